Background: an optimization exercise with open tools, aiming at small area and a short achievable clock period. Do not read the settings as production practice. At most, simulation tests tie the RTL to the original design; equivalence was not proved. Runs are listed by start time; runs that overlapped did not see each other's results, and the first one shown may already differ from the original design. Some runs may be left out. An edit can pass the tests and still lose a function that they never use. For runs 5, 6, 8, 9 and 12 to 14, only the layout was checked, not whether the RTL still works.

$ cat flow/config.mk
export PLATFORM = sky130hd
export DESIGN_NAME = store_buffer_fwd
export DESIGN_NICKNAME = store_buffer_fwd
export VERILOG_FILES = /design/flow/design.v
export SDC_FILE = /design/flow/constraint.sdc
export NUM_CORES = 4
export LEC_CHECK = 0
export CAP_MARGIN = 20
export CORE_MARGIN = 2
export CORE_UTILIZATION = 40
export SLEW_MARGIN = 20
$ cat flow/constraint.sdc
create_clock -name core_clock -period 9.0 [get_ports {clk}]
set_input_delay 1.8000 -clock core_clock [delete_from_list [all_inputs] [get_ports {clk}]]
set_output_delay 1.8000 -clock core_clock [all_outputs]
set_load 0.01 [all_outputs]
$ cat flow/design.v
module store_buffer_fwd #(
    parameter int SB_DEPTH = 8,
    parameter int TAG_W    = 5,
    parameter int ADDR_W   = 32
) (
    input  logic                      clk,
    input  logic                      rst,
    input  logic                      alloc_valid,
    output logic                      alloc_ready,
    input  logic [TAG_W-1:0]          alloc_rob_tag,
    input  logic [ADDR_W-1:0]         alloc_addr,
    input  logic [31:0]               alloc_wdata,
    input  logic [3:0]                alloc_wmask,
    input  logic                      commit_valid,
    input  logic [TAG_W-1:0]          commit_rob_tag,
    output logic                      commit_err,
    input  logic                      flush,
    output logic                      dmem_req_valid,
    input  logic                      dmem_req_ready,
    output logic [ADDR_W-1:0]         dmem_addr,
    output logic [31:0]               dmem_wdata,
    output logic [3:0]                dmem_wmask,
    input  logic                      dmem_resp,
    input  logic [ADDR_W-1:0]         ld_addr,
    input  logic [3:0]                ld_rmask,
    output logic [3:0]                fwd_mask,
    output logic [31:0]               fwd_data,
    output logic [$clog2(SB_DEPTH):0] count,
    output logic                      empty,
    output logic                      full
);
    localparam int PW = $clog2(SB_DEPTH);
    localparam int CW = PW + 1;
    localparam int WA = ADDR_W - 2;
    typedef enum logic [1:0] {
        ST_IDLE = 2'd0,
        ST_REQ  = 2'd1,
        ST_WAIT = 2'd2
    } drain_state_e;
    logic [TAG_W-1:0] tag_r  [SB_DEPTH];
    logic [WA-1:0]    addr_r [SB_DEPTH];
    logic [31:0]      data_r [SB_DEPTH];
    logic [3:0]       mask_r [SB_DEPTH];
    logic [CW-1:0] head_r;
    logic [CW-1:0] cptr_r;
    logic [CW-1:0] tail_r;
    logic [CW-1:0] head_nxt_s;
    logic [CW-1:0] cptr_nxt_s;
    logic [CW-1:0] tail_nxt_s;
    logic [CW-1:0] count_nxt_s;
    logic [CW-1:0] used_s;
    logic          alloc_fire_s;
    logic          commit_ok_s;
    logic          pop_s;
    logic          wr_en_s;
    logic          full_nxt_s;
    logic [CW-1:0] count_r;
    logic          empty_r;
    logic          full_r;
    logic          alloc_ready_r;
    logic          commit_err_r;
    drain_state_e      state_r;
    logic              dmem_req_valid_r;
    logic [ADDR_W-1:0] dmem_addr_r;
    logic [31:0]       dmem_wdata_r;
    logic [3:0]        dmem_wmask_r;
    logic [3:0]  fwd_mask_s;
    logic [31:0] fwd_data_s;
    logic        unused_s;
    assign unused_s = ^{alloc_addr[1:0], ld_addr[1:0]};
    assign used_s = tail_r - head_r;
    always_comb begin
        alloc_fire_s = alloc_valid & alloc_ready_r;
        if (commit_valid && (cptr_r != tail_r)) begin
            commit_ok_s = (tag_r[cptr_r[PW-1:0]] == commit_rob_tag);
        end else begin
            commit_ok_s = 1'b0;
        end
        pop_s      = (state_r == ST_WAIT) && dmem_resp;
        head_nxt_s = head_r + CW'(pop_s);
        cptr_nxt_s = cptr_r + CW'(commit_ok_s);
        if (flush) begin
            tail_nxt_s = cptr_nxt_s;
        end else begin
            tail_nxt_s = tail_r + CW'(alloc_fire_s);
        end
        wr_en_s     = alloc_fire_s & ~flush;
        count_nxt_s = tail_nxt_s - head_nxt_s;
        full_nxt_s  = (tail_nxt_s[PW-1:0] == head_nxt_s[PW-1:0]) &&
                      (tail_nxt_s[PW] != head_nxt_s[PW]);
    end
    always_ff @(posedge clk or negedge rst) begin
        if (!rst) begin
            head_r        <= {CW{1'b0}};
            cptr_r        <= {CW{1'b0}};
            tail_r        <= {CW{1'b0}};
            count_r       <= {CW{1'b0}};
            empty_r       <= 1'b1;
            full_r        <= 1'b0;
            alloc_ready_r <= 1'b1;
            commit_err_r  <= 1'b0;
        end else begin
            head_r        <= head_nxt_s;
            cptr_r        <= cptr_nxt_s;
            tail_r        <= tail_nxt_s;
            count_r       <= count_nxt_s;
            empty_r       <= (count_nxt_s == {CW{1'b0}});
            full_r        <= full_nxt_s;
            alloc_ready_r <= ~full_nxt_s;
            commit_err_r  <= commit_valid & ~commit_ok_s;
        end
    end
    always_ff @(posedge clk) begin
        if (wr_en_s) begin
            tag_r[tail_r[PW-1:0]]  <= alloc_rob_tag;
            addr_r[tail_r[PW-1:0]] <= alloc_addr[ADDR_W-1:2];
            data_r[tail_r[PW-1:0]] <= alloc_wdata;
            mask_r[tail_r[PW-1:0]] <= alloc_wmask;
        end
    end
    always_ff @(posedge clk or negedge rst) begin
        if (!rst) begin
            state_r          <= ST_IDLE;
            dmem_req_valid_r <= 1'b0;
            dmem_addr_r      <= {ADDR_W{1'b0}};
            dmem_wdata_r     <= 32'h0000_0000;
            dmem_wmask_r     <= 4'b0000;
        end else begin
            case (state_r)
                ST_IDLE: begin
                    if (head_r != cptr_r) begin
                        state_r          <= ST_REQ;
                        dmem_req_valid_r <= 1'b1;
                        dmem_addr_r      <= {addr_r[head_r[PW-1:0]], 2'b00};
                        dmem_wdata_r     <= data_r[head_r[PW-1:0]];
                        dmem_wmask_r     <= mask_r[head_r[PW-1:0]];
                    end else begin
                        state_r          <= ST_IDLE;
                        dmem_req_valid_r <= 1'b0;
                    end
                end
                ST_REQ: begin
                    if (dmem_req_ready) begin
                        state_r          <= ST_WAIT;
                        dmem_req_valid_r <= 1'b0;
                    end else begin
                        state_r          <= ST_REQ;
                        dmem_req_valid_r <= 1'b1;
                    end
                end
                ST_WAIT: begin
                    if (dmem_resp) begin
                        if (head_nxt_s != cptr_r) begin
                            state_r          <= ST_REQ;
                            dmem_req_valid_r <= 1'b1;
                            dmem_addr_r      <= {addr_r[head_nxt_s[PW-1:0]], 2'b00};
                            dmem_wdata_r     <= data_r[head_nxt_s[PW-1:0]];
                            dmem_wmask_r     <= mask_r[head_nxt_s[PW-1:0]];
                        end else begin
                            state_r          <= ST_IDLE;
                            dmem_req_valid_r <= 1'b0;
                            dmem_addr_r      <= {ADDR_W{1'b0}};
                            dmem_wdata_r     <= 32'h0000_0000;
                            dmem_wmask_r     <= 4'b0000;
                        end
                    end else begin
                        state_r          <= ST_WAIT;
                        dmem_req_valid_r <= 1'b0;
                    end
                end
                default: begin
                    state_r          <= ST_IDLE;
                    dmem_req_valid_r <= 1'b0;
                end
            endcase
        end
    end
    always_comb begin : fwd_scan
        logic [PW-1:0] idx_v;
        logic          hit_v;
        fwd_mask_s = 4'b0000;
        fwd_data_s = 32'h0000_0000;
        idx_v      = {PW{1'b0}};
        hit_v      = 1'b0;
        for (int i = 0; i < SB_DEPTH; i++) begin
            idx_v = head_r[PW-1:0] + PW'(i);
            hit_v = (CW'(i) < used_s) && (addr_r[idx_v] == ld_addr[ADDR_W-1:2]);
            for (int b = 0; b < 4; b++) begin
                if (hit_v && mask_r[idx_v][b] && ld_rmask[b]) begin
                    fwd_mask_s[b]       = 1'b1;
                    fwd_data_s[8*b +: 8] = data_r[idx_v][8*b +: 8];
                end else begin
                    fwd_mask_s[b]       = fwd_mask_s[b];
                    fwd_data_s[8*b +: 8] = fwd_data_s[8*b +: 8];
                end
            end
        end
    end
    assign alloc_ready    = alloc_ready_r;
    assign commit_err     = commit_err_r;
    assign dmem_req_valid = dmem_req_valid_r;
    assign dmem_addr      = dmem_addr_r;
    assign dmem_wdata     = dmem_wdata_r;
    assign dmem_wmask     = dmem_wmask_r;
    assign fwd_mask       = fwd_mask_s;
    assign fwd_data       = fwd_data_s;
    assign count          = count_r;
    assign empty          = empty_r;
    assign full           = full_r;
endmodule
$ cat flow/run.sh
#!/bin/bash
# synth_recipe.tcl (not shown) runs the flow's synth.tcl, then flattens the netlist and writes it again
# the make line also repeats each setting of config.mk as NAME=value (left out here)
make -C /OpenROAD-flow-scripts/flow DESIGN_CONFIG=/design/flow/config.mk WORK_HOME=/design/flow/orfs CLKGATE_MAP_FILE= SYNTH_SCRIPT=/design/flow/synth_recipe.tcl finish
==> results.txt, run 1 <==
| Step | Quantity | Value |
|---|---|---|
| run status | Result of the run | complete, no violations |
| sta | Final count of pins violating max slew | 0 |
| clock tree | Buffers from clock root to sink, at most | 3 |
| global routing | Maximum number of pins on one net before global-route repair | 145 |
| worst setup path | Startpoint of the most critical setup path | head_r[1]$_DFF_PN0_ |
| die | Row Count | 133 |
| synthesis | Share of Yosys cell area claimed by the top area cell type | 0.324 |
| global routing | Initial antenna violation count | 29 |
| global routing | Number of global-route vias before repair | 38700 |
| synthesis | EDFF count, synth | 568 |
| worst setup path | Worst Path Class, Setup | reg -> out |
| worst setup path | Arr. time, crit path | 7060 ps |
| die | Area of the die | 0.134 mm2 |
| clock tree | Depth of the CTS H-tree | 3 |
| drt | Avg Vias per Cell | 6.75 |
| cells and area | Post-layout net count | 4271 |
| clock tree | CTS tree | done |
| clock tree | Number of sinks handled by clock tree synthesis | 656 |
| die | Placeable core region | 0.131 mm2 |
| clock tree | Inserted Clock Buffers | 79 |
| job | Max-cap violations | 0 |
| clock tree | Cell at the root of the clock tree | clkbuf_16 |
| hold path | Count of cells along the worst hold path | 1 |
| synthesis | Number of warnings printed during yosys synthesis | 1 |
| drt | Post-route ant nets | 0 |
| worst setup path | Critical path required time | 7200 ps |
| worst setup path | Worst reg2reg setup slack | 4070 ps |
| synthesis | Post-synthesis sequential element count | 656 |
| global routing | First-pass GRT wire length | 277 mm |
| die | Horizontal extent of the die | 367 um |
| synthesis | Mapped cell area | 0.0526 mm2 |
| synthesis | Sequential share of the synthesized area | 0.366 |
| synthesis | Post-synth top cells | 628 x mux4_2, 568 x edfxtp_1, 549 x nand2_1, 495 x mux2i_1, 181 x xnor2_1 |
| drt | Routed WL | 190 mm |
| sta | Slew at the pin closest to its max-slew limit | 1090 ps |
| hold path | Worst hold-check path type | reg -> reg |
| synthesis | Leading area contributor after synthesis | edfxtp_1 |
| sta | Final total negative setup slack | 0 ps |
| drt | DRC errors left | 0 |
| sta | Normalized max-slew margin | 0.269 |
| clock tree | Post-cts repair resize count | 0 |
| drt | Violation count after the first detailed-routing iteration | 5619 |
| placement | Final estimated routing congestion in global placement | 1.05 |
| synthesis | Synthesized netlist cell count | 4071 |
| sta | Worst setup skew after layout | 38.9 ps |
| global routing | GRT Total Usage | 0.278 |
| worst setup path | RR Startpoint | head_r[0]$_DFF_PN0_ |
| worst setup path | Cell depth of the worst flop-to-flop path | 9 |
| sta | Final number of setup-violating endpoints | 0 |
| synthesis | Dominant cell by count in the synthesized netlist | mux4_2 |
| clock tree | Post-CTS Setup Repair Bufs | 0 |
| drt | TritonRoute pass-1 iters | 6 |
| worst setup path | Endpoint type of the worst setup path | output pin |
| sta | RSZ-0062 raised after global routing | false |
| placement | Count of buffers inserted at the top-level ports | 227 |
| die | Chip height | 367 um |
| hold path | Hold Crit Endpoint | dmem_addr_r[11]$_DFFE_PN0P_ |
| global routing | Total overflow reported by the global router | 0 |
| sta | Final worst path period share | 0.984 |
| worst setup path | Launching element type of the critical path | flip-flop |
| clock tree | Post-CTS clock slew at the launch and capture registers of the worst setup and hold paths | 60 ps |
| placement | Detailed Place HPWL | 125 mm |
| sta | Minimum clock period after layout | 8860 ps |
| cells and area | Ratio of cells with drive above 1 in the final layout | 0.242 |
| worst setup path | Crit-path max FO | 20 |
| synthesis | Netlist cell types | 97 |
| synthesis | Most used flip-flop cell after synthesis | edfxtp_1 |
| worst setup path | Endpoint of the lowest-slack register-to-register path | dmem_addr_r[4]$_DFFE_PN0P_ |
| synthesis | Cell types with the largest area share after synthesis | edfxtp_1 32%, mux4_2 27%, mux2i_1 9.4% |
| synthesis | Avg Inst Size Synth | 12.9 um2 |
| clock tree | CTS Hold Bufs | 0 |
| sta | Max Fclk | 113 MHz |
| sta | Final hold violation count | 0 |
| drt | Total via count after detailed routing | 40300 |
| drt | Post-DR wirelength/cell | 31.9 um |
| clock tree | Insertion delay to the later sink of the worst-skew pair | 710 ps |
| synthesis | Async SR Flop Fraction | 0.134 |
| die | IO Count | 234 |
| hold path | Launch point of the worst hold path | dmem_addr_r[11]$_DFFE_PN0P_ |
| die | Starting Density | 0.402 |
| cells and area | Area added between synthesis and finish | 12.7% |
## state kept, by name, summed over array words and instances (netlist names)
name           flops
count_r            4
alloc_ready_r      1
data_r           256
state_r            2
empty_r            1
dmem_addr_r       30
addr_r           240
full_r             1
tail_r             4
dmem_wdata_r      32
tag_r             40
mask_r            32
dmem_wmask_r       4
commit_err_r       1
cptr_r             4
head_r             4
## worst max path at each step
stage	depth (start not counted)	endpoint
after floorplan	27	fwd_data[27]
after global placement	12	fwd_data[22]
after detailed placement	12	fwd_data[22]
after CTS	14	fwd_data[25]
after global routing	15	fwd_data[29]
final	14	fwd_data[31]
## placed cells by master, fill, tap and decap left out, types with 47 or more instances in the layout
cell type | netlist | layout
edfxtp_1 | 568 | 568
buf_4 | 29 | 118
o22ai_1 | 85 | 85
o21ai_0 | 66 | 66
clkdlybuf4s50_1 | 0 | 226
nand4_1 | 47 | 47
mux4_2 | 628 | 628
dfrtp_1 | 86 | 83
a22oi_1 | 65 | 65
xor2_1 | 83 | 80
o221ai_1 | 51 | 51
a21oi_1 | 132 | 132
mux2i_1 | 495 | 495
nor2_1 | 109 | 103
clkbuf_16 | 0 | 81
nand2_1 | 549 | 549
xnor2_1 | 181 | 179
mux2_2 | 58 | 58
## per-stage QoR
| step | hold slack (ps) | setup slack, ps | util | area, um2 | std cells |
|---|---|---|---|---|---|
| after global placement | 475 | 628 | 0.432 | 56500 | 5807 |
| after global routing | 513 | 59.2 | 0.452 | 59300 | 5958 |
| after CTS | 500 | 271 | 0.452 | 59200 | 5953 |
| after floorplan | 475 | 817 | - | 52600 | 4072 |
| after detailed placement | 483 | 625 | 0.432 | 56500 | 5807 |
| final | 494 | 140 | 0.453 | 59300 | 5962 |
## critical path, cell delays in order, from the launching register on
cell and delay (ps):
dfrtp_4 660, inv_1 210, ha_4 580, buf_4 350
mux4_2 560, xnor2_1 350, nand2_1 180, or4_1 570
a21oi_1 170, nand4b_1 540, nor3b_1 810, inv_1 360
o2111ai_1 200, a31o_2 240, clkdlybuf4s50_1 560
## cell type report
type	instances	area [um2]
fill	11600	71700
multi-input combinational	2999	31500
sequential	656	19300
timing repair buffer	358	3420
clock buffer	105	2220
tap	1755	2200
clock inverter	41	515
inverter	39	148
antenna	9	22.5
## metal layers
| metal | share of wire | track usage |
|---|---|---|
| met1 | 0.39 | 0.382 |
| met2 | 0.45 | 0.420 |
| met3 | 0.11 | 0.0693 |
| met4 | 0.044 | 0.118 |
| met5 | 0.0012 | 0 |
## logic make-up (layout without fill, tap and decap cells)
logic type | after synthesis | after routing | synth area share
AO/OA/AOI/OAI | 621 | 621 | 0.0813
other | 1 | 11 | 0.0000713
AND/OR/NAND/NOR | 888 | 888 | 0.0763
flip-flops | 656 | 656 | 0.366
multiplexers | 1207 | 1207 | 0.388
XOR/XNOR | 264 | 264 | 0.0440
adder cells (fa/ha/maj) | 17 | 17 | 0.00433
buffers and inverters | 417 | 543 | 0.0395
Power of run 1 is not shown: the default activity estimate is doubtful for this run.
==> run 2, diff against run 1 <==
==> flow/design.v (replaced) <==
module store_buffer_fwd #(
    parameter int SB_DEPTH = 8,
    parameter int TAG_W    = 5,
    parameter int ADDR_W   = 32
) (
    input  logic                      clk,
    input  logic                      rst,
    input  logic                      alloc_valid,
    output logic                      alloc_ready,
    input  logic [TAG_W-1:0]          alloc_rob_tag,
    input  logic [ADDR_W-1:0]         alloc_addr,
    input  logic [31:0]               alloc_wdata,
    input  logic [3:0]                alloc_wmask,
    input  logic                      commit_valid,
    input  logic [TAG_W-1:0]          commit_rob_tag,
    output logic                      commit_err,
    input  logic                      flush,
    output logic                      dmem_req_valid,
    input  logic                      dmem_req_ready,
    output logic [ADDR_W-1:0]         dmem_addr,
    output logic [31:0]               dmem_wdata,
    output logic [3:0]                dmem_wmask,
    input  logic                      dmem_resp,
    input  logic [ADDR_W-1:0]         ld_addr,
    input  logic [3:0]                ld_rmask,
    output logic [3:0]                fwd_mask,
    output logic [31:0]               fwd_data,
    output logic [$clog2(SB_DEPTH):0] count,
    output logic                      empty,
    output logic                      full
);
    localparam int PW = $clog2(SB_DEPTH);
    localparam int CW = PW + 1;
    localparam int WA = ADDR_W - 2;
    logic [TAG_W-1:0] tag_r  [SB_DEPTH];
    logic [WA-1:0]    addr_r [SB_DEPTH];
    logic [31:0]      data_r [SB_DEPTH];
    logic [3:0]       mask_r [SB_DEPTH];
    logic [CW-1:0] head_r, cptr_r, tail_r;
    logic [CW-1:0] head_nxt_s, cptr_nxt_s, tail_nxt_s;
    logic [CW-1:0] used_s;
    logic          full_s;
    logic req_r, wait_r;
    logic commit_err_r;
    logic alloc_fire_s, commit_ok_s, pop_s, wr_en_s;
    logic unused_s;
    assign unused_s = ^{alloc_addr[1:0], ld_addr[1:0]};
    assign used_s = tail_r - head_r;
    assign full_s = used_s[PW];
    always_comb begin
        alloc_fire_s = alloc_valid & ~full_s;
        commit_ok_s  = commit_valid && (cptr_r != tail_r) &&
                       (tag_r[cptr_r[PW-1:0]] == commit_rob_tag);
        pop_s        = wait_r & dmem_resp;
        head_nxt_s   = head_r + CW'(pop_s);
        cptr_nxt_s   = cptr_r + CW'(commit_ok_s);
        tail_nxt_s   = flush ? cptr_nxt_s : tail_r + CW'(alloc_fire_s);
        wr_en_s      = alloc_fire_s & ~flush;
    end
    always_ff @(posedge clk or negedge rst) begin
        if (!rst) begin
            head_r       <= '0;
            cptr_r       <= '0;
            tail_r       <= '0;
            commit_err_r <= 1'b0;
            req_r        <= 1'b0;
            wait_r       <= 1'b0;
        end else begin
            head_r       <= head_nxt_s;
            cptr_r       <= cptr_nxt_s;
            tail_r       <= tail_nxt_s;
            commit_err_r <= commit_valid & ~commit_ok_s;
            if (req_r) begin
                req_r  <= ~dmem_req_ready;
                wait_r <= dmem_req_ready;
            end else if (wait_r) begin
                req_r  <= dmem_resp & (head_nxt_s != cptr_r);
                wait_r <= ~dmem_resp;
            end else begin
                req_r  <= (head_r != cptr_r);
            end
        end
    end
    always_ff @(posedge clk) begin
        for (int j = 0; j < SB_DEPTH; j++) begin
            if (wr_en_s && tail_r[PW-1:0] == PW'(j)) begin
                tag_r[j]  <= alloc_rob_tag;
                addr_r[j] <= alloc_addr[ADDR_W-1:2];
                data_r[j] <= alloc_wdata;
                mask_r[j] <= alloc_wmask;
            end
        end
    end
    always_comb begin
        logic [WA-1:0] a_v;
        logic [31:0]   d_v;
        logic [3:0]    m_v;
        a_v = '0;
        d_v = '0;
        m_v = '0;
        for (int j = 0; j < SB_DEPTH; j++) begin
            if (head_r[PW-1:0] == PW'(j)) begin
                a_v = a_v | addr_r[j];
                d_v = d_v | data_r[j];
                m_v = m_v | mask_r[j];
            end
        end
        dmem_addr  = {a_v, 2'b00};
        dmem_wdata = d_v;
        dmem_wmask = m_v;
    end
    always_comb begin : fwd
        logic [PW-1:0] rank_v [SB_DEPTH];
        logic [SB_DEPTH-1:0] valid_v;
        logic [SB_DEPTH-1:0] match_v;
        logic [SB_DEPTH-1:0] hit_v;
        logic [SB_DEPTH-1:0] sel_v;
        logic [7:0] byte_v;
        for (int j = 0; j < SB_DEPTH; j++) begin
            rank_v[j]  = PW'(j) - head_r[PW-1:0];
            valid_v[j] = ({1'b0, rank_v[j]} < used_s);
            match_v[j] = (addr_r[j] == ld_addr[ADDR_W-1:2]);
        end
        for (int b = 0; b < 4; b++) begin
            for (int j = 0; j < SB_DEPTH; j++) begin
                hit_v[j] = valid_v[j] & mask_r[j][b] & match_v[j];
            end
            for (int j = 0; j < SB_DEPTH; j++) begin
                sel_v[j] = hit_v[j];
                for (int k = 0; k < SB_DEPTH; k++) begin
                    if (rank_v[k] > rank_v[j]) sel_v[j] = sel_v[j] & ~hit_v[k];
                end
            end
            byte_v = '0;
            for (int j = 0; j < SB_DEPTH; j++) begin
                byte_v = byte_v | ({8{sel_v[j]}} & data_r[j][8*b +: 8]);
            end
            fwd_mask[b]        = ld_rmask[b] & (|hit_v);
            fwd_data[8*b +: 8] = byte_v;
        end
    end
    assign alloc_ready    = ~full_s;
    assign commit_err     = commit_err_r;
    assign dmem_req_valid = req_r;
    assign count          = used_s;
    assign empty          = (used_s == '0);
    assign full           = full_s;
endmodule
==> run 2 against run 1 <==
Compared with the run above: count of clock-buffer cells in the layout down 24; flip-flop and latch count down 73; first-iteration DRC count down 33%; final area down 40%; utilization up 2.8 points.
==> results.txt, run 2 <==
| Step | Quantity | Value |
|---|---|---|
| die | Row Count | 100 |
| clock tree | Post-CTS Setup Repair Bufs | 0 |
| clock tree | Post-cts repair resize count | 0 |
| clock tree | Depth of the CTS H-tree | 2 |
| cells and area | Highest-count cells in the layout ignoring fill and taps | 568 x edfxtp_1, 227 x clkdlybuf4s50_1, 178 x a22oi_1 |
| drt | Violation count after the first detailed-routing iteration | 3767 |
| synthesis | Most used flip-flop cell after synthesis | edfxtp_1 |
| sta | Final worst path period share | 0.932 |
| synthesis | Leading area contributor after synthesis | edfxtp_1 |
| worst setup path | Launching element type of the critical path | primary input |
| drt | Total via count after detailed routing | 22900 |
| synthesis | Number of warnings printed during yosys synthesis | 6 |
| cells and area | Area added between synthesis and finish | 18.8% |
| worst setup path | Endpoint type of the worst setup path | output pin |
| clock tree | Inserted Clock Buffers | 61 |
| sta | Normalized max-slew margin | 0.249 |
| cells and area | Post-layout net count | 2673 |
| sta | RSZ-0062 raised after global routing | false |
| sta | Post-layout worst setup margin | 610 ps |
| drt | Post-DR wirelength/cell | 32.1 um |
| sta | Minimum clock period after layout | 8390 ps |
| synthesis | Share of Yosys cell area claimed by the top area cell type | 0.565 |
| die | Area of the die | 0.0776 mm2 |
| job | Max-cap violations | 0 |
| drt | Avg Vias per Cell | 6.49 |
| cells and area | Max FFs per register | 256 |
| sta | Final hold violation count | 0 |
| die | IO Count | 234 |
| clock tree | Post-CTS clock slew at the launch and capture registers of the worst setup and hold paths | 60 ps |
| synthesis | Netlist cell types | 107 |
| sta | Max Fclk | 119 MHz |
| die | Placeable core region | 0.0746 mm2 |
| worst setup path | Worst path slowest cell | a2111oi_0 |
| worst setup path | Critical path required time | 7200 ps |
| global routing | Total overflow reported by the global router | 0 |
| drt | Routed WL | 113 mm |
| synthesis | Synthesized netlist cell count | 2250 |
| synthesis | Dominant cell by count in the synthesized netlist | edfxtp_1 |
| worst setup path | Worst Path Class, Setup | in -> out |
| clock tree | Number of sinks handled by clock tree synthesis | 583 |
| global routing | Maximum number of pins on one net before global-route repair | 59 |
| synthesis | Sequential share of the synthesized area | 0.578 |
| cells and area | Area occupied by registers | 0.0174 mm2 |
| synthesis | EDFF count, synth | 568 |
| synthesis | Avg Inst Size Synth | 13.4 um2 |
| cells and area | Util after Layout | 0.481 |
| cells and area | Number of fill cells | 6478 |
| global routing | GRT Total Usage | 0.284 |
| sta | Slew at the pin closest to its max-slew limit | 1120 ps |
| placement | Count of buffers inserted at the top-level ports | 227 |
| placement | Post-Place Worst Slack | 767 ps |
| drt | TritonRoute pass-1 iters | 9 |
| drt | DRC errors left | 0 |
| placement | Final estimated routing congestion in global placement | 0.973 |
| synthesis | Post-synthesis sequential element count | 583 |
| worst setup path | Largest stage delay, worst path | 850 ps |
| sta | Worst setup skew after layout | 35.9 ps |
| placement | Detailed Place HPWL | 77.4 mm |
| worst setup path | Arr. time, crit path | 6590 ps |
| worst setup path | Crit-path cells | clkdlybuf4s50_1 > xor2_1 > nor4_1 > nand4_1 > a2111oi_0 > nor4b_2 > buf_4 > and4_1 > a2111o_1 > a2111o_1 > clkdlybuf4s50_1 |
| die | Starting Density | 0.405 |
| clock tree | Insertion delay to the later sink of the worst-skew pair | 660 ps |
| clock tree | CTS Hold Bufs | 0 |
| clock tree | Cell at the root of the clock tree | clkbuf_16 |
| synthesis | Cell types with the largest area share after synthesis | edfxtp_1 57%, a22oi_1 4.4%, xor2_1 4.4% |
| sta | Final count of pins violating max slew | 0 |
| sta | Final number of setup-violating endpoints | 0 |
| global routing | Number of global-route vias before repair | 22500 |
| sta | Final total negative setup slack | 0 ps |
| clock tree | Buffers from clock root to sink, at most | 3 |
| synthesis | Async SR Flop Fraction | 0.0257 |
| worst setup path | Crit-path max FO | 8 |
| global routing | First-pass GRT wire length | 161 mm |
| global routing | Initial antenna violation count | 2 |
| synthesis | Post-synth top cells | 568 x edfxtp_1, 178 x a22oi_1, 150 x xor2_1, 112 x xnor2_1, 103 x nand3_1 |
| cells and area | Most frequent standard cell in the layout excluding fill and tap cells | edfxtp_1 |
| drt | Post-route ant nets | 0 |
| hold path | Worst hold-check path type | reg -> reg |
| clock tree | CTS tree | done |
| cells and area | Ratio of cells with drive above 1 in the final layout | 0.141 |
| run status | Result of the run | complete, no violations |
| die | Chip height | 279 um |
| synthesis | Mapped cell area | 0.0302 mm2 |
| die | Horizontal extent of the die | 279 um |
| cells and area | Multi-input logic area | 0.0118 mm2 |
==> run 2: routing by layer <==
metal / part of all wire / vias to the layer above / GRT usage
met1: 0.39 / 11500 / 0.376
li1: - / 9743 / -
met3: 0.080 / 227 / 0.0361
met5: 0 / - / 0
met4: 0.039 / 0 / 0.102
met2: 0.49 / 1404 / 0.481
==> run 2: per-stage QoR <==
stage                     cells  hold WS, ps  cell area [um2]
after detailed placement   3411          516            33800
after global routing       3526          578            35800
after floorplan            2251          493            30200
final                      3528          525            35800
after CTS                  3526          531            35800
after global placement     3411          508            33800
==> run 2: cell type report <==
class,count,area share
antenna,2,0.000140
clock buffer,81,0.0464
clock inverter,34,0.0103
inverter,77,0.00817
multi-input combinational,1457,0.331
sequential,583,0.487
tap,969,0.0338
timing repair buffer,325,0.0839
==> run 2: critical path: cells and delay by family <==
kind	cells	cell delay (ps)
AND/OR/NAND/NOR	4	1380
buffers and inverters	3	1520
AO/OA/AOI/OAI	3	1640
XOR/XNOR	1	220
==> run 2: cell families after synthesis <==
kind of cell,Yosys count,synth area share
compound gates,554,0.154
xor+xnor,269,0.0806
fa+ha+maj,51,0.0213
buf+inv,211,0.0336
flops,583,0.578
mux,73,0.0281
other cells,1,0.000124
simple gates,508,0.104
==> run 2: worst paths after layout <==
path	start	endpoint	slack (ps)	depth (start not counted)
min in group asynchronous	rst	commit_err_r$_DFF_PN0_	1560	1
max in group asynchronous	rst	head_r[2]$_DFF_PN0_	6920	1
worst min register to register	req_r$_DFF_PN0_	req_r$_DFF_PN0_	520	1
worst min-delay path	req_r$_DFF_PN0_	req_r$_DFF_PN0_	520	1
worst max-delay path	ld_addr[19]	fwd_data[18]	610	11
worst max register to register	head_r[1]$_DFF_PN0_	data_r[5][24]$_DFFE_PP_	4050	10
Power of run 2 is not shown: the default activity estimate is doubtful for this run.
==> run 3, diff against run 2 <==
==> flow/design.v (replaced) <==
module store_buffer_fwd #(
    parameter int SB_DEPTH = 8,
    parameter int TAG_W    = 5,
    parameter int ADDR_W   = 32
) (
    input  logic                      clk,
    input  logic                      rst,
    input  logic                      alloc_valid,
    output logic                      alloc_ready,
    input  logic [TAG_W-1:0]          alloc_rob_tag,
    input  logic [ADDR_W-1:0]         alloc_addr,
    input  logic [31:0]               alloc_wdata,
    input  logic [3:0]                alloc_wmask,
    input  logic                      commit_valid,
    input  logic [TAG_W-1:0]          commit_rob_tag,
    output logic                      commit_err,
    input  logic                      flush,
    output logic                      dmem_req_valid,
    input  logic                      dmem_req_ready,
    output logic [ADDR_W-1:0]         dmem_addr,
    output logic [31:0]               dmem_wdata,
    output logic [3:0]                dmem_wmask,
    input  logic                      dmem_resp,
    input  logic [ADDR_W-1:0]         ld_addr,
    input  logic [3:0]                ld_rmask,
    output logic [3:0]                fwd_mask,
    output logic [31:0]               fwd_data,
    output logic [$clog2(SB_DEPTH):0] count,
    output logic                      empty,
    output logic                      full
);
    localparam int N  = SB_DEPTH;
    localparam int CW = $clog2(SB_DEPTH) + 1;
    localparam int WA = ADDR_W - 2;
    logic [TAG_W-1:0] tag_r  [N];
    logic [WA-1:0]    addr_r [N];
    logic [31:0]      data_r [N];
    logic [3:0]       mask_r [N];
    logic [N-1:0] valid_r, comm_r;
    logic [N-1:0] valid_nxt_s, comm_nxt_s;
    logic req_r, wait_r;
    logic commit_err_r;
    logic [N-1:0] old_s;     
    logic [N-1:0] unc_s;     
    logic [N-1:0] shift_s;   
    logic         any_unc_s, two_comm_s;
    logic         full_s, alloc_fire_s, commit_ok_s, pop_s, wr_s;
    logic [TAG_W-1:0] unc_tag_s;
    logic         unused_s;
    assign unused_s = ^{alloc_addr[1:0], ld_addr[1:0]};
    assign full_s = &valid_r;
    always_comb begin
        logic seen_v, seen_u, seen_c;
        logic [N-1:0] u_v;
        seen_v     = 1'b0;
        seen_u     = 1'b0;
        seen_c     = 1'b0;
        two_comm_s = 1'b0;
        u_v        = valid_r & ~comm_r;
        for (int j = N - 1; j >= 0; j--) begin
            old_s[j]   = valid_r[j] & ~seen_v;
            unc_s[j]   = u_v[j] & ~seen_u;
            two_comm_s = two_comm_s | (comm_r[j] & seen_c);
            seen_v     = seen_v | valid_r[j];
            seen_u     = seen_u | u_v[j];
            seen_c     = seen_c | comm_r[j];
        end
        any_unc_s = seen_u;
        shift_s[0] = 1'b1;
        for (int j = 1; j < N; j++) shift_s[j] = shift_s[j-1] & valid_r[j-1];
        unc_tag_s = '0;
        for (int j = 0; j < N; j++) unc_tag_s = unc_tag_s | ({TAG_W{unc_s[j]}} & tag_r[j]);
    end
    always_comb begin
        logic [N-1:0] v1, c1;
        alloc_fire_s = alloc_valid & ~full_s;
        commit_ok_s  = commit_valid & any_unc_s & (unc_tag_s == commit_rob_tag);
        pop_s        = wait_r & dmem_resp;
        wr_s         = alloc_fire_s & ~flush;
        v1 = valid_r & ~({N{pop_s}} & old_s);
        c1 = (comm_r | ({N{commit_ok_s}} & unc_s)) & ~({N{pop_s}} & old_s);
        if (flush) begin
            valid_nxt_s = v1 & c1;
            comm_nxt_s  = c1;
        end else if (wr_s) begin
            for (int j = 0; j < N; j++) begin
                if (shift_s[j]) begin
                    valid_nxt_s[j] = (j == 0) ? 1'b1 : v1[(j == 0) ? 0 : j-1];
                    comm_nxt_s[j]  = (j == 0) ? 1'b0 : c1[(j == 0) ? 0 : j-1];
                end else begin
                    valid_nxt_s[j] = v1[j];
                    comm_nxt_s[j]  = c1[j];
                end
            end
        end else begin
            valid_nxt_s = v1;
            comm_nxt_s  = c1;
        end
    end
    always_ff @(posedge clk or negedge rst) begin
        if (!rst) begin
            valid_r      <= '0;
            comm_r       <= '0;
            commit_err_r <= 1'b0;
            req_r        <= 1'b0;
            wait_r       <= 1'b0;
        end else begin
            valid_r      <= valid_nxt_s;
            comm_r       <= comm_nxt_s;
            commit_err_r <= commit_valid & ~commit_ok_s;
            if (req_r) begin
                req_r  <= ~dmem_req_ready;
                wait_r <= dmem_req_ready;
            end else if (wait_r) begin
                req_r  <= dmem_resp & two_comm_s;
                wait_r <= ~dmem_resp;
            end else begin
                req_r  <= |comm_r;
            end
        end
    end
    always_ff @(posedge clk) begin
        if (wr_s) begin
            tag_r[0]  <= alloc_rob_tag;
            addr_r[0] <= alloc_addr[ADDR_W-1:2];
            data_r[0] <= alloc_wdata;
            mask_r[0] <= alloc_wmask;
        end
        for (int j = 1; j < N; j++) begin
            if (wr_s && shift_s[j]) begin
                tag_r[j]  <= tag_r[j-1];
                addr_r[j] <= addr_r[j-1];
                data_r[j] <= data_r[j-1];
                mask_r[j] <= mask_r[j-1];
            end
        end
    end
    always_comb begin
        logic [WA-1:0] a_v;
        logic [31:0]   d_v;
        logic [3:0]    m_v;
        a_v = '0;
        d_v = '0;
        m_v = '0;
        for (int j = 0; j < N; j++) begin
            a_v = a_v | ({WA{old_s[j]}} & addr_r[j]);
            d_v = d_v | ({32{old_s[j]}} & data_r[j]);
            m_v = m_v | ({4{old_s[j]}} & mask_r[j]);
        end
        dmem_addr  = {a_v, 2'b00};
        dmem_wdata = d_v;
        dmem_wmask = m_v;
    end
    always_comb begin : fwd
        logic [N-1:0] match_v, hit_v, sel_v;
        logic         seen_v;
        logic [7:0]   byte_v;
        for (int j = 0; j < N; j++) match_v[j] = valid_r[j] & (addr_r[j] == ld_addr[ADDR_W-1:2]);
        for (int b = 0; b < 4; b++) begin
            seen_v = 1'b0;
            for (int j = 0; j < N; j++) begin
                hit_v[j] = match_v[j] & mask_r[j][b];
                sel_v[j] = hit_v[j] & ~seen_v;
                seen_v   = seen_v | hit_v[j];
            end
            byte_v = '0;
            for (int j = 0; j < N; j++) byte_v = byte_v | ({8{sel_v[j]}} & data_r[j][8*b +: 8]);
            fwd_mask[b]        = ld_rmask[b] & seen_v;
            fwd_data[8*b +: 8] = byte_v;
        end
    end
    always_comb begin
        count = '0;
        for (int j = 0; j < N; j++) count = count + CW'(valid_r[j]);
    end
    assign alloc_ready    = ~full_s;
    assign commit_err     = commit_err_r;
    assign dmem_req_valid = req_r;
    assign empty          = ~|valid_r;
    assign full           = full_s;
endmodule
--- a/flow/config.mk
+++ b/flow/config.mk
@@ -8,4 +8,5 @@
 export CAP_MARGIN = 20
 export CORE_MARGIN = 2
 export CORE_UTILIZATION = 40
+export SETUP_SLACK_MARGIN = 3
 export SLEW_MARGIN = 20
==> run 3 against run 2 <==
Compared with the run above: still clean on timing, DRC and antenna; flip-flop and latch count up 4; hold slack worse by 78 ps; setup slack gained 2000 ps; highest routed layer is now met5; global-route usage is 3.6 points lower.
==> results.txt, run 3 <==
| Step | Quantity | Value |
|---|---|---|
| run status | Result of the run | complete, no violations |
| sta | Final worst path period share | 0.713 |
| worst setup path | Endpoint type of the worst setup path | output pin |
| placement | Final estimated routing congestion in global placement | 0.929 |
| cells and area | Area occupied by registers | 0.0175 mm2 |
| drt | DRC errors left | 0 |
| global routing | Maximum number of pins on one net before global-route repair | 75 |
| global routing | Met1 demand-to-capacity share in global routing | 0.348 |
| global routing | Initial antenna violation count | 2 |
| clock tree | CTS tree | done |
| synthesis | Most used flip-flop cell after synthesis | edfxtp_1 |
| worst setup path | Crit-path max FO | 6 |
| sta | Final hold violation count | 0 |
| clock tree | Cell at the root of the clock tree | clkbuf_16 |
| worst setup path | Launching element type of the critical path | primary input |
| drt | Total via count after detailed routing | 19600 |
| clock tree | Number of sinks handled by clock tree synthesis | 587 |
| cells and area | Area added between synthesis and finish | 24.8% |
| drt | Violation count after the first detailed-routing iteration | 2241 |
| job | Max-cap violations | 0 |
| synthesis | Share of Yosys cell area claimed by the top area cell type | 0.628 |
| die | Placeable core region | 0.0673 mm2 |
| cells and area | Max FFs per register | 256 |
| clock tree | CTS Hold Bufs | 0 |
| synthesis | Dominant cell by count in the synthesized netlist | edfxtp_1 |
| sta | Normalized max-slew margin | 0.204 |
| clock tree | Depth of the CTS H-tree | 3 |
| cells and area | Number of fill cells | 5770 |
| synthesis | EDFF count, synth | 568 |
| synthesis | Number of warnings printed during yosys synthesis | 5 |
| global routing | First-pass GRT wire length | 129 mm |
| die | Starting Density | 0.404 |
| synthesis | Synthesized netlist cell count | 2032 |
| hold path | Worst hold-check path type | reg -> reg |
| sta | RSZ-0062 raised after global routing | true |
| sta | Slew at the pin closest to its max-slew limit | 1190 ps |
| worst setup path | Cell depth of the worst flop-to-flop path | 9 |
| global routing | GRT Total Usage | 0.249 |
| die | Area of the die | 0.0700 mm2 |
| synthesis | Post-synth top cells | 568 x edfxtp_1, 169 x nand2_1, 165 x a22oi_1, 140 x xnor2_1, 101 x xor2_1 |
| synthesis | Post-synthesis sequential element count | 587 |
| sta | Final count of pins violating max slew | 0 |
| clock tree | Inserted Clock Buffers | 68 |
| clock tree | Buffers from clock root to sink, at most | 3 |
| sta | Minimum clock period after layout | 6410 ps |
| drt | Routed WL | 89.0 mm |
| placement | Count of buffers inserted at the top-level ports | 227 |
| synthesis | Mapped cell area | 0.0272 mm2 |
| placement | Detailed Place HPWL | 56.7 mm |
| clock tree | Insertion delay to the later sink of the worst-skew pair | 620 ps |
| sta | Final total negative setup slack | 0 ps |
| global routing | Met2 routing resource usage after global routing | 0.388 |
| sta | Max Fclk | 156 MHz |
| worst setup path | Critical path required time | 7200 ps |
| drt | Post-DR wirelength/cell | 27.3 um |
| global routing | Number of global-route vias before repair | 19400 |
| cells and area | Most frequent standard cell in the layout excluding fill and tap cells | edfxtp_1 |
| global routing | Total overflow reported by the global router | 0 |
| hold path | Count of cells along the worst hold path | 0 |
| clock tree | Post-CTS clock slew at the launch and capture registers of the worst setup and hold paths | 50 ps |
| cells and area | Ratio of cells with drive above 1 in the final layout | 0.183 |
| die | IO Count | 234 |
| synthesis | Sequential share of the synthesized area | 0.645 |
| synthesis | Cell types with the largest area share after synthesis | edfxtp_1 63%, a22oi_1 4.6%, xnor2_1 4.5% |
| synthesis | Netlist cell types | 69 |
| synthesis | Leading area contributor after synthesis | edfxtp_1 |
| global routing | Layer with the highest usage after global routing | met2 |
| cells and area | Highest-count cells in the layout ignoring fill and taps | 568 x edfxtp_1, 164 x nand2_1, 164 x a22oi_1 |
| drt | TritonRoute pass-1 iters | 5 |
| global routing | Global-route met3 utilization | 0.0416 |
| die | Horizontal extent of the die | 265 um |
| drt | Avg Vias per Cell | 6.01 |
| sta | Final number of setup-violating endpoints | 0 |
| worst setup path | Worst reg2reg setup slack | 3640 ps |
| die | Row Count | 95 |
| die | Chip height | 265 um |
| synthesis | Async SR Flop Fraction | 0.0324 |
| cells and area | Multi-input logic area | 0.00967 mm2 |
| sta | Worst setup skew after layout | 19.3 ps |
| cells and area | Post-layout net count | 2461 |
| worst setup path | Arr. time, crit path | 4610 ps |
| drt | Post-route ant nets | 0 |
| worst setup path | Worst Path Class, Setup | in -> out |
| synthesis | Avg Inst Size Synth | 13.4 um2 |
## run 3: changes by cell type after synthesis, moves of 34 or more
cell	change
ha_1	-40
nor4_1	-45
xor2_1	-49
a221oi_1	+66
nor3_1	+41
nand2_1	+100
nand4_1	-40
o21ai_0	+55
o2111ai_1	-34
a222oi_1	-64
## run 3: worst paths after layout
path | from | to
min in group asynchronous | rst | valid_r[1]$_DFF_PN0_
hold / removal | tag_r[3][3]$_DFFE_PP_ | tag_r[4][3]$_DFFE_PP_
setup / recovery | ld_addr[13] | fwd_data[0]
setup reg to reg | valid_r[6]$_DFF_PN0_ | data_r[5][5]$_DFFE_PP_
max in group asynchronous | rst | valid_r[7]$_DFF_PN0_
hold reg to reg | tag_r[3][3]$_DFFE_PP_ | tag_r[4][3]$_DFFE_PP_
## run 3: through the flow
step	utilization	area, um2	std cells	hold WS, ps	worst slack, ps
2_1_floorplan	-	27300	2033	417	3010
3_3_place_gp	0.452	30400	3051	434	910
3_5_place_dp	0.452	30400	3051	433	859
4_1_cts	0.499	33600	3233	446	2560
5_1_grt	0.504	33900	3255	453	2540
6_report	0.504	33900	3256	447	2590
## run 3: cell families after synthesis
| kind of cell | synth area share |
|---|---|
| fa+ha+maj | 0.00598 |
| compound gates | 0.135 |
| other cells | 0.000138 |
| mux | 0.0148 |
| buf+inv | 0.0289 |
| simple gates | 0.0924 |
| flops | 0.645 |
| xor+xnor | 0.0777 |
## run 3: metal layers
layer | wire (um) | part of all wire | up-vias
met2 | 41000 | 0.46 | 1180
met5 | 13 | 0.00015 | -
met4 | 3490 | 0.039 | 2
li1 | - | - | 8547
met1 | 36800 | 0.41 | 9667
met3 | 7750 | 0.087 | 182
## run 3: final cells by class
| class | count | share of cell area |
|---|---|---|
| flip-flops and latches | 587 | 0.517 |
| multi-input cells | 1258 | 0.285 |
| repair buffers | 350 | 0.0944 |
| clock buffers | 84 | 0.0532 |
| well taps | 873 | 0.0322 |
| clock inverters | 37 | 0.0101 |
| inverters | 65 | 0.00749 |
| repair inverters | 1 | 0.000148 |
| diodes | 1 | 0.0000738 |
## run 3: critical path, stage by stage
cell,delay [ps]
buf_6,90
buf_8,130
xor2_1,140
a221o_1,310
nor4b_4,370
and4_4,390
buf_4,170
nand2_8,50
nand4_1,130
buf_4,160
buf_6,100
buf_6,120
nor3_2,40
a2111o_1,430
buf_2,160
## run 3: timing repair
action,in CTS,in global routing
resized for setup,411,45
setup buffers,58,20
cloned,3,1
pin swaps,66,30
endpoints found under the hold margin,0,0
endpoints found under the setup margin,147,120
Power of run 3 is not shown: the default activity estimate is doubtful for this run.
==> run 4, diff against run 3 <==
--- a/flow/config.mk
+++ b/flow/config.mk
@@ -7,6 +7,7 @@
 export LEC_CHECK = 0
 export CAP_MARGIN = 20
 export CORE_MARGIN = 2
-export CORE_UTILIZATION = 40
+export CORE_UTILIZATION = 60
+export PLACE_DENSITY = 0.7
 export SETUP_SLACK_MARGIN = 3
 export SLEW_MARGIN = 20
==> run 4 against run 3 <==
Compared with the run above: setup slack better by 11 ps; first-iteration DRC count grew 23%; sequential share of layout area rose by 1.3 points; critical endpoint is now fwd_data[31].
==> results.txt, run 4 <==
| Step | Quantity | Value |
|---|---|---|
| run status | Result of the run | complete, no violations |
| cells and area | Most frequent standard cell in the layout excluding fill and tap cells | edfxtp_1 |
| synthesis | Leading area contributor after synthesis | edfxtp_1 |
| sta | Normalized max-slew margin | 0.222 |
| clock tree | Number of sinks handled by clock tree synthesis | 587 |
| cells and area | Area added between synthesis and finish | 21.8% |
| placement | Count of buffers inserted at the top-level ports | 227 |
| sta | Final hold violation count | 0 |
| worst setup path | Worst path slowest cell | a2111o_1 |
| synthesis | Avg Inst Size Synth | 13.4 um2 |
| die | Horizontal extent of the die | 217 um |
| die | Starting Density | 0.611 |
| drt | Violation count after the first detailed-routing iteration | 2753 |
| cells and area | Util after Layout | 0.744 |
| sta | Min Hold Slack | 449 ps |
| cells and area | Post-layout net count | 2445 |
| synthesis | Post-synthesis sequential element count | 587 |
| synthesis | EDFF count, synth | 568 |
| drt | Avg Vias per Cell | 6.68 |
| die | Row Count | 77 |
| sta | Slew at the pin closest to its max-slew limit | 1170 ps |
| clock tree | CTS tree | done |
| synthesis | Sequential share of the synthesized area | 0.645 |
| job | Max-cap violations | 0 |
| hold path | Worst hold-check path type | reg -> reg |
| placement | Final estimated routing congestion in global placement | 0.929 |
| synthesis | Number of warnings printed during yosys synthesis | 5 |
| global routing | GRT Total Usage | 0.350 |
| sta | RSZ-0062 raised after global routing | true |
| synthesis | Post-synth top cells | 568 x edfxtp_1, 169 x nand2_1, 165 x a22oi_1, 140 x xnor2_1, 101 x xor2_1 |
| worst setup path | Crit-path cells | buf_6 > buf_8 > xor2_2 > a221o_1 > nor4b_4 > and4_4 > buf_12 > nand2_8 > nand4_1 > buf_4 > nor4b_4 > buf_4 > a2111o_1 > buf_2 |
| die | IO Count | 234 |
| worst setup path | Largest stage delay, worst path | 450 ps |
| drt | DRC errors left | 0 |
| die | Placeable core region | 0.0445 mm2 |
| clock tree | Insertion delay to the later sink of the worst-skew pair | 640 ps |
| hold path | Count of cells along the worst hold path | 0 |
| global routing | Initial antenna violation count | 3 |
| clock tree | Depth of the CTS H-tree | 2 |
| global routing | Total overflow reported by the global router | 0 |
| global routing | First-pass GRT wire length | 122 mm |
| worst setup path | Cell depth of the worst flop-to-flop path | 9 |
| die | Area of the die | 0.0470 mm2 |
| synthesis | Synthesized netlist cell count | 2032 |
| global routing | Number of global-route vias before repair | 19600 |
| global routing | Maximum number of pins on one net before global-route repair | 93 |
| worst setup path | Worst Path Class, Setup | in -> out |
| cells and area | Highest-count cells in the layout ignoring fill and taps | 568 x edfxtp_1, 165 x a22oi_1, 164 x nand2_1 |
| clock tree | CTS Hold Bufs | 0 |
| synthesis | Cell types with the largest area share after synthesis | edfxtp_1 63%, a22oi_1 4.6%, xnor2_1 4.5% |
| clock tree | Post-CTS clock slew at the launch and capture registers of the worst setup and hold paths | 60 ps |
| sta | Worst setup skew after layout | 31.4 ps |
| cells and area | Max FFs per register | 256 |
| sta | Max Fclk | 156 MHz |
| synthesis | Most used flip-flop cell after synthesis | edfxtp_1 |
| synthesis | Async SR Flop Fraction | 0.0324 |
| placement | Area after detailed placement | 0.0301 mm2 |
| placement | Detailed Place HPWL | 52.0 mm |
| synthesis | Netlist cell types | 69 |
| drt | Post-DR wirelength/cell | 28.0 um |
| die | Chip height | 217 um |
| cells and area | Design area | 0.0331 mm2 |
| sta | Final number of setup-violating endpoints | 0 |
| drt | Total via count after detailed routing | 19800 |
| worst setup path | Endpoint type of the worst setup path | output pin |
| synthesis | Dominant cell by count in the synthesized netlist | edfxtp_1 |
| worst setup path | Arr. time, crit path | 4600 ps |
| sta | Final worst path period share | 0.712 |
| drt | Routed WL | 82.7 mm |
| worst setup path | Launching element type of the critical path | primary input |
| synthesis | Share of Yosys cell area claimed by the top area cell type | 0.628 |
| clock tree | Buffers from clock root to sink, at most | 3 |
| drt | Post-route ant nets | 0 |
| synthesis | Mapped cell area | 0.0272 mm2 |
| worst setup path | Crit-path max FO | 5 |
| drt | TritonRoute pass-1 iters | 6 |
| cells and area | Ratio of cells with drive above 1 in the final layout | 0.179 |
| sta | Final count of pins violating max slew | 0 |
| worst setup path | Critical path required time | 7200 ps |
| sta | Final total negative setup slack | 0 ps |
| clock tree | Inserted Clock Buffers | 59 |
| sta | Minimum clock period after layout | 6400 ps |
| clock tree | Cell at the root of the clock tree | clkbuf_16 |
[run 4: cell count changes in the layout (fill, tap and decap cells not counted), sizes merged]
cell           previous run  this run
clkbuf                   87        82
bufinv                    6         2
clkdlybuf4s50           160       161
dlymetal6s2s              1         0
diode                     1         2
clkdlybuf4s15             7         6
dlygate4sd2               0         3
inv                      65        62
nor2                     25        26
buf                     179       169
[run 4: final cells by class]
class | count | area, um2
flip-flops and latches | 587 | 17500
fillers | 2899 | 11400
multi-input cells | 1259 | 9740
repair buffers | 343 | 3080
clock buffers | 78 | 1550
well taps | 592 | 741
inverters | 65 | 256
clock inverters | 31 | 196
diodes | 2 | 5.00
[run 4: cell families (layout without fill, tap and decap cells)]
kind of cell    after synthesis  after routing  share of synthesized area
compound gates              478            478                      0.135
xor+xnor                    241            241                     0.0777
fa+ha+maj                    11             11                    0.00598
buf+inv                     190            517                     0.0289
flops                       587            587                      0.645
mux                          36             36                     0.0148
other cells                   1              4                   0.000138
simple gates                488            491                     0.0924
[run 4: metrics by stage]
step | worst slack, ps | std cells
after floorplan | 3010 | 2033
after global placement | 991 | 2772
after detailed placement | 875 | 2772
after CTS | 2600 | 2940
after global routing | 2540 | 2956
final | 2600 | 2957
[run 4: worst max-delay path: cells and delay by family]
family	cells	cell delay, ps
simple gates	5	1050
buf+inv	6	830
compound gates	2	750
xor+xnor	1	140
[run 4: metal layers]
metal | track usage | part of all wire | wire [um]
met1 | 0.495 | 0.39 | 32100
met2 | 0.521 | 0.45 | 37300
met3 | 0.0752 | 0.12 | 9830
met4 | 0.165 | 0.042 | 3510
met5 | 0 | 0.000097 | 8
[run 4: final timing paths]
path / startpoint / endpoint / slack [ps]
worst max register to register: valid_r[6]$_DFF_PN0_ / data_r[5][4]$_DFFE_PP_ / 3410
worst min register to register: tag_r[3][3]$_DFFE_PP_ / tag_r[4][3]$_DFFE_PP_ / 450
worst min-delay path: tag_r[3][3]$_DFFE_PP_ / tag_r[4][3]$_DFFE_PP_ / 450
worst max-delay path: ld_addr[13] / fwd_data[31] / 2600
max in group asynchronous: rst / valid_r[6]$_DFF_PN0_ / 6640
min in group asynchronous: rst / commit_err_r$_DFF_PN0_ / 1700
[run 4: repair_timing]
item / CTS / global route
setup buffers: 56 / 14
hold endpoints to repair: 0 / 0
setup endpoints to repair: 102 / 94
gates cloned: 3 / 1
gates resized for setup: 401 / 33
pin swaps: 81 / 15
Power of run 4 is not shown: the default activity estimate is doubtful for this run.
==> run 5, diff against run 4 <==
--- a/flow/design.v
+++ b/flow/design.v
@@ -151,24 +151,26 @@
         dmem_wdata = d_v;
         dmem_wmask = m_v;
     end
-    always_comb begin : fwd
-        logic [N-1:0] match_v, hit_v, sel_v;
-        logic         seen_v;
-        logic [7:0]   byte_v;
-        for (int j = 0; j < N; j++) match_v[j] = valid_r[j] & (addr_r[j] == ld_addr[ADDR_W-1:2]);
-        for (int b = 0; b < 4; b++) begin
-            seen_v = 1'b0;
-            for (int j = 0; j < N; j++) begin
-                hit_v[j] = match_v[j] & mask_r[j][b];
-                sel_v[j] = hit_v[j] & ~seen_v;
-                seen_v   = seen_v | hit_v[j];
-            end
-            byte_v = '0;
-            for (int j = 0; j < N; j++) byte_v = byte_v | ({8{sel_v[j]}} & data_r[j][8*b +: 8]);
-            fwd_mask[b]        = ld_rmask[b] & seen_v;
-            fwd_data[8*b +: 8] = byte_v;
-        end
-    end
+    logic [N*WA-1:0] addr_flat_s;
+    logic [N*32-1:0] data_flat_s;
+    logic [N*4-1:0]  mask_flat_s;
+    always_comb begin
+        for (int j = 0; j < N; j++) begin
+            addr_flat_s[j*WA +: WA] = addr_r[j];
+            data_flat_s[j*32 +: 32] = data_r[j];
+            mask_flat_s[j*4 +: 4]   = mask_r[j];
+        end
+    end
+    sb_fwd_match #(.N(N), .WA(WA)) u_fwd (
+        .ld_word  (ld_addr[ADDR_W-1:2]),
+        .ld_rmask (ld_rmask),
+        .valid    (valid_r),
+        .addr     (addr_flat_s),
+        .data     (data_flat_s),
+        .mask     (mask_flat_s),
+        .fwd_mask (fwd_mask),
+        .fwd_data (fwd_data)
+    );
     always_comb begin
         count = '0;
         for (int j = 0; j < N; j++) count = count + CW'(valid_r[j]);
@@ -179,3 +181,35 @@
     assign empty          = ~|valid_r;
     assign full           = full_s;
 endmodule
+module sb_fwd_match #(
+    parameter int N  = 8,
+    parameter int WA = 30
+) (
+    input  logic [WA-1:0] ld_word,
+    input  logic [3:0]    ld_rmask,
+    input  logic [N-1:0]  valid,
+    input  logic [N*WA-1:0] addr,
+    input  logic [N*32-1:0] data,
+    input  logic [N*4-1:0]  mask,
+    output logic [3:0]    fwd_mask,
+    output logic [31:0]   fwd_data
+);
+    always_comb begin
+        logic [N-1:0] match_v, hit_v, sel_v;
+        logic         seen_v;
+        logic [7:0]   byte_v;
+        for (int j = 0; j < N; j++) match_v[j] = valid[j] & (addr[j*WA +: WA] == ld_word);
+        for (int b = 0; b < 4; b++) begin
+            seen_v = 1'b0;
+            for (int j = 0; j < N; j++) begin
+                hit_v[j] = match_v[j] & mask[j*4+b];
+                sel_v[j] = hit_v[j] & ~seen_v;
+                seen_v   = seen_v | hit_v[j];
+            end
+            byte_v = '0;
+            for (int j = 0; j < N; j++) byte_v = byte_v | ({8{sel_v[j]}} & data[j*32+8*b +: 8]);
+            fwd_mask[b]        = ld_rmask[b] & seen_v;
+            fwd_data[8*b +: 8] = byte_v;
+        end
+    end
+endmodule
--- a/flow/config.mk
+++ b/flow/config.mk
@@ -9,5 +9,6 @@
 export CORE_MARGIN = 2
 export CORE_UTILIZATION = 60
 export PLACE_DENSITY = 0.7
-export SETUP_SLACK_MARGIN = 3
+export SETUP_SLACK_MARGIN = 4
 export SLEW_MARGIN = 20
+export SYNTH_HIERARCHICAL = 1
==> run 5 against run 4 <==
Compared with the run above: count of clock-buffer cells in the layout is 3 higher; hold slack got worse by 1.9 ps; via count rose by 15%; wire length rose by 23%; final area increased by 8.9%; synthesized cell count grew 8.3%; non-clock buffer count increased by 51; die area increased by 2.9%; utilization is 3.6 points higher; sequential share of layout area decreased by 4.3 points; clock skew is 17 ps lower; critical path type unchanged; highest routed layer unchanged.
==> results.txt, run 5 <==
| Step | Quantity | Value |
|---|---|---|
| run status | Result of the run | complete, no violations |
| synthesis | Post-synthesis sequential element count | 587 |
| sta | Final worst path period share | 0.672 |
| global routing | GRT Total Usage | 0.416 |
| clock tree | Depth of the CTS H-tree | 2 |
| drt | Post-DR wirelength/cell | 32.1 um |
| drt | Total via count after detailed routing | 22700 |
| clock tree | Insertion delay to the later sink of the worst-skew pair | 640 ps |
| drt | Post-route ant nets | 0 |
| drt | Avg Vias per Cell | 7.15 |
| drt | Routed WL | 102 mm |
| die | Placeable core region | 0.0463 mm2 |
| drt | Violation count after the first detailed-routing iteration | 3650 |
| sta | Final total negative setup slack | 0 ps |
| global routing | Total overflow reported by the global router | 0 |
| synthesis | Most used flip-flop cell after synthesis | edfxtp_1 |
| worst setup path | Arr. time, crit path | 4250 ps |
| drt | TritonRoute pass-1 iters | 6 |
| job | Max-cap violations | 0 |
| cells and area | Highest-count cells in the layout ignoring fill and taps | 568 x edfxtp_1, 186 x nand2_1, 138 x a22oi_1 |
| global routing | Maximum number of pins on one net before global-route repair | 55 |
| global routing | First-pass GRT wire length | 146 mm |
| synthesis | Async SR Flop Fraction | 0.0324 |
| worst setup path | Crit-path max FO | 8 |
| worst setup path | Launching element type of the critical path | primary input |
| sta | RSZ-0062 raised after global routing | true |
| placement | Final estimated routing congestion in global placement | 0.947 |
| sta | Max Fclk | 165 MHz |
| placement | Post-Place Worst Slack | 940 ps |
| clock tree | Number of sinks handled by clock tree synthesis | 587 |
| cells and area | Final std cells w/o fill | 3174 |
| clock tree | Inserted Clock Buffers | 61 |
| worst setup path | Worst Path Class, Setup | in -> out |
| sta | Minimum clock period after layout | 6050 ps |
| clock tree | CTS Hold Bufs | 0 |
| sta | Final number of setup-violating endpoints | 0 |
| synthesis | Synthesized netlist cell count | 2201 |
| cells and area | Max FFs per register | 256 |
| cells and area | Most frequent standard cell in the layout excluding fill and tap cells | edfxtp_1 |
| die | Horizontal extent of the die | 220 um |
| sta | Worst setup skew after layout | 14.6 ps |
| synthesis | Post-synth top cells | 568 x edfxtp_1, 193 x xnor2_1, 189 x nand2_1, 163 x a22oi_1, 134 x nand3_1 |
| placement | Inst Count DP | 2920 |
| cells and area | Post-layout net count | 2649 |
| synthesis | Netlist cell types | 74 |
| cells and area | Number of fill cells | 2842 |
| synthesis | Dominant cell by count in the synthesized netlist | edfxtp_1 |
| clock tree | Cell at the root of the clock tree | clkbuf_16 |
| die | Starting Density | 0.605 |
| sta | Slew at the pin closest to its max-slew limit | 1110 ps |
| sta | Final count of pins violating max slew | 0 |
| die | Chip height | 220 um |
| sta | Normalized max-slew margin | 0.255 |
| synthesis | EDFF count, synth | 568 |
| sta | Post-layout worst setup margin | 2950 ps |
| die | Row Count | 79 |
| synthesis | Avg Inst Size Synth | 12.7 um2 |
| cells and area | Ratio of cells with drive above 1 in the final layout | 0.260 |
| cells and area | Area added between synthesis and finish | 28.8% |
| clock tree | Post-CTS clock slew at the launch and capture registers of the worst setup and hold paths | 60 ps |
| synthesis | Sequential share of the synthesized area | 0.626 |
| sta | Min Hold Slack | 447 ps |
| hold path | Worst hold-check path type | reg -> reg |
| die | IO Count | 234 |
| placement | Detailed Place HPWL | 55.2 mm |
| synthesis | Number of warnings printed during yosys synthesis | 12 |
| global routing | Number of global-route vias before repair | 22000 |
| clock tree | CTS tree | done |
| die | Area of the die | 0.0484 mm2 |
| global routing | Initial antenna violation count | 4 |
| synthesis | Leading area contributor after synthesis | edfxtp_1 |
| synthesis | Mapped cell area | 0.0280 mm2 |
| placement | Count of buffers inserted at the top-level ports | 227 |
| worst setup path | Endpoint type of the worst setup path | output pin |
| worst setup path | Critical path required time | 7200 ps |
| sta | Final hold violation count | 0 |
| synthesis | Cell types with the largest area share after synthesis | edfxtp_1 61%, xnor2_1 6.0%, a22oi_1 4.4% |
| drt | DRC errors left | 0 |
| synthesis | Share of Yosys cell area claimed by the top area cell type | 0.609 |
| clock tree | Buffers from clock root to sink, at most | 3 |
run 5: critical path, stage by stage:
cell,delay (ps)
buf_12,120
xnor2_4,150
nand4_1,340
or4_4,590
or2_4,350
buf_6,150
o2111ai_4,230
buf_6,150
o2111ai_2,170
buf_2,190
run 5: layout make-up:
cell class	count	area [um2]	share of cell area
Timing Repair inverter	4	23.8	0.000659
Timing Repair Buffer	394	4090	0.113
Antenna cell	3	7.51	0.000208
Inverter	97	404	0.0112
Clock buffer	81	1650	0.0459
Multi-Input combinational cell	1374	11400	0.316
Sequential cell	587	17500	0.487
Tap cell	607	759	0.0211
Clock inverter	27	196	0.00545
run 5: routing by layer:
| layer | global-route usage | vias to the layer above | wire length, um |
|---|---|---|---|
| li1 | - | 9187 | - |
| met1 | 0.574 | 11100 | 36100 |
| met2 | 0.619 | 1989 | 44600 |
| met3 | 0.106 | 419 | 15000 |
| met4 | 0.203 | 8 | 6140 |
| met5 | 0.00625 | - | 79 |
run 5: through the flow:
step | instance area, um2 | utilization
2_1_floorplan | 28200 | -
3_3_place_gp | 30700 | 0.665
3_5_place_dp | 30700 | 0.665
4_1_cts | 35500 | 0.767
5_1_grt | 36100 | 0.779
6_report | 36100 | 0.780
run 5: path summary, 6_finish.rpt:
| path | from | endpoint | slack, ps | cells past startpoint |
|---|---|---|---|---|
| setup / recovery | ld_addr[2] | fwd_data[7] | 2950 | 10 |
| max in group asynchronous | rst | valid_r[7]$_DFF_PN0_ | 7460 | 1 |
| hold / removal | tag_r[3][2]$_DFFE_PP_ | tag_r[4][2]$_DFFE_PP_ | 450 | 0 |
| hold reg to reg | tag_r[3][2]$_DFFE_PP_ | tag_r[4][2]$_DFFE_PP_ | 450 | 0 |
| min in group asynchronous | rst | commit_err_r$_DFF_PN0_ | 1130 | 1 |
| setup reg to reg | valid_r[6]$_DFF_PN0_ | valid_r[6]$_DFF_PN0_ | 4650 | 9 |
run 5: what timing repair did:
item / in CTS / in global routing
endpoints found under the setup margin: 310 / 287
pin swaps: 97 / 43
cloned: 24 / 3
setup buffers: 104 / 12
resized for setup: 746 / 151
run 5: cells by family after synthesis:
kind of cell,after synthesis,synth area share
fa+ha+maj,10,0.00545
xor+xnor,242,0.0757
mux,39,0.0154
simple gates,578,0.108
compound gates,494,0.128
other cells,1,0.000134
flops,587,0.626
buf+inv,250,0.0407
Power of run 5 is not shown: the default activity estimate is doubtful for this run.
==> run 6, diff against run 5 <==
==> flow/flow/run.sh (new file) <==
#!/bin/bash
# Standard layout, with the ports buffered by the smallest plain buffer
# (the resizer upsizes the ones on critical paths). Full tool output goes
# to flow_standard.log in the work folder.
set -euo pipefail
export BUFFER_PORTS_ARGS="-buffer_cell sky130_fd_sc_hd__buf_1"
bash standard.sh finish > flow_standard.log 2>&1
==> flow/standard.sh (new file) <==
#!/bin/bash
# synth_recipe.tcl (not shown) runs the flow's synth.tcl, then flattens the netlist and writes it again
# the make line also repeats each setting of config.mk as NAME=value (left out here)
make -C /OpenROAD-flow-scripts/flow DESIGN_CONFIG=/design/flow/config.mk WORK_HOME=/design/flow/orfs CLKGATE_MAP_FILE= SYNTH_SCRIPT=/design/flow/synth_recipe.tcl "${@:-finish}"
--- a/flow/config.mk
+++ b/flow/config.mk
@@ -8,7 +8,8 @@
 export CAP_MARGIN = 20
 export CORE_MARGIN = 2
 export CORE_UTILIZATION = 60
+export CTS_BUF_LIST = sky130_fd_sc_hd__clkbuf_4 sky130_fd_sc_hd__clkbuf_8
 export PLACE_DENSITY = 0.7
-export SETUP_SLACK_MARGIN = 4
+export SETUP_SLACK_MARGIN = 3
 export SLEW_MARGIN = 20
 export SYNTH_HIERARCHICAL = 1
removed: flow/run.sh
==> run 6 against run 5 <==
Compared with the run above: still clean; register-to-register slack got worse by 540 ps; clock skew rose by 31 ps; setup slack gained 34 ps; via count is 4.4% lower; wire length shrank 11%; hold slack worse by 28 ps; first-iteration DRC count is 19% lower; flip-flop and latch count unchanged; final area decreased by 7.8%; synthesized cell count unchanged; critical path type unchanged; highest routed layer unchanged.
==> results.txt, run 6 <==
| Step | Quantity | Value |
|---|---|---|
| run status | Result of the run | complete, no violations |
| sta | Final hold violation count | 0 |
| synthesis | Cell types with the largest area share after synthesis | edfxtp_1 61%, xnor2_1 6.0%, a22oi_1 4.4% |
| worst setup path | WP buf/inv | 3 |
| cells and area | Area added between synthesis and finish | 18.8% |
| sta | Minimum clock period after layout | 6020 ps |
| worst setup path | Arr. time, crit path | 4220 ps |
| hold path | Launch point of the worst hold path | tag_r[3][2]$_DFFE_PP_ |
| placement | Count of buffers inserted at the top-level ports | 227 |
| drt | Post-route ant nets | 0 |
| worst setup path | Worst path slowest cell | o2111ai_2 |
| cells and area | Post-layout net count | 2604 |
| synthesis | Xor-xnor portion of the synthesized cell area | 0.0757 |
| global routing | Number of global-route vias before repair | 20800 |
| hold path | Worst hold-check path type | reg -> reg |
| die | Chip height | 220 um |
| synthesis | Mapped cell area | 0.0280 mm2 |
| sta | Final count of pins violating max slew | 0 |
| sta | Normalized max-slew margin | 0.255 |
| cells and area | Area occupied by registers | 0.0175 mm2 |
| sta | Max Fclk | 166 MHz |
| global routing | Initial antenna violation count | 6 |
| worst setup path | Critical path required time | 7200 ps |
| clock tree | CTS Hold Bufs | 0 |
| sta | Final total negative setup slack | 0 ps |
| die | IO Count | 234 |
| clock tree | Cell at the root of the clock tree | clkbuf_8 |
| synthesis | Dominant cell by count in the synthesized netlist | edfxtp_1 |
| synthesis | Dominant combinational cell family by area after synthesis | compound AO/OA/AOI/OAI gates |
| placement | Post-Place Worst Slack | 1440 ps |
| sta | Slew at the pin closest to its max-slew limit | 1120 ps |
| global routing | Maximum number of pins on one net before global-route repair | 77 |
| sta | Worst setup skew after layout | 45.1 ps |
| die | Area of the die | 0.0484 mm2 |
| drt | Avg Vias per Cell | 6.86 |
| synthesis | Post-synthesis share of cell area spent on and, or, nand and nor gates | 0.108 |
| synthesis | Adder and majority cell fraction of the synthesized area | 0.00545 |
| synthesis | Share of synthesized area spent on multiplexers | 0.0154 |
| worst setup path | Crit-path cells | buf_4 > xnor2_2 > nand4_1 > nor4_1 > nand4_1 > buf_4 > a211oi_2 > o2111ai_4 > o2111ai_2 > clkbuf_2 |
| die | Placeable core region | 0.0463 mm2 |
| cells and area | Multi-input logic area | 0.0107 mm2 |
| worst setup path | Largest stage delay, worst path | 330 ps |
| cells and area | Number of fill cells | 3113 |
| worst setup path | Worst Path Class, Setup | in -> out |
| synthesis | Synthesized netlist cell count | 2201 |
| global routing | Total overflow reported by the global router | 0 |
| clock tree | Number of sinks handled by clock tree synthesis | 587 |
| drt | Total via count after detailed routing | 21700 |
| worst setup path | Launching element type of the critical path | primary input |
| synthesis | Share of Yosys cell area claimed by the top area cell type | 0.609 |
| global routing | First-pass GRT wire length | 132 mm |
| worst setup path | Worst reg2reg setup slack | 4110 ps |
| worst setup path | RR Startpoint | valid_r[6]$_DFF_PN0_ |
| sta | Final number of setup-violating endpoints | 0 |
| sta | Post-layout worst setup margin | 2980 ps |
| cells and area | Most frequent standard cell in the layout excluding fill and tap cells | edfxtp_1 |
| clock tree | Buffers from clock root to sink, at most | 3 |
| clock tree | Post-CTS clock slew at the launch and capture registers of the worst setup and hold paths | 70 ps |
| drt | Violation count after the first detailed-routing iteration | 2943 |
| sta | RSZ-0062 raised after global routing | true |
| synthesis | Compound-cell area share of the yosys netlist | 0.128 |
| synthesis | Leading area contributor after synthesis | edfxtp_1 |
| placement | Final estimated routing congestion in global placement | 0.963 |
| placement | Detailed Place HPWL | 54.2 mm |
| hold path | Hold Crit Endpoint | tag_r[4][2]$_DFFE_PP_ |
| die | Horizontal extent of the die | 220 um |
| cells and area | Max FFs per register | 256 |
| job | Max-cap violations | 0 |
| cells and area | Highest-count cells in the layout ignoring fill and taps | 568 x edfxtp_1, 187 x nand2_1, 184 x buf_1 |
| worst setup path | Endpoint of the lowest-slack register-to-register path | data_r[6][25]$_DFFE_PP_ |
| clock tree | Inserted Clock Buffers | 97 |
| worst setup path | Endpoint type of the worst setup path | output pin |
| worst setup path | Crit-path max FO | 8 |
| synthesis | Most used flip-flop cell after synthesis | edfxtp_1 |
| drt | DRC errors left | 0 |
| die | Starting Density | 0.605 |
| synthesis | EDFF count, synth | 568 |
| hold path | Count of cells along the worst hold path | 0 |
| synthesis | Number of warnings printed during yosys synthesis | 12 |
| cells and area | Ratio of cells with drive above 1 in the final layout | 0.199 |
| synthesis | Netlist cell types | 74 |
| global routing | GRT Total Usage | 0.371 |
| synthesis | Async SR Flop Fraction | 0.0324 |
| die | Row Count | 79 |
| synthesis | Avg Inst Size Synth | 12.7 um2 |
| worst setup path | Cell depth of the worst flop-to-flop path | 8 |
| sta | Final worst path period share | 0.668 |
| worst setup path | Top cell family by delay on the critical path | compound AO/OA/AOI/OAI gates |
| clock tree | Depth of the CTS H-tree | 3 |
| clock tree | Insertion delay to the later sink of the worst-skew pair | 710 ps |
| synthesis | Sequential share of the synthesized area | 0.626 |
| drt | TritonRoute pass-1 iters | 6 |
| drt | Post-DR wirelength/cell | 28.9 um |
| clock tree | CTS tree | done |
| drt | Routed WL | 91.2 mm |
| synthesis | Post-synthesis sequential element count | 587 |
| synthesis | Post-synth top cells | 568 x edfxtp_1, 193 x xnor2_1, 189 x nand2_1, 163 x a22oi_1, 134 x nand3_1 |
==> run 6: cell counts after synthesis <==
Identical to the previous run, type by type.
==> run 6: layout make-up <==
type	instances	area share
timing repair buffer	322	0.0600
inverter	97	0.0122
sequential	587	0.527
clock buffer	138	0.0500
multi-input combinational	1369	0.322
clock inverter	38	0.00519
antenna	3	0.000226
tap	607	0.0228
==> run 6: how the worst max path moves through the flow <==
stage | from | endpoint | slack [ps] | depth (start not counted)
floorplan | alloc_valid | valid_r[7]$_DFF_PN0_ | 2090 | 6
global placement | ld_addr[13] | fwd_data[26] | 1470 | 9
detailed placement | ld_addr[13] | fwd_data[26] | 1440 | 9
CTS | ld_addr[26] | fwd_data[26] | 3010 | 10
global route | ld_addr[25] | fwd_data[7] | 2940 | 11
finish | ld_addr[10] | fwd_data[13] | 2980 | 10
==> run 6: what timing repair did <==
action	in CTS	in global routing
endpoints found under the setup margin	44	37
pin swaps	29	54
gates cloned	3	3
resized for setup	180	140
setup buffers	31	26
==> run 6: cell families (layout without fill, tap and decap cells) <==
family,Yosys count,count (layout)
xor+xnor,242,242
fa+ha+maj,10,10
other cells,1,5
simple gates,578,582
mux,39,39
flops,587,587
compound gates,494,494
buf+inv,250,595
==> run 6: per-stage QoR <==
step                      utilization  std cells  hold WS [ps]  area [um2]
final                           0.719       3161           419       33300
after CTS                       0.698       3129           416       32300
after detailed placement        0.632       2919           430       29200
after global placement          0.632       2919           427       29200
after floorplan                     -       2202           417       28100
after global routing            0.719       3160           419       33300
==> run 6: layer usage <==
metal / up-vias / share of wire / track usage
li1: 9096 / - / -
met1: 10700 / 0.37 / 0.513
met2: 1679 / 0.46 / 0.565
met3: 249 / 0.13 / 0.0857
met4: 6 / 0.040 / 0.166
met5: - / 0.00043 / 0
Power of run 6 is not shown: the default activity estimate is doubtful for this run.
==> run 7, diff against run 6 <==
==> flow/design.v: back to that of run 3 <==
--- a/flow/config.mk
+++ b/flow/config.mk
@@ -12,4 +12,3 @@
 export PLACE_DENSITY = 0.7
 export SETUP_SLACK_MARGIN = 3
 export SLEW_MARGIN = 20
-export SYNTH_HIERARCHICAL = 1
==> run 7 against run 6 <==
Compared with the run above: setup slack lost 180 ps; critical endpoint is now fwd_data[25]; die area decreased by 2.8%; final area is 4.6% lower.
==> results.txt, run 7 <==
| Step | Quantity | Value |
|---|---|---|
| run status | Result of the run | complete, no violations |
| synthesis | Sequential share of the synthesized area | 0.645 |
| sta | RSZ-0062 raised after global routing | true |
| synthesis | Avg Inst Size Synth | 13.4 um2 |
| placement | Inst Count DP | 2767 |
| global routing | Maximum number of pins on one net before global-route repair | 77 |
| worst setup path | Worst Path Class, Setup | in -> out |
| clock tree | CTS tree | done |
| drt | Routed WL | 80.7 mm |
| synthesis | Leading area contributor after synthesis | edfxtp_1 |
| clock tree | Depth of the CTS H-tree | 3 |
| sta | Final worst path period share | 0.689 |
| worst setup path | Critical path required time | 7200 ps |
| clock tree | Cell at the root of the clock tree | clkbuf_8 |
| die | Area of the die | 0.0470 mm2 |
| synthesis | Mapped cell area | 0.0272 mm2 |
| sta | Max Fclk | 161 MHz |
| sta | Minimum clock period after layout | 6200 ps |
| sta | Final number of setup-violating endpoints | 0 |
| drt | TritonRoute pass-1 iters | 6 |
| placement | Final estimated routing congestion in global placement | 0.981 |
| drt | Avg Vias per Cell | 6.64 |
| synthesis | Most used flip-flop cell after synthesis | edfxtp_1 |
| worst setup path | Arr. time, crit path | 4400 ps |
| global routing | Total overflow reported by the global router | 0 |
| synthesis | Synthesized netlist cell count | 2032 |
| sta | Final total negative setup slack | 0 ps |
| drt | Total via count after detailed routing | 19800 |
| sta | Normalized max-slew margin | 0.243 |
| global routing | Number of global-route vias before repair | 19500 |
| clock tree | CTS Hold Bufs | 0 |
| synthesis | Netlist cell types | 69 |
| job | Max-cap violations | 0 |
| sta | Worst setup skew after layout | 32.5 ps |
| global routing | First-pass GRT wire length | 119 mm |
| die | Chip height | 217 um |
| synthesis | Dominant cell by count in the synthesized netlist | edfxtp_1 |
| worst setup path | Startpoint of the most critical setup path | ld_addr[31] |
| drt | Post-route ant nets | 0 |
| worst setup path | Launching element type of the critical path | primary input |
| cells and area | Most frequent standard cell in the layout excluding fill and tap cells | edfxtp_1 |
| drt | DRC errors left | 0 |
| worst setup path | Crit-path max FO | 8 |
| synthesis | EDFF count, synth | 568 |
| die | IO Count | 234 |
| clock tree | Inserted Clock Buffers | 95 |
| synthesis | Post-synth top cells | 568 x edfxtp_1, 169 x nand2_1, 165 x a22oi_1, 140 x xnor2_1, 101 x xor2_1 |
| placement | Detailed Place HPWL | 51.7 mm |
| die | Placeable core region | 0.0445 mm2 |
| cells and area | Highest-count cells in the layout ignoring fill and taps | 568 x edfxtp_1, 169 x buf_1, 166 x nand2_1 |
| cells and area | Ratio of cells with drive above 1 in the final layout | 0.178 |
| drt | Violation count after the first detailed-routing iteration | 2576 |
| clock tree | Insertion delay to the later sink of the worst-skew pair | 710 ps |
| worst setup path | RR Startpoint | valid_r[7]$_DFF_PN0_ |
| hold path | Worst hold-check path type | reg -> reg |
| clock tree | Number of sinks handled by clock tree synthesis | 587 |
| global routing | GRT Total Usage | 0.341 |
| cells and area | Post-layout net count | 2453 |
| synthesis | Share of Yosys cell area claimed by the top area cell type | 0.628 |
| sta | Final hold violation count | 0 |
| drt | Post-DR wirelength/cell | 27.0 um |
| clock tree | Post-CTS clock slew at the launch and capture registers of the worst setup and hold paths | 60 ps |
| cells and area | Area added between synthesis and finish | 16.7% |
| cells and area | Final std cells w/o fill | 2988 |
| clock tree | Buffers from clock root to sink, at most | 3 |
| sta | Slew at the pin closest to its max-slew limit | 1140 ps |
| global routing | Initial antenna violation count | 2 |
| worst setup path | Endpoint type of the worst setup path | output pin |
| placement | Count of buffers inserted at the top-level ports | 227 |
| synthesis | Cell types with the largest area share after synthesis | edfxtp_1 63%, a22oi_1 4.6%, xnor2_1 4.5% |
| die | Horizontal extent of the die | 217 um |
| die | Starting Density | 0.611 |
| hold path | Launch point of the worst hold path | tag_r[4][4]$_DFFE_PP_ |
| die | Row Count | 77 |
| synthesis | Number of warnings printed during yosys synthesis | 5 |
| cells and area | Max FFs per register | 256 |
| synthesis | Async SR Flop Fraction | 0.0324 |
| sta | Final count of pins violating max slew | 0 |
| synthesis | Post-synthesis sequential element count | 587 |
[run 7: changes by cell type after synthesis, moves of 14 or more]
cell	previous run	this run
xnor2_1	193	140
xor2_1	49	101
nand3_1	134	92
a22o_1	0	34
o2111ai_1	33	0
inv_1	96	64
o2bb2ai_1	0	32
a2111o_1	1	32
o22ai_1	35	4
nor3b_1	33	3
o21ai_0	111	84
nand2_1	189	169
buf_2	27	42
buf_6	15	1
[run 7: layout make-up]
type,count,area (um2)
Clock inverter,45,292
Fill cell,3112,12800
Clock buffer,123,1520
Sequential cell,587,17500
Antenna cell,2,5.00
Multi-Input combinational cell,1256,9570
Inverter,65,254
Tap cell,592,741
Timing Repair Buffer,318,1800
[run 7: repair_timing]
item	in CTS	in global routing
setup buffers	46	4
resized for setup	147	41
pin swaps	55	14
setup endpoints to repair	69	66
cloned	1	0
[run 7: cell families (layout without fill, tap and decap cells)]
group           Yosys count  count (layout)  synth area share
flops                   587             587             0.645
simple gates            488             488            0.0924
compound gates          478             478             0.135
xor+xnor                241             241            0.0777
buf+inv                 190             551            0.0289
mux                      36              36            0.0148
fa+ha+maj                11              11           0.00598
other cells               1               4          0.000138
[run 7: final timing paths]
check	end	slack (ps)	depth (start not counted)
setup / recovery	fwd_data[25]	2800	13
hold reg to reg	tag_r[5][4]$_DFFE_PP_	450	0
max in group asynchronous	valid_r[7]$_DFF_PN0_	7540	1
setup reg to reg	addr_r[5][21]$_DFFE_PP_	4450	8
min in group asynchronous	valid_r[3]$_DFF_PN0_	1060	1
hold / removal	tag_r[5][4]$_DFFE_PP_	450	0
[run 7: per-stage QoR]
step / hold slack [ps] / setup WS, ps / util / area (um2)
global route: 461 / 2770 / 0.713 / 31700
CTS: 452 / 2810 / 0.706 / 31400
floorplan: 417 / 3010 / - / 27300
global placement: 426 / 1640 / 0.643 / 28600
finish: 451 / 2800 / 0.713 / 31700
detailed placement: 432 / 1550 / 0.643 / 28600
[run 7: layer usage]
layer | vias to the layer above | part of all wire | GRT usage
met2 | 1277 | 0.46 | 0.528
met5 | - | 0 | 0
met1 | 9849 | 0.40 | 0.484
met3 | 172 | 0.11 | 0.0744
li1 | 8535 | - | -
met4 | 0 | 0.032 | 0.115
[run 7: worst max-delay path: stages]
cell and delay [ps]:
buf_1 80, buf_4 190, xor2_1 210, nor4_4 390
nand4_1 160, buf_4 200, nor3_1 200, buf_4 180
buf_4 190, nor4b_4 60, buf_4 160, a2111o_1 400
buf_2 170
Power of run 7 is not shown: the default activity estimate is doubtful for this run.
==> run 8, diff against run 7 <==
--- a/flow/design.v
+++ b/flow/design.v
@@ -151,24 +151,26 @@
         dmem_wdata = d_v;
         dmem_wmask = m_v;
     end
-    always_comb begin : fwd
-        logic [N-1:0] match_v, hit_v, sel_v;
-        logic         seen_v;
-        logic [7:0]   byte_v;
-        for (int j = 0; j < N; j++) match_v[j] = valid_r[j] & (addr_r[j] == ld_addr[ADDR_W-1:2]);
-        for (int b = 0; b < 4; b++) begin
-            seen_v = 1'b0;
-            for (int j = 0; j < N; j++) begin
-                hit_v[j] = match_v[j] & mask_r[j][b];
-                sel_v[j] = hit_v[j] & ~seen_v;
-                seen_v   = seen_v | hit_v[j];
-            end
-            byte_v = '0;
-            for (int j = 0; j < N; j++) byte_v = byte_v | ({8{sel_v[j]}} & data_r[j][8*b +: 8]);
-            fwd_mask[b]        = ld_rmask[b] & seen_v;
-            fwd_data[8*b +: 8] = byte_v;
-        end
-    end
+    logic [N*WA-1:0] addr_flat_s;
+    logic [N*32-1:0] data_flat_s;
+    logic [N*4-1:0]  mask_flat_s;
+    always_comb begin
+        for (int j = 0; j < N; j++) begin
+            addr_flat_s[j*WA +: WA] = addr_r[j];
+            data_flat_s[j*32 +: 32] = data_r[j];
+            mask_flat_s[j*4 +: 4]   = mask_r[j];
+        end
+    end
+    sb_fwd_match #(.N(N), .WA(WA)) u_fwd (
+        .ld_word  (ld_addr[ADDR_W-1:2]),
+        .ld_rmask (ld_rmask),
+        .valid    (valid_r),
+        .addr     (addr_flat_s),
+        .data     (data_flat_s),
+        .mask     (mask_flat_s),
+        .fwd_mask (fwd_mask),
+        .fwd_data (fwd_data)
+    );
     always_comb begin
         count = '0;
         for (int j = 0; j < N; j++) count = count + CW'(valid_r[j]);
@@ -179,3 +181,109 @@
     assign empty          = ~|valid_r;
     assign full           = full_s;
 endmodule
+module sb_fwd_match #(
+    parameter int N  = 8,
+    parameter int WA = 30
+) (
+    input  logic [WA-1:0]   ld_word,
+    input  logic [3:0]      ld_rmask,
+    input  logic [N-1:0]    valid,
+    input  logic [N*WA-1:0] addr,
+    input  logic [N*32-1:0] data,
+    input  logic [N*4-1:0]  mask,
+    output logic [3:0]      fwd_mask,
+    output logic [31:0]     fwd_data
+);
+    logic [N-1:0] match_n_s;
+    for (genvar j = 0; j < N; j++) begin : g_eq
+        sb_word_eq #(.WA(WA)) u_eq (
+            .a     (addr[j*WA +: WA]),
+            .b     (ld_word),
+            .en      (valid[j]),
+            .match_n (match_n_s[j])
+        );
+    end
+    sb_fwd_pick #(.N(N)) u_pick (
+        .match_n  (match_n_s),
+        .ld_rmask (ld_rmask),
+        .data     (data),
+        .mask     (mask),
+        .fwd_mask (fwd_mask),
+        .fwd_data (fwd_data)
+    );
+endmodule
+module sb_word_eq #(
+    parameter int WA = 30
+) (
+    input  logic [WA-1:0] a,
+    input  logic [WA-1:0] b,
+    input  logic          en,
+    output logic          match_n
+);
+    logic [7:0] ne_s;
+    logic [3:0] eq_s;
+    for (genvar g = 0; g < 7; g++) begin : g_ne
+        sb_ne4 u_ne (.a(a[4*g +: 4]), .b(b[4*g +: 4]), .ne(ne_s[g]));
+    end
+    sb_ne2e u_ne_top (.a(a[29:28]), .b(b[29:28]), .en(en), .ne(ne_s[7]));
+    for (genvar p = 0; p < 4; p++) begin : g_eq
+        sb_nor2 u_eq (.a(ne_s[2*p]), .b(ne_s[2*p+1]), .y(eq_s[p]));
+    end
+    sb_nand4 u_match (.a(eq_s), .y(match_n));
+endmodule
+module sb_ne4 (
+    input  logic [3:0] a,
+    input  logic [3:0] b,
+    output logic       ne
+);
+    assign ne = (a != b);
+endmodule
+module sb_ne2e (
+    input  logic [1:0] a,
+    input  logic [1:0] b,
+    input  logic       en,
+    output logic       ne
+);
+    assign ne = ~en | (a != b);
+endmodule
+module sb_nor2 (
+    input  logic a,
+    input  logic b,
+    output logic y
+);
+    assign y = ~(a | b);
+endmodule
+module sb_nand4 (
+    input  logic [3:0] a,
+    output logic       y
+);
+    assign y = ~&a;
+endmodule
+module sb_fwd_pick #(
+    parameter int N = 8
+) (
+    input  logic [N-1:0]    match_n,
+    input  logic [3:0]      ld_rmask,
+    input  logic [N*32-1:0] data,
+    input  logic [N*4-1:0]  mask,
+    output logic [3:0]      fwd_mask,
+    output logic [31:0]     fwd_data
+);
+    always_comb begin
+        logic [N-1:0] hit_v, sel_v;
+        logic         seen_v;
+        logic [7:0]   byte_v;
+        for (int b = 0; b < 4; b++) begin
+            seen_v = 1'b0;
+            for (int j = 0; j < N; j++) begin
+                hit_v[j] = ~match_n[j] & mask[j*4+b];
+                sel_v[j] = hit_v[j] & ~seen_v;
+                seen_v   = seen_v | hit_v[j];
+            end
+            byte_v = '0;
+            for (int j = 0; j < N; j++) byte_v = byte_v | ({8{sel_v[j]}} & data[j*32+8*b +: 8]);
+            fwd_mask[b]        = ld_rmask[b] & seen_v;
+            fwd_data[8*b +: 8] = byte_v;
+        end
+    end
+endmodule
--- a/flow/config.mk
+++ b/flow/config.mk
@@ -8,7 +8,10 @@
 export CAP_MARGIN = 20
 export CORE_MARGIN = 2
 export CORE_UTILIZATION = 60
-export CTS_BUF_LIST = sky130_fd_sc_hd__clkbuf_4 sky130_fd_sc_hd__clkbuf_8
+export CTS_CLUSTER_DIAMETER = 60
+export CTS_CLUSTER_SIZE = 30
 export PLACE_DENSITY = 0.7
 export SETUP_SLACK_MARGIN = 3
 export SLEW_MARGIN = 20
+export SYNTH_HIERARCHICAL = 1
+export SYNTH_MINIMUM_KEEP_SIZE = 0
==> run 8 against run 7 <==
Compared with the run above: synthesized cell count increased by 3.5%; maximum frequency increased by 2.7%; global-route usage decreased by 1.8 points; critical endpoint is now fwd_data[26]; highest routed layer is now met5.
==> results.txt, run 8 <==
| Step | Quantity | Value |
|---|---|---|
| synthesis | Dominant combinational cell family by area after synthesis | compound AO/OA/AOI/OAI gates |
| worst setup path | Endpoint type of the worst setup path | output pin |
| global routing | Maximum number of pins on one net before global-route repair | 77 |
| sta | Minimum clock period after layout | 6040 ps |
| synthesis | Cell types with the largest area share after synthesis | edfxtp_1 62%, xnor2_1 7.7%, a22oi_1 3.6% |
| synthesis | Netlist cell types | 68 |
| worst setup path | Critical path required time | 7200 ps |
| clock tree | CTS Hold Bufs | 0 |
| clock tree | Number of sinks handled by clock tree synthesis | 587 |
| drt | Post-route ant nets | 0 |
| worst setup path | Worst reg2reg setup slack | 3620 ps |
| clock tree | Cell at the root of the clock tree | clkbuf_16 |
| sta | Worst setup skew after layout | 21.7 ps |
| synthesis | Xor-xnor portion of the synthesized cell area | 0.0767 |
| drt | Post-DR wirelength/cell | 26.3 um |
| sta | Slew at the pin closest to its max-slew limit | 1050 ps |
| drt | Avg Vias per Cell | 6.75 |
| clock tree | Post-CTS clock slew at the launch and capture registers of the worst setup and hold paths | 100 ps |
| synthesis | Most used flip-flop cell after synthesis | edfxtp_1 |
| sta | Final total negative setup slack | 0 ps |
| synthesis | Dominant cell by count in the synthesized netlist | edfxtp_1 |
| cells and area | Highest-count cells in the layout ignoring fill and taps | 568 x edfxtp_1, 227 x xnor2_1, 181 x buf_1 |
| synthesis | Post-synthesis sequential element count | 587 |
| cells and area | Max FFs per register | 256 |
| synthesis | Sequential share of the synthesized area | 0.634 |
| placement | Count of buffers inserted at the top-level ports | 227 |
| synthesis | Share of Yosys cell area claimed by the top area cell type | 0.617 |
| sta | Normalized max-slew margin | 0.299 |
| sta | Final worst path period share | 0.671 |
| synthesis | Async SR Flop Fraction | 0.0324 |
| global routing | Layer with the highest usage after global routing | met2 |
| placement | Final estimated routing congestion in global placement | 0.873 |
| drt | Total via count after detailed routing | 20000 |
| drt | Routed WL | 78.0 mm |
| cells and area | Util after Layout | 0.697 |
| sta | Max Fclk | 166 MHz |
| clock tree | Insertion delay to the later sink of the worst-skew pair | 610 ps |
| sta | RSZ-0062 raised after global routing | true |
| synthesis | Synthesized netlist cell count | 2103 |
| synthesis | Post-synthesis share of cell area spent on and, or, nand and nor gates | 0.113 |
| synthesis | Adder and majority cell fraction of the synthesized area | 0.00552 |
| drt | TritonRoute pass-1 iters | 6 |
| run status | Result of the run | complete, no violations |
| synthesis | Post-synth top cells | 568 x edfxtp_1, 242 x xnor2_1, 160 x nand2_1, 134 x a22oi_1, 85 x nand3_1 |
| synthesis | Mapped cell area | 0.0276 mm2 |
| die | Row Count | 78 |
| sta | Final hold violation count | 0 |
| synthesis | Compound-cell area share of the yosys netlist | 0.139 |
| cells and area | Area added between synthesis and finish | 14.3% |
| cells and area | Ratio of cells with drive above 1 in the final layout | 0.125 |
| hold path | Launch point of the worst hold path | tag_r[3][0]$_DFFE_PP_ |
| clock tree | CTS tree | done |
| synthesis | EDFF count, synth | 568 |
| global routing | Met1 demand-to-capacity share in global routing | 0.445 |
| sta | Final number of setup-violating endpoints | 0 |
| cells and area | Number of fill cells | 3202 |
| synthesis | Leading area contributor after synthesis | edfxtp_1 |
| die | IO Count | 234 |
| die | Area of the die | 0.0478 mm2 |
| worst setup path | RR Startpoint | valid_r[7]$_DFF_PN0_ |
| die | Horizontal extent of the die | 219 um |
| worst setup path | Launching element type of the critical path | primary input |
| synthesis | Avg Inst Size Synth | 13.1 um2 |
| clock tree | Depth of the CTS H-tree | 2 |
| clock tree | Inserted Clock Buffers | 43 |
| clock tree | Buffers from clock root to sink, at most | 3 |
| global routing | Initial antenna violation count | 4 |
| drt | Violation count after the first detailed-routing iteration | 2411 |
| global routing | Met2 routing resource usage after global routing | 0.519 |
| cells and area | Most frequent standard cell in the layout excluding fill and tap cells | edfxtp_1 |
| synthesis | Number of warnings printed during yosys synthesis | 12 |
| global routing | GRT Total Usage | 0.323 |
| synthesis | Share of synthesized area spent on multiplexers | 0.00253 |
| worst setup path | Crit-path max FO | 18 |
| worst setup path | Worst Path Class, Setup | in -> out |
| placement | Detailed Place HPWL | 48.5 mm |
| die | Placeable core region | 0.0454 mm2 |
| global routing | First-pass GRT wire length | 116 mm |
| cells and area | Post-layout net count | 2461 |
| worst setup path | Arr. time, crit path | 4240 ps |
| global routing | Number of global-route vias before repair | 19600 |
| drt | DRC errors left | 0 |
| worst setup path | Endpoint of the lowest-slack register-to-register path | data_r[6][1]$_DFFE_PP_ |
| worst setup path | Cell depth of the worst flop-to-flop path | 9 |
| die | Chip height | 219 um |
| die | Starting Density | 0.609 |
| hold path | Count of cells along the worst hold path | 0 |
| hold path | Hold Crit Endpoint | tag_r[4][0]$_DFFE_PP_ |
| global routing | Global-route met3 utilization | 0.0614 |
| hold path | Worst hold-check path type | reg -> reg |
| job | Max-cap violations | 0 |
| global routing | Total overflow reported by the global router | 0 |
| sta | Final count of pins violating max slew | 0 |
-- run 8: per-module statistics from Yosys, one instance, submodules excluded, a selection --
module | area, um2 | copies in the design
store_buffer_fwd | 22300 | 1
sb_ne4 | 41.3 | 56
sb_ne2e | 22.5 | 8
sb_nand4 | 6.26 | 8
sb_nor2 | 3.75 | 32
-- run 8: worst max path at each step --
| stage | from | slack (ps) | to | depth (start not counted) |
|---|---|---|---|---|
| 6_report | ld_addr[18] | 2960 | fwd_data[26] | 13 |
| 5_1_grt | ld_addr[7] | 2940 | fwd_data[26] | 13 |
| 4_1_cts | ld_addr[22] | 3000 | fwd_data[8] | 11 |
| 3_5_place_dp | ld_addr[18] | 1670 | fwd_data[28] | 11 |
| 3_3_place_gp | ld_addr[18] | 1700 | fwd_data[27] | 11 |
| 2_1_floorplan | alloc_valid | 2090 | valid_r[7]$_DFF_PN0_ | 6 |
-- run 8: through the flow --
stage	hold WS (ps)	instance area, um2	instances	setup WS (ps)
after floorplan	417	27800	2104	2090
after global placement	422	29000	2836	1700
after detailed placement	424	29000	2836	1670
after CTS	445	31200	2956	3000
after global routing	465	31600	2967	2940
final	446	31600	2969	2960
-- run 8: logic make-up after synthesis --
| group | after synthesis |
|---|---|
| adder cells (fa/ha/maj) | 10 |
| AND/OR/NAND/NOR | 559 |
| other | 1 |
| XOR/XNOR | 242 |
| flip-flops | 587 |
| buffers and inverters | 183 |
| multiplexers | 7 |
| AO/OA/AOI/OAI | 514 |
-- run 8: area by class of cell --
class	count	area, um2	area share
repair buffers	302	1640	0.0519
inverters	62	277	0.00875
multi-input cells	1335	9840	0.311
clock inverters	33	443	0.0140
flip-flops and latches	587	17500	0.555
diodes	3	7.51	0.000238
clock buffers	47	1110	0.0352
well taps	600	751	0.0238
-- run 8: metal layers --
| metal | share of wire | vias to the layer above |
|---|---|---|
| met1 | 0.39 | 9861 |
| met3 | 0.10 | 225 |
| met5 | 0.00012 | - |
| met4 | 0.035 | 2 |
| li1 | - | 8730 |
| met2 | 0.47 | 1220 |
-- run 8: repair_timing --
action | 4_1_cts | 5_1_grt
resized for setup | 115 | 67
setup endpoints to repair | 38 | 43
setup buffers | 40 | 9
gates cloned | 0 | 1
pin swaps | 25 | 24
-- run 8: critical path, stage by stage --
cell	delay [ps]
buf_4	170
xnor2_2	180
nand4_1	230
nor2_4	230
nand4_1	130
buf_6	160
buf_12	150
nand2b_4	210
nand3b_1	200
buf_6	160
o221ai_1	120
a221o_1	330
buf_2	160
Power of run 8 is not shown: the default activity estimate is doubtful for this run.
==> run 9, diff against run 8 <==
--- a/flow/design.v
+++ b/flow/design.v
@@ -194,23 +194,32 @@
     output logic [3:0]      fwd_mask,
     output logic [31:0]     fwd_data
 );
-    logic [N-1:0] match_n_s;
+    logic [N*4-1:0] eq_s;
     for (genvar j = 0; j < N; j++) begin : g_eq
         sb_word_eq #(.WA(WA)) u_eq (
-            .a     (addr[j*WA +: WA]),
-            .b     (ld_word),
-            .en      (valid[j]),
-            .match_n (match_n_s[j])
+            .a  (addr[j*WA +: WA]),
+            .b  (ld_word),
+            .en (valid[j]),
+            .eq (eq_s[j*4 +: 4])
         );
     end
-    sb_fwd_pick #(.N(N)) u_pick (
-        .match_n  (match_n_s),
-        .ld_rmask (ld_rmask),
-        .data     (data),
-        .mask     (mask),
-        .fwd_mask (fwd_mask),
-        .fwd_data (fwd_data)
-    );
+    for (genvar b = 0; b < 4; b++) begin : g_lane
+        logic [N-1:0]   m_s;
+        logic [N*8-1:0] d_s;
+        logic           any_s;
+        for (genvar j = 0; j < N; j++) begin : g_in
+            assign m_s[j]         = mask[j*4 + b];
+            assign d_s[j*8 +: 8]  = data[j*32 + 8*b +: 8];
+        end
+        sb_fwd_lane #(.N(N)) u_lane (
+            .eq   (eq_s),
+            .m    (m_s),
+            .d    (d_s),
+            .any  (any_s),
+            .y    (fwd_data[8*b +: 8])
+        );
+        assign fwd_mask[b] = ld_rmask[b] & any_s;
+    end
 endmodule
 module sb_word_eq #(
     parameter int WA = 30
@@ -218,18 +227,16 @@
     input  logic [WA-1:0] a,
     input  logic [WA-1:0] b,
     input  logic          en,
-    output logic          match_n
+    output logic [3:0]    eq
 );
     logic [7:0] ne_s;
-    logic [3:0] eq_s;
     for (genvar g = 0; g < 7; g++) begin : g_ne
         sb_ne4 u_ne (.a(a[4*g +: 4]), .b(b[4*g +: 4]), .ne(ne_s[g]));
     end
     sb_ne2e u_ne_top (.a(a[29:28]), .b(b[29:28]), .en(en), .ne(ne_s[7]));
     for (genvar p = 0; p < 4; p++) begin : g_eq
-        sb_nor2 u_eq (.a(ne_s[2*p]), .b(ne_s[2*p+1]), .y(eq_s[p]));
+        sb_nor2 u_eq (.a(ne_s[2*p]), .b(ne_s[2*p+1]), .y(eq[p]));
     end
-    sb_nand4 u_match (.a(eq_s), .y(match_n));
 endmodule
 module sb_ne4 (
     input  logic [3:0] a,
@@ -246,6 +253,47 @@
 );
     assign ne = ~en | (a != b);
 endmodule
+module sb_fwd_lane #(
+    parameter int N = 8
+) (
+    input  logic [N*4-1:0] eq,
+    input  logic [N-1:0]   m,
+    input  logic [N*8-1:0] d,
+    output logic           any,
+    output logic [7:0]     y
+);
+    logic [N-1:0] mn_s, hn_s, sel_s;
+    logic         lo_s, hi_s;
+    logic [N-1:0] pb_s;
+    for (genvar j = 0; j < N; j++) begin : g_hit
+        sb_nand4 u_mn (.a(eq[j*4 +: 4]), .y(mn_s[j]));
+        sb_hit_n u_hn (.match_n(mn_s[j]), .m(m[j]), .hit_n(hn_s[j]));
+    end
+    sb_nand4 u_lo (.a(hn_s[3:0]), .y(lo_s));
+    sb_nand4 u_hi (.a(hn_s[7:4]), .y(hi_s));
+    assign sel_s[0] = ~hn_s[0];
+    sb_sel2 u_s1 (.hn(hn_s[1]), .p(~hn_s[0]), .sel(sel_s[1]));
+    sb_sel2 u_s2 (.hn(hn_s[2]), .p(~&hn_s[1:0]), .sel(sel_s[2]));
+    sb_sel2 u_s3 (.hn(hn_s[3]), .p(~&hn_s[2:0]), .sel(sel_s[3]));
+    sb_sel2 u_s4 (.hn(hn_s[4]), .p(lo_s), .sel(sel_s[4]));
+    sb_sel3 u_s5 (.hn(hn_s[5]), .p(lo_s), .q(~hn_s[4]), .sel(sel_s[5]));
+    sb_sel3 u_s6 (.hn(hn_s[6]), .p(lo_s), .q(~&hn_s[5:4]), .sel(sel_s[6]));
+    sb_sel3 u_s7 (.hn(hn_s[7]), .p(lo_s), .q(~&hn_s[6:4]), .sel(sel_s[7]));
+    assign any = lo_s | hi_s;
+    for (genvar i = 0; i < 8; i++) begin : g_bit
+        logic [N-1:0] dj_s;
+        for (genvar j = 0; j < N; j++) begin : g_d
+            assign dj_s[j] = d[j*8 + i];
+        end
+        sb_and_or #(.N(N)) u_ao (.sel(sel_s), .d(dj_s), .y(y[i]));
+    end
+endmodule
+module sb_nand4 (
+    input  logic [3:0] a,
+    output logic       y
+);
+    assign y = ~&a;
+endmodule
 module sb_nor2 (
     input  logic a,
     input  logic b,
@@ -253,37 +301,34 @@
 );
     assign y = ~(a | b);
 endmodule
-module sb_nand4 (
-    input  logic [3:0] a,
-    output logic       y
+module sb_hit_n (
+    input  logic match_n,
+    input  logic m,
+    output logic hit_n
 );
-    assign y = ~&a;
+    assign hit_n = match_n | ~m;
+endmodule
+module sb_sel2 (
+    input  logic hn,
+    input  logic p,
+    output logic sel
+);
+    assign sel = ~(hn | p);
 endmodule
-module sb_fwd_pick #(
+module sb_sel3 (
+    input  logic hn,
+    input  logic p,
+    input  logic q,
+    output logic sel
+);
+    assign sel = ~(hn | p | q);
+endmodule
+module sb_and_or #(
     parameter int N = 8
 ) (
-    input  logic [N-1:0]    match_n,
-    input  logic [3:0]      ld_rmask,
-    input  logic [N*32-1:0] data,
-    input  logic [N*4-1:0]  mask,
-    output logic [3:0]      fwd_mask,
-    output logic [31:0]     fwd_data
+    input  logic [N-1:0] sel,
+    input  logic [N-1:0] d,
+    output logic         y
 );
-    always_comb begin
-        logic [N-1:0] hit_v, sel_v;
-        logic         seen_v;
-        logic [7:0]   byte_v;
-        for (int b = 0; b < 4; b++) begin
-            seen_v = 1'b0;
-            for (int j = 0; j < N; j++) begin
-                hit_v[j] = ~match_n[j] & mask[j*4+b];
-                sel_v[j] = hit_v[j] & ~seen_v;
-                seen_v   = seen_v | hit_v[j];
-            end
-            byte_v = '0;
-            for (int j = 0; j < N; j++) byte_v = byte_v | ({8{sel_v[j]}} & data[j*32+8*b +: 8]);
-            fwd_mask[b]        = ld_rmask[b] & seen_v;
-            fwd_data[8*b +: 8] = byte_v;
-        end
-    end
+    assign y = |(sel & d);
 endmodule
==> run 9 against run 8 <==
Compared with the run above: count of clock-buffer cells in the layout decreased by 3; die area decreased by 2.8%; final area down 3.5%; utilization down 0.66 points; global-route usage grew 0.15 points; via count shrank 3.4%; clock skew increased by 0.92 ps; final cell count fell by 3.3%; setup slack improved by 64 ps; register-to-register slack improved by 410 ps; synthesized cell count decreased by 3.8%; critical endpoint is now fwd_data[4].
==> results.txt, run 9 <==
| Step | Quantity | Value |
|---|---|---|
| sta | Final worst path period share | 0.664 |
| synthesis | Synthesized netlist cell count | 2023 |
| worst setup path | Crit-path max FO | 8 |
| die | Placeable core region | 0.0442 mm2 |
| die | IO Count | 234 |
| sta | Minimum clock period after layout | 5970 ps |
| cells and area | Area occupied by registers | 0.0175 mm2 |
| clock tree | Inserted Clock Buffers | 40 |
| synthesis | Avg Inst Size Synth | 13.3 um2 |
| global routing | Initial antenna violation count | 7 |
| die | Starting Density | 0.607 |
| placement | Detailed Place HPWL | 47.7 mm |
| synthesis | Async SR Flop Fraction | 0.0324 |
| worst setup path | Critical path required time | 7200 ps |
| sta | Normalized max-slew margin | 0.224 |
| drt | Violation count after the first detailed-routing iteration | 2242 |
| synthesis | Leading area contributor after synthesis | edfxtp_1 |
| worst setup path | Worst Path Class, Setup | in -> out |
| cells and area | Highest-count cells in the layout ignoring fill and taps | 568 x edfxtp_1, 261 x a22oi_1, 232 x xnor2_1 |
| drt | Routed WL | 76.5 mm |
| cells and area | Area added between synthesis and finish | 13.6% |
| sta | Final total negative setup slack | 0 ps |
| placement | Final estimated routing congestion in global placement | 0.887 |
| die | Chip height | 216 um |
| synthesis | Post-synth top cells | 568 x edfxtp_1, 262 x a22oi_1, 242 x xnor2_1, 164 x nand2_1, 135 x nand4_1 |
| cells and area | Ratio of cells with drive above 1 in the final layout | 0.106 |
| cells and area | Post-layout net count | 2374 |
| clock tree | Depth of the CTS H-tree | 2 |
| drt | Post-route ant nets | 0 |
| sta | Final number of setup-violating endpoints | 0 |
| synthesis | Dominant cell by count in the synthesized netlist | edfxtp_1 |
| drt | Total via count after detailed routing | 19400 |
| run status | Result of the run | complete, no violations |
| global routing | GRT Total Usage | 0.325 |
| cells and area | Final std cells w/o fill | 2872 |
| sta | Final hold violation count | 0 |
| synthesis | Post-synthesis sequential element count | 587 |
| sta | Slew at the pin closest to its max-slew limit | 1160 ps |
| global routing | Maximum number of pins on one net before global-route repair | 85 |
| sta | Max Fclk | 167 MHz |
| global routing | Layer with the highest usage after global routing | met2 |
| die | Area of the die | 0.0465 mm2 |
| global routing | Global-route met3 utilization | 0.0575 |
| global routing | Met1 demand-to-capacity share in global routing | 0.451 |
| worst setup path | Endpoint type of the worst setup path | output pin |
| hold path | Worst hold-check path type | reg -> reg |
| job | Max-cap violations | 0 |
| worst setup path | Launching element type of the critical path | primary input |
| clock tree | Buffers from clock root to sink, at most | 3 |
| synthesis | Cell types with the largest area share after synthesis | edfxtp_1 64%, xnor2_1 7.9%, a22oi_1 7.3% |
| cells and area | Multi-input logic area | 0.00934 mm2 |
| synthesis | Number of warnings printed during yosys synthesis | 11 |
| synthesis | Mapped cell area | 0.0268 mm2 |
| cells and area | Max FFs per register | 256 |
| sta | RSZ-0062 raised after global routing | true |
| sta | Worst setup skew after layout | 22.6 ps |
| synthesis | Sequential share of the synthesized area | 0.653 |
| cells and area | Most frequent standard cell in the layout excluding fill and tap cells | edfxtp_1 |
| clock tree | Post-CTS clock slew at the launch and capture registers of the worst setup and hold paths | 70 ps |
| clock tree | Number of sinks handled by clock tree synthesis | 587 |
| drt | Avg Vias per Cell | 6.74 |
| global routing | Number of global-route vias before repair | 19000 |
| clock tree | Insertion delay to the later sink of the worst-skew pair | 610 ps |
| drt | DRC errors left | 0 |
| clock tree | CTS tree | done |
| global routing | Met2 routing resource usage after global routing | 0.524 |
| worst setup path | Arr. time, crit path | 4170 ps |
| synthesis | Netlist cell types | 65 |
| die | Horizontal extent of the die | 216 um |
| placement | Inst Count DP | 2777 |
| clock tree | Cell at the root of the clock tree | clkbuf_16 |
| cells and area | Number of fill cells | 3142 |
| placement | Count of buffers inserted at the top-level ports | 227 |
| global routing | Total overflow reported by the global router | 0 |
| drt | Post-DR wirelength/cell | 26.6 um |
| sta | Final count of pins violating max slew | 0 |
| drt | TritonRoute pass-1 iters | 8 |
| synthesis | Most used flip-flop cell after synthesis | edfxtp_1 |
| die | Row Count | 77 |
| synthesis | EDFF count, synth | 568 |
| synthesis | Share of Yosys cell area claimed by the top area cell type | 0.635 |
| global routing | First-pass GRT wire length | 114 mm |
==> run 9: cell type report <==
cell class                 instances  area share
clock buffer                      44      0.0340
clock inverter                    30      0.0123
multi-input combinational       1319       0.306
sequential                       587       0.575
antenna                            4    0.000328
timing repair buffer             263      0.0425
tap                              592      0.0243
inverter                          33     0.00574
==> run 9: worst max-delay path, cell delays in order <==
cell      delay (ps)
clkbuf_4         190
xnor2_1          200
nand4_1          210
nor2_4           270
nand4_1          150
nand2b_2         270
nand4_1          150
buf_12           150
nor3_4            40
buf_12           150
a22oi_1          190
nand4_1          200
buf_1            190
==> run 9: per-stage QoR <==
step	setup WS [ps]	util	area [um2]	hold slack (ps)
3_5_place_dp	2340	0.641	28400	435
5_1_grt	2960	0.690	30500	457
2_1_floorplan	2090	-	27000	417
3_3_place_gp	2400	0.641	28300	424
4_1_cts	3000	0.682	30200	453
6_report	3030	0.690	30500	453
==> run 9: path summary, 6_finish.rpt <==
| path | cells after the start | from | endpoint | slack [ps] |
|---|---|---|---|---|
| max in group asynchronous | 2 | rst | valid_r[7]$_DFF_PN0_ | 7580 |
| min in group asynchronous | 2 | rst | req_r$_DFF_PN0_ | 1170 |
| worst min-delay path | 0 | tag_r[4][0]$_DFFE_PP_ | tag_r[5][0]$_DFFE_PP_ | 450 |
| worst max register to register | 6 | valid_r[7]$_DFF_PN0_ | addr_r[4][25]$_DFFE_PP_ | 4030 |
| worst min register to register | 0 | tag_r[4][0]$_DFFE_PP_ | tag_r[5][0]$_DFFE_PP_ | 450 |
| worst max-delay path | 13 | ld_addr[10] | fwd_data[4] | 3030 |
==> run 9: repair_timing <==
action / CTS / global route
hold buffers: 0 / 0
pin swaps: 11 / 33
gates cloned: 0 / 1
setup buffers: 12 / 4
resized for setup: 86 / 65
setup endpoints to repair: 102 / 85
==> run 9: cells by family after synthesis <==
group / synth area share
flip-flops: 0.653
AO/OA/AOI/OAI: 0.128
other: 0.000140
multiplexers: 0.00261
XOR/XNOR: 0.0789
buffers and inverters: 0.0182
adder cells (fa/ha/maj): 0.00569
AND/OR/NAND/NOR: 0.114
==> run 9: Yosys stat by module, one instance, submodules excluded, excerpt <==
module	times used	cells inside	flops+latches	area, um2
sb_ne4	56	5	0	41.3
sb_sel2	16	1	0	3.75
sb_hit_n	32	1	0	6.26
store_buffer_fwd	1	1395	587	22300
sb_nor2	32	1	0	3.75
sb_nand4	40	1	0	6.26
sb_ne2e	8	3	0	22.5
sb_sel3	12	1	0	10.0
==> run 9: layer usage <==
metal	vias to the layer above	wire length (um)
met4	8	2590
met2	1199	36500
met5	-	47
met3	194	7730
met1	9518	29600
li1	8432	-
Power of run 9 is not shown: the default activity estimate is doubtful for this run.
==> run 10, diff against run 9 <==
--- a/flow/design.v
+++ b/flow/design.v
@@ -194,32 +194,23 @@
     output logic [3:0]      fwd_mask,
     output logic [31:0]     fwd_data
 );
-    logic [N*4-1:0] eq_s;
+    logic [N-1:0] match_n_s;
     for (genvar j = 0; j < N; j++) begin : g_eq
         sb_word_eq #(.WA(WA)) u_eq (
-            .a  (addr[j*WA +: WA]),
-            .b  (ld_word),
-            .en (valid[j]),
-            .eq (eq_s[j*4 +: 4])
+            .a     (addr[j*WA +: WA]),
+            .b     (ld_word),
+            .en      (valid[j]),
+            .match_n (match_n_s[j])
         );
     end
-    for (genvar b = 0; b < 4; b++) begin : g_lane
-        logic [N-1:0]   m_s;
-        logic [N*8-1:0] d_s;
-        logic           any_s;
-        for (genvar j = 0; j < N; j++) begin : g_in
-            assign m_s[j]         = mask[j*4 + b];
-            assign d_s[j*8 +: 8]  = data[j*32 + 8*b +: 8];
-        end
-        sb_fwd_lane #(.N(N)) u_lane (
-            .eq   (eq_s),
-            .m    (m_s),
-            .d    (d_s),
-            .any  (any_s),
-            .y    (fwd_data[8*b +: 8])
-        );
-        assign fwd_mask[b] = ld_rmask[b] & any_s;
-    end
+    sb_fwd_pick #(.N(N)) u_pick (
+        .match_n  (match_n_s),
+        .ld_rmask (ld_rmask),
+        .data     (data),
+        .mask     (mask),
+        .fwd_mask (fwd_mask),
+        .fwd_data (fwd_data)
+    );
 endmodule
 module sb_word_eq #(
     parameter int WA = 30
@@ -227,16 +218,18 @@
     input  logic [WA-1:0] a,
     input  logic [WA-1:0] b,
     input  logic          en,
-    output logic [3:0]    eq
+    output logic          match_n
 );
     logic [7:0] ne_s;
+    logic [3:0] eq_s;
     for (genvar g = 0; g < 7; g++) begin : g_ne
         sb_ne4 u_ne (.a(a[4*g +: 4]), .b(b[4*g +: 4]), .ne(ne_s[g]));
     end
     sb_ne2e u_ne_top (.a(a[29:28]), .b(b[29:28]), .en(en), .ne(ne_s[7]));
     for (genvar p = 0; p < 4; p++) begin : g_eq
-        sb_nor2 u_eq (.a(ne_s[2*p]), .b(ne_s[2*p+1]), .y(eq[p]));
+        sb_nor2 u_eq (.a(ne_s[2*p]), .b(ne_s[2*p+1]), .y(eq_s[p]));
     end
+    sb_nand4 u_match (.a(eq_s), .y(match_n));
 endmodule
 module sb_ne4 (
     input  logic [3:0] a,
@@ -253,40 +246,12 @@
 );
     assign ne = ~en | (a != b);
 endmodule
-module sb_fwd_lane #(
-    parameter int N = 8
-) (
-    input  logic [N*4-1:0] eq,
-    input  logic [N-1:0]   m,
-    input  logic [N*8-1:0] d,
-    output logic           any,
-    output logic [7:0]     y
-);
-    logic [N-1:0] mn_s, hn_s, sel_s;
-    logic         lo_s, hi_s;
-    logic [N-1:0] pb_s;
-    for (genvar j = 0; j < N; j++) begin : g_hit
-        sb_nand4 u_mn (.a(eq[j*4 +: 4]), .y(mn_s[j]));
-        sb_hit_n u_hn (.match_n(mn_s[j]), .m(m[j]), .hit_n(hn_s[j]));
-    end
-    sb_nand4 u_lo (.a(hn_s[3:0]), .y(lo_s));
-    sb_nand4 u_hi (.a(hn_s[7:4]), .y(hi_s));
-    assign sel_s[0] = ~hn_s[0];
-    sb_sel2 u_s1 (.hn(hn_s[1]), .p(~hn_s[0]), .sel(sel_s[1]));
-    sb_sel2 u_s2 (.hn(hn_s[2]), .p(~&hn_s[1:0]), .sel(sel_s[2]));
-    sb_sel2 u_s3 (.hn(hn_s[3]), .p(~&hn_s[2:0]), .sel(sel_s[3]));
-    sb_sel2 u_s4 (.hn(hn_s[4]), .p(lo_s), .sel(sel_s[4]));
-    sb_sel3 u_s5 (.hn(hn_s[5]), .p(lo_s), .q(~hn_s[4]), .sel(sel_s[5]));
-    sb_sel3 u_s6 (.hn(hn_s[6]), .p(lo_s), .q(~&hn_s[5:4]), .sel(sel_s[6]));
-    sb_sel3 u_s7 (.hn(hn_s[7]), .p(lo_s), .q(~&hn_s[6:4]), .sel(sel_s[7]));
-    assign any = lo_s | hi_s;
-    for (genvar i = 0; i < 8; i++) begin : g_bit
-        logic [N-1:0] dj_s;
-        for (genvar j = 0; j < N; j++) begin : g_d
-            assign dj_s[j] = d[j*8 + i];
-        end
-        sb_and_or #(.N(N)) u_ao (.sel(sel_s), .d(dj_s), .y(y[i]));
-    end
+module sb_nor2 (
+    input  logic a,
+    input  logic b,
+    output logic y
+);
+    assign y = ~(a | b);
 endmodule
 module sb_nand4 (
     input  logic [3:0] a,
@@ -294,34 +259,50 @@
 );
     assign y = ~&a;
 endmodule
-module sb_nor2 (
-    input  logic a,
-    input  logic b,
-    output logic y
+module sb_fwd_pick #(
+    parameter int N = 8
+) (
+    input  logic [N-1:0]    match_n,
+    input  logic [3:0]      ld_rmask,
+    input  logic [N*32-1:0] data,
+    input  logic [N*4-1:0]  mask,
+    output logic [3:0]      fwd_mask,
+    output logic [31:0]     fwd_data
 );
-    assign y = ~(a | b);
+    for (genvar b = 0; b < 4; b++) begin : g_lane
+        logic [N-1:0] m_s, sel_s;
+        logic         any_s;
+        for (genvar j = 0; j < N; j++) begin : g_m
+            assign m_s[j] = mask[j*4+b];
+        end
+        sb_sel_first #(.N(N)) u_sel (.match_n(match_n), .en(m_s), .sel(sel_s), .any(any_s));
+        assign fwd_mask[b] = ld_rmask[b] & any_s;
+        for (genvar i = 0; i < 8; i++) begin : g_bit
+            logic [N-1:0] d_s;
+            for (genvar j = 0; j < N; j++) begin : g_d
+                assign d_s[j] = data[j*32 + 8*b + i];
+            end
+            sb_and_or #(.N(N)) u_ao (.sel(sel_s), .d(d_s), .y(fwd_data[8*b + i]));
+        end
+    end
 endmodule
-module sb_hit_n (
-    input  logic match_n,
-    input  logic m,
-    output logic hit_n
-);
-    assign hit_n = match_n | ~m;
-endmodule
-module sb_sel2 (
-    input  logic hn,
-    input  logic p,
-    output logic sel
-);
-    assign sel = ~(hn | p);
-endmodule
-module sb_sel3 (
-    input  logic hn,
-    input  logic p,
-    input  logic q,
-    output logic sel
-);
-    assign sel = ~(hn | p | q);
+module sb_sel_first #(
+    parameter int N = 8
+) (
+    input  logic [N-1:0] match_n,
+    input  logic [N-1:0] en,
+    output logic [N-1:0] sel,
+    output logic         any
+);
+    always_comb begin
+        logic seen_v;
+        seen_v = 1'b0;
+        for (int j = 0; j < N; j++) begin
+            sel[j] = ~match_n[j] & en[j] & ~seen_v;
+            seen_v = seen_v | (~match_n[j] & en[j]);
+        end
+        any = seen_v;
+    end
 endmodule
 module sb_and_or #(
     parameter int N = 8
==> run 10 against run 9 <==
Compared with the run above: final area shrank 1.7%; final cell count shrank 1.2%; synthesized area shrank 0.32%; clock skew grew 10 ps; maximum frequency grew 0.13%.
==> results.txt, run 10 <==
| Step | Quantity | Value |
|---|---|---|
| run status | Result of the run | complete, no violations |
| cells and area | Highest-count cells in the layout ignoring fill and taps | 568 x edfxtp_1, 262 x a22oi_1, 239 x xnor2_1 |
| worst setup path | Arr. time, crit path | 4160 ps |
| cells and area | Most frequent standard cell in the layout excluding fill and tap cells | edfxtp_1 |
| clock tree | Post-CTS clock slew at the launch and capture registers of the worst setup and hold paths | 80 ps |
| cells and area | Area added between synthesis and finish | 12.0% |
| global routing | Total overflow reported by the global router | 0 |
| synthesis | Sequential share of the synthesized area | 0.655 |
| global routing | Maximum number of pins on one net before global-route repair | 77 |
| sta | Minimum clock period after layout | 5960 ps |
| sta | Worst setup skew after layout | 33.0 ps |
| synthesis | Number of warnings printed during yosys synthesis | 12 |
| drt | Total via count after detailed routing | 19200 |
| synthesis | Cell types with the largest area share after synthesis | edfxtp_1 64%, xnor2_1 7.9%, a22oi_1 7.3% |
| job | Max-cap violations | 0 |
| global routing | First-pass GRT wire length | 114 mm |
| clock tree | Buffers from clock root to sink, at most | 3 |
| hold path | Worst hold-check path type | reg -> reg |
| synthesis | Xor-xnor portion of the synthesized cell area | 0.0792 |
| sta | Final number of setup-violating endpoints | 0 |
| sta | Slew at the pin closest to its max-slew limit | 1150 ps |
| clock tree | Insertion delay to the later sink of the worst-skew pair | 610 ps |
| sta | Final count of pins violating max slew | 0 |
| synthesis | Compound-cell area share of the yosys netlist | 0.132 |
| placement | Detailed Place HPWL | 46.4 mm |
| drt | Post-DR wirelength/cell | 26.9 um |
| global routing | Initial antenna violation count | 6 |
| placement | Final estimated routing congestion in global placement | 0.890 |
| synthesis | Post-synthesis sequential element count | 587 |
| synthesis | Dominant cell by count in the synthesized netlist | edfxtp_1 |
| synthesis | Avg Inst Size Synth | 13.5 um2 |
| cells and area | Ratio of cells with drive above 1 in the final layout | 0.0964 |
| sta | Final hold violation count | 0 |
| synthesis | Leading area contributor after synthesis | edfxtp_1 |
| sta | RSZ-0062 raised after global routing | true |
| synthesis | EDFF count, synth | 568 |
| die | IO Count | 234 |
| clock tree | CTS tree | done |
| synthesis | Dominant combinational cell family by area after synthesis | compound AO/OA/AOI/OAI gates |
| synthesis | Post-synthesis share of cell area spent on and, or, nand and nor gates | 0.107 |
| die | Chip height | 215 um |
| worst setup path | Worst Path Class, Setup | in -> out |
| drt | Violation count after the first detailed-routing iteration | 2746 |
| clock tree | CTS Hold Bufs | 0 |
| worst setup path | Critical path required time | 7200 ps |
| worst setup path | Crit-path max FO | 9 |
| die | Row Count | 77 |
| cells and area | Post-layout net count | 2341 |
| sta | Max Fclk | 168 MHz |
| drt | DRC errors left | 0 |
| clock tree | Cell at the root of the clock tree | clkbuf_16 |
| synthesis | Netlist cell types | 68 |
| drt | Routed WL | 76.3 mm |
| synthesis | Share of synthesized area spent on multiplexers | 0.00262 |
| worst setup path | Endpoint type of the worst setup path | output pin |
| die | Starting Density | 0.607 |
| synthesis | Post-synth top cells | 568 x edfxtp_1, 262 x a22oi_1, 242 x xnor2_1, 164 x nand2_1, 103 x nand4_1 |
| global routing | GRT Total Usage | 0.325 |
| drt | Avg Vias per Cell | 6.76 |
| synthesis | Share of Yosys cell area claimed by the top area cell type | 0.637 |
| clock tree | Number of sinks handled by clock tree synthesis | 587 |
| clock tree | Inserted Clock Buffers | 38 |
| drt | Post-route ant nets | 0 |
| synthesis | Most used flip-flop cell after synthesis | edfxtp_1 |
| die | Horizontal extent of the die | 215 um |
| die | Area of the die | 0.0463 mm2 |
| die | Placeable core region | 0.0441 mm2 |
| synthesis | Async SR Flop Fraction | 0.0324 |
| cells and area | Max FFs per register | 256 |
| clock tree | Depth of the CTS H-tree | 2 |
| placement | Count of buffers inserted at the top-level ports | 227 |
| sta | Min Hold Slack | 449 ps |
| synthesis | Synthesized netlist cell count | 1987 |
| synthesis | Adder and majority cell fraction of the synthesized area | 0.00570 |
| global routing | Number of global-route vias before repair | 19000 |
| drt | TritonRoute pass-1 iters | 6 |
| sta | Normalized max-slew margin | 0.233 |
| sta | Final total negative setup slack | 0 ps |
| sta | Final worst path period share | 0.663 |
| synthesis | Mapped cell area | 0.0268 mm2 |
| worst setup path | Launching element type of the critical path | primary input |
## run 10: worst paths after layout
kind | from | endpoint | slack (ps) | cells past startpoint
max | ld_addr[9] | fwd_data[11] | 3040 | 12
min | tag_r[5][3]$_DFFE_PP_ | tag_r[6][3]$_DFFE_PP_ | 450 | 0
max reg2reg | valid_r[6]$_DFF_PN0_ | addr_r[4][13]$_DFFE_PP_ | 4180 | 8
min in group asynchronous | rst | comm_r[7]$_DFF_PN0_ | 1180 | 1
max in group asynchronous | rst | valid_r[7]$_DFF_PN0_ | 7400 | 1
min reg2reg | tag_r[5][3]$_DFFE_PP_ | tag_r[6][3]$_DFFE_PP_ | 450 | 0
## run 10: layout make-up
cell class	count	area, um2
sequential	587	17500
fill	3225	14100
multi-input combinational	1282	8930
timing repair buffer	269	1250
clock buffer	43	1030
tap	592	741
clock inverter	27	308
inverter	33	179
antenna	4	10.0
## run 10: routing by layer
metal  routed length (um)  GRT usage  up-vias
li1                     -          -     8288
met1                29300      0.449     9381
met2                35900      0.515     1292
met3                 8280     0.0617      202
met4                 2820      0.131        4
met5                   22          0        -
## run 10: modules after synthesis, one instance, submodules excluded, excerpt
module / flip-flops and latches / cells
sb_ne4: 0 / 5
store_buffer_fwd: 587 / 1395
sb_nand4: 0 / 1
sb_nor2: 0 / 1
sb_ne2e: 0 / 3
## run 10: critical path, stage by stage
cell	delay (ps)
clkbuf_4	190
xnor2_2	160
nand4_1	190
nor2_2	90
nand4_1	80
buf_4	170
nand2b_4	180
clkinvlp_4	250
nor2_2	570
a22oi_1	150
nand4_1	160
buf_1	170
## run 10: what timing repair did
| item | CTS | global route |
|---|---|---|
| gates resized for setup | 53 | 20 |
| endpoints found under the setup margin | 60 | 65 |
| pin swaps | 5 | 13 |
| setup buffers | 5 | 5 |
## run 10: per-stage QoR
stage / instances / utilization / cell area [um2] / setup WS, ps
final: 2837 / 0.680 / 30000 / 3040
after detailed placement: 2753 / 0.643 / 28400 / 2230
after floorplan: 1988 / - / 26900 / 2090
after global placement: 2753 / 0.643 / 28400 / 2290
after CTS: 2828 / 0.676 / 29800 / 2990
after global routing: 2834 / 0.679 / 30000 / 2960
## run 10: kinds of logic after synthesis
family | count (synthesis)
and+or+nand+nor | 547
AOI/OAI and AO/OA | 474
xor gates and xnor gates | 242
muxes | 7
DFF | 587
buffers and inverters | 119
adders and majority gates | 10
other | 1
Power of run 10 is not shown: the default activity estimate is doubtful for this run.
==> run 11, diff against run 10 <==
--- a/flow/config.mk
+++ b/flow/config.mk
@@ -11,7 +11,7 @@
 export CTS_CLUSTER_DIAMETER = 60
 export CTS_CLUSTER_SIZE = 30
 export PLACE_DENSITY = 0.7
-export SETUP_SLACK_MARGIN = 3
+export SETUP_SLACK_MARGIN = 4
 export SLEW_MARGIN = 20
 export SYNTH_HIERARCHICAL = 1
 export SYNTH_MINIMUM_KEEP_SIZE = 0
==> run 11 against run 10 <==
Compared with the run above: flip-flop and latch count stayed put; critical endpoint is now fwd_data[21]; register-to-register slack better by 170 ps; final area is 6.0% higher; still clean on timing, DRC and antenna; via count is 3.0% higher; non-clock buffer count is 32 higher; count of clock-buffer cells in the layout is 1 higher; utilization is 4.1 points higher; global-route usage is 1.2 points higher; die area stayed put; synthesized cell count stayed put; hold slack worse by 5.5 ps.
==> results.txt, run 11 <==
| Step | Quantity | Value |
|---|---|---|
| clock tree | Post-CTS clock slew at the launch and capture registers of the worst setup and hold paths | 80 ps |
| clock tree | Number of sinks handled by clock tree synthesis | 587 |
| worst setup path | Startpoint of the most critical setup path | ld_addr[8] |
| sta | Max Fclk | 170 MHz |
| cells and area | Number of fill cells | 3016 |
| synthesis | Xor-xnor portion of the synthesized cell area | 0.0792 |
| synthesis | Leading area contributor after synthesis | edfxtp_1 |
| worst setup path | Worst path slowest cell | nor4b_2 |
| worst setup path | WP buf/inv | 4 |
| placement | Final estimated routing congestion in global placement | 0.891 |
| sta | Final number of setup-violating endpoints | 0 |
| sta | Worst setup skew after layout | 42.1 ps |
| worst setup path | Crit-path max FO | 8 |
| worst setup path | Endpoint of the lowest-slack register-to-register path | addr_r[6][3]$_DFFE_PP_ |
| synthesis | Sequential share of the synthesized area | 0.655 |
| synthesis | Async SR Flop Fraction | 0.0324 |
| placement | Count of buffers inserted at the top-level ports | 227 |
| synthesis | Mapped cell area | 0.0268 mm2 |
| worst setup path | Arr. time, crit path | 4070 ps |
| sta | Slew at the pin closest to its max-slew limit | 1110 ps |
| worst setup path | Endpoint type of the worst setup path | output pin |
| cells and area | Post-layout net count | 2379 |
| synthesis | Number of warnings printed during yosys synthesis | 12 |
| worst setup path | Crit-path cells | buf_8 > xnor2_1 > nand4_1 > nor2_1 > nand4_1 > buf_4 > nor2b_1 > nor4b_2 > buf_4 > a22oi_1 > nand4_1 > buf_1 |
| synthesis | Synthesized netlist cell count | 1987 |
| sta | RSZ-0062 raised after global routing | true |
| synthesis | Dominant combinational cell family by area after synthesis | compound AO/OA/AOI/OAI gates |
| die | Starting Density | 0.607 |
| global routing | GRT Total Usage | 0.337 |
| clock tree | CTS tree | done |
| die | Chip height | 215 um |
| die | Area of the die | 0.0463 mm2 |
| cells and area | Ratio of cells with drive above 1 in the final layout | 0.198 |
| global routing | Number of global-route vias before repair | 19200 |
| die | Placeable core region | 0.0441 mm2 |
| synthesis | Compound-cell area share of the yosys netlist | 0.132 |
| sta | Final worst path period share | 0.652 |
| clock tree | Insertion delay to the later sink of the worst-skew pair | 620 ps |
| global routing | First-pass GRT wire length | 118 mm |
| synthesis | Netlist cell types | 68 |
| worst setup path | Critical path required time | 7200 ps |
| worst setup path | Most used cell along the critical path | nand4_1 |
| die | Row Count | 77 |
| synthesis | Cell types with the largest area share after synthesis | edfxtp_1 64%, xnor2_1 7.9%, a22oi_1 7.3% |
| cells and area | Util after Layout | 0.720 |
| global routing | Maximum number of pins on one net before global-route repair | 78 |
| synthesis | Most used flip-flop cell after synthesis | edfxtp_1 |
| cells and area | Area added between synthesis and finish | 18.8% |
| clock tree | Buffers from clock root to sink, at most | 3 |
| global routing | Initial antenna violation count | 4 |
| synthesis | Post-synthesis sequential element count | 587 |
| sta | Final count of pins violating max slew | 0 |
| worst setup path | Cell depth of the worst flop-to-flop path | 8 |
| job | Max-cap violations | 0 |
| clock tree | Inserted Clock Buffers | 38 |
| sta | Final hold violation count | 0 |
| sta | Minimum clock period after layout | 5870 ps |
| worst setup path | Endpoint of the most critical setup path | fwd_data[21] |
| drt | TritonRoute pass-1 iters | 7 |
| worst setup path | Largest stage delay, worst path | 310 ps |
| clock tree | Cell at the root of the clock tree | clkbuf_16 |
| hold path | Worst hold-check path type | reg -> reg |
| cells and area | Highest-count cells in the layout ignoring fill and taps | 568 x edfxtp_1, 208 x a22oi_1, 183 x xnor2_1 |
| hold path | Count of cells along the worst hold path | 0 |
| die | Horizontal extent of the die | 215 um |
| synthesis | Post-synth top cells | 568 x edfxtp_1, 262 x a22oi_1, 242 x xnor2_1, 164 x nand2_1, 103 x nand4_1 |
| drt | Routed WL | 80.2 mm |
| drt | Violation count after the first detailed-routing iteration | 2463 |
| drt | DRC errors left | 0 |
| drt | Post-DR wirelength/cell | 27.9 um |
| worst setup path | Total number of cells along the worst setup path | 12 |
| sta | Final total negative setup slack | 0 ps |
| cells and area | Max FFs per register | 256 |
| placement | Detailed Place HPWL | 47.0 mm |
| global routing | Total overflow reported by the global router | 0 |
| worst setup path | Launching element type of the critical path | primary input |
| run status | Result of the run | complete, no violations |
| clock tree | Depth of the CTS H-tree | 2 |
| die | IO Count | 234 |
| drt | Post-route ant nets | 0 |
| drt | Avg Vias per Cell | 6.88 |
| synthesis | Adder and majority cell fraction of the synthesized area | 0.00570 |
| synthesis | Share of Yosys cell area claimed by the top area cell type | 0.637 |
| worst setup path | Worst Path Class, Setup | in -> out |
| drt | Total via count after detailed routing | 19700 |
| cells and area | Most frequent standard cell in the layout excluding fill and tap cells | edfxtp_1 |
| synthesis | Share of synthesized area spent on multiplexers | 0.00262 |
| worst setup path | Top cell family by delay on the critical path | simple AND/OR/NAND/NOR gates |
| synthesis | Dominant cell by count in the synthesized netlist | edfxtp_1 |
| sta | Normalized max-slew margin | 0.258 |
| worst setup path | RR Startpoint | valid_r[2]$_DFF_PN0_ |
| synthesis | Avg Inst Size Synth | 13.5 um2 |
| synthesis | EDFF count, synth | 568 |
| clock tree | CTS Hold Bufs | 0 |
| worst setup path | Worst reg2reg setup slack | 4350 ps |
| synthesis | Post-synthesis share of cell area spent on and, or, nand and nor gates | 0.107 |
[run 11: changes by cell type in the layout (fill, tap and decap cells not counted), moves of 24 or more]
| cell | delta |
|---|---|
| buf_6 | +24 |
| xnor2_1 | -56 |
| a22oi_1 | -54 |
| buf_1 | -33 |
| a22oi_2 | +54 |
| xnor2_2 | +52 |
[run 11: metal layers]
metal / track usage / vias to the layer above / share of wire
li1: - / 8382 / -
met1: 0.475 / 9727 / 0.39
met2: 0.524 / 1371 / 0.47
met3: 0.0532 / 255 / 0.10
met4: 0.151 / 4 / 0.046
met5: 0 / - / 0.00037
[run 11: cells by family after synthesis]
| family | count (synthesis) |
|---|---|
| xor gates and xnor gates | 242 |
| other | 1 |
| DFF | 587 |
| muxes | 7 |
| and+or+nand+nor | 547 |
| buffers and inverters | 119 |
| adders and majority gates | 10 |
| AOI/OAI and AO/OA | 474 |
[run 11: modules after synthesis (local to each module, per instance), excerpt]
module            copies in the design  flops+latches
sb_nand4                             8              0
sb_ne4                              56              0
sb_ne2e                              8              0
store_buffer_fwd                     1            587
sb_nor2                             32              0
[run 11: how the worst min path moves through the flow]
stage / from / end / slack, ps
after floorplan: tag_r[3][1]$_DFFE_PP_ / tag_r[4][1]$_DFFE_PP_ / 420
after global placement: tag_r[1][2]$_DFFE_PP_ / tag_r[2][2]$_DFFE_PP_ / 420
after detailed placement: tag_r[3][1]$_DFFE_PP_ / tag_r[4][1]$_DFFE_PP_ / 430
after CTS: tag_r[3][1]$_DFFE_PP_ / tag_r[4][1]$_DFFE_PP_ / 440
after global routing: tag_r[3][1]$_DFFE_PP_ / tag_r[4][1]$_DFFE_PP_ / 450
final: tag_r[3][1]$_DFFE_PP_ / tag_r[4][1]$_DFFE_PP_ / 440
[run 11: through the flow]
step / instances / worst slack [ps] / hold slack, ps / area, um2
global route: 2871 / 3030 / 454 / 31800
global placement: 2754 / 2170 / 422 / 28400
finish: 2871 / 3130 / 444 / 31800
detailed placement: 2755 / 2120 / 425 / 28400
CTS: 2858 / 3310 / 444 / 31200
floorplan: 1988 / 2090 / 417 / 26900
[run 11: area by class of cell]
class	instances	area, um2	share of cell area
Timing Repair inverter	2	12.5	0.000394
Multi-Input combinational cell	1286	10000	0.315
Sequential cell	587	17500	0.552
Clock buffer	44	1040	0.0326
Timing Repair Buffer	301	1910	0.0601
Tap cell	592	741	0.0233
Clock inverter	25	314	0.00988
Antenna cell	1	2.50	0.0000787
Inverter	33	196	0.00618
[run 11: what timing repair did]
item | CTS | global route
endpoints found under the setup margin | 231 | 115
gates cloned | 5 | 1
gates resized for setup | 279 | 132
setup buffers | 29 | 11
pin swaps | 88 | 73
endpoints found under the hold margin | 0 | 0
Power of run 11 is not shown: the default activity estimate is doubtful for this run.
==> run 12, diff against run 11 <==
==> flow/design.v: back to that of run 9 <==
==> run 12 against run 11 <==
Compared with the run above: still clean on timing, DRC and antenna; final area grew 2.1%; first-iteration DRC count shrank 4.8%; count of clock-buffer cells in the layout grew 2; critical path type unchanged; critical endpoint is now fwd_data[28]; highest routed layer is now met4.
==> results.txt, run 12 <==
| Step | Quantity | Value |
|---|---|---|
| synthesis | Post-synth top cells | 568 x edfxtp_1, 262 x a22oi_1, 242 x xnor2_1, 164 x nand2_1, 135 x nand4_1 |
| clock tree | Depth of the CTS H-tree | 2 |
| drt | Post-route ant nets | 0 |
| synthesis | EDFF count, synth | 568 |
| hold path | Count of cells along the worst hold path | 0 |
| clock tree | Cell at the root of the clock tree | clkbuf_16 |
| die | IO Count | 234 |
| cells and area | Max FFs per register | 256 |
| cells and area | Highest-count cells in the layout ignoring fill and taps | 568 x edfxtp_1, 186 x xnor2_1, 170 x a22oi_1 |
| clock tree | Insertion delay to the later sink of the worst-skew pair | 610 ps |
| die | Placeable core region | 0.0442 mm2 |
| worst setup path | Worst Path Class, Setup | in -> out |
| sta | Worst setup skew after layout | 35.1 ps |
| cells and area | Design area | 0.0324 mm2 |
| sta | RSZ-0062 raised after global routing | true |
| drt | TritonRoute pass-1 iters | 5 |
| cells and area | Area added between synthesis and finish | 20.9% |
| drt | Post-DR wirelength/cell | 27.3 um |
| drt | Total via count after detailed routing | 19900 |
| synthesis | Post-synthesis sequential element count | 587 |
| run status | Result of the run | complete, no violations |
| die | Starting Density | 0.607 |
| drt | Violation count after the first detailed-routing iteration | 2346 |
| die | Area of the die | 0.0465 mm2 |
| global routing | Maximum number of pins on one net before global-route repair | 96 |
| synthesis | Mapped cell area | 0.0268 mm2 |
| die | Horizontal extent of the die | 216 um |
| worst setup path | Crit-path max FO | 8 |
| sta | Normalized max-slew margin | 0.278 |
| cells and area | Ratio of cells with drive above 1 in the final layout | 0.217 |
| cells and area | Most frequent standard cell in the layout excluding fill and tap cells | edfxtp_1 |
| sta | Final number of setup-violating endpoints | 0 |
| synthesis | Cell types with the largest area share after synthesis | edfxtp_1 64%, xnor2_1 7.9%, a22oi_1 7.3% |
| synthesis | Leading area contributor after synthesis | edfxtp_1 |
| synthesis | Synthesized netlist cell count | 2023 |
| worst setup path | Cell depth of the worst flop-to-flop path | 9 |
| drt | DRC errors left | 0 |
| sta | Final worst path period share | 0.648 |
| synthesis | Netlist cell types | 65 |
| hold path | Worst hold-check path type | reg -> reg |
| worst setup path | Launching element type of the critical path | primary input |
| worst setup path | Endpoint type of the worst setup path | output pin |
| synthesis | Most used flip-flop cell after synthesis | edfxtp_1 |
| cells and area | Post-layout net count | 2417 |
| placement | Area after detailed placement | 0.0284 mm2 |
| sta | Minimum clock period after layout | 5830 ps |
| synthesis | Sequential share of the synthesized area | 0.653 |
| synthesis | Dominant cell by count in the synthesized netlist | edfxtp_1 |
| sta | Final hold violation count | 0 |
| sta | Final count of pins violating max slew | 0 |
| clock tree | CTS tree | done |
| job | Max-cap violations | 0 |
| placement | Detailed Place HPWL | 46.7 mm |
| worst setup path | Critical path required time | 7200 ps |
| drt | Avg Vias per Cell | 6.82 |
| die | Row Count | 77 |
| global routing | Number of global-route vias before repair | 19600 |
| placement | Count of buffers inserted at the top-level ports | 227 |
| global routing | Initial antenna violation count | 1 |
| global routing | GRT Total Usage | 0.334 |
| clock tree | Buffers from clock root to sink, at most | 3 |
| clock tree | Post-CTS clock slew at the launch and capture registers of the worst setup and hold paths | 70 ps |
| global routing | Total overflow reported by the global router | 0 |
| synthesis | Avg Inst Size Synth | 13.3 um2 |
| sta | Slew at the pin closest to its max-slew limit | 1080 ps |
| synthesis | Async SR Flop Fraction | 0.0324 |
| sta | Max Fclk | 172 MHz |
| synthesis | Share of Yosys cell area claimed by the top area cell type | 0.635 |
| placement | Final estimated routing congestion in global placement | 0.902 |
| global routing | First-pass GRT wire length | 118 mm |
| sta | Final total negative setup slack | 0 ps |
| die | Chip height | 216 um |
| drt | Routed WL | 79.6 mm |
| clock tree | Number of sinks handled by clock tree synthesis | 587 |
| worst setup path | Arr. time, crit path | 4030 ps |
| synthesis | Number of warnings printed during yosys synthesis | 11 |
| clock tree | CTS Hold Bufs | 0 |
| clock tree | Inserted Clock Buffers | 41 |
-- run 12: changes by cell type after synthesis, sizes merged, moves of 8 or more --
cell / change
nand4: +32
nand2b: +12
nor3: +12
nor2b: -8
nor4b: -8
-- run 12: per-layer routing --
layer	up-vias	global-route usage	part of all wire
li1	8560	-	-
met5	-	0	0
met4	0	0.124	0.031
met2	1237	0.539	0.48
met1	9900	0.461	0.38
met3	172	0.0581	0.10
-- run 12: cell families (layout without fill, tap and decap cells) --
family	Yosys count	count (layout)	share of synthesized area
other cells	1	3	0.000140
mux	7	7	0.00261
simple gates	587	589	0.114
xor+xnor	242	242	0.0789
compound gates	470	470	0.128
buf+inv	119	413	0.0182
fa+ha+maj	10	10	0.00569
flops	587	587	0.653
-- run 12: repair_timing --
item	in CTS	in global routing
setup endpoints to repair	273	201
pin swaps	167	67
setup buffers	45	9
gates cloned	1	3
resized for setup	407	90
-- run 12: per-stage QoR --
stage	hold slack, ps	util	setup slack (ps)	instances
floorplan	417	-	2090	2024
global placement	422	0.642	2420	2778
detailed placement	426	0.642	2370	2778
CTS	446	0.722	3270	2900
global route	450	0.734	3160	2913
finish	445	0.734	3170	2913
-- run 12: final cells by class --
class                      count  area [um2]
antenna                        1        2.50
clock buffer                  46        1090
clock inverter                30         352
fill                        2820       11800
inverter                      33         175
multi-input combinational   1320       10500
sequential                   587       17500
tap                          592         741
timing repair buffer         304        2090
-- run 12: final timing paths --
kind                                          endpoint  slack [ps]                   from
worst max-delay path                      fwd_data[28]        3170             ld_addr[6]
worst min-delay path             tag_r[5][0]$_DFFE_PP_         450  tag_r[4][0]$_DFFE_PP_
worst max register to register  data_r[6][0]$_DFFE_PP_        4670   valid_r[7]$_DFF_PN0_
worst min register to register   tag_r[5][0]$_DFFE_PP_         450  tag_r[4][0]$_DFFE_PP_
max in group asynchronous         valid_r[6]$_DFF_PN0_        7560                    rst
min in group asynchronous         valid_r[2]$_DFF_PN0_        1180                    rst
-- run 12: critical path, stage by stage --
cell and delay [ps]:
buf_6 140, xnor2_2 150, nand4_1 200, nor2_4 240, nand4_1 190, nand2b_4 220
nand4_1 150, buf_6 160, nor3_4 60, buf_4 160, a22oi_2 170, nand4_1 180
buf_2 190
-- run 12: per-module statistics from Yosys (local to each module, per instance), excerpt --
module,copies in the design,cell area [um2],cells,flops+latches
store_buffer_fwd,1,22300,1395,587
sb_ne4,56,41.3,5,0
sb_nor2,32,3.75,1,0
sb_sel2,16,3.75,1,0
sb_ne2e,8,22.5,3,0
sb_sel3,12,10.0,1,0
sb_nand4,40,6.26,1,0
sb_hit_n,32,6.26,1,0
Power of run 12 is not shown: the default activity estimate is doubtful for this run.
==> run 13, diff against run 12 <==
--- a/flow/design.v
+++ b/flow/design.v
@@ -135,22 +135,24 @@
             end
         end
     end
-    always_comb begin
-        logic [WA-1:0] a_v;
-        logic [31:0]   d_v;
-        logic [3:0]    m_v;
-        a_v = '0;
-        d_v = '0;
-        m_v = '0;
-        for (int j = 0; j < N; j++) begin
-            a_v = a_v | ({WA{old_s[j]}} & addr_r[j]);
-            d_v = d_v | ({32{old_s[j]}} & data_r[j]);
-            m_v = m_v | ({4{old_s[j]}} & mask_r[j]);
-        end
-        dmem_addr  = {a_v, 2'b00};
-        dmem_wdata = d_v;
-        dmem_wmask = m_v;
+    for (genvar i = 0; i < WA + 36; i++) begin : g_dmem
+        logic [N-1:0] d_s;
+        logic         y_s;
+        for (genvar j = 0; j < N; j++) begin : g_d
+            assign d_s[j] = (i < WA) ? addr_r[j][(i < WA) ? i : 0] :
+                            (i < WA + 32) ? data_r[j][(i >= WA && i < WA + 32) ? i - WA : 0] :
+                            mask_r[j][(i >= WA + 32) ? i - WA - 32 : 0];
+        end
+        sb_and_or #(.N(N)) u_ao (.sel(old_s), .d(d_s), .y(y_s));
+        if (i < WA) begin : g_a
+            assign dmem_addr[i + 2] = y_s;
+        end else if (i < WA + 32) begin : g_w
+            assign dmem_wdata[i - WA] = y_s;
+        end else begin : g_m
+            assign dmem_wmask[i - WA - 32] = y_s;
+        end
     end
+    assign dmem_addr[1:0] = 2'b00;
     logic [N*WA-1:0] addr_flat_s;
     logic [N*32-1:0] data_flat_s;
     logic [N*4-1:0]  mask_flat_s;
@@ -194,32 +196,23 @@
     output logic [3:0]      fwd_mask,
     output logic [31:0]     fwd_data
 );
-    logic [N*4-1:0] eq_s;
+    logic [N-1:0] match_n_s;
     for (genvar j = 0; j < N; j++) begin : g_eq
         sb_word_eq #(.WA(WA)) u_eq (
-            .a  (addr[j*WA +: WA]),
-            .b  (ld_word),
-            .en (valid[j]),
-            .eq (eq_s[j*4 +: 4])
-        );
-    end
-    for (genvar b = 0; b < 4; b++) begin : g_lane
-        logic [N-1:0]   m_s;
-        logic [N*8-1:0] d_s;
-        logic           any_s;
-        for (genvar j = 0; j < N; j++) begin : g_in
-            assign m_s[j]         = mask[j*4 + b];
-            assign d_s[j*8 +: 8]  = data[j*32 + 8*b +: 8];
-        end
-        sb_fwd_lane #(.N(N)) u_lane (
-            .eq   (eq_s),
-            .m    (m_s),
-            .d    (d_s),
-            .any  (any_s),
-            .y    (fwd_data[8*b +: 8])
+            .a     (addr[j*WA +: WA]),
+            .b     (ld_word),
+            .en      (valid[j]),
+            .match_n (match_n_s[j])
         );
-        assign fwd_mask[b] = ld_rmask[b] & any_s;
     end
+    sb_fwd_pick #(.N(N)) u_pick (
+        .match_n  (match_n_s),
+        .ld_rmask (ld_rmask),
+        .data     (data),
+        .mask     (mask),
+        .fwd_mask (fwd_mask),
+        .fwd_data (fwd_data)
+    );
 endmodule
 module sb_word_eq #(
     parameter int WA = 30
@@ -227,16 +220,18 @@
     input  logic [WA-1:0] a,
     input  logic [WA-1:0] b,
     input  logic          en,
-    output logic [3:0]    eq
+    output logic          match_n
 );
     logic [7:0] ne_s;
+    logic [3:0] eq_s;
     for (genvar g = 0; g < 7; g++) begin : g_ne
         sb_ne4 u_ne (.a(a[4*g +: 4]), .b(b[4*g +: 4]), .ne(ne_s[g]));
     end
     sb_ne2e u_ne_top (.a(a[29:28]), .b(b[29:28]), .en(en), .ne(ne_s[7]));
     for (genvar p = 0; p < 4; p++) begin : g_eq
-        sb_nor2 u_eq (.a(ne_s[2*p]), .b(ne_s[2*p+1]), .y(eq[p]));
+        sb_nor2 u_eq (.a(ne_s[2*p]), .b(ne_s[2*p+1]), .y(eq_s[p]));
     end
+    sb_nand4 u_match (.a(eq_s), .y(match_n));
 endmodule
 module sb_ne4 (
     input  logic [3:0] a,
@@ -253,40 +248,12 @@
 );
     assign ne = ~en | (a != b);
 endmodule
-module sb_fwd_lane #(
-    parameter int N = 8
-) (
-    input  logic [N*4-1:0] eq,
-    input  logic [N-1:0]   m,
-    input  logic [N*8-1:0] d,
-    output logic           any,
-    output logic [7:0]     y
-);
-    logic [N-1:0] mn_s, hn_s, sel_s;
-    logic         lo_s, hi_s;
-    logic [N-1:0] pb_s;
-    for (genvar j = 0; j < N; j++) begin : g_hit
-        sb_nand4 u_mn (.a(eq[j*4 +: 4]), .y(mn_s[j]));
-        sb_hit_n u_hn (.match_n(mn_s[j]), .m(m[j]), .hit_n(hn_s[j]));
-    end
-    sb_nand4 u_lo (.a(hn_s[3:0]), .y(lo_s));
-    sb_nand4 u_hi (.a(hn_s[7:4]), .y(hi_s));
-    assign sel_s[0] = ~hn_s[0];
-    sb_sel2 u_s1 (.hn(hn_s[1]), .p(~hn_s[0]), .sel(sel_s[1]));
-    sb_sel2 u_s2 (.hn(hn_s[2]), .p(~&hn_s[1:0]), .sel(sel_s[2]));
-    sb_sel2 u_s3 (.hn(hn_s[3]), .p(~&hn_s[2:0]), .sel(sel_s[3]));
-    sb_sel2 u_s4 (.hn(hn_s[4]), .p(lo_s), .sel(sel_s[4]));
-    sb_sel3 u_s5 (.hn(hn_s[5]), .p(lo_s), .q(~hn_s[4]), .sel(sel_s[5]));
-    sb_sel3 u_s6 (.hn(hn_s[6]), .p(lo_s), .q(~&hn_s[5:4]), .sel(sel_s[6]));
-    sb_sel3 u_s7 (.hn(hn_s[7]), .p(lo_s), .q(~&hn_s[6:4]), .sel(sel_s[7]));
-    assign any = lo_s | hi_s;
-    for (genvar i = 0; i < 8; i++) begin : g_bit
-        logic [N-1:0] dj_s;
-        for (genvar j = 0; j < N; j++) begin : g_d
-            assign dj_s[j] = d[j*8 + i];
-        end
-        sb_and_or #(.N(N)) u_ao (.sel(sel_s), .d(dj_s), .y(y[i]));
-    end
+module sb_nor2 (
+    input  logic a,
+    input  logic b,
+    output logic y
+);
+    assign y = ~(a | b);
 endmodule
 module sb_nand4 (
     input  logic [3:0] a,
@@ -294,34 +261,50 @@
 );
     assign y = ~&a;
 endmodule
-module sb_nor2 (
-    input  logic a,
-    input  logic b,
-    output logic y
+module sb_fwd_pick #(
+    parameter int N = 8
+) (
+    input  logic [N-1:0]    match_n,
+    input  logic [3:0]      ld_rmask,
+    input  logic [N*32-1:0] data,
+    input  logic [N*4-1:0]  mask,
+    output logic [3:0]      fwd_mask,
+    output logic [31:0]     fwd_data
 );
-    assign y = ~(a | b);
+    for (genvar b = 0; b < 4; b++) begin : g_lane
+        logic [N-1:0] m_s, sel_s;
+        logic         any_s;
+        for (genvar j = 0; j < N; j++) begin : g_m
+            assign m_s[j] = mask[j*4+b];
+        end
+        sb_sel_first #(.N(N)) u_sel (.match_n(match_n), .en(m_s), .sel(sel_s), .any(any_s));
+        assign fwd_mask[b] = ld_rmask[b] & any_s;
+        for (genvar i = 0; i < 8; i++) begin : g_bit
+            logic [N-1:0] d_s;
+            for (genvar j = 0; j < N; j++) begin : g_d
+                assign d_s[j] = data[j*32 + 8*b + i];
+            end
+            sb_and_or #(.N(N)) u_ao (.sel(sel_s), .d(d_s), .y(fwd_data[8*b + i]));
+        end
+    end
 endmodule
-module sb_hit_n (
-    input  logic match_n,
-    input  logic m,
-    output logic hit_n
-);
-    assign hit_n = match_n | ~m;
-endmodule
-module sb_sel2 (
-    input  logic hn,
-    input  logic p,
-    output logic sel
-);
-    assign sel = ~(hn | p);
-endmodule
-module sb_sel3 (
-    input  logic hn,
-    input  logic p,
-    input  logic q,
-    output logic sel
+module sb_sel_first #(
+    parameter int N = 8
+) (
+    input  logic [N-1:0] match_n,
+    input  logic [N-1:0] en,
+    output logic [N-1:0] sel,
+    output logic         any
 );
-    assign sel = ~(hn | p | q);
+    always_comb begin
+        logic seen_v;
+        seen_v = 1'b0;
+        for (int j = 0; j < N; j++) begin
+            sel[j] = ~match_n[j] & en[j] & ~seen_v;
+            seen_v = seen_v | (~match_n[j] & en[j]);
+        end
+        any = seen_v;
+    end
 endmodule
 module sb_and_or #(
     parameter int N = 8
--- a/flow/config.mk
+++ b/flow/config.mk
@@ -11,7 +11,7 @@
 export CTS_CLUSTER_DIAMETER = 60
 export CTS_CLUSTER_SIZE = 30
 export PLACE_DENSITY = 0.7
-export SETUP_SLACK_MARGIN = 4
+export SETUP_SLACK_MARGIN = 3
 export SLEW_MARGIN = 20
 export SYNTH_HIERARCHICAL = 1
 export SYNTH_MINIMUM_KEEP_SIZE = 0
==> run 13 against run 12 <==
Compared with the run above: still clean on timing, DRC and antenna; setup slack worse by 210 ps; count of clock-buffer cells in the layout down 1; first-iteration DRC count up 9.9%; highest routed layer is now met5.
==> results.txt, run 13 <==
| Step | Quantity | Value |
|---|---|---|
| run status | Result of the run | complete, no violations |
| worst setup path | Worst path slowest cell | nor2_2 |
| worst setup path | Crit-path max FO | 8 |
| sta | Final hold violation count | 0 |
| synthesis | Post-synthesis sequential element count | 587 |
| worst setup path | Arr. time, crit path | 4240 ps |
| synthesis | Share of Yosys cell area claimed by the top area cell type | 0.639 |
| synthesis | Cell types with the largest area share after synthesis | edfxtp_1 64%, a22oi_1 11%, xnor2_1 8.0% |
| synthesis | Leading area contributor after synthesis | edfxtp_1 |
| sta | Final total negative setup slack | 0 ps |
| cells and area | Max FFs per register | 256 |
| clock tree | Insertion delay to the later sink of the worst-skew pair | 610 ps |
| drt | Post-DR wirelength/cell | 28.9 um |
| cells and area | Post-layout net count | 2209 |
| cells and area | Multi-input logic area | 0.00873 mm2 |
| die | Placeable core region | 0.0440 mm2 |
| placement | Detailed Place HPWL | 47.0 mm |
| drt | DRC errors left | 0 |
| global routing | Maximum number of pins on one net before global-route repair | 62 |
| clock tree | Post-CTS clock slew at the launch and capture registers of the worst setup and hold paths | 90 ps |
| die | Chip height | 215 um |
| worst setup path | Worst Path Class, Setup | in -> out |
| sta | RSZ-0062 raised after global routing | true |
| drt | Violation count after the first detailed-routing iteration | 2579 |
| placement | Final estimated routing congestion in global placement | 0.878 |
| clock tree | Cell at the root of the clock tree | clkbuf_16 |
| worst setup path | Most used cell along the critical path | nand4_1 |
| die | Starting Density | 0.606 |
| sta | Final count of pins violating max slew | 0 |
| drt | Total via count after detailed routing | 18700 |
| cells and area | Number of fill cells | 3204 |
| sta | Minimum clock period after layout | 6040 ps |
| global routing | GRT Total Usage | 0.331 |
| synthesis | Number of warnings printed during yosys synthesis | 12 |
| worst setup path | Top cell family by delay on the critical path | simple AND/OR/NAND/NOR gates |
| global routing | Number of global-route vias before repair | 18500 |
| clock tree | Number of sinks handled by clock tree synthesis | 587 |
| cells and area | Highest-count cells in the layout ignoring fill and taps | 568 x edfxtp_1, 393 x a22oi_1, 235 x xnor2_1 |
| clock tree | Inserted Clock Buffers | 40 |
| die | Area of the die | 0.0462 mm2 |
| drt | Post-route ant nets | 0 |
| synthesis | Mapped cell area | 0.0267 mm2 |
| synthesis | Netlist cell types | 74 |
| clock tree | CTS tree | done |
| cells and area | Area added between synthesis and finish | 11.8% |
| synthesis | Most used flip-flop cell after synthesis | edfxtp_1 |
| worst setup path | Endpoint type of the worst setup path | output pin |
| sta | Worst setup skew after layout | 38.9 ps |
| synthesis | Async SR Flop Fraction | 0.0324 |
| die | IO Count | 234 |
| sta | Max Fclk | 165 MHz |
| sta | Normalized max-slew margin | 0.188 |
| synthesis | Dominant cell by count in the synthesized netlist | edfxtp_1 |
| cells and area | Area occupied by registers | 0.0175 mm2 |
| synthesis | Sequential share of the synthesized area | 0.657 |
| cells and area | Ratio of cells with drive above 1 in the final layout | 0.119 |
| clock tree | CTS Hold Bufs | 0 |
| worst setup path | Largest stage delay, worst path | 480 ps |
| synthesis | Synthesized netlist cell count | 1844 |
| die | Horizontal extent of the die | 215 um |
| worst setup path | WP buf/inv | 3 |
| global routing | Initial antenna violation count | 12 |
| placement | Count of buffers inserted at the top-level ports | 227 |
| synthesis | EDFF count, synth | 568 |
| worst setup path | Crit-path cells | clkbuf_4 > xnor2_2 > nand4_1 > nor2_2 > nand4_1 > buf_4 > nand2b_2 > nor2_2 > a22oi_1 > nand4_1 > buf_1 |
| sta | Final number of setup-violating endpoints | 0 |
| cells and area | Most frequent standard cell in the layout excluding fill and tap cells | edfxtp_1 |
| clock tree | Buffers from clock root to sink, at most | 3 |
| drt | Routed WL | 78.5 mm |
| drt | TritonRoute pass-1 iters | 8 |
| worst setup path | Critical path required time | 7200 ps |
| synthesis | Avg Inst Size Synth | 14.5 um2 |
| sta | Final worst path period share | 0.672 |
| worst setup path | Launching element type of the critical path | primary input |
| global routing | First-pass GRT wire length | 114 mm |
| die | Row Count | 77 |
| drt | Avg Vias per Cell | 6.89 |
| global routing | Total overflow reported by the global router | 0 |
| hold path | Worst hold-check path type | reg -> reg |
| clock tree | Depth of the CTS H-tree | 2 |
| sta | Slew at the pin closest to its max-slew limit | 1210 ps |
| synthesis | Post-synth top cells | 568 x edfxtp_1, 393 x a22oi_1, 243 x xnor2_1, 165 x nand4_1, 70 x buf_4 |
| job | Max-cap violations | 0 |
## run 13: cell types whose count changed after synthesis, sizes merged, moves of 65 or more
cell / previous run / this run
a22oi: 262 / 393
nand2: 164 / 41
nand3: 94 / 25
o21ai: 79 / 10
a221oi: 69 / 2
clkbuf: 69 / 4
## run 13: per-layer routing
layer,part of all wire,wire length (um),track usage
met5,0.00029,23,0
met4,0.031,2460,0.131
met3,0.12,9140,0.0696
met2,0.47,37000,0.513
met1,0.38,29900,0.461
## run 13: per-module statistics from Yosys, one instance, submodules excluded, a selection
module,cells,times used
sb_ne4,5,56
sb_nor2,1,32
sb_nand4,1,8
store_buffer_fwd,922,1
sb_ne2e,3,8
## run 13: through the flow
stage,area (um2),hold WS [ps],instances,utilization,setup WS [ps]
after floorplan,26800,417,1845,-,2660
after CTS,29600,444,2697,0.672,2970
after detailed placement,28000,426,2612,0.636,2090
after global routing,29800,451,2712,0.678,2930
after global placement,28000,424,2612,0.636,2140
final,29800,444,2712,0.678,2960
## run 13: what timing repair did
action,4_1_cts,5_1_grt
setup buffers,11,4
gates cloned,0,2
gates resized for setup,59,42
pin swaps,8,13
endpoints found under the setup margin,74,70
## run 13: cells by family (layout without fill, tap and decap cells)
| kind of cell | count (synthesis) | after routing | share of synthesized area |
|---|---|---|---|
| adders and majority gates | 10 | 10 | 0.00572 |
| buffers and inverters | 119 | 383 | 0.0277 |
| DFF | 587 | 587 | 0.657 |
| xor gates and xnor gates | 244 | 244 | 0.0801 |
| AOI/OAI and AO/OA | 468 | 468 | 0.135 |
| and+or+nand+nor | 411 | 413 | 0.0925 |
| muxes | 4 | 4 | 0.00150 |
| other | 1 | 11 | 0.000141 |
## run 13: layout make-up
| type | instances | area share |
|---|---|---|
| Clock buffer | 45 | 0.0349 |
| Tap cell | 592 | 0.0248 |
| Clock inverter | 29 | 0.00994 |
| Multi-Input combinational cell | 1141 | 0.293 |
| Antenna cell | 9 | 0.000755 |
| Timing Repair Buffer | 272 | 0.0434 |
| Inverter | 37 | 0.00583 |
| Sequential cell | 587 | 0.588 |
## run 13: path summary, 6_finish.rpt
path | startpoint | to | slack (ps) | cells after the start
setup / recovery | ld_addr[11] | fwd_data[20] | 2960 | 11
setup reg to reg | valid_r[7]$_DFF_PN0_ | data_r[4][6]$_DFFE_PP_ | 3900 | 9
hold reg to reg | tag_r[1][2]$_DFFE_PP_ | tag_r[2][2]$_DFFE_PP_ | 440 | 0
hold / removal | tag_r[1][2]$_DFFE_PP_ | tag_r[2][2]$_DFFE_PP_ | 440 | 0
min in group asynchronous | rst | wait_r$_DFF_PN0_ | 1150 | 2
max in group asynchronous | rst | valid_r[7]$_DFF_PN0_ | 7590 | 2
Power of run 13 is not shown: the default activity estimate is doubtful for this run.
==> run 14, diff against run 13 <==
--- a/flow/config.mk
+++ b/flow/config.mk
@@ -7,10 +7,10 @@
 export LEC_CHECK = 0
 export CAP_MARGIN = 20
 export CORE_MARGIN = 2
-export CORE_UTILIZATION = 60
+export CORE_UTILIZATION = 70
 export CTS_CLUSTER_DIAMETER = 60
 export CTS_CLUSTER_SIZE = 30
-export PLACE_DENSITY = 0.7
+export PLACE_DENSITY = 0.8
 export SETUP_SLACK_MARGIN = 3
 export SLEW_MARGIN = 20
 export SYNTH_HIERARCHICAL = 1
==> run 14 against run 13 <==
Compared with the run above: utilization up 11 points; wire length down 1.9%; maximum frequency about the same; sequential share of layout area up 0.21 points; hold slack worse by 9.9 ps; final cell count down 3.6%; via count up 1.3%; global-route usage up 5.1 points; synthesized area unchanged; register-to-register slack worse by 260 ps; synthesized cell count unchanged; count of clock-buffer cells in the layout down 8; critical endpoint is now fwd_data[22]; largest cell class unchanged.
==> results.txt, run 14 <==
| Step | Quantity | Value |
|---|---|---|
| run status | Result of the run | complete, no violations |
| synthesis | Share of synthesized area spent on multiplexers | 0.00150 |
| global routing | Maximum number of pins on one net before global-route repair | 68 |
| sta | Normalized max-slew margin | 0.243 |
| die | IO Count | 234 |
| cells and area | Most frequent standard cell in the layout excluding fill and tap cells | edfxtp_1 |
| sta | Slew at the pin closest to its max-slew limit | 1140 ps |
| clock tree | Cell at the root of the clock tree | clkbuf_16 |
| synthesis | Mapped cell area | 0.0267 mm2 |
| hold path | Launch point of the worst hold path | tag_r[5][4]$_DFFE_PP_ |
| synthesis | Share of Yosys cell area claimed by the top area cell type | 0.639 |
| cells and area | Post-layout net count | 2204 |
| global routing | First-pass GRT wire length | 111 mm |
| global routing | Total overflow reported by the global router | 0 |
| die | Placeable core region | 0.0376 mm2 |
| drt | DRC errors left | 0 |
| clock tree | Post-CTS clock slew at the launch and capture registers of the worst setup and hold paths | 90 ps |
| synthesis | Post-synthesis share of cell area spent on and, or, nand and nor gates | 0.0925 |
| drt | Post-route ant nets | 0 |
| placement | Inst Count DP | 2528 |
| cells and area | Area added between synthesis and finish | 11.4% |
| synthesis | Compound-cell area share of the yosys netlist | 0.135 |
| synthesis | Leading area contributor after synthesis | edfxtp_1 |
| worst setup path | Critical path required time | 7200 ps |
| hold path | Worst hold-check path type | reg -> reg |
| sta | Final worst path period share | 0.672 |
| placement | Post-Place Worst Slack | 1880 ps |
| worst setup path | Endpoint type of the worst setup path | output pin |
| global routing | GRT Total Usage | 0.381 |
| cells and area | Final std cells w/o fill | 2615 |
| synthesis | Dominant cell by count in the synthesized netlist | edfxtp_1 |
| synthesis | Most used flip-flop cell after synthesis | edfxtp_1 |
| worst setup path | Arr. time, crit path | 4240 ps |
| placement | Final estimated routing congestion in global placement | 0.932 |
| sta | Post-layout worst setup margin | 2960 ps |
| clock tree | Inserted Clock Buffers | 37 |
| synthesis | Post-synth top cells | 568 x edfxtp_1, 393 x a22oi_1, 243 x xnor2_1, 165 x nand4_1, 70 x buf_4 |
| placement | Detailed Place HPWL | 45.2 mm |
| placement | Count of buffers inserted at the top-level ports | 227 |
| sta | Final hold violation count | 0 |
| drt | Routed WL | 77.0 mm |
| worst setup path | Launching element type of the critical path | primary input |
| synthesis | Sequential share of the synthesized area | 0.657 |
| synthesis | EDFF count, synth | 568 |
| sta | Final number of setup-violating endpoints | 0 |
| die | Row Count | 71 |
| synthesis | Netlist cell types | 74 |
| cells and area | Max FFs per register | 256 |
| synthesis | Async SR Flop Fraction | 0.0324 |
| sta | Final total negative setup slack | 0 ps |
| clock tree | Number of sinks handled by clock tree synthesis | 587 |
| drt | TritonRoute pass-1 iters | 6 |
| global routing | Initial antenna violation count | 6 |
| sta | Worst setup skew after layout | 37.7 ps |
| cells and area | Highest-count cells in the layout ignoring fill and taps | 568 x edfxtp_1, 390 x a22oi_1, 225 x xnor2_1 |
| synthesis | Cell types with the largest area share after synthesis | edfxtp_1 64%, a22oi_1 11%, xnor2_1 8.0% |
| drt | Violation count after the first detailed-routing iteration | 2668 |
| synthesis | Avg Inst Size Synth | 14.5 um2 |
| synthesis | Synthesized netlist cell count | 1844 |
| job | Max-cap violations | 0 |
| clock tree | Insertion delay to the later sink of the worst-skew pair | 600 ps |
| drt | Post-DR wirelength/cell | 29.5 um |
| sta | Max Fclk | 165 MHz |
| global routing | Number of global-route vias before repair | 18800 |
| die | Chip height | 199 um |
| clock tree | CTS tree | done |
| clock tree | Buffers from clock root to sink, at most | 3 |
| sta | Final count of pins violating max slew | 0 |
| die | Starting Density | 0.710 |
| synthesis | Adder and majority cell fraction of the synthesized area | 0.00572 |
| synthesis | Dominant combinational cell family by area after synthesis | compound AO/OA/AOI/OAI gates |
| clock tree | CTS Hold Bufs | 0 |
| sta | RSZ-0062 raised after global routing | true |
| worst setup path | Crit-path max FO | 8 |
| synthesis | Post-synthesis sequential element count | 587 |
| die | Area of the die | 0.0397 mm2 |
| die | Horizontal extent of the die | 199 um |
| worst setup path | RR Startpoint | valid_r[7]$_DFF_PN0_ |
| worst setup path | Startpoint of the most critical setup path | ld_addr[10] |
| drt | Avg Vias per Cell | 7.24 |
| drt | Total via count after detailed routing | 18900 |
| worst setup path | Worst reg2reg setup slack | 3640 ps |
| synthesis | Number of warnings printed during yosys synthesis | 12 |
| sta | Minimum clock period after layout | 6040 ps |
| synthesis | Xor-xnor portion of the synthesized cell area | 0.0801 |
| cells and area | Ratio of cells with drive above 1 in the final layout | 0.123 |
| clock tree | Depth of the CTS H-tree | 2 |
| worst setup path | Worst Path Class, Setup | in -> out |
-- run 14: timing repair --
item / in CTS / in global routing
gates resized for setup: 57 / 65
setup buffers: 12 / 4
setup endpoints to repair: 79 / 75
cloned: 0 / 2
pin swaps: 8 / 12
-- run 14: critical path, cell delays in order --
cell and delay (ps):
clkbuf_4 190, xnor2_1 200, nand4_1 150, nor2_1 290, nand4_1 150, buf_4 200, nand2b_4 170, o2111ai_4 160
nor3b_2 90, buf_4 200, a22oi_2 230, nand4_1 200, buf_2 200
-- run 14: cell families (layout without fill, tap and decap cells) --
group	count (synthesis)	after routing
flops	587	587
compound gates	468	468
simple gates	411	413
xor+xnor	244	244
buf+inv	119	372
fa+ha+maj	10	10
mux	4	4
other cells	1	6
-- run 14: final timing paths --
kind,to,cells after the start
hold reg to reg,tag_r[6][4]$_DFFE_PP_,0
min in group asynchronous,comm_r[5]$_DFF_PN0_,2
hold / removal,tag_r[6][4]$_DFFE_PP_,0
setup / recovery,fwd_data[22],13
setup reg to reg,addr_r[4][18]$_DFFE_PP_,10
max in group asynchronous,valid_r[7]$_DFF_PN0_,2
-- run 14: layout make-up --
type | instances | area (um2)
Sequential cell | 587 | 17500
Multi-Input combinational cell | 1141 | 8850
Fill cell | 2190 | 7850
Timing Repair Buffer | 270 | 1240
Clock buffer | 37 | 926
Tap cell | 511 | 639
Clock inverter | 28 | 353
Inverter | 37 | 174
Antenna cell | 4 | 10.0
-- run 14: per-module statistics from Yosys, one instance, submodules excluded, a selection --
module	flops+latches	copies in the design	cells inside	area, um2
store_buffer_fwd	587	1	922	19800
sb_ne4	0	56	5	41.3
sb_ne2e	0	8	3	22.5
sb_nand4	0	8	1	6.26
sb_nor2	0	32	1	3.75
-- run 14: per-layer routing --
layer	vias to the layer above	GRT usage	wire length, um
li1	7912	-	-
met1	9166	0.518	26500
met2	1608	0.595	36100
met3	245	0.0847	11300
met4	4	0.175	3150
met5	-	0	23
-- run 14: through the flow --
step                area, um2   util  hold slack [ps]
floorplan               26800      -              417
global placement        27900  0.742              424
detailed placement      27900  0.742              424
CTS                     29400  0.782              436
global route            29700  0.791              446
finish                  29700  0.791              434
Power of run 14 is not shown: the default activity estimate is doubtful for this run.
==> run 15, diff against run 14 <==
--- a/flow/design.v
+++ b/flow/design.v
@@ -135,24 +135,22 @@
             end
         end
     end
-    for (genvar i = 0; i < WA + 36; i++) begin : g_dmem
-        logic [N-1:0] d_s;
-        logic         y_s;
-        for (genvar j = 0; j < N; j++) begin : g_d
-            assign d_s[j] = (i < WA) ? addr_r[j][(i < WA) ? i : 0] :
-                            (i < WA + 32) ? data_r[j][(i >= WA && i < WA + 32) ? i - WA : 0] :
-                            mask_r[j][(i >= WA + 32) ? i - WA - 32 : 0];
-        end
-        sb_and_or #(.N(N)) u_ao (.sel(old_s), .d(d_s), .y(y_s));
-        if (i < WA) begin : g_a
-            assign dmem_addr[i + 2] = y_s;
-        end else if (i < WA + 32) begin : g_w
-            assign dmem_wdata[i - WA] = y_s;
-        end else begin : g_m
-            assign dmem_wmask[i - WA - 32] = y_s;
+    always_comb begin
+        logic [WA-1:0] a_v;
+        logic [31:0]   d_v;
+        logic [3:0]    m_v;
+        a_v = '0;
+        d_v = '0;
+        m_v = '0;
+        for (int j = 0; j < N; j++) begin
+            a_v = a_v | ({WA{old_s[j]}} & addr_r[j]);
+            d_v = d_v | ({32{old_s[j]}} & data_r[j]);
+            m_v = m_v | ({4{old_s[j]}} & mask_r[j]);
         end
+        dmem_addr  = {a_v, 2'b00};
+        dmem_wdata = d_v;
+        dmem_wmask = m_v;
     end
-    assign dmem_addr[1:0] = 2'b00;
     logic [N*WA-1:0] addr_flat_s;
     logic [N*32-1:0] data_flat_s;
     logic [N*4-1:0]  mask_flat_s;
--- a/flow/config.mk
+++ b/flow/config.mk
@@ -7,10 +7,11 @@
 export LEC_CHECK = 0
 export CAP_MARGIN = 20
 export CORE_MARGIN = 2
-export CORE_UTILIZATION = 70
-export CTS_CLUSTER_DIAMETER = 60
-export CTS_CLUSTER_SIZE = 30
-export PLACE_DENSITY = 0.8
+export CORE_UTILIZATION = 60
+export CTS_BUF_LIST = sky130_fd_sc_hd__clkbuf_8
+export CTS_CLUSTER_DIAMETER = 50
+export CTS_CLUSTER_SIZE = 20
+export PLACE_DENSITY = 0.7
 export SETUP_SLACK_MARGIN = 3
 export SLEW_MARGIN = 20
 export SYNTH_HIERARCHICAL = 1
==> run 15 against run 14 <==
Compared with the run above: synthesized cell count increased by 7.8%; highest routed layer unchanged; die area grew 17%; hold slack better by 17 ps; flip-flop and latch count unchanged; wire length decreased by 0.75%; non-clock buffer count down 1; count of clock-buffer cells in the layout up 14.
==> results.txt, run 15 <==
| Step | Quantity | Value |
|---|---|---|
| sta | Slew at the pin closest to its max-slew limit | 1170 ps |
| synthesis | Cell types with the largest area share after synthesis | edfxtp_1 64%, xnor2_1 7.9%, a22oi_1 7.3% |
| cells and area | Highest-count cells in the layout ignoring fill and taps | 568 x edfxtp_1, 262 x a22oi_1, 240 x xnor2_1 |
| cells and area | Design area | 0.0299 mm2 |
| synthesis | Synthesized netlist cell count | 1987 |
| placement | Count of buffers inserted at the top-level ports | 227 |
| die | Starting Density | 0.607 |
| sta | Final total negative setup slack | 0 ps |
| global routing | First-pass GRT wire length | 115 mm |
| synthesis | Share of synthesized area spent on multiplexers | 0.00262 |
| clock tree | CTS tree | done |
| synthesis | Post-synth top cells | 568 x edfxtp_1, 262 x a22oi_1, 242 x xnor2_1, 164 x nand2_1, 103 x nand4_1 |
| synthesis | Mapped cell area | 0.0268 mm2 |
| global routing | Total overflow reported by the global router | 0 |
| sta | RSZ-0062 raised after global routing | true |
| worst setup path | Worst path slowest cell | nor2_2 |
| worst setup path | Largest stage delay, worst path | 580 ps |
| drt | Routed WL | 76.4 mm |
| die | Chip height | 215 um |
| die | Row Count | 77 |
| synthesis | Number of warnings printed during yosys synthesis | 12 |
| sta | Minimum clock period after layout | 5950 ps |
| sta | Worst setup skew after layout | 36.3 ps |
| drt | Violation count after the first detailed-routing iteration | 2778 |
| hold path | Worst hold-check path type | reg -> reg |
| placement | Final estimated routing congestion in global placement | 0.890 |
| cells and area | Max FFs per register | 256 |
| die | Horizontal extent of the die | 215 um |
| drt | Avg Vias per Cell | 6.71 |
| worst setup path | Launching element type of the critical path | primary input |
| cells and area | Most frequent standard cell in the layout excluding fill and tap cells | edfxtp_1 |
| sta | Final hold violation count | 0 |
| sta | Max Fclk | 168 MHz |
| cells and area | Post-layout net count | 2353 |
| sta | Final worst path period share | 0.661 |
| worst setup path | Most used cell along the critical path | nand4_1 |
| cells and area | Number of fill cells | 3266 |
| synthesis | Adder and majority cell fraction of the synthesized area | 0.00570 |
| placement | Area after detailed placement | 0.0284 mm2 |
| worst setup path | Arr. time, crit path | 4150 ps |
| clock tree | Cell at the root of the clock tree | clkbuf_8 |
| synthesis | Leading area contributor after synthesis | edfxtp_1 |
| run status | Result of the run | complete, no violations |
| drt | DRC errors left | 0 |
| clock tree | Depth of the CTS H-tree | 2 |
| global routing | Initial antenna violation count | 4 |
| die | Placeable core region | 0.0441 mm2 |
| worst setup path | Crit-path max FO | 9 |
| clock tree | CTS Hold Bufs | 0 |
| die | Area of the die | 0.0463 mm2 |
| worst setup path | Endpoint type of the worst setup path | output pin |
| worst setup path | Critical path required time | 7200 ps |
| drt | Post-DR wirelength/cell | 26.8 um |
| cells and area | Ratio of cells with drive above 1 in the final layout | 0.106 |
| global routing | Number of global-route vias before repair | 19100 |
| clock tree | Buffers from clock root to sink, at most | 3 |
| synthesis | Xor-xnor portion of the synthesized cell area | 0.0792 |
| sta | Final number of setup-violating endpoints | 0 |
| synthesis | Avg Inst Size Synth | 13.5 um2 |
| synthesis | Share of Yosys cell area claimed by the top area cell type | 0.637 |
| die | IO Count | 234 |
| sta | Normalized max-slew margin | 0.220 |
| synthesis | Dominant combinational cell family by area after synthesis | compound AO/OA/AOI/OAI gates |
| synthesis | Post-synthesis sequential element count | 587 |
| cells and area | Area added between synthesis and finish | 11.6% |
| drt | Post-route ant nets | 0 |
| sta | Min Hold Slack | 451 ps |
| job | Max-cap violations | 0 |
| global routing | Maximum number of pins on one net before global-route repair | 77 |
| worst setup path | Crit-path cells | buf_2 > xnor2_1 > nand4_1 > nor2_2 > nand4_1 > buf_4 > nand2b_4 > clkinvlp_4 > nor2_2 > a22oi_1 > nand4_1 > buf_1 |
| clock tree | Inserted Clock Buffers | 50 |
| worst setup path | Worst Path Class, Setup | in -> out |
| synthesis | Netlist cell types | 68 |
| drt | Total via count after detailed routing | 19200 |
| synthesis | Compound-cell area share of the yosys netlist | 0.132 |
| clock tree | Number of sinks handled by clock tree synthesis | 587 |
| synthesis | Most used flip-flop cell after synthesis | edfxtp_1 |
| synthesis | Post-synthesis share of cell area spent on and, or, nand and nor gates | 0.107 |
| global routing | GRT Total Usage | 0.328 |
| placement | Detailed Place HPWL | 46.4 mm |
| synthesis | EDFF count, synth | 568 |
| synthesis | Sequential share of the synthesized area | 0.655 |
| synthesis | Dominant cell by count in the synthesized netlist | edfxtp_1 |
| clock tree | Post-CTS clock slew at the launch and capture registers of the worst setup and hold paths | 90 ps |
| clock tree | Insertion delay to the later sink of the worst-skew pair | 700 ps |
| sta | Final count of pins violating max slew | 0 |
| drt | TritonRoute pass-1 iters | 6 |
| synthesis | Async SR Flop Fraction | 0.0324 |
run 15: cell types whose count changed after synthesis, moves of 7 or more:
cell,before,now
a22oi_1,393,262
nand2_1,41,164
a221oi_1,1,69
buf_4,70,2
clkbuf_1,4,69
o21ai_0,10,75
nand3_1,25,89
nand4_1,165,103
buf_1,0,7
run 15: path summary, 6_finish.rpt:
path / from / cells past startpoint / endpoint / slack [ps]
setup / recovery: ld_addr[6] / 12 / fwd_data[11] / 3050
hold / removal: tag_r[3][1]$_DFFE_PP_ / 0 / tag_r[4][1]$_DFFE_PP_ / 450
setup reg to reg: valid_r[6]$_DFF_PN0_ / 8 / addr_r[4][9]$_DFFE_PP_ / 4150
hold reg to reg: tag_r[3][1]$_DFFE_PP_ / 0 / tag_r[4][1]$_DFFE_PP_ / 450
max in group asynchronous: rst / 1 / valid_r[7]$_DFF_PN0_ / 7490
min in group asynchronous: rst / 1 / comm_r[3]$_DFF_PN0_ / 1080
run 15: cell type report:
| type | instances | area, um2 | share of cell area |
|---|---|---|---|
| Antenna cell | 2 | 5.00 | 0.000168 |
| Clock buffer | 51 | 702 | 0.0235 |
| Clock inverter | 41 | 518 | 0.0173 |
| Inverter | 33 | 179 | 0.00599 |
| Multi-Input combinational cell | 1282 | 8930 | 0.299 |
| Sequential cell | 587 | 17500 | 0.587 |
| Tap cell | 592 | 741 | 0.0248 |
| Timing Repair Buffer | 269 | 1250 | 0.0418 |
run 15: per-stage QoR:
stage,cells,util,setup slack [ps]
6_report,2857,0.677,3050
5_1_grt,2857,0.677,2950
4_1_cts,2851,0.674,2990
3_5_place_dp,2753,0.643,2230
3_3_place_gp,2753,0.643,2290
2_1_floorplan,1988,-,2090
run 15: cells by family after synthesis:
| kind of cell | after synthesis |
|---|---|
| other | 1 |
| buffers and inverters | 119 |
| XOR/XNOR | 242 |
| adder cells (fa/ha/maj) | 10 |
| AND/OR/NAND/NOR | 547 |
| AO/OA/AOI/OAI | 474 |
| multiplexers | 7 |
| flip-flops | 587 |
run 15: critical path, delay by kind of cell:
| kind | cells | cell delay (ps) |
|---|---|---|
| simple gates | 6 | 1280 |
| buf+inv | 4 | 800 |
| compound gates | 1 | 150 |
| xor+xnor | 1 | 110 |
run 15: layer usage:
layer	up-vias	wire length [um]	global-route usage
met5	-	27	0
li1	8311	-	-
met4	4	2440	0.114
met2	1296	36000	0.519
met1	9365	29500	0.455
met3	199	8480	0.0695
run 15: what timing repair did:
action                                  4_1_cts  5_1_grt
gates resized for setup                      54       23
pin swaps                                     5       12
setup buffers                                 6        4
endpoints found under the setup margin       82       40
run 15: per-module statistics from Yosys (local to each module, per instance), a selection:
module | copies in the design | cell area (um2) | cells
store_buffer_fwd | 1 | 22300 | 1395
sb_ne4 | 56 | 41.3 | 5
sb_ne2e | 8 | 22.5 | 3
sb_nand4 | 8 | 6.26 | 1
sb_nor2 | 32 | 3.75 | 1
Power of run 15 is not shown: the default activity estimate is doubtful for this run.
==> run 16, diff against run 15 <==
--- a/flow/config.mk
+++ b/flow/config.mk
@@ -8,11 +8,10 @@
 export CAP_MARGIN = 20
 export CORE_MARGIN = 2
 export CORE_UTILIZATION = 60
-export CTS_BUF_LIST = sky130_fd_sc_hd__clkbuf_8
-export CTS_CLUSTER_DIAMETER = 50
-export CTS_CLUSTER_SIZE = 20
+export CTS_CLUSTER_DIAMETER = 60
+export CTS_CLUSTER_SIZE = 30
 export PLACE_DENSITY = 0.7
-export SETUP_SLACK_MARGIN = 3
+export SETUP_SLACK_MARGIN = 3.2
 export SLEW_MARGIN = 20
 export SYNTH_HIERARCHICAL = 1
 export SYNTH_MINIMUM_KEEP_SIZE = 0
==> run 16 against run 15 <==
Compared with the run above: count of clock-buffer cells in the layout is 8 lower; maximum frequency is 2.5% higher; utilization is 2.9 points higher; critical path depth is 1 higher; via count is 0.61% higher; final area is 4.3% higher; still clean on timing, DRC and antenna; global-route usage is 0.42 points lower; flip-flop and latch count stayed put; synthesized cell count stayed put; register-to-register slack worse by 490 ps.
==> results.txt, run 16 <==
| Step | Quantity | Value |
|---|---|---|
| run status | Result of the run | complete, no violations |
| cells and area | Area occupied by registers | 0.0175 mm2 |
| clock tree | Inserted Clock Buffers | 41 |
| worst setup path | Crit-path max FO | 8 |
| cells and area | Most frequent standard cell in the layout excluding fill and tap cells | edfxtp_1 |
| global routing | First-pass GRT wire length | 114 mm |
| clock tree | Cell at the root of the clock tree | clkbuf_16 |
| die | Row Count | 77 |
| die | Chip height | 215 um |
| placement | Final estimated routing congestion in global placement | 0.879 |
| synthesis | EDFF count, synth | 568 |
| clock tree | Buffers from clock root to sink, at most | 3 |
| drt | Routed WL | 76.7 mm |
| cells and area | Max FFs per register | 256 |
| clock tree | Depth of the CTS H-tree | 2 |
| synthesis | Number of warnings printed during yosys synthesis | 12 |
| drt | Total via count after detailed routing | 19300 |
| sta | Final total negative setup slack | 0 ps |
| drt | Violation count after the first detailed-routing iteration | 2338 |
| worst setup path | Worst Path Class, Setup | in -> out |
| synthesis | Cell types with the largest area share after synthesis | edfxtp_1 64%, xnor2_1 7.9%, a22oi_1 7.3% |
| worst setup path | Endpoint type of the worst setup path | output pin |
| drt | TritonRoute pass-1 iters | 7 |
| die | IO Count | 234 |
| clock tree | CTS tree | done |
| cells and area | Multi-input logic area | 0.00974 mm2 |
| hold path | Count of cells along the worst hold path | 0 |
| global routing | Maximum number of pins on one net before global-route repair | 91 |
| sta | Normalized max-slew margin | 0.259 |
| synthesis | Share of Yosys cell area claimed by the top area cell type | 0.637 |
| sta | Final worst path period share | 0.645 |
| clock tree | Post-CTS clock slew at the launch and capture registers of the worst setup and hold paths | 80 ps |
| drt | Post-DR wirelength/cell | 26.9 um |
| cells and area | Ratio of cells with drive above 1 in the final layout | 0.156 |
| die | Starting Density | 0.607 |
| placement | Area after detailed placement | 0.0284 mm2 |
| global routing | Initial antenna violation count | 3 |
| sta | Final count of pins violating max slew | 0 |
| sta | Final number of setup-violating endpoints | 0 |
| hold path | Hold Crit Endpoint | tag_r[2][4]$_DFFE_PP_ |
| global routing | Total overflow reported by the global router | 0 |
| cells and area | Area added between synthesis and finish | 16.4% |
| drt | Avg Vias per Cell | 6.77 |
| sta | Min Hold Slack | 447 ps |
| global routing | GRT Total Usage | 0.324 |
| die | Area of the die | 0.0463 mm2 |
| worst setup path | Launching element type of the critical path | primary input |
| global routing | Number of global-route vias before repair | 18800 |
| worst setup path | RR Startpoint | valid_r[7]$_DFF_PN0_ |
| synthesis | Leading area contributor after synthesis | edfxtp_1 |
| sta | Worst setup skew after layout | 40.9 ps |
| synthesis | Avg Inst Size Synth | 13.5 um2 |
| sta | RSZ-0062 raised after global routing | true |
| placement | Count of buffers inserted at the top-level ports | 227 |
| job | Max-cap violations | 0 |
| drt | DRC errors left | 0 |
| worst setup path | Arr. time, crit path | 4010 ps |
| synthesis | Synthesized netlist cell count | 1987 |
| synthesis | Async SR Flop Fraction | 0.0324 |
| sta | Final hold violation count | 0 |
| synthesis | Post-synth top cells | 568 x edfxtp_1, 262 x a22oi_1, 242 x xnor2_1, 164 x nand2_1, 103 x nand4_1 |
| worst setup path | Endpoint of the lowest-slack register-to-register path | addr_r[3][1]$_DFFE_PP_ |
| hold path | Worst hold-check path type | reg -> reg |
| cells and area | Design area | 0.0311 mm2 |
| cells and area | Number of fill cells | 3027 |
| worst setup path | Cell depth of the worst flop-to-flop path | 11 |
| hold path | Launch point of the worst hold path | tag_r[1][4]$_DFFE_PP_ |
| drt | Post-route ant nets | 0 |
| synthesis | Most used flip-flop cell after synthesis | edfxtp_1 |
| synthesis | Mapped cell area | 0.0268 mm2 |
| cells and area | Highest-count cells in the layout ignoring fill and taps | 568 x edfxtp_1, 254 x a22oi_1, 193 x buf_1 |
| synthesis | Sequential share of the synthesized area | 0.655 |
| clock tree | Insertion delay to the later sink of the worst-skew pair | 620 ps |
| die | Placeable core region | 0.0441 mm2 |
| sta | Slew at the pin closest to its max-slew limit | 1110 ps |
| worst setup path | Worst reg2reg setup slack | 3660 ps |
| worst setup path | Critical path required time | 7200 ps |
| synthesis | Netlist cell types | 68 |
| sta | Minimum clock period after layout | 5810 ps |
| placement | Detailed Place HPWL | 45.7 mm |
| synthesis | Post-synthesis sequential element count | 587 |
| die | Horizontal extent of the die | 215 um |
| cells and area | Post-layout net count | 2353 |
| sta | Max Fclk | 172 MHz |
| synthesis | Dominant cell by count in the synthesized netlist | edfxtp_1 |
| clock tree | Number of sinks handled by clock tree synthesis | 587 |
==> run 16: cells by family after synthesis <==
kind of cell	synth area share
and+or+nand+nor	0.107
muxes	0.00262
xor gates and xnor gates	0.0792
DFF	0.655
adders and majority gates	0.00570
AOI/OAI and AO/OA	0.132
other	0.000140
buffers and inverters	0.0183
==> run 16: area by class of cell <==
class,instances,share of cell area
sequential,587,0.563
tap,592,0.0238
clock inverter,33,0.0127
multi-input combinational,1282,0.313
clock buffer,43,0.0345
antenna,1,0.0000803
inverter,33,0.00574
timing repair buffer,278,0.0474
==> run 16: how the worst max path moves through the flow <==
stage           startpoint                    to  slack, ps  cells after the start
6_report       ld_addr[19]          fwd_data[31]       3190                     13
5_1_grt        ld_addr[19]          fwd_data[31]       3120                     13
4_1_cts         ld_addr[7]          fwd_data[31]       3200                     13
3_5_place_dp    ld_addr[9]          fwd_data[31]       2260                     11
3_3_place_gp    ld_addr[9]          fwd_data[12]       2290                     10
2_1_floorplan  alloc_valid  valid_r[7]$_DFF_PN0_       2090                      6
==> run 16: through the flow <==
stage / instances / util / worst slack, ps
global placement: 2756 / 0.643 / 2290
floorplan: 1988 / - / 2090
detailed placement: 2756 / 0.643 / 2260
global route: 2848 / 0.706 / 3120
finish: 2849 / 0.706 / 3190
CTS: 2844 / 0.684 / 3200
==> run 16: per-module statistics from Yosys, one instance, submodules excluded, a selection <==
module / area (um2) / copies in the design
store_buffer_fwd: 22300 / 1
sb_ne4: 41.3 / 56
sb_ne2e: 22.5 / 8
sb_nand4: 6.26 / 8
sb_nor2: 3.75 / 32
==> run 16: what timing repair did <==
| item | in CTS | in global routing |
|---|---|---|
| pin swaps | 12 | 74 |
| resized for setup | 85 | 191 |
| hold buffers | 0 | 0 |
| setup endpoints to repair | 50 | 39 |
| setup buffers | 12 | 3 |
| endpoints found under the hold margin | 0 | 0 |
| gates cloned | 0 | 0 |
==> run 16: critical path: stages <==
cell and delay, ps:
buf_6 130, xnor2_2 160, nand4_1 150, nor2_2 250
nand4_1 160, buf_6 170, nand2b_4 170, o2111ai_4 120
buf_4 180, nor2_4 60, a22oi_1 190, nand4_1 230
buf_2 210
==> run 16: metal layers <==
metal	global-route usage	vias up	routed length, um
li1	-	8336	-
met1	0.455	9468	29500
met2	0.508	1308	36000
met3	0.0645	176	8560
met4	0.112	4	2620
met5	0	-	22
Power of run 16 is not shown: the default activity estimate is doubtful for this run.
==> run 17, diff against run 16 <==
--- a/flow/config.mk
+++ b/flow/config.mk
@@ -11,7 +11,7 @@
 export CTS_CLUSTER_DIAMETER = 60
 export CTS_CLUSTER_SIZE = 30
 export PLACE_DENSITY = 0.7
-export SETUP_SLACK_MARGIN = 3.2
+export SETUP_SLACK_MARGIN = 3.4
 export SLEW_MARGIN = 20
 export SYNTH_HIERARCHICAL = 1
 export SYNTH_MINIMUM_KEEP_SIZE = 0
==> run 17 against run 16 <==
Compared with the run above: hold slack better by 5.5 ps; maximum frequency down 1.3%; setup slack worse by 78 ps; critical path depth down 1; sequential share of layout area down 1.1 points; register-to-register slack better by 710 ps; critical endpoint is now fwd_data[18]; highest routed layer is now met4.
==> results.txt, run 17 <==
| Step | Quantity | Value |
|---|---|---|
| synthesis | Leading area contributor after synthesis | edfxtp_1 |
| worst setup path | Cell depth of the worst flop-to-flop path | 6 |
| drt | TritonRoute pass-1 iters | 6 |
| global routing | Maximum number of pins on one net before global-route repair | 81 |
| die | Placeable core region | 0.0441 mm2 |
| drt | DRC errors left | 0 |
| worst setup path | Most used cell along the critical path | nand4_1 |
| drt | Avg Vias per Cell | 6.86 |
| global routing | Initial antenna violation count | 0 |
| sta | Final worst path period share | 0.654 |
| synthesis | EDFF count, synth | 568 |
| sta | Post-layout worst setup margin | 3110 ps |
| hold path | Count of cells along the worst hold path | 0 |
| sta | Final total negative setup slack | 0 ps |
| clock tree | Depth of the CTS H-tree | 2 |
| sta | RSZ-0062 raised after global routing | true |
| worst setup path | Launching element type of the critical path | primary input |
| worst setup path | Arr. time, crit path | 4090 ps |
| clock tree | Post-CTS clock slew at the launch and capture registers of the worst setup and hold paths | 80 ps |
| die | IO Count | 234 |
| clock tree | Number of sinks handled by clock tree synthesis | 587 |
| die | Row Count | 77 |
| clock tree | CTS tree | done |
| worst setup path | Worst path slowest cell | o2111ai_4 |
| placement | Final estimated routing congestion in global placement | 0.883 |
| drt | Violation count after the first detailed-routing iteration | 2535 |
| cells and area | Highest-count cells in the layout ignoring fill and taps | 568 x edfxtp_1, 206 x a22oi_1, 196 x xnor2_1 |
| worst setup path | Crit-path max FO | 8 |
| global routing | Total overflow reported by the global router | 0 |
| worst setup path | Endpoint of the lowest-slack register-to-register path | tag_r[6][4]$_DFFE_PP_ |
| synthesis | Share of Yosys cell area claimed by the top area cell type | 0.637 |
| cells and area | Ratio of cells with drive above 1 in the final layout | 0.191 |
| hold path | Worst hold-check path type | reg -> reg |
| sta | Min Hold Slack | 452 ps |
| job | Max-cap violations | 0 |
| clock tree | Inserted Clock Buffers | 43 |
| die | Chip height | 215 um |
| synthesis | Post-synth top cells | 568 x edfxtp_1, 262 x a22oi_1, 242 x xnor2_1, 164 x nand2_1, 103 x nand4_1 |
| drt | Post-route ant nets | 0 |
| synthesis | Synthesized netlist cell count | 1987 |
| sta | Final number of setup-violating endpoints | 0 |
| drt | Total via count after detailed routing | 19700 |
| clock tree | Buffers from clock root to sink, at most | 3 |
| cells and area | Most frequent standard cell in the layout excluding fill and tap cells | edfxtp_1 |
| synthesis | Post-synthesis sequential element count | 587 |
| sta | Normalized max-slew margin | 0.176 |
| sta | Final hold violation count | 0 |
| hold path | Hold Crit Endpoint | tag_r[2][0]$_DFFE_PP_ |
| worst setup path | Endpoint type of the worst setup path | output pin |
| die | Horizontal extent of the die | 215 um |
| hold path | Launch point of the worst hold path | tag_r[1][0]$_DFFE_PP_ |
| sta | Worst setup skew after layout | 24.8 ps |
| global routing | GRT Total Usage | 0.339 |
| clock tree | Insertion delay to the later sink of the worst-skew pair | 600 ps |
| sta | Final count of pins violating max slew | 0 |
| synthesis | Netlist cell types | 68 |
| worst setup path | Critical path required time | 7200 ps |
| clock tree | Cell at the root of the clock tree | clkbuf_16 |
| cells and area | Post-layout net count | 2378 |
| cells and area | Area added between synthesis and finish | 18.8% |
| drt | Post-DR wirelength/cell | 28.1 um |
| drt | Routed WL | 80.8 mm |
| placement | Count of buffers inserted at the top-level ports | 227 |
| worst setup path | Crit-path cells | buf_8 > xnor2_2 > nand4_1 > nor2_2 > nand4_1 > buf_12 > o2111ai_4 > nor4b_2 > buf_4 > a22oi_2 > nand4_1 > buf_2 |
| worst setup path | Worst reg2reg setup slack | 4370 ps |
| synthesis | Sequential share of the synthesized area | 0.655 |
| worst setup path | Worst Path Class, Setup | in -> out |
| synthesis | Dominant cell by count in the synthesized netlist | edfxtp_1 |
| synthesis | Number of warnings printed during yosys synthesis | 12 |
| placement | Post-Place Worst Slack | 2310 ps |
| synthesis | Avg Inst Size Synth | 13.5 um2 |
| die | Area of the die | 0.0463 mm2 |
| synthesis | Cell types with the largest area share after synthesis | edfxtp_1 64%, xnor2_1 7.9%, a22oi_1 7.3% |
| global routing | First-pass GRT wire length | 119 mm |
| worst setup path | RR Startpoint | valid_r[2]$_DFF_PN0_ |
| sta | Minimum clock period after layout | 5890 ps |
| placement | Detailed Place HPWL | 46.4 mm |
| global routing | Number of global-route vias before repair | 19600 |
| die | Starting Density | 0.607 |
| cells and area | Max FFs per register | 256 |
| synthesis | Mapped cell area | 0.0268 mm2 |
| synthesis | Most used flip-flop cell after synthesis | edfxtp_1 |
| synthesis | Async SR Flop Fraction | 0.0324 |
| sta | Slew at the pin closest to its max-slew limit | 1230 ps |
| sta | Max Fclk | 170 MHz |
| worst setup path | Largest stage delay, worst path | 340 ps |
| run status | Result of the run | complete, no violations |
## run 17: cell type report
type                            count  area (um2)
Multi-Input combinational cell   1285        9880
Antenna cell                        1        2.50
Sequential cell                   587       17500
Inverter                           33         179
Fill cell                        2984       12300
Timing Repair inverter              3        17.5
Timing Repair Buffer              295        1870
Tap cell                          592         741
Clock inverter                     32         439
Clock buffer                       46        1130
## run 17: per-layer routing
layer	part of all wire	global-route usage	vias up
li1	-	-	8382
met1	0.38	0.468	9659
met2	0.47	0.537	1425
met3	0.12	0.0597	244
met4	0.041	0.144	0
met5	0	0	-
## run 17: modules after synthesis, one instance, submodules excluded, excerpt
module,times used,flops+latches
sb_nand4,8,0
store_buffer_fwd,1,587
sb_nor2,32,0
sb_ne4,56,0
sb_ne2e,8,0
## run 17: per-stage QoR
stage / area [um2] / cells / utilization
2_1_floorplan: 26900 / 1988 / -
3_3_place_gp: 28400 / 2751 / 0.643
3_5_place_dp: 28400 / 2751 / 0.643
4_1_cts: 31300 / 2858 / 0.710
5_1_grt: 31800 / 2873 / 0.721
6_report: 31800 / 2874 / 0.721
## run 17: worst max path at each step
stage                           start              endpoint  slack (ps)  depth (start not counted)
after floorplan           alloc_valid  valid_r[7]$_DFF_PN0_        2090                          6
after global placement     ld_addr[9]           fwd_data[7]        2350                         11
after detailed placement   ld_addr[9]           fwd_data[7]        2310                         11
after CTS                 ld_addr[20]           fwd_data[7]        3260                         12
after global routing      ld_addr[21]          fwd_data[18]        3100                         12
final                     ld_addr[21]          fwd_data[18]        3110                         12
## run 17: logic make-up after synthesis
group | count (synthesis) | synth area share
xor+xnor | 242 | 0.0792
fa+ha+maj | 10 | 0.00570
mux | 7 | 0.00262
simple gates | 547 | 0.107
compound gates | 474 | 0.132
flops | 587 | 0.655
other cells | 1 | 0.000140
buf+inv | 119 | 0.0183
## run 17: worst max-delay path, delay by kind of cell
family | cells | cell delay [ps]
simple gates | 5 | 910
compound gates | 2 | 480
xor+xnor | 1 | 140
buf+inv | 4 | 740
## run 17: repair_timing
action,in CTS,in global routing
hold buffers,0,0
setup buffers,25,10
endpoints found under the setup margin,166,117
pin swaps,109,58
resized for setup,291,62
cloned,4,4
Power of run 17 is not shown: the default activity estimate is doubtful for this run.

==> afterwards: timing with drivers on the ports <==
Ports are ideal in the flow. The routed layouts listed here were re-timed in OpenROAD.
Step 1: set_driving_cell puts a clkbuf_16 on clk and a buf_2 on each other input, an assumption about the parent block.
Step 2 also shifts input and output timing later by t, the mid clock arrival at the registers, as if the neighbouring blocks saw the same clock.
a / b / c = ideal / step 1 / step 2; a / b = the first two.
run | t, ns | setup WS [ns] | worst hold slack (ns) | worst setup path after step 2 | slew at the worst register clock pin (ns)
run 1 | 0.760 | 0.140 / 0.066 / 0.407 | 0.494 / 0.494 / 0.494 | input to output | 0.07 / 0.07
run 2 | 0.717 | 0.610 / 0.581 / 0.581 | 0.525 / 0.525 / 0.525 | input to output | 0.07 / 0.07
run 3 | 0.668 | 2.585 / 2.550 / 2.550 | 0.447 / 0.447 / 0.447 | input to output | 0.06 / 0.06
run 4 | 0.679 | 2.596 / 2.559 / 2.559 | 0.449 / 0.449 / 0.449 | input to output | 0.07 / 0.07
run 5 | 0.696 | 2.950 / 2.895 / 2.895 | 0.447 / 0.447 / 0.447 | input to output | 0.07 / 0.07
run 6 | 0.747 | 2.984 / 2.869 / 2.869 | 0.419 / 0.419 / 0.419 | input to output | 0.07 / 0.07
run 7 | 0.750 | 2.803 / 2.768 / 2.768 | 0.451 / 0.451 / 0.451 | input to output | 0.07 / 0.07
run 8 | 0.660 | 2.965 / 2.936 / 2.743 | 0.446 / 0.446 / 0.446 | input to register | 0.11 / 0.11
run 9 | 0.655 | 3.028 / 3.000 / 3.000 | 0.453 / 0.453 / 0.453 | input to output | 0.11 / 0.11
run 10 | 0.654 | 3.037 / 2.976 / 2.976 | 0.449 / 0.449 / 0.449 | input to output | 0.10 / 0.10
run 11 | 0.654 | 3.130 / 3.076 / 3.076 | 0.444 / 0.444 / 0.444 | input to output | 0.11 / 0.11
run 12 | 0.655 | 3.170 / 3.126 / 3.126 | 0.445 / 0.445 / 0.445 | input to output | 0.11 / 0.11
run 13 | 0.653 | 2.955 / 2.926 / 2.641 | 0.444 / 0.444 / 0.444 | input to register | 0.10 / 0.10
run 14 | 0.633 | 2.956 / 2.928 / 2.928 | 0.434 / 0.434 / 0.434 | input to output | 0.11 / 0.11
run 15 | 0.740 | 3.049 / 2.966 / 2.966 | 0.451 / 0.451 / 0.451 | input to output | 0.12 / 0.12
run 16 | 0.661 | 3.193 / 3.141 / 3.141 | 0.447 / 0.447 / 0.447 | input to output | 0.11 / 0.11
run 17 | 0.653 | 3.115 / 3.071 / 3.071 | 0.452 / 0.452 / 0.452 | input to output | 0.10 / 0.10
After both steps setup and hold are still met in every run listed. For run 13, which loses most, drivers alone change the setup slack by -0.029 ns; drivers and shift together by -0.314 ns.
